From an optimization exercise on the open Yosys and OpenROAD flow, aimed at small area; shortcuts taken in it are not production practice.
The RTL was checked by simulation tests, not by an equivalence proof against the original design.
The runs stand in the order in which they began. Some may have run side by side, so a run need not build on the results above it, and the first need not be the original design.
Some runs may be left out. An edit can pass the tests and still lose a function that they never use.
Power and IR drop assume default switching activity. The flow treats the clock pin as an ideal source, which a real chip does not have.

==> flow/design.v <==
`default_nettype none
package b3cw_pkg;
  localparam int PIX_W          = 8;
  localparam int SUM_W          = 12;
  localparam int CENTER_EXTRA   = 7;
  localparam int NORM_SHIFT     = 4;
  localparam int MAX_WIDTH_DEF  = 256;
  localparam int MAX_HEIGHT     = 4096;
  localparam int MIN_SIZE       = 3;
  localparam int CFG_WIDTH_W    = 9;
  localparam int CFG_HEIGHT_W   = 13;
  localparam int ROW_W          = 13;
  localparam int WIDTH_RESET    = 256;
  localparam int HEIGHT_RESET   = 251;
  localparam int APB_DATA_W     = 32;
  localparam int APB_ADDR_W     = 3;
  localparam logic REG_FRAME_WIDTH  = 1'b0;
  localparam logic REG_FRAME_HEIGHT = 1'b1;
  typedef logic [PIX_W-1:0] pixel_t;
  typedef struct packed {
    logic   shift;
    pixel_t top;
    pixel_t mid;
    pixel_t px;
  } win_in_t;
  typedef struct packed {
    pixel_t center_prev;
    pixel_t blur;
  } win_out_t;
endpackage
`default_nettype wire
`default_nettype none
module b3cw_cell
(
  input  wire logic   clk,
  input  wire logic   shift_en,
  input  wire logic   load_sel,
  input  b3cw_pkg::pixel_t load_data,
  input  b3cw_pkg::pixel_t neighbor_data,
  output b3cw_pkg::pixel_t      q
);
  b3cw_pkg::pixel_t q_r;
  b3cw_pkg::pixel_t q_nxt;
  always_comb begin
    q_nxt = q_r;
    if (shift_en) begin
      q_nxt = load_sel ? load_data : neighbor_data;
    end
  end
  always_ff @(posedge clk) begin
    q_r <= q_nxt;
  end
  assign q = q_r;
endmodule
`default_nettype wire
`default_nettype none
module b3cw_line
#(
  parameter int DEPTH = b3cw_pkg::MAX_WIDTH_DEF
)(
  input  wire logic                     clk,
  input  wire logic                     shift_en,
  input  wire logic [$clog2(DEPTH)-1:0] len_m1,
  input  b3cw_pkg::pixel_t                   data_in,
  output b3cw_pkg::pixel_t                        data_out
);
  localparam int IW = $clog2(DEPTH);
  b3cw_pkg::pixel_t cell_q [DEPTH];
  for (genvar i = 0; i < DEPTH; i++) begin : g_cell
    localparam logic [IW-1:0] POS = IW'(i);
    b3cw_pkg::pixel_t nb;
    if (i == DEPTH - 1) begin : g_end
      assign nb = data_in;
    end else begin : g_mid
      assign nb = cell_q[i+1];
    end
    b3cw_cell u_cell (
      .clk           (clk),
      .shift_en      (shift_en),
      .load_sel      (len_m1 == POS),
      .load_data     (data_in),
      .neighbor_data (nb),
      .q             (cell_q[i])
    );
  end
  assign data_out = cell_q[0];
endmodule
`default_nettype wire
`default_nettype none
module b3cw_window
(
  input  wire logic    clk,
  input  wire logic    rst_n,
  input  b3cw_pkg::win_in_t win_in,
  output b3cw_pkg::win_out_t     win_out
);
  logic [2:0][2:0][b3cw_pkg::PIX_W-1:0] win_r;
  logic [2:0][2:0][b3cw_pkg::PIX_W-1:0] win_nxt;
  logic [b3cw_pkg::SUM_W-1:0] sum;
  always_comb begin
    win_nxt = win_r;
    if (win_in.shift) begin
      for (int r = 0; r < 3; r++) begin
        win_nxt[r][0] = win_r[r][1];
        win_nxt[r][1] = win_r[r][2];
      end
      win_nxt[0][2] = win_in.top;
      win_nxt[1][2] = win_in.mid;
      win_nxt[2][2] = win_in.px;
    end
  end
  always_ff @(posedge clk) begin
    if (!rst_n) begin
      for (int r = 0; r < 3; r++) begin
        for (int k = 0; k < 3; k++) begin
          win_r[r][k] <= '0;
        end
      end
    end else begin
      win_r <= win_nxt;
    end
  end
  always_comb begin
    sum = b3cw_pkg::SUM_W'(win_r[0][1]) + b3cw_pkg::SUM_W'(win_r[0][2]) + b3cw_pkg::SUM_W'(win_in.top)
        + b3cw_pkg::SUM_W'(win_r[1][1]) + b3cw_pkg::SUM_W'(win_r[1][2]) + b3cw_pkg::SUM_W'(win_in.mid)
        + b3cw_pkg::SUM_W'(win_r[2][1]) + b3cw_pkg::SUM_W'(win_r[2][2]) + b3cw_pkg::SUM_W'(win_in.px)
        + b3cw_pkg::SUM_W'(b3cw_pkg::CENTER_EXTRA) * b3cw_pkg::SUM_W'(win_r[1][2]);
  end
  assign win_out.blur        = b3cw_pkg::PIX_W'(sum >> b3cw_pkg::NORM_SHIFT);
  assign win_out.center_prev = win_r[1][2];
endmodule
`default_nettype wire
`default_nettype none
module blur_3x3_center_weighted
#(
  parameter int MAX_WIDTH = b3cw_pkg::MAX_WIDTH_DEF
)(
  input  wire logic                  clk,
  input  wire logic                  rst_n,
  input  wire logic                  in_valid,
  output logic                       in_ready,
  input  wire logic                  in_mode,
  input  wire logic [b3cw_pkg::PIX_W-1:0]      in_pixel_in,
  output logic                       out_valid,
  input  wire logic                  out_ready,
  output logic [b3cw_pkg::PIX_W-1:0]           out_pixel_out,
  output logic                       out_frame_last,
  input  wire logic                  psel,
  input  wire logic                  penable,
  input  wire logic                  pwrite,
  input  wire logic [b3cw_pkg::APB_ADDR_W-1:0] paddr,
  input  wire logic [b3cw_pkg::APB_DATA_W-1:0] pwdata,
  output logic [b3cw_pkg::APB_DATA_W-1:0]      prdata,
  output logic                       pready
);
  localparam int IW   = $clog2(MAX_WIDTH);
  localparam int WW   = $clog2(MAX_WIDTH + 1);
  localparam int CMPW = (WW > b3cw_pkg::CFG_WIDTH_W) ? WW : b3cw_pkg::CFG_WIDTH_W;
  logic [b3cw_pkg::CFG_WIDTH_W-1:0]  width_raw_r,  width_raw_nxt;
  logic [b3cw_pkg::CFG_HEIGHT_W-1:0] height_raw_r, height_raw_nxt;
  logic [IW-1:0]    col_r, col_nxt;
  logic [b3cw_pkg::ROW_W-1:0] row_r, row_nxt;
  logic   out_valid_r, out_valid_nxt;
  b3cw_pkg::pixel_t out_pix_r,   out_pix_nxt;
  logic   out_last_r,  out_last_nxt;
  logic             cfg_wr;
  logic [CMPW-1:0]  width_ext;
  logic [CMPW-1:0]  w_use;
  logic [IW-1:0]    w_m1;
  logic [b3cw_pkg::ROW_W-1:0] h_use;
  logic             fire;
  logic             in_frame;
  logic             step;
  logic             has_out;
  logic             interior;
  logic             last;
  b3cw_pkg::pixel_t           px_eff;
  b3cw_pkg::pixel_t           mid_q;
  b3cw_pkg::pixel_t           top_q;
  b3cw_pkg::win_in_t          win_in;
  b3cw_pkg::win_out_t         win_out;
  assign pready = 1'b1;
  assign cfg_wr = psel && penable && pwrite && pready;
  always_comb begin
    unique case (paddr[2])
      b3cw_pkg::REG_FRAME_WIDTH:  prdata = b3cw_pkg::APB_DATA_W'(width_raw_r);
      b3cw_pkg::REG_FRAME_HEIGHT: prdata = b3cw_pkg::APB_DATA_W'(height_raw_r);
      default:          prdata = '0;
    endcase
  end
  always_comb begin
    width_raw_nxt  = width_raw_r;
    height_raw_nxt = height_raw_r;
    if (cfg_wr) begin
      unique case (paddr[2])
        b3cw_pkg::REG_FRAME_WIDTH:  width_raw_nxt  = pwdata[b3cw_pkg::CFG_WIDTH_W-1:0];
        b3cw_pkg::REG_FRAME_HEIGHT: height_raw_nxt = pwdata[b3cw_pkg::CFG_HEIGHT_W-1:0];
        default: ;
      endcase
    end
  end
  always_comb begin
    width_ext = CMPW'(width_raw_r);
    if (width_ext < CMPW'(b3cw_pkg::MIN_SIZE)) begin
      w_use = CMPW'(b3cw_pkg::MIN_SIZE);
    end else if (width_ext > CMPW'(MAX_WIDTH)) begin
      w_use = CMPW'(MAX_WIDTH);
    end else begin
      w_use = width_ext;
    end
    if (height_raw_r < b3cw_pkg::CFG_HEIGHT_W'(b3cw_pkg::MIN_SIZE)) begin
      h_use = b3cw_pkg::ROW_W'(b3cw_pkg::MIN_SIZE);
    end else if (height_raw_r > b3cw_pkg::CFG_HEIGHT_W'(b3cw_pkg::MAX_HEIGHT)) begin
      h_use = b3cw_pkg::ROW_W'(b3cw_pkg::MAX_HEIGHT);
    end else begin
      h_use = b3cw_pkg::ROW_W'(height_raw_r);
    end
  end
  assign w_m1 = IW'(w_use - CMPW'(1));
  assign in_ready = !out_valid_r || out_ready;
  assign fire     = in_valid && in_ready;
  assign in_frame = row_r < h_use;
  assign step     = fire && !(in_mode && in_frame);
  assign px_eff   = in_frame ? in_pixel_in : '0;
  assign has_out  = !((row_r == '0) || ((row_r == b3cw_pkg::ROW_W'(1)) && (col_r == '0)));
  assign interior = (col_r >= IW'(2)) && (row_r >= b3cw_pkg::ROW_W'(2)) && in_frame;
  assign last     = (row_r == h_use + b3cw_pkg::ROW_W'(1)) && (col_r == '0);
  b3cw_line #(.DEPTH(MAX_WIDTH)) u_line_mid (
    .clk      (clk),
    .shift_en (step),
    .len_m1   (w_m1),
    .data_in  (px_eff),
    .data_out (mid_q)
  );
  b3cw_line #(.DEPTH(MAX_WIDTH)) u_line_top (
    .clk      (clk),
    .shift_en (step),
    .len_m1   (w_m1),
    .data_in  (mid_q),
    .data_out (top_q)
  );
  assign win_in.shift = step;
  assign win_in.top   = top_q;
  assign win_in.mid   = mid_q;
  assign win_in.px    = px_eff;
  b3cw_window u_window (
    .clk     (clk),
    .rst_n   (rst_n),
    .win_in  (win_in),
    .win_out (win_out)
  );
  always_comb begin
    col_nxt = col_r;
    row_nxt = row_r;
    if (cfg_wr) begin
      col_nxt = '0;
      row_nxt = '0;
    end else if (step) begin
      if (has_out && last) begin
        col_nxt = '0;
        row_nxt = '0;
      end else if (col_r == w_m1) begin
        col_nxt = '0;
        row_nxt = row_r + b3cw_pkg::ROW_W'(1);
      end else begin
        col_nxt = col_r + IW'(1);
      end
    end
  end
  always_comb begin
    out_valid_nxt = out_valid_r;
    out_pix_nxt   = out_pix_r;
    out_last_nxt  = out_last_r;
    if (out_valid_r && out_ready) begin
      out_valid_nxt = 1'b0;
    end
    if (step && has_out) begin
      out_valid_nxt = 1'b1;
      out_pix_nxt   = interior ? win_out.blur : win_out.center_prev;
      out_last_nxt  = last;
    end
  end
  always_ff @(posedge clk) begin
    if (!rst_n) begin
      width_raw_r  <= b3cw_pkg::CFG_WIDTH_W'(b3cw_pkg::WIDTH_RESET);
      height_raw_r <= b3cw_pkg::CFG_HEIGHT_W'(b3cw_pkg::HEIGHT_RESET);
      col_r        <= '0;
      row_r        <= '0;
      out_valid_r  <= 1'b0;
    end else begin
      width_raw_r  <= width_raw_nxt;
      height_raw_r <= height_raw_nxt;
      col_r        <= col_nxt;
      row_r        <= row_nxt;
      out_valid_r  <= out_valid_nxt;
    end
  end
  always_ff @(posedge clk) begin
    out_pix_r  <= out_pix_nxt;
    out_last_r <= out_last_nxt;
  end
  assign out_valid      = out_valid_r;
  assign out_pixel_out  = out_pix_r;
  assign out_frame_last = out_last_r;
endmodule
`default_nettype wire
==> flow/run.sh <==
#!/bin/bash
# synth_recipe.tcl (not shown) runs the flow's synth.tcl, then flattens the netlist and writes it again
# the make line also repeats each setting of config.mk as NAME=value (left out here)
make -C /OpenROAD-flow-scripts/flow DESIGN_CONFIG=/design/flow/config.mk WORK_HOME=/design/flow/orfs CLKGATE_MAP_FILE= SYNTH_SCRIPT=/design/flow/synth_recipe.tcl finish
==> flow/config.mk <==
export PLATFORM = sky130hd
export DESIGN_NAME = blur_3x3_center_weighted
export DESIGN_NICKNAME = blur_3x3_center_weighted
export VERILOG_FILES = /design/flow/design.v
export SDC_FILE = /design/flow/constraint.sdc
export NUM_CORES = 4
export LEC_CHECK = 0
export CAP_MARGIN = 20
export CORE_MARGIN = 2
export CORE_UTILIZATION = 40
export SLEW_MARGIN = 20
==> flow/constraint.sdc <==
create_clock -name core_clock -period 10.0 [get_ports {clk}]
set_input_delay 2.0000 -clock core_clock [delete_from_list [all_inputs] [get_ports {clk}]]
set_output_delay 2.0000 -clock core_clock [all_outputs]
set_load 0.01 [all_outputs]
==> run summary, run 1 <==
* Final period util at 0.792
* # Post-CTS Setup Buffers at 0
* CP Capture Type: flop
* Post-synthesis mux area share at 0.239
* Final TNS setup at 0 ns
* Root buf cell: clkbuf_16
* Worst Setup Start Kind: flop
* Worst EP arrival at around 8.6 ns
* Synthesized area per cell at ~17 µm²
* Total track usage at 0.183
* CTS H-tree lvls at 5
* Final Hold Vio Count at 0
* Cell area power density at 191 nW/µm²
* Hold path depth at 2
* Congestion Overflow GR at 0
* Core Region at between 400000 and 500000 µm²
* Rel. slew slack at 0.214
* Max cap viols at 0
* Most area-hungry cell type in the Yosys netlist: edfxtp_1
* Number of hold buffers added after cts at 0
* Initial Utilization at 0.401
* TritonCTS clock tree: built
* Simple-Gate Fraction of Synth Area at 0.0276
* Port bufs at 53
* Area of the mapped netlist at 182000 µm²
* Vias in the first global route at 92.6k
* Max Slew Vio Count at 0
* Asr flop ratio synth at 0
* Multi-input gate area in the final layout at about 53000 µm²
* Fraction of layout instances using a drive strength above 1 at 0.458
* WL/cell at around 26 µm
* Worst hold path class: reg2reg
* DR DRC count at 0
* Fmax at between 0.1 and 0.15 GHz
* Area after DPL at ~190000 µm²
* Largest net degree at the start of global routing at roughly 190
* Compound-Gate Fraction of Synth Area at 0.0121
* Cells after synthesis at 10.5k
* FF/Latch Area at about 130000 µm²
* TritonCTS Sinks at 4197
* Row count at 248
* Adder-cell share of the synthesized area at 0.0109
* Flops & latches, synth at around 4.2k
* Tmin final at 7.92 ns
* DP HPWL at roughly 240 mm
* Clk Latency, worst-skew pair at between 0.9 and 1 ns
* Mean number of vias per cell at approximately 5.4
* Leakage at 65.6 nW
* RSZ-0062 raised after global routing: false
* Routed via count at between 80k and 90k
* Die width at about 680 µm
* Worst Clk Skew at between 0.05 and 0.06 ns
* Cell area after layout at around 200000 µm²
* Most frequent cells in the layout: 4105 x edfxtp_1, 3801 x mux2_2, 449 x clkbuf_16
* CP max FO at 11
* Number of flops mapped to enable cells by yosys at between 4k and 5k
* Peak supply drop at roughly 160 µV
* Io pins at 95
* Filler cell count at 38.6k
* R2R cell count at 26
* Post-layout net count at around 10k
* Crit Path Class: reg2reg
* Main flop type after synthesis: edfxtp_1
* Largest family of logic cells by synthesized area: multiplexers
* Least-Margin Pin Slew at 1.18 ns
* Wire length of the first global-routing pass at ~640 mm
* Post_cts resized at 0
* Final setup fails at 0
* Clk slew on worst S/H paths at about 0.060 ns
* Area Growth Syn to Fin at 11.2%
* Status: complete, no violations
* Worst endpoint required time at roughly 11 ns
* Drt total wl at 434 mm
* XOR/XNOR share of the synthesized area at 0.00230
* DIE AREA at around 460000 µm²
* Top cell type's share of synthesized area at 0.675
* Top cells by area, synth: edfxtp_1 68%, mux2_2 23%, clkbuf_1 1.1%
* 1st-pass router iterations at 8
* Die Height at roughly 680 µm
* Routability cong. at ~0.81
* Commonest non-fill, non-tap cell in the layout: edfxtp_1
* Antenna-violating nets left at 0
* Max Buffers Root-to-Sink at 4
* Synth warn at 5
* Sequential-to-total area share from yosys stat at 0.686
* Iter 0 DRT Violations at ~9k
* TritonCTS Buffers at about 430
* Distinct cells, synth at 82
* Initial antenna violation count at 24
## worst paths after layout
path | from | slack (ns) | to
worst max register to register | height_raw_r[6] | 2.08 | out_pix_r[7]
worst max-delay path | height_raw_r[6] | 2.08 | out_pix_r[7]
worst min-delay path | u_line_mid.g_cell[32].u_cell.q_r[2] | 0.52 | u_line_mid.g_cell[31].u_cell.q_r[2]
worst min register to register | u_line_mid.g_cell[32].u_cell.q_r[2] | 0.52 | u_line_mid.g_cell[31].u_cell.q_r[2]
## through the flow
step                       util  hold WS, ns  cells  setup slack (ns)  power (W)
after CTS                 0.446        0.523  16700              1.99     0.0392
final                     0.446        0.518  16700              2.08     0.0389
after floorplan               -        0.448  10500             -3.69     0.0223
after detailed placement  0.414        0.507  15900              2.03     0.0228
after global routing      0.446        0.536  16700              1.68     0.0400
after global placement    0.414        0.501  15900              1.77     0.0228
## per-layer routing
layer | wire, µm | vias up | global-route usage
met3 | 24000 | 558 | 0.0257
met1 | 202000 | 47400 | 0.272
li1 | - | 39500 | -
met5 | 0 | - | 0
met4 | 9420 | 0 | 0.0442
met2 | 198000 | 2563 | 0.282
## layout make-up
class,count,share of cell area
Inverter,103,0.00221
Clock inverter,261,0.0134
Sequential cell,4197,0.616
Multi-Input combinational cell,5377,0.263
Timing Repair Buffer,200,0.0105
Clock buffer,534,0.0570
Tap cell,6000,0.0370
Antenna cell,9,0.000111
## state kept, by name, summed over array words and instances, names as in the netlist
name                          flops
col_r                             8
height_raw_r                     13
out_last_r                        1
out_pix_r                         8
out_valid_r                       1
row_r                            13
u_line_mid.g_cell.u_cell.q_r   2048
u_line_top.g_cell.u_cell.q_r   2048
u_window.win_r                   48
width_raw_r                       9
## Yosys cell counts, types with 53 or more instances
library cell / number
buf_2: 175
buf_4: 111
clkbuf_1: 530
dfxtp_1: 92
edfxtp_1: 4105
fa_1: 64
ha_1: 57
inv_1: 103
mux2_2: 3801
mux2i_1: 53
nand2_1: 408
nor2_1: 72
nor2_2: 133
nor2_4: 82
nor2b_1: 57
o21ai_0: 287
## kinds of logic after synthesis
family | count (synthesis)
AO/OA/AOI/OAI | 389
XOR/XNOR | 48
adder cells (fa/ha/maj) | 121
buffers and inverters | 926
flip-flops | 4197
multiplexers | 3875
other | 2
AND/OR/NAND/NOR | 924
## worst max-delay path: stages, from the launching register on
cell	delay (ns)
dfxtp_1	0.42
nor4_1	0.34
nand2_1	0.08
nor3_1	0.21
o21ai_0	0.16
ha_1	0.30
nand2b_1	0.08
a21oi_1	0.07
o31ai_1	0.25
a211o_1	0.23
a21boi_0	0.12
nor2_2	0.63
nand2_4	0.49
fa_1	0.60
fa_1	0.50
fa_1	0.52
fa_1	0.55
inv_1	0.04
ha_1	0.28
nand3_1	0.10
o211ai_1	0.21
or4_1	0.51
a31o_2	0.28
a21oi_1	0.22
o21ba_2	0.16
xor2_1	0.05
mux2_2	0.26
## report_power, final
group | switching (W) | internal (W) | total [W]
Clock | 0.00685 | 0.00960 | 0.0165
Combinational | 0.00133 | 0.000737 | 0.00207
Sequential | 0.000236 | 0.0201 | 0.0203
Total | 0.00842 | 0.0304 | 0.0389
==> run 2, diff against run 1 <==
--- a/flow/design.v
+++ b/flow/design.v
@@ -34,19 +34,12 @@
 (
-  input  wire logic   clk,
-  input  wire logic   shift_en,
-  input  wire logic   load_sel,
-  input  b3cw_pkg::pixel_t load_data,
-  input  b3cw_pkg::pixel_t neighbor_data,
-  output b3cw_pkg::pixel_t      q
+  input  wire logic        clk,
+  input  wire logic        shift_en,
+  input  b3cw_pkg::pixel_t d,
+  output b3cw_pkg::pixel_t q
 );
   b3cw_pkg::pixel_t q_r;
-  b3cw_pkg::pixel_t q_nxt;
-  always_comb begin
-    q_nxt = q_r;
+  always_ff @(posedge clk) begin
     if (shift_en) begin
-      q_nxt = load_sel ? load_data : neighbor_data;
-    end
-  end
-  always_ff @(posedge clk) begin
-    q_r <= q_nxt;
+      q_r <= d;
+    end
   end
@@ -58,3 +51,4 @@
 #(
-  parameter int DEPTH = b3cw_pkg::MAX_WIDTH_DEF
+  parameter int DEPTH = b3cw_pkg::MAX_WIDTH_DEF,
+  parameter int SEG   = 16
 )(
@@ -62,10 +56,9 @@
   input  wire logic                     shift_en,
-  input  wire logic [$clog2(DEPTH)-1:0] len_m1,
-  input  b3cw_pkg::pixel_t                   data_in,
-  output b3cw_pkg::pixel_t                        data_out
-);
-  localparam int IW = $clog2(DEPTH);
+  input  wire logic [DEPTH/SEG-1:0]     seg_sel,
+  input  wire logic [$clog2(SEG)-1:0]   tap_sel,
+  input  b3cw_pkg::pixel_t              data_in,
+  output b3cw_pkg::pixel_t              data_out
+);
   b3cw_pkg::pixel_t cell_q [DEPTH];
   for (genvar i = 0; i < DEPTH; i++) begin : g_cell
-    localparam logic [IW-1:0] POS = IW'(i);
     b3cw_pkg::pixel_t nb;
@@ -73,2 +66,4 @@
       assign nb = data_in;
+    end else if ((i % SEG) == SEG - 1) begin : g_entry
+      assign nb = seg_sel[i / SEG] ? data_in : cell_q[i+1];
     end else begin : g_mid
@@ -77,11 +72,9 @@
     b3cw_cell u_cell (
-      .clk           (clk),
-      .shift_en      (shift_en),
-      .load_sel      (len_m1 == POS),
-      .load_data     (data_in),
-      .neighbor_data (nb),
-      .q             (cell_q[i])
+      .clk      (clk),
+      .shift_en (shift_en),
+      .d        (nb),
+      .q        (cell_q[i])
     );
   end
-  assign data_out = cell_q[0];
+  assign data_out = cell_q[tap_sel];
 endmodule
@@ -92,3 +85,2 @@
   input  wire logic    clk,
-  input  wire logic    rst_n,
   input  b3cw_pkg::win_in_t win_in,
@@ -96,36 +88,19 @@
 );
-  logic [2:0][2:0][b3cw_pkg::PIX_W-1:0] win_r;
-  logic [2:0][2:0][b3cw_pkg::PIX_W-1:0] win_nxt;
+  logic [9:0] c2_r;
+  logic [8:0] d1_r;
+  b3cw_pkg::pixel_t m1_r;
+  logic [8:0] d0;
   logic [b3cw_pkg::SUM_W-1:0] sum;
-  always_comb begin
-    win_nxt = win_r;
+  assign d0 = {1'b0, win_in.top} + {1'b0, win_in.px};
+  always_ff @(posedge clk) begin
     if (win_in.shift) begin
-      for (int r = 0; r < 3; r++) begin
-        win_nxt[r][0] = win_r[r][1];
-        win_nxt[r][1] = win_r[r][2];
-      end
-      win_nxt[0][2] = win_in.top;
-      win_nxt[1][2] = win_in.mid;
-      win_nxt[2][2] = win_in.px;
-    end
-  end
-  always_ff @(posedge clk) begin
-    if (!rst_n) begin
-      for (int r = 0; r < 3; r++) begin
-        for (int k = 0; k < 3; k++) begin
-          win_r[r][k] <= '0;
-        end
-      end
-    end else begin
-      win_r <= win_nxt;
-    end
-  end
-  always_comb begin
-    sum = b3cw_pkg::SUM_W'(win_r[0][1]) + b3cw_pkg::SUM_W'(win_r[0][2]) + b3cw_pkg::SUM_W'(win_in.top)
-        + b3cw_pkg::SUM_W'(win_r[1][1]) + b3cw_pkg::SUM_W'(win_r[1][2]) + b3cw_pkg::SUM_W'(win_in.mid)
-        + b3cw_pkg::SUM_W'(win_r[2][1]) + b3cw_pkg::SUM_W'(win_r[2][2]) + b3cw_pkg::SUM_W'(win_in.px)
-        + b3cw_pkg::SUM_W'(b3cw_pkg::CENTER_EXTRA) * b3cw_pkg::SUM_W'(win_r[1][2]);
-  end
-  assign win_out.blur        = b3cw_pkg::PIX_W'(sum >> b3cw_pkg::NORM_SHIFT);
-  assign win_out.center_prev = win_r[1][2];
+      c2_r <= {1'b0, d1_r} + {2'b0, m1_r};
+      d1_r <= d0;
+      m1_r <= win_in.mid;
+    end
+  end
+  assign sum = b3cw_pkg::SUM_W'(c2_r) + b3cw_pkg::SUM_W'(d1_r) + b3cw_pkg::SUM_W'(d0)
+             + b3cw_pkg::SUM_W'(win_in.mid) + {1'b0, m1_r, 3'b000};
+  assign win_out.blur        = sum[b3cw_pkg::SUM_W-1:b3cw_pkg::NORM_SHIFT];
+  assign win_out.center_prev = m1_r;
 endmodule
@@ -227,2 +202,9 @@
   assign last     = (row_r == h_use + b3cw_pkg::ROW_W'(1)) && (col_r == '0);
+  logic [MAX_WIDTH/16-1:0] seg_sel;
+  logic [3:0]              tap_sel;
+  assign tap_sel = ~w_m1[3:0];
+  always_comb begin
+    seg_sel = '0;
+    seg_sel[w_m1[IW-1:4]] = 1'b1;
+  end
   b3cw_line #(.DEPTH(MAX_WIDTH)) u_line_mid (
@@ -230,3 +212,4 @@
     .shift_en (step),
-    .len_m1   (w_m1),
+    .seg_sel  (seg_sel),
+    .tap_sel  (tap_sel),
     .data_in  (px_eff),
@@ -237,3 +220,4 @@
     .shift_en (step),
-    .len_m1   (w_m1),
+    .seg_sel  (seg_sel),
+    .tap_sel  (tap_sel),
     .data_in  (mid_q),
@@ -247,3 +231,2 @@
     .clk     (clk),
-    .rst_n   (rst_n),
     .win_in  (win_in),
==> run 2 against run 1 <==
Clock-buffer cell count shrank 43. Still clean on timing, DRC and antenna. Largest cell class unchanged. Core utilization grew 1.5 points. Sequential cell count shrank 29. Wire length shrank 51%. Sequential power is essentially flat. Hold slack lost 0.16 ns. First-iteration DRC count shrank 37%. Final cell count shrank 36%. Critical path depth grew 4. Setup slack lost 0.42 ns. Design area shrank 24%. Register-to-register slack lost 0.42 ns.
==> run summary, run 2 <==
* Port bufs at 53 (unchanged)
* Final Hold Vio Count at 0 (unchanged)
* CP Launch Point: width_raw_r[5]
* Fin Hold WS at 0.361 ns (-0.156 ns)
* Peak supply drop at 159 µV (+0.16%)
* Post-layout net count at 6046 (-42%)
* Post_cts resized at 0 (unchanged)
* CTS H-tree lvls at 5 (unchanged)
* Fmax at 0.120 GHz (-5.0%)
* Worst r2r src: width_raw_r[5]
* Fin cells at 10.6k (-36%)
* Die width at 583 µm (-14%)
* Asr flop ratio synth at 0 (unchanged)
* Vias in the first global route at 49.8k (-46%)
* Number of hold buffers added after cts at 0 (unchanged)
* Final TNS setup at 0 ns (unchanged)
* Main flop type after synthesis: edfxtp_1
* Worst Clk Skew at 0.0722 ns (+0.0144 ns)
* Worst Setup Start Kind: flop
* Drt total wl at 211 mm (-51%)
* Crit Path Class: reg2reg
* Top cell type's share of synthesized area at 0.923 (+0.247)
* Worst Hold Launch: u_line_mid.g_cell[246].u_cell.q_r[6]
* Biggest regs: u_line_mid.g_cell.u_cell.q_r (2048), u_line_top.g_cell.u_cell.q_r (2048)
* Synthesized area per cell at 24.5 µm² (+41%)
* 1st-pass router iterations at 5 (-3)
* Iter 0 DRT Violations at 5787 (-37%)
* Tmin final at 8.34 ns (+0.420 ns)
* Root buf cell: clkbuf_16
* # Post-CTS Setup Buffers at 0 (unchanged)
* Clk Latency, worst-skew pair at 0.90 ns (-0.09 ns)
* Congestion Overflow GR at 0 (unchanged)
* Least-Margin Pin Slew at 1.13 ns (-0.0436 ns)
* Total track usage at 0.120 (-0.0625)
* CP max stage cell: nor4_1
* Placed Instances at 9900 (-38%)
* Largest net degree at the start of global routing at 202 (+5.2%)
* Top cells by area, synth: edfxtp_1 92%, mux2_2 1.5%, dfxtp_1 0.66%
* Flops & latches, synth at 4168 (-0.69%)
* RSZ-0062 raised after global routing: false
* Crit-path max cell delay at 0.80 ns (+0.17 ns)
* Core Region at 334000 µm² (-27%)
* Max cap viols at 0 (unchanged)
* TritonCTS clock tree: built
* Commonest non-fill, non-tap cell in the layout: edfxtp_1
* Row count at 212 (-15%)
* Initial antenna violation count at 19 (-21%)
* Die Height at 583 µm (-14%)
* DR DRC count at 0 (unchanged)
* Most area-hungry cell type in the Yosys netlist: edfxtp_1
* Io pins at 95 (unchanged)
* Cells after synthesis at 5480 (-48%)
* CP Capture Type: flop
* DP HPWL at 108 mm (-55%)
* Final period util at 0.834 (+0.0420)
* Leakage at 49.9 nW (-24%)
* Post-synth top cells: 4124 x edfxtp_1, 191 x nand2_1, 179 x mux2_2
* Final setup fails at 0 (unchanged)
* Utilization after layout at 0.461 (+0.0148)
* Wire length of the first global-routing pass at 314 mm (-51%)
* Routability cong. at 0.761 (-5.7%)
* Worst EP arrival at 8.95 ns (+0.33 ns)
* Synth warn at 5 (unchanged)
* Clk slew on worst S/H paths at 0.06 ns (about the same)
* Status: complete, no violations
* TritonCTS Buffers at 399 (-8.1%)
* Max Buffers Root-to-Sink at 4 (unchanged)
* Fraction of layout instances using a drive strength above 1 at 0.141 (-0.317)
* Number of flops mapped to enable cells by yosys at 4124 (+0.46%)
* DIE AREA at 340000 µm² (-26%)
* Routed via count at 51.0k (-43%)
* Sequential-to-total area share from yosys stat at 0.929 (+0.244)
* CP max FO at 12 (+1)
* Area after DPL at 141000 µm² (-25%)
* Cell with the most instances after synthesis: edfxtp_1
* Cell area power density at 239 nW/µm² (+25%)
* Most frequent cells in the layout: 4124 x edfxtp_1, 410 x clkbuf_16, 191 x nand2_1
* Worst hold path class: reg2reg
* Area of the mapped netlist at 134000 µm² (-26%)
* Worst endpoint required time at 10.61 ns (-0.09 ns)
* Initial Utilization at 0.402 (+0.00135)
* TritonCTS Sinks at 4168 (-0.69%)
* Rel. slew slack at 0.244 (+0.0291)
* Distinct cells, synth at 91 (+11%)
* Antenna-violating nets left at 0 (unchanged)
* Filler cell count at 27.0k (-30%)
* Area Growth Syn to Fin at 14.5%
* Mean number of vias per cell at 4.80 (-11%)
* WL/cell at 19.9 µm (-23%)
* Cell area after layout at 154000 µm² (-24%)
* Max Slew Vio Count at 0 (unchanged)
-- run 2: layout make-up --
cell class	instances	area, µm²	share of cell area
Tap cell	4387	5490	0.0357
Antenna cell	4	10.0	0.0000651
Clock inverter	236	2480	0.0161
Clock buffer	491	10600	0.0688
Multi-Input combinational cell	1138	8750	0.0569
Timing Repair Buffer	135	1430	0.00927
Inverter	72	289	0.00188
Sequential cell	4168	125000	0.811
-- run 2: cells by family (layout without fill, tap and decap cells) --
logic type                 after synthesis  count (layout)  share of synthesized area
and+or+nand+nor                        446             446                     0.0167
adders and majority gates               81              81                    0.00850
other                                    2              24                  0.0000560
AOI/OAI and AO/OA                      314             314                     0.0163
xor gates and xnor gates                60              60                    0.00436
buffers and inverters                  192             934                    0.00666
DFF                                   4168            4168                      0.929
muxes                                  217             217                     0.0182
-- run 2: per-stage QoR --
step           power [W]  setup WS [ns]
2_1_floorplan     0.0220          -3.61
3_3_place_gp      0.0221           1.78
3_5_place_dp      0.0221           1.61
4_1_cts           0.0372           1.66
5_1_grt           0.0381           1.06
6_report          0.0367           1.66
-- run 2: layer usage --
metal / global-route usage / vias to the layer above / wire length, µm
li1: - / 22700 / -
met1: 0.191 / 26700 / 106000
met2: 0.170 / 1193 / 90400
met3: 0.0191 / 374 / 10500
met4: 0.0367 / 0 / 4990
met5: 0 / - / 0
-- run 2: path summary, 6_finish.rpt --
kind | to | slack [ns] | cells after the start
max | out_pix_r[7] | 1.66 | 30
min | u_line_mid.g_cell[245].u_cell.q_r[6] | 0.36 | 0
max reg2reg | out_pix_r[7] | 1.66 | 30
min reg2reg | u_line_mid.g_cell[245].u_cell.q_r[6] | 0.36 | 0
-- run 2: critical path: cells and delay by family, from the launching register on --
family                     cells  cell delay, ns
muxes                          1            0.09
xor gates and xnor gates       2            0.45
DFF                            1            0.46
buffers and inverters          4            0.95
and+or+nand+nor                6            1.73
AOI/OAI and AO/OA             11            2.26
adders and majority gates      6            2.14
-- run 2: report_power, final --
part,switching (W),internal [W]
Combinational,0.000922,0.000385
Clock,0.00614,0.00880
Sequential,0.000255,0.0202
Total,0.00732,0.0294
==> run 3, diff against run 2 <==
--- a/flow/design.v
+++ b/flow/design.v
@@ -35,3 +35,2 @@
   input  wire logic        clk,
-  input  wire logic        shift_en,
   input  b3cw_pkg::pixel_t d,
@@ -41,5 +40,3 @@
   always_ff @(posedge clk) begin
-    if (shift_en) begin
-      q_r <= d;
-    end
+    q_r <= d;
   end
@@ -62,10 +59,11 @@
   b3cw_pkg::pixel_t cell_q [DEPTH];
+  b3cw_pkg::pixel_t tap_q;
   for (genvar i = 0; i < DEPTH; i++) begin : g_cell
-    b3cw_pkg::pixel_t nb;
+    b3cw_pkg::pixel_t nb_n;
     if (i == DEPTH - 1) begin : g_end
-      assign nb = data_in;
+      assign nb_n = ~data_in;
     end else if ((i % SEG) == SEG - 1) begin : g_entry
-      assign nb = seg_sel[i / SEG] ? data_in : cell_q[i+1];
+      assign nb_n = seg_sel[i / SEG] ? ~data_in : cell_q[i+1];
     end else begin : g_mid
-      assign nb = cell_q[i+1];
+      assign nb_n = cell_q[i+1];
     end
@@ -73,4 +71,3 @@
       .clk      (clk),
-      .shift_en (shift_en),
-      .d        (nb),
+      .d        (shift_en ? ~nb_n : cell_q[i]),
       .q        (cell_q[i])
@@ -78,3 +75,4 @@
   end
-  assign data_out = cell_q[tap_sel];
+  assign tap_q    = cell_q[tap_sel];
+  assign data_out = tap_sel[0] ? tap_q : ~tap_q;
 endmodule
--- a/flow/config.mk
+++ b/flow/config.mk
@@ -7,2 +7,3 @@
 export LEC_CHECK = 0
+export ABC_AREA = 1
 export CAP_MARGIN = 20
@@ -11 +12,2 @@
 export SLEW_MARGIN = 20
+export SYNTH_HIERARCHICAL = 1
==> run 3 against run 2 <==
Critical endpoint unchanged. Highest routed layer unchanged. Still clean on timing, DRC and antenna. Via count grew 77%. Combinational power grew to 3.9 times the previous value. Final cell count grew 86%. Area after synthesis is essentially flat.
==> run summary, run 3 <==
* Status: complete, no violations
* Cell area after layout at 151000 µm² (-1.6%)
* Rel. slew slack at 0.281 (+0.0378)
* Worst Setup Start Kind: flop
* Worst Clk Skew at 0.0677 ns (-0.00451 ns)
* Initial Utilization at 0.402 (about the same)
* CP Capture Type: flop
* DP HPWL at 127 mm (+18%)
* TritonCTS clock tree: built
* DR DRC count at 0 (unchanged)
* Fmax at 0.145 GHz (+21%)
* Least-Margin Pin Slew at 1.08 ns (-0.0568 ns)
* WL/cell at 11.7 µm (-41%)
* Crit Path Class: reg2reg
* Final period util at 0.690 (-0.144)
* Max cap viols at 0 (unchanged)
* Worst EP arrival at 7.52 ns (-1.43 ns)
* Max Buffers Root-to-Sink at 4 (unchanged)
* Final TNS setup at 0 ns (unchanged)
* Die width at 583 µm (about the same)
* Synthesized area per cell at 8.67 µm² (-65%)
* Clk slew on worst S/H paths at 0.06 ns (about the same)
* Drt total wl at 230 mm (+8.8%)
* Root buf cell: clkbuf_16
* CP max stage cell: inv_1
* Commonest non-fill, non-tap cell in the layout: nand2_1
* Synth warn at 11 (+6)
* CP max FO at 24 (+12)
* Leakage at 64.7 nW (+30%)
* Tmin final at 6.90 ns (-1.44 ns)
* Fraction of layout instances using a drive strength above 1 at 0.0581 (-0.0829)
* Final Hold Vio Count at 0 (unchanged)
* Biggest regs: u_line_mid.g_cell.u_cell.q_r (2048), u_line_top.g_cell.u_cell.q_r (2048)
* Area Growth Syn to Fin at 12.8%
* Largest net degree at the start of global routing at 324 (+60%)
* Routed via count at 90.1k (+77%)
* Cells after synthesis at 15.5k (+180%)
* Final setup fails at 0 (unchanged)
* Worst endpoint required time at 10.62 ns (about the same)
* Most frequent cells in the layout: 4361 x nand2_1, 4140 x dfxtp_1, 4112 x o21ai_0
* Antenna-violating nets left at 0 (unchanged)
* Area after DPL at 137000 µm² (-2.5%)
* Mean number of vias per cell at 4.57 (-4.8%)
* Placed Instances at 19.0k (+92%)
* Peak supply drop at 157 µV (-1.6%)
* # Post-CTS Setup Buffers at 0 (unchanged)
* 1st-pass router iterations at 5 (unchanged)
* Clk Latency, worst-skew pair at 0.91 ns (about the same)
* Crit-path max cell delay at 0.79 ns (about the same)
* TritonCTS Buffers at 411 (+3.0%)
* Initial antenna violation count at 3 (-16)
* Row count at 212 (unchanged)
* Port bufs at 53 (unchanged)
* Post_cts resized at 0 (unchanged)
* Most used cell, CP: nand2_1
* Filler cell count at 32.4k (+20%)
* Congestion Overflow GR at 0 (unchanged)
* Cell area power density at 287 nW/µm² (+20%)
* Multi-input gate area in the final layout at 45100 µm² (+420%)
* Area of the mapped netlist at 134000 µm² (about the same)
* Wire length of the first global-routing pass at 389 mm (+24%)
* Max Slew Vio Count at 0 (unchanged)
* CTS H-tree lvls at 5 (unchanged)
* Total track usage at 0.133 (+0.0125)
* R2R cell count at 28 (-6.7%)
* Core Region at 334000 µm² (unchanged)
* DIE AREA at 340000 µm² (about the same)
* Routability cong. at 0.814 (+6.9%)
* RSZ-0062 raised after global routing: false
* Die Height at 583 µm (about the same)
* FF/Latch Area at 84000 µm² (-33%)
* Worst hold path class: reg2reg
* Hold path depth at 1 (+1)
* Post-layout net count at 15.1k (+150%)
* Iter 0 DRT Violations at 5967 (+3.1%)
* Vias in the first global route at 80.6k (+62%)
* Fin cells at 19.7k (+86%)
* Io pins at 95 (unchanged)
* Number of hold buffers added after cts at 0 (unchanged)
* TritonCTS Sinks at 4176 (+0.19%)
## run 3: through the flow
| stage | utilization | worst slack, ns | hold slack [ns] | total power (W) |
|---|---|---|---|---|
| floorplan | - | 3.98 | 0.414 | 0.0267 |
| global placement | 0.411 | 3.12 | 0.422 | 0.0280 |
| detailed placement | 0.411 | 3.11 | 0.429 | 0.0282 |
| CTS | 0.453 | 3.07 | 0.400 | 0.0441 |
| global route | 0.453 | 2.49 | 0.409 | 0.0463 |
| finish | 0.453 | 3.10 | 0.404 | 0.0435 |
## run 3: layout make-up
class	count	area share
repair buffers	157	0.0105
inverters	268	0.00680
well taps	4387	0.0363
clock inverters	153	0.0122
clock buffers	597	0.0808
multi-input cells	9990	0.298
flip-flops and latches	4176	0.555
diodes	3	0.0000496
## run 3: worst paths after layout
| kind | from | end | slack [ns] |
|---|---|---|---|
| worst max-delay path | width_raw_r[8] | out_pix_r[7] | 3.10 |
| worst min-delay path | u_line_top.g_cell[133].u_cell.q_r[5] | u_line_top.g_cell[132].u_cell.q_r[5] | 0.40 |
| worst min register to register | u_line_top.g_cell[133].u_cell.q_r[5] | u_line_top.g_cell[132].u_cell.q_r[5] | 0.40 |
| worst max register to register | width_raw_r[8] | out_pix_r[7] | 3.10 |
## run 3: layer usage
metal  vias to the layer above  part of all wire  routed length, µm  global-route usage
met1                     39100              0.52             119000               0.180
met2                       877              0.42              96500               0.216
met4                         0             0.023               5340              0.0378
met3                       366             0.039               8900              0.0235
li1                      49800                 -                  -                   -
met5                         -                 0                  0                   0
## run 3: report_power, final
group	leakage [nW]	switching (W)	internal (W)
sequential	35.2	0.00191	0.0208
combinational	22.5	0.00298	0.00213
clock	6.96	0.00626	0.00940
total	64.7	0.0111	0.0323
## run 3: worst max-delay path, delay by kind of cell (launching register included)
family,cells,cell delay [ns]
AOI/OAI and AO/OA,2,0.59
adders and majority gates,5,2.48
buffers and inverters,8,1.71
DFF,1,0.40
muxes,1,0.26
and+or+nand+nor,12,1.20
==> run 4, diff against run 3 <==
--- a/flow/design.v
+++ b/flow/design.v
@@ -35,2 +35,3 @@
   input  wire logic        clk,
+  input  wire logic        shift_en,
   input  b3cw_pkg::pixel_t d,
@@ -40,3 +41,5 @@
   always_ff @(posedge clk) begin
-    q_r <= d;
+    if (shift_en) begin
+      q_r <= d;
+    end
   end
@@ -59,11 +62,10 @@
   b3cw_pkg::pixel_t cell_q [DEPTH];
-  b3cw_pkg::pixel_t tap_q;
   for (genvar i = 0; i < DEPTH; i++) begin : g_cell
-    b3cw_pkg::pixel_t nb_n;
+    b3cw_pkg::pixel_t nb;
     if (i == DEPTH - 1) begin : g_end
-      assign nb_n = ~data_in;
+      assign nb = data_in;
     end else if ((i % SEG) == SEG - 1) begin : g_entry
-      assign nb_n = seg_sel[i / SEG] ? ~data_in : cell_q[i+1];
+      assign nb = seg_sel[i / SEG] ? data_in : cell_q[i+1];
     end else begin : g_mid
-      assign nb_n = cell_q[i+1];
+      assign nb = cell_q[i+1];
     end
@@ -71,3 +73,4 @@
       .clk      (clk),
-      .d        (shift_en ? ~nb_n : cell_q[i]),
+      .shift_en (shift_en),
+      .d        (nb),
       .q        (cell_q[i])
@@ -75,4 +78,3 @@
   end
-  assign tap_q    = cell_q[tap_sel];
-  assign data_out = tap_sel[0] ? tap_q : ~tap_q;
+  assign data_out = cell_q[tap_sel];
 endmodule
--- a/flow/config.mk
+++ b/flow/config.mk
@@ -7,3 +7,2 @@
 export LEC_CHECK = 0
-export ABC_AREA = 1
 export CAP_MARGIN = 20
@@ -11,3 +10,4 @@
 export CORE_UTILIZATION = 40
+export CTS_BUF_LIST = sky130_fd_sc_hd__clkbuf_8
+export CTS_CLUSTER_SIZE = 40
 export SLEW_MARGIN = 20
-export SYNTH_HIERARCHICAL = 1
==> run 4 against run 3 <==
Design area is 0.45% higher. Area after synthesis about the same. Highest routed layer is now met5. Fmax fell by 18%. Hold slack got worse by 0.042 ns. Non-clock buffer count fell by 22. Wire length fell by 6.1%. Combinational power decreased by 74%. Clock power is about 20% lower. Critical path type unchanged. Critical path depth rose by 2. Clock-buffer cell count rose by 41. Register-to-register slack lost 1.5 ns. Global-route usage shrank 0.97 points.
==> run summary, run 4 <==
* Final period util at 0.842 (+0.152)
* Clk Latency, worst-skew pair at 1.11 ns (+0.20 ns)
* Worst EP arrival at 9.23 ns (+1.71 ns)
* Port bufs at 53 (unchanged)
* Crit-path max cell delay at 0.85 ns (+0.06 ns)
* CTS H-tree lvls at 6 (+1)
* WL/cell at 19.6 µm (+68%)
* Io pins at 95 (unchanged)
* Worst Clk Skew at 0.0542 ns (-0.0135 ns)
* Final setup fails at 0 (unchanged)
* Post-synth top cells: 4124 x edfxtp_1, 191 x nand2_1, 179 x mux2_2
* Area after DPL at 141000 µm² (+2.6%)
* Routability cong. at 0.761 (-6.5%)
* Die Height at 583 µm (about the same)
* Antenna-violating nets left at 0 (unchanged)
* RSZ-0062 raised after global routing: false
* DR DRC count at 0 (unchanged)
* # Post-CTS Setup Buffers at 0 (unchanged)
* Commonest non-fill, non-tap cell in the layout: edfxtp_1
* TritonCTS Buffers at 631 (+54%)
* DIE AREA at 340000 µm² (about the same)
* Largest net degree at the start of global routing at 202 (-38%)
* Cells after synthesis at 5480 (-65%)
* Top cell type's share of synthesized area at 0.923
* Congestion Overflow GR at 0 (unchanged)
* Initial antenna violation count at 16 (+13)
* Least-Margin Pin Slew at 1.22 ns (+0.144 ns)
* Max Slew Vio Count at 0 (unchanged)
* Distinct cells, synth at just over 90
* Top cells by area, synth: edfxtp_1 92%, mux2_2 1.5%, dfxtp_1 0.66%
* Area of the mapped netlist at 134000 µm² (about the same)
* Post-synthesis mux area share at 0.0182
* Vias in the first global route at 52.1k (-35%)
* Worst hold path class: reg2reg
* Rel. slew slack at 0.185 (-0.0960)
* 1st-pass router iterations at 6 (+1)
* Asr flop ratio synth at 0
* Adder-cell share of the synthesized area at 0.00850
* Filler cell count at 27.4k (-15%)
* CP Capture Type: flop
* Tmin final at 8.42 ns (+1.52 ns)
* Compound-Gate Fraction of Synth Area at 0.0163
* Row count at 212 (unchanged)
* Number of hold buffers added after cts at 0 (unchanged)
* CP max stage cell: nor4_1
* Simple-Gate Fraction of Synth Area at 0.0167
* Cell with the most instances after synthesis: edfxtp_1
* Number of flops mapped to enable cells by yosys at ~4.1k
* TritonCTS Sinks at 4168 (-0.19%)
* Worst endpoint required time at 10.81 ns (+0.19 ns)
* Largest family of logic cells by synthesized area: multiplexers
* Cell area after layout at 152000 µm² (+0.45%)
* TritonCTS clock tree: built
* Leakage at 49.9 nW (-23%)
* Fraction of layout instances using a drive strength above 1 at 0.163 (+0.104)
* Fmax at 0.119 GHz (-18%)
* Routed via count at 52.3k (-42%)
* Post-layout net count at 6278 (-59%)
* Initial Utilization at 0.402 (about the same)
* Worst Setup Start Kind: flop
* CP max FO at 12 (-50%)
* Final TNS setup at 0 ns (unchanged)
* Most area-hungry cell type in the Yosys netlist: edfxtp_1
* Peak supply drop at 121 µV (-23%)
* XOR/XNOR share of the synthesized area at 0.00436
* Most frequent cells in the layout: 4124 x edfxtp_1, 638 x clkbuf_8, 265 x inv_1
* Iter 0 DRT Violations at 5778 (-3.2%)
* Post_cts resized at 0 (unchanged)
* Area Growth Syn to Fin at 13.2%
* Final Hold Vio Count at 0 (unchanged)
* Mean number of vias per cell at 4.74 (+3.8%)
* Status: complete, no violations
* Max cap viols at 0 (unchanged)
* Drt total wl at 216 mm (-6.1%)
* Total track usage at 0.123 (-0.00973)
* Root buf cell: clkbuf_8
* Biggest regs: u_line_mid.g_cell.u_cell.q_r (2048), u_line_top.g_cell.u_cell.q_r (2048)
* Cell area power density at 226 nW/µm² (-22%)
* Wire length of the first global-routing pass at 322 mm (-17%)
* Synthesized area per cell at 24.5 µm² (+180%)
* DP HPWL at 108 mm (-15%)
* Die width at 583 µm (about the same)
* Main flop type after synthesis: edfxtp_1
* Sequential-to-total area share from yosys stat at 0.929
* Synth warn at 5 (-6)
* Flops & latches, synth at roughly 4.2k
* Crit Path Class: reg2reg
* Core Region at 334000 µm² (unchanged)
* Clk slew on worst S/H paths at 0.06 ns (about the same)
* Max Buffers Root-to-Sink at 4 (unchanged)
==> run 4: cell count changes in the layout (fill, tap and decap cells not counted), moves of 171 or more <==
| cell | delta |
|---|---|
| dfxtp_1 | -4096 |
| nor2_1 | -595 |
| a21oi_1 | -242 |
| clkbuf_8 | +532 |
| nand2_1 | -4170 |
| edfxtp_1 | +4088 |
| clkinv_1 | +173 |
| nand3_1 | -272 |
| clkbuf_16 | -419 |
| o21ai_0 | -4014 |
| mux2_2 | +171 |
==> run 4: layout make-up <==
type                       instances  area (µm²)  area share
sequential                      4168      125000       0.821
clock buffer                     638        8780      0.0578
multi-input combinational       1138        8750      0.0576
tap                             4387        5490      0.0361
clock inverter                   490        2460      0.0162
timing repair buffer             135        1430     0.00938
inverter                          72         289     0.00190
antenna                            4        10.0   0.0000659
==> run 4: worst max-delay path, delay by kind of cell (launching register included) <==
family / cells / cell delay (ns)
muxes: 1 / 0.09
AOI/OAI and AO/OA: 11 / 2.25
DFF: 1 / 0.45
and+or+nand+nor: 6 / 1.80
xor gates and xnor gates: 2 / 0.45
adders and majority gates: 6 / 2.16
buffers and inverters: 4 / 0.94
==> run 4: layer usage <==
layer | up-vias | part of all wire | track usage
met4 | 4 | 0.024 | 0.0429
met2 | 1403 | 0.43 | 0.172
met1 | 27100 | 0.50 | 0.192
met3 | 396 | 0.051 | 0.0242
li1 | 23300 | - | -
met5 | - | 0.00016 | 0
==> run 4: logic make-up (layout without fill, tap and decap cells) <==
family,Yosys count,in the layout
AOI/OAI and AO/OA,314,314
xor gates and xnor gates,60,60
adders and majority gates,81,81
buffers and inverters,192,1335
DFF,4168,4168
muxes,217,217
other,2,24
and+or+nand+nor,446,446
==> run 4: stage by stage <==
stage	util	setup WS (ns)	total power (W)	hold slack, ns	std cells
floorplan	-	-3.61	0.0220	0.400	5498
global placement	0.422	1.78	0.0221	0.400	9900
detailed placement	0.422	1.61	0.0221	0.405	9900
CTS	0.455	1.61	0.0349	0.352	11000
global route	0.455	1.04	0.0358	0.365	11000
finish	0.455	1.58	0.0343	0.363	11000
==> run 4: final timing paths <==
| kind | startpoint | end | slack (ns) | depth (start not counted) |
|---|---|---|---|---|
| worst max-delay path | width_raw_r[5] | out_pix_r[7] | 1.58 | 30 |
| worst max register to register | width_raw_r[5] | out_pix_r[7] | 1.58 | 30 |
| worst min register to register | u_line_top.g_cell[114].u_cell.q_r[1] | u_line_top.g_cell[113].u_cell.q_r[1] | 0.36 | 0 |
| worst min-delay path | u_line_top.g_cell[114].u_cell.q_r[1] | u_line_top.g_cell[113].u_cell.q_r[1] | 0.36 | 0 |
==> run 4: power breakdown <==
group	internal [W]	leakage (nW)	switching (W)
clock network	0.00619	6.45	0.00633
logic	0.000385	4.52	0.000922
registers	0.0202	39.0	0.000255
==> run 5, diff against run 4 <==
--- a/flow/design.v
+++ b/flow/design.v
@@ -35,3 +35,2 @@
   input  wire logic        clk,
-  input  wire logic        shift_en,
   input  b3cw_pkg::pixel_t d,
@@ -41,5 +40,3 @@
   always_ff @(posedge clk) begin
-    if (shift_en) begin
-      q_r <= d;
-    end
+    q_r <= d;
   end
@@ -62,10 +59,11 @@
   b3cw_pkg::pixel_t cell_q [DEPTH];
+  b3cw_pkg::pixel_t tap_q;
   for (genvar i = 0; i < DEPTH; i++) begin : g_cell
-    b3cw_pkg::pixel_t nb;
+    b3cw_pkg::pixel_t nb_n;
     if (i == DEPTH - 1) begin : g_end
-      assign nb = data_in;
+      assign nb_n = ~data_in;
     end else if ((i % SEG) == SEG - 1) begin : g_entry
-      assign nb = seg_sel[i / SEG] ? data_in : cell_q[i+1];
+      assign nb_n = seg_sel[i / SEG] ? ~data_in : cell_q[i+1];
     end else begin : g_mid
-      assign nb = cell_q[i+1];
+      assign nb_n = cell_q[i+1];
     end
@@ -73,4 +71,3 @@
       .clk      (clk),
-      .shift_en (shift_en),
-      .d        (nb),
+      .d        (shift_en ? ~nb_n : cell_q[i]),
       .q        (cell_q[i])
@@ -78,3 +75,4 @@
   end
-  assign data_out = cell_q[tap_sel];
+  assign tap_q    = cell_q[tap_sel];
+  assign data_out = tap_sel[0] ? tap_q : ~tap_q;
 endmodule
--- a/flow/config.mk
+++ b/flow/config.mk
@@ -7,2 +7,3 @@
 export LEC_CHECK = 0
+export ABC_AREA = 1
 export CAP_MARGIN = 20
@@ -10,4 +11,5 @@
 export CORE_UTILIZATION = 40
-export CTS_BUF_LIST = sky130_fd_sc_hd__clkbuf_8
-export CTS_CLUSTER_SIZE = 40
+export CTS_CLUSTER_DIAMETER = 100
+export CTS_CLUSTER_SIZE = 30
 export SLEW_MARGIN = 20
+export SYNTH_HIERARCHICAL = 1
==> run 5 against run 4 <==
Clock skew increased by 0.0011 ns. Sequential share of layout area decreased by 23 points. Clock-buffer cell count decreased by 459. Synthesized cell count increased to 2.8 times the previous value. Core utilization decreased by 3.1 points. Global-route usage increased by 0.53 points. Die area about the same. Fmax increased by 21%. Hold slack improved by 0.064 ns. Area after synthesis about the same. Wire length increased by 3.3%. Critical path type unchanged. Critical endpoint unchanged. Largest cell class unchanged.
==> run summary, run 5 <==
* Post-layout net count at 14.9k (+140%)
* # Post-CTS Setup Buffers at 0 (unchanged)
* Cell area power density at 252 nW/µm² (+12%)
* Final setup fails at 0 (unchanged)
* FF/Latch Area at 84000 µm² (-33%)
* Number of hold buffers added after cts at 0 (unchanged)
* Die width at 583 µm (about the same)
* Final Hold Vio Count at 0 (unchanged)
* Multi-input gate area in the final layout at 45100 µm² (+420%)
* Crit Path Class: reg2reg
* DIE AREA at 340000 µm² (about the same)
* Max Buffers Root-to-Sink at 4 (unchanged)
* R2R cell count at 30 (unchanged)
* Worst Setup Start Kind: flop
* Area Growth Syn to Fin at 5.58%
* TritonCTS Buffers at 166 (-74%)
* TritonCTS clock tree: built
* Wire length of the first global-routing pass at 376 mm (+17%)
* Max cap viols at 0 (unchanged)
* Utilization after layout at 0.424 (-0.0310)
* Row count at 212 (unchanged)
* DP HPWL at 127 mm (+18%)
* WL/cell at 11.6 µm (-41%)
* Filler cell count at 33.3k (+21%)
* Fraction of layout instances using a drive strength above 1 at 0.0265 (-0.136)
* Fmax at 0.144 GHz (+21%)
* Rel. slew slack at 0.261 (+0.0753)
* Most used cell, CP: nand2_1
* Cells after synthesis at 15.5k (+180%)
* Worst endpoint required time at 10.61 ns (-0.20 ns)
* CP Launch Point: width_raw_r[2]
* Biggest regs: u_line_mid.g_cell.u_cell.q_r (2048), u_line_top.g_cell.u_cell.q_r (2048)
* Congestion Overflow GR at 0 (unchanged)
* Least-Margin Pin Slew at 1.11 ns (-0.113 ns)
* TritonCTS Sinks at 4176 (+0.19%)
* Mean number of vias per cell at 4.59 (-3.1%)
* Tmin final at 6.93 ns (-1.49 ns)
* CTS H-tree lvls at 4 (-2)
* Worst EP arrival at 7.54 ns (-1.69 ns)
* Worst hold path class: reg2reg
* Worst Hold Launch: u_line_top.g_cell[118].u_cell.q_r[6]
* Peak supply drop at 155 µV (+28%)
* Vias in the first global route at 77.8k (+49%)
* Max Slew Vio Count at 0 (unchanged)
* CP max stage cell: ha_1
* Routed via count at 88.0k (+68%)
* Total track usage at 0.128 (+0.00528)
* CP Capture Type: flop
* Root buf cell: clkbuf_16
* Antenna-violating nets left at 0 (unchanged)
* Synthesized area per cell at 8.67 µm² (-65%)
* Synth warn at 11 (+6)
* Iter 0 DRT Violations at 6172 (+6.8%)
* Commonest non-fill, non-tap cell in the layout: nand2_1
* Initial Utilization at 0.402 (about the same)
* Final TNS setup at 0 ns (unchanged)
* CP max FO at 24 (+12)
* Drt total wl at 223 mm (+3.3%)
* RSZ-0062 raised after global routing: false
* Clk Latency, worst-skew pair at 0.87 ns (-0.24 ns)
* Routability cong. at 0.814 (+6.9%)
* Largest net degree at the start of global routing at 324 (+60%)
* Status: complete, no violations
* Fin cells at 19.2k (+74%)
* DR DRC count at 0 (unchanged)
* Hold path depth at 1 (+1)
* Final period util at 0.693 (-0.149)
* Area of the mapped netlist at 134000 µm² (about the same)
* Clk slew on worst S/H paths at 0.11 ns (+0.05 ns)
* Die Height at 583 µm (about the same)
* Io pins at 95 (unchanged)
* Worst r2r src: width_raw_r[2]
* Most frequent cells in the layout: 4361 x nand2_1, 4140 x dfxtp_1, 4112 x o21ai_0
* Area after DPL at 137000 µm² (-2.5%)
* Port bufs at 53 (unchanged)
* Leakage at 59.9 nW (+20%)
* Core Region at 334000 µm² (unchanged)
* Post_cts resized at 0 (unchanged)
* Crit-path max cell delay at 0.78 ns (-0.07 ns)
* Initial antenna violation count at 8 (-8)
* Placed Instances at 19.0k (+92%)
* Cell area after layout at 142000 µm² (-6.8%)
* Worst Clk Skew at 0.0554 ns (+0.00114 ns)
* 1st-pass router iterations at 7 (+1)
[run 5: layout make-up]
cell class,count,area share
Clock inverter,7,0.000548
Timing Repair Buffer,157,0.0112
Antenna cell,5,0.0000884
Sequential cell,4176,0.593
Tap cell,4387,0.0388
Clock buffer,179,0.0304
Inverter,268,0.00726
Multi-Input combinational cell,9990,0.319
[run 5: per-layer routing]
layer	wire length [µm]	GRT usage	vias up	share of wire
li1	-	-	48900	-
met1	117000	0.177	38200	0.53
met2	94100	0.213	624	0.42
met3	7020	0.0165	260	0.031
met4	4680	0.0301	4	0.021
met5	27	0	-	0.00012
[run 5: worst max-delay path: cells and delay by family (launching register included)]
kind	cells	cell delay, ns
AO/OA/AOI/OAI	2	0.36
AND/OR/NAND/NOR	14	1.41
flip-flops	1	0.34
multiplexers	1	0.26
adder cells (fa/ha/maj)	5	2.61
buffers and inverters	8	1.68
[run 5: power breakdown]
| group | switching (W) | total [W] | internal, W |
|---|---|---|---|
| registers | 0.00191 | 0.0227 | 0.0207 |
| clock network | 0.00480 | 0.00792 | 0.00312 |
| logic | 0.00297 | 0.00510 | 0.00213 |
[run 5: metrics by stage]
stage	setup WS, ns	hold slack (ns)	power, W
2_1_floorplan	3.98	0.414	0.0267
3_3_place_gp	3.12	0.422	0.0280
3_5_place_dp	3.11	0.429	0.0282
4_1_cts	3.06	0.426	0.0363
5_1_grt	2.47	0.445	0.0383
6_report	3.07	0.427	0.0357
[run 5: final timing paths]
path	slack [ns]	endpoint
min reg2reg	0.43	u_line_top.g_cell[117].u_cell.q_r[6]
max reg2reg	3.07	out_pix_r[7]
min	0.43	u_line_top.g_cell[117].u_cell.q_r[6]
max	3.07	out_pix_r[7]
==> run 6, diff against run 5 <==
--- a/flow/config.mk
+++ b/flow/config.mk
@@ -10,5 +10,6 @@
 export CORE_MARGIN = 2
-export CORE_UTILIZATION = 40
+export CORE_UTILIZATION = 65
 export CTS_CLUSTER_DIAMETER = 100
 export CTS_CLUSTER_SIZE = 30
+export PLACE_DENSITY = 0.75
 export SLEW_MARGIN = 20
==> run 6 against run 5 <==
Global-route usage grew 8.5 points. Die area shrank 38%. Sequential power is essentially flat. Combinational power grew 3%. Non-clock buffer count shrank 13. Critical path type unchanged. Via count grew 2.2%. Clock power is essentially flat. Setup slack lost 0.51 ns. Sequential cell count is the same. Still clean.
==> run summary, run 6 <==
* Iter 0 DRT Violations at 6308 (+2.2%)
* WL/cell at 13.1 µm (+12%)
* Area of the mapped netlist at 134000 µm² (unchanged)
* Crit Path Class: reg2reg
* Final Hold Vio Count at 0 (unchanged)
* Antenna-violating nets left at 0 (unchanged)
* Routability cong. at 0.841 (+3.4%)
* Max Slew Vio Count at 0 (unchanged)
* Post_cts resized at 0 (unchanged)
* Final setup fails at 0 (unchanged)
* 1st-pass router iterations at 6 (-1)
* Root buf cell: clkbuf_16
* Max cap viols at 0 (unchanged)
* Cell area power density at 257 nW/µm² (+2.1%)
* Worst hold path class: reg2reg
* Port bufs at 53 (unchanged)
* Initial Utilization at 0.655 (+0.253)
* TritonCTS Sinks at 4176 (unchanged)
* DR DRC count at 0 (unchanged)
* Worst EP arrival at 8.04 ns (+0.50 ns)
* Clk slew on worst S/H paths at 0.10 ns (about the same)
* DP HPWL at 137 mm (+8.0%)
* Post-layout net count at 14.9k (-0.12%)
* Row count at 166 (-22%)
* Largest net degree at the start of global routing at 339 (+4.6%)
* Clk Latency, worst-skew pair at 0.84 ns (-0.03 ns)
* Routed via count at 90.0k (+2.2%)
* Setup WS pre-CTS at 2.57 ns (-0.531 ns)
* Synthesized area per cell at 8.67 µm² (unchanged)
* Total track usage at 0.213 (+0.0846)
* DIE AREA at 210000 µm² (-38%)
* Synth warn at 11 (unchanged)
* Io pins at 95 (unchanged)
* Leakage at 59.9 nW (about the same)
* Vias in the first global route at 81.6k (+4.8%)
* Core Region at 205000 µm² (-39%)
* TritonCTS clock tree: built
* Peak supply drop at 220 µV (+42%)
* Least-Margin Pin Slew at 1.18 ns (+0.0751 ns)
* CTS H-tree lvls at 4 (unchanged)
* Die Height at 458 µm (-21%)
* Mean number of vias per cell at 5.15 (+12%)
* Pwr Total at 0.0359 W (+0.57%)
* Drt total wl at 228 mm (+2.3%)
* Status: complete, no violations
* Placed Instances at 17.3k (-9.0%)
* Max Buffers Root-to-Sink at 3 (-1)
* Most frequent cells in the layout: 4361 x nand2_1, 4140 x dfxtp_1, 4112 x o21ai_0
* Congestion Overflow GR at 0 (unchanged)
* CP max FO at 27 (+13%)
* Cells after synthesis at 15.5k (unchanged)
* # Post-CTS Setup Buffers at 0 (unchanged)
* Rel. slew slack at 0.211 (-0.0501)
* Worst endpoint required time at 10.60 ns (about the same)
* Initial antenna violation count at 2 (-6)
* Area Growth Syn to Fin at 4.01%
* Final period util at 0.744 (+0.0510)
* CP Capture Type: flop
* Fraction of layout instances using a drive strength above 1 at 0.0265 (-0.0000551)
* Worst Setup Start Kind: flop
* Commonest non-fill, non-tap cell in the layout: nand2_1
* Setup ws final at 2.56 ns (-0.510 ns)
* Worst Clk Skew at 0.0337 ns (-0.0217 ns)
* Die width at 458 µm (-21%)
* Fin Hold WS at 0.435 ns (+0.00778 ns)
* Crit-path max cell delay at 1.00 ns (+0.22 ns)
* Fmax at 0.134 GHz (-6.8%)
* Fin cells at 17.5k (-8.9%)
* CP max stage cell: nor2_4
* Wire length of the first global-routing pass at 382 mm (+1.6%)
* Biggest regs: u_line_mid.g_cell.u_cell.q_r (2048), u_line_top.g_cell.u_cell.q_r (2048)
* TritonCTS Buffers at 161 (-3.0%)
* Number of hold buffers added after cts at 0 (unchanged)
* RSZ-0062 raised after global routing: false
* Final TNS setup at 0 ns (unchanged)
* Filler cell count at 16.5k (-50%)
* Tmin final at 7.44 ns (+0.510 ns)
-- run 6: layer usage --
metal  track usage  share of wire
met5             0              0
met3        0.0242          0.027
met2         0.370           0.45
met4        0.0492          0.020
met1         0.285           0.50
-- run 6: where the power goes --
part,internal [W],switching [W],total (W)
registers,0.0207,0.00196,0.0227
clock network,0.00310,0.00480,0.00789
logic,0.00214,0.00313,0.00527
total,0.0260,0.00989,0.0359
-- run 6: worst max-delay path: cells and delay by family, from the launching register on --
family	cells	cell delay, ns
buffers and inverters	5	0.34
AOI/OAI and AO/OA	6	1.19
DFF	1	0.43
adders and majority gates	6	2.14
muxes	1	0.28
and+or+nand+nor	13	2.80
-- run 6: worst paths after layout --
| kind | startpoint | to | slack, ns | cells after the start |
|---|---|---|---|---|
| hold reg to reg | u_line_mid.g_cell[99].u_cell.q_r[5] | u_line_mid.g_cell[98].u_cell.q_r[5] | 0.44 | 1 |
| setup / recovery | height_raw_r[3] | out_pix_r[7] | 2.56 | 31 |
| setup reg to reg | height_raw_r[3] | out_pix_r[7] | 2.56 | 31 |
| hold / removal | u_line_mid.g_cell[99].u_cell.q_r[5] | u_line_mid.g_cell[98].u_cell.q_r[5] | 0.44 | 1 |
-- run 6: final cells by class --
class,count,area (µm²),area share
sequential,4176,84000,0.602
multi-input combinational,9990,45100,0.324
clock buffer,171,4220,0.0302
tap,2688,3360,0.0241
timing repair buffer,144,1480,0.0106
inverter,268,1030,0.00737
clock inverter,21,284,0.00204
antenna,3,7.51,0.0000538
-- run 6: through the flow --
step,utilization,area [µm²]
finish,0.681,139000
global route,0.681,139000
CTS,0.681,139000
detailed placement,0.659,135000
global placement,0.659,135000
floorplan,-,134000
==> run 7, diff against run 6 <==
--- a/flow/design.v
+++ b/flow/design.v
@@ -48,4 +48,3 @@
 #(
-  parameter int DEPTH = b3cw_pkg::MAX_WIDTH_DEF,
-  parameter int SEG   = 16
+  parameter int DEPTH = b3cw_pkg::MAX_WIDTH_DEF
 )(
@@ -53,4 +52,3 @@
   input  wire logic                     shift_en,
-  input  wire logic [DEPTH/SEG-1:0]     seg_sel,
-  input  wire logic [$clog2(SEG)-1:0]   tap_sel,
+  input  wire logic [$clog2(DEPTH)-1:0] len_m1,
   input  b3cw_pkg::pixel_t              data_in,
@@ -58,21 +56,34 @@
 );
+  localparam int IW = $clog2(DEPTH);
   b3cw_pkg::pixel_t cell_q [DEPTH];
-  b3cw_pkg::pixel_t tap_q;
+  b3cw_pkg::pixel_t cell_in [DEPTH];
+  b3cw_pkg::pixel_t seg_in [IW+1];
+  assign seg_in[IW] = data_in;
+  for (genvar k = IW - 1; k >= 0; k--) begin : g_seg
+    localparam int LEN   = 1 << k;
+    localparam int FIRST = DEPTH - (2 << k);
+    for (genvar j = 0; j < LEN; j++) begin : g_in
+      if (j == 0) begin : g_head
+        assign cell_in[FIRST] = ~seg_in[k+1];
+      end else begin : g_body
+        assign cell_in[FIRST+j] = ~cell_q[FIRST+j-1];
+      end
+    end
+    b3cw_pkg::pixel_t seg_out;
+    if (LEN % 2 == 1) begin : g_odd
+      assign seg_out = ~cell_q[FIRST+LEN-1];
+    end else begin : g_even
+      assign seg_out = cell_q[FIRST+LEN-1];
+    end
+    assign seg_in[k] = len_m1[k] ? seg_out : seg_in[k+1];
+  end
+  assign cell_in[DEPTH-1] = ~seg_in[0];
   for (genvar i = 0; i < DEPTH; i++) begin : g_cell
-    b3cw_pkg::pixel_t nb_n;
-    if (i == DEPTH - 1) begin : g_end
-      assign nb_n = ~data_in;
-    end else if ((i % SEG) == SEG - 1) begin : g_entry
-      assign nb_n = seg_sel[i / SEG] ? ~data_in : cell_q[i+1];
-    end else begin : g_mid
-      assign nb_n = cell_q[i+1];
-    end
     b3cw_cell u_cell (
-      .clk      (clk),
-      .d        (shift_en ? ~nb_n : cell_q[i]),
-      .q        (cell_q[i])
+      .clk (clk),
+      .d   (shift_en ? cell_in[i] : cell_q[i]),
+      .q   (cell_q[i])
     );
   end
-  assign tap_q    = cell_q[tap_sel];
-  assign data_out = tap_sel[0] ? tap_q : ~tap_q;
+  assign data_out = ~cell_q[DEPTH-1];
 endmodule
@@ -200,9 +211,2 @@
   assign last     = (row_r == h_use + b3cw_pkg::ROW_W'(1)) && (col_r == '0);
-  logic [MAX_WIDTH/16-1:0] seg_sel;
-  logic [3:0]              tap_sel;
-  assign tap_sel = ~w_m1[3:0];
-  always_comb begin
-    seg_sel = '0;
-    seg_sel[w_m1[IW-1:4]] = 1'b1;
-  end
   b3cw_line #(.DEPTH(MAX_WIDTH)) u_line_mid (
@@ -210,4 +214,3 @@
     .shift_en (step),
-    .seg_sel  (seg_sel),
-    .tap_sel  (tap_sel),
+    .len_m1   (w_m1),
     .data_in  (px_eff),
@@ -218,4 +221,3 @@
     .shift_en (step),
-    .seg_sel  (seg_sel),
-    .tap_sel  (tap_sel),
+    .len_m1   (w_m1),
     .data_in  (mid_q),
==> run 7 against run 6 <==
Still clean on timing, DRC and antenna. Via count shrank 5.6%. Wire length shrank 5.3%. Sequential cell count is the same. Hold slack worse by 0.015 ns. Setup slack better by 0.67 ns. First-iteration DRC count down 2.5%. Clock-buffer cell count increased by 5. Clock power fell by 1%. Core utilization shrank 1.0 points. Register-to-register slack better by 0.67 ns. Combinational power fell by 13%. Synthesized cell count is 5.8% lower. Critical endpoint unchanged. Highest routed layer unchanged.
==> run summary, run 7 <==
* Port bufs at 53 (unchanged)
* Initial Utilization at 0.655 (about the same)
* Post-layout net count at 14.0k (-5.7%)
* Clk slew on worst S/H paths at 0.11 ns (about the same)
* Final setup fails at 0 (unchanged)
* Post_cts resized at 0 (unchanged)
* Hold path depth at 1 (unchanged)
* Worst Setup Start Kind: flop
* R2R cell count at 32 (+3.2%)
* Number of flops mapped to enable cells by yosys at 36
* TritonCTS Buffers at 160 (-0.62%)
* GR Layer Usage met2 at 0.355 (-0.0148)
* CP max FO at 27 (unchanged)
* Max Slew Vio Count at 0 (unchanged)
* GRT met1 Usage at 0.273 (-0.0124)
* Biggest regs: u_line_mid.g_cell.u_cell.q_r (2048), u_line_top.g_cell.u_cell.q_r (2048)
* CTS H-tree lvls at 4 (unchanged)
* Max Buffers Root-to-Sink at 3 (unchanged)
* 1st-pass router iterations at 6 (unchanged)
* Placed Instances at 16.4k (-5.0%)
* Wire length of the first global-routing pass at 365 mm (-4.4%)
* Main flop type after synthesis: dfxtp_1
* WHS Endpoint: u_line_mid.g_cell[87].u_cell.q_r[7]
* Setup ws final at 3.23 ns (+0.672 ns)
* Fmax at 0.148 GHz (+9.9%)
* Tmin final at 6.77 ns (-0.672 ns)
* Mean number of vias per cell at 5.12 (-0.70%)
* Antenna-violating nets left at 0 (unchanged)
* Final period util at 0.677 (-0.0672)
* Initial antenna violation count at 6 (+4)
* Clk Latency, worst-skew pair at 0.83 ns (about the same)
* Leakage at 58.4 nW (-2.5%)
* R2r endpoint: out_pix_r[7]
* Final Hold Vio Count at 0 (unchanged)
* Flops & latches, synth at around 4.2k
* Post-synth top cells: 4376 x nand2_1, 4140 x dfxtp_1, 3897 x o21ai_0
* WL/cell at 13.0 µm (-0.36%)
* Gr busiest metal: met2
* DP HPWL at 139 mm (+0.90%)
* Met3 Use GR at 0.0235 (-0.000777)
* Most frequent cells in the layout: 4376 x nand2_1, 4140 x dfxtp_1, 3895 x o21ai_0
* TritonCTS clock tree: built
* Row count at 165 (-0.60%)
* TritonCTS Sinks at 4176 (unchanged)
* Synth warn at 15 (+4)
* CP Capture Type: flop
* DR DRC count at 0 (unchanged)
* Routed via count at 84.9k (-5.6%)
* Total track usage at 0.204 (-0.00885)
* Worst r2r src: height_raw_r[3]
* Top cells by area, synth: dfxtp_1 63%, o21ai_0 15%, nand2_1 12%
* Vias in the first global route at 77.8k (-4.6%)
* Largest net degree at the start of global routing at 306 (-9.7%)
* Cells after synthesis at 14.6k (-5.8%)
* Drt total wl at 216 mm (-5.3%)
* Worst hold path class: reg2reg
* Worst Path Buf+Inv at 5 (unchanged)
* Synthesized area per cell at 9.11 µm² (+5.0%)
* Worst endpoint required time at 10.58 ns (-0.02 ns)
* Commonest non-fill, non-tap cell in the layout: nand2_1
* Pwr Total at 0.0349 W (-2.6%)
* R2r setup slk at 3.23 ns (+0.67 ns)
* Worst Hold Launch: u_line_mid.g_cell[86].u_cell.q_r[7]
* DIE AREA at 208000 µm² (-1.1%)
* Fin cells at 16.6k (-4.9%)
* Most used cell, CP: nand2_1
* Most area-hungry cell type in the Yosys netlist: dfxtp_1
* # Post-CTS Setup Buffers at 0 (unchanged)
* RSZ-0062 raised after global routing: false
* Crit Path Class: reg2reg
* Area of the mapped netlist at 133000 µm² (-1.1%)
* Worst EP arrival at 7.35 ns (-0.69 ns)
* Core Region at 203000 µm² (-1.1%)
* Cell area power density at 257 nW/µm² (about the same)
* Routability cong. at 0.826 (-1.7%)
* Setup WS pre-CTS at 3.15 ns (+0.575 ns)
* Die width at 456 µm (-0.57%)
* Crit-path max cell delay at 0.56 ns (-0.44 ns)
* Peak supply drop at 239 µV (+8.3%)
* Cell with the most instances after synthesis: nand2_1
* Die Height at 456 µm (-0.57%)
* CP max stage cell: nor2_1
* Number of hold buffers added after cts at 0 (unchanged)
* Filler cell count at 16.3k (-1.6%)
* Worst Clk Skew at 0.0384 ns (+0.00471 ns)
* Least-Margin Pin Slew at 1.06 ns (-0.122 ns)
* Final TNS setup at 0 ns (unchanged)
* Root buf cell: clkbuf_16
* Max cap viols at 0 (unchanged)
* Io pins at 95 (unchanged)
* Asr flop ratio synth at 0
* Distinct cells, synth at 50
* Congestion Overflow GR at 0 (unchanged)
* Iter 0 DRT Violations at 6148 (-2.5%)
* Rel. slew slack at 0.292 (+0.0815)
* Status: complete, no violations
* Top cell type's share of synthesized area at 0.625
* Area Growth Syn to Fin at 2.52%
* Fraction of layout instances using a drive strength above 1 at 0.0295 (+0.00298)
* Sequential-to-total area share from yosys stat at 0.633
* Delay-heaviest family, CP: simple AND/OR/NAND/NOR gates
## run 7: logic make-up (layout without fill, tap and decap cells)
logic type	after synthesis	in the layout	synth area share
AND/OR/NAND/NOR	4918	4918	0.146
flip-flops	4176	4176	0.633
AO/OA/AOI/OAI	4132	4132	0.157
buffers and inverters	1204	551	0.0516
adder cells (fa/ha/maj)	76	76	0.00859
XOR/XNOR	38	38	0.00257
multiplexers	8	8	0.000680
other	2	26	0.0000567
## run 7: stage by stage
step,utilization,area (µm²),hold WS [ns]
floorplan,-,133000,0.416
global placement,0.649,131000,0.422
detailed placement,0.649,131000,0.423
CTS,0.671,136000,0.420
global route,0.671,136000,0.446
finish,0.671,136000,0.420
## run 7: cell type report
| type | count | area (µm²) | area share |
|---|---|---|---|
| Antenna cell | 6 | 15.0 | 0.000110 |
| Clock buffer | 176 | 4230 | 0.0312 |
| Clock inverter | 9 | 188 | 0.00138 |
| Inverter | 245 | 955 | 0.00702 |
| Multi-Input combinational cell | 9192 | 41800 | 0.308 |
| Sequential cell | 4176 | 84000 | 0.618 |
| Tap cell | 2672 | 3340 | 0.0246 |
| Timing Repair Buffer | 121 | 1360 | 0.0100 |
## run 7: Yosys stat by module, one instance, submodules excluded, a selection
module | flops+latches | area (µm²)
b3cw_window | 27 | 2710
b3cw_cell | 8 | 160
blur_3x3_center_weighted | 53 | 4180
## run 7: report_power, final
group	switching (W)	internal [W]	leakage [nW]
registers	0.00195	0.0206	35.2
logic	0.00264	0.00192	21.0
clock network	0.00472	0.00308	2.16
## run 7: worst max-delay path by stage
stage	slack (ns)	end	cells past startpoint	startpoint
finish	3.23	out_pix_r[7]	32	height_raw_r[3]
global route	2.71	out_pix_r[7]	31	height_raw_r[2]
CTS	3.17	out_pix_r[7]	32	height_raw_r[3]
detailed placement	3.15	out_pix_r[7]	23	in_pixel_in[0]
global placement	3.11	out_pix_r[7]	23	in_pixel_in[0]
floorplan	4.55	out_pix_r[7]	22	in_pixel_in[0]
## run 7: worst reg2reg max path, delay by kind of cell (launching register included)
family | cells | cell delay [ns]
adders and majority gates | 6 | 2.19
and+or+nand+nor | 15 | 2.39
DFF | 1 | 0.45
AOI/OAI and AO/OA | 5 | 0.86
muxes | 1 | 0.26
buffers and inverters | 5 | 0.37
## run 7: metal layers
layer,vias to the layer above,wire [µm],share of wire
met3,210,4670,0.022
met5,-,0,0
met2,526,102000,0.47
met1,38100,105000,0.49
met4,0,4370,0.020
li1,46100,-,-
==> run 8, diff against run 7 <==
--- a/flow/config.mk
+++ b/flow/config.mk
@@ -10,6 +10,6 @@
 export CORE_MARGIN = 2
-export CORE_UTILIZATION = 65
+export CORE_UTILIZATION = 70
 export CTS_CLUSTER_DIAMETER = 100
-export CTS_CLUSTER_SIZE = 30
-export PLACE_DENSITY = 0.75
+export CTS_CLUSTER_SIZE = 35
+export PLACE_DENSITY = 0.85
 export SLEW_MARGIN = 20
==> run 8 against run 7 <==
Clock-buffer cell count shrank 23. Non-clock buffer count decreased by 5. Wire length shrank 2.5%. Synthesized cell count stayed put. Area after synthesis stayed put. Final cell count down 1.2%. Sequential power about the same. Die area fell by 7.1%. Via count up 0.30%. Critical endpoint unchanged. Highest routed layer is now met5.
==> run summary, run 8 <==
* Status: complete, no violations
* Iter 0 DRT Violations at 6172 (+0.39%)
* Clk slew on worst S/H paths at 0.12 ns (about the same)
* Most frequent cells in the layout: 4376 x nand2_1, 4140 x dfxtp_1, 3897 x o21ai_0
* Synth warn at 15 (unchanged)
* Crit Path Class: reg2reg
* Antenna-violating nets left at 0 (unchanged)
* WL/cell at 12.9 µm (-1.2%)
* Final Hold Vio Count at 0 (unchanged)
* Vias in the first global route at 77.4k (-0.58%)
* TritonCTS Buffers at 139 (-13%)
* Asr flop ratio synth at 0 (unchanged)
* Total track usage at 0.213 (+0.00886)
* Fmax at 0.152 GHz (+3.1%)
* Port bufs at 53 (unchanged)
* Area of the mapped netlist at 133000 µm² (unchanged)
* Core Region at 188000 µm² (-7.2%)
* Main flop type after synthesis: dfxtp_1
* Post-synth top cells: 4376 x nand2_1, 4140 x dfxtp_1, 3897 x o21ai_0
* Number of flops mapped to enable cells by yosys at 36 (unchanged)
* Post_cts resized at 0 (unchanged)
* Largest net degree at the start of global routing at 377 (+23%)
* Routability cong. at 0.826 (unchanged)
* Worst Clk Skew at 0.0418 ns (+0.00339 ns)
* Most used cell, CP: nand2_1
* Synthesized area per cell at 9.11 µm² (unchanged)
* Peak supply drop at 241 µV (+0.76%)
* Commonest non-fill, non-tap cell in the layout: nand2_1
* TritonCTS clock tree: built
* Area Growth Syn to Fin at 1.87%
* Final TNS setup at 0 ns (unchanged)
* Row count at 159 (-3.6%)
* Biggest regs: u_line_mid.g_cell.u_cell.q_r (2048), u_line_top.g_cell.u_cell.q_r (2048)
* Drt total wl at 211 mm (-2.5%)
* Distinct cells, synth at 50 (unchanged)
* Mean number of vias per cell at 5.20 (+1.5%)
* Die Height at 439 µm (-3.6%)
* Congestion Overflow GR at 0 (unchanged)
* 1st-pass router iterations at 6 (unchanged)
* Die width at 439 µm (-3.6%)
* Leakage at 58.1 nW (-0.53%)
* Cell with the most instances after synthesis: nand2_1
* Least-Margin Pin Slew at 1.10 ns (+0.0357 ns)
* Max Buffers Root-to-Sink at 3 (unchanged)
* CP max FO at 27 (unchanged)
* Routed via count at 85.2k (+0.30%)
* Top cell type's share of synthesized area at 0.625 (unchanged)
* CTS H-tree lvls at 4 (unchanged)
* Worst Setup Start Kind: flop
* Fraction of layout instances using a drive strength above 1 at 0.0278 (-0.00161)
* Tmin final at 6.57 ns (-0.204 ns)
* Cells after synthesis at 14.6k (unchanged)
* DP HPWL at 134 mm (-3.4%)
* Clk Latency, worst-skew pair at 0.84 ns (about the same)
* Worst EP arrival at 7.15 ns (-0.20 ns)
* Sequential-to-total area share from yosys stat at 0.633 (unchanged)
* Top cells by area, synth: dfxtp_1 63%, o21ai_0 15%, nand2_1 12%
* TritonCTS Sinks at 4176 (unchanged)
* Worst Path Buf+Inv at 5 (unchanged)
* RSZ-0062 raised after global routing: false
* Delay-heaviest family, CP: simple AND/OR/NAND/NOR gates
* Max cap viols at 0 (unchanged)
* Fin Hold WS at 0.418 ns (-0.00259 ns)
* Worst endpoint required time at 10.58 ns (about the same)
* Io pins at 95 (unchanged)
* Final setup fails at 0 (unchanged)
* Worst hold path class: reg2reg
* Max Slew Vio Count at 0 (unchanged)
* Most area-hungry cell type in the Yosys netlist: dfxtp_1
* Wire length of the first global-routing pass at 355 mm (-2.9%)
* Number of hold buffers added after cts at 0 (unchanged)
* Initial Utilization at 0.705 (+0.0506)
* Rel. slew slack at 0.268 (-0.0238)
* CP max stage cell: nor2_1
* Fin cells at 16.4k (-1.2%)
* Cell area power density at 255 nW/µm² (-0.61%)
* Post-layout net count at 14.0k (-0.19%)
* Initial antenna violation count at 6 (unchanged)
* DR DRC count at 0 (unchanged)
* Placed Instances at 16.2k (-1.1%)
* CP Capture Type: flop
* Flops & latches, synth at 4176 (unchanged)
* Final period util at 0.657 (-0.0204)
* DIE AREA at 193000 µm² (-7.1%)
* Crit-path max cell delay at 0.73 ns (+0.17 ns)
* # Post-CTS Setup Buffers at 0 (unchanged)
* Root buf cell: clkbuf_16
[run 8: cell count changes in the layout (fill, tap and decap cells not counted), moves of 2 or more]
| cell | change |
|---|---|
| buf_4 | -4 |
| o21ai_0 | +2 |
| buf_12 | -3 |
| clkbuf_16 | -24 |
| o21ai_1 | -2 |
| diode_2 | -3 |
| inv_6 | +4 |
[run 8: layout make-up]
type	instances	area, µm²
inverters	245	955
diodes	3	7.51
clock buffers	153	3650
well taps	2495	3120
clock inverters	14	189
fillers	13900	53000
repair buffers	116	1310
flip-flops and latches	4176	84000
multi-input cells	9192	41900
[run 8: path summary, 6_finish.rpt]
| check | start | end | slack [ns] | depth (start not counted) |
|---|---|---|---|---|
| setup reg to reg | height_raw_r[3] | out_pix_r[7] | 3.43 | 31 |
| hold reg to reg | u_line_top.g_cell[203].u_cell.q_r[6] | u_line_top.g_cell[204].u_cell.q_r[6] | 0.42 | 1 |
| hold / removal | u_line_top.g_cell[203].u_cell.q_r[6] | u_line_top.g_cell[204].u_cell.q_r[6] | 0.42 | 1 |
| setup / recovery | height_raw_r[3] | out_pix_r[7] | 3.43 | 31 |
[run 8: worst reg2reg max path: cells and delay by family, from the launching register on]
| family | cells | cell delay [ns] |
|---|---|---|
| buf+inv | 5 | 0.50 |
| compound gates | 6 | 1.04 |
| fa+ha+maj | 5 | 1.85 |
| simple gates | 14 | 2.21 |
| flops | 1 | 0.47 |
| mux | 1 | 0.27 |
[run 8: cell families (layout without fill, tap and decap cells)]
family / Yosys count / after routing / synth area share
compound gates: 4132 / 4132 / 0.157
xor+xnor: 38 / 38 / 0.00257
fa+ha+maj: 76 / 76 / 0.00859
buf+inv: 1204 / 528 / 0.0516
flops: 4176 / 4176 / 0.633
mux: 8 / 8 / 0.000680
other cells: 2 / 23 / 0.0000567
simple gates: 4918 / 4918 / 0.146
[run 8: through the flow]
| stage | setup WS, ns | utilization | total power, W | area, µm² |
|---|---|---|---|---|
| CTS | 3.33 | 0.718 | 0.0348 | 135000 |
| floorplan | 4.55 | - | 0.0261 | 133000 |
| detailed placement | 3.18 | 0.697 | 0.0275 | 131000 |
| global placement | 3.14 | 0.697 | 0.0271 | 131000 |
| global route | 2.89 | 0.718 | 0.0367 | 135000 |
| finish | 3.43 | 0.718 | 0.0345 | 135000 |
[run 8: metal layers]
metal / vias up / GRT usage / part of all wire
li1: 46000 / - / -
met3: 197 / 0.0248 / 0.027
met1: 38300 / 0.295 / 0.49
met2: 667 / 0.358 / 0.46
met4: 2 / 0.0510 / 0.019
met5: - / 0 / 0.000047
[run 8: report_power, final]
part           switching, W  leakage [nW]  total, W  internal, W
clock network       0.00463          1.87   0.00731      0.00268
logic               0.00273          21.0   0.00465      0.00192
registers           0.00193          35.2    0.0225       0.0206
[run 8: Yosys stat by module (local to each module, per instance), excerpt]
| module | flops+latches | cells inside |
|---|---|---|
| b3cw_cell | 8 | 8 |
| b3cw_window | 27 | 297 |
| blur_3x3_center_weighted | 53 | 641 |
==> run 9, diff against run 8 <==
--- a/flow/design.v
+++ b/flow/design.v
@@ -101,7 +101,234 @@
   logic [8:0] d0;
+  logic [9:0] c2_nxt;
   logic [b3cw_pkg::SUM_W-1:0] sum;
-  assign d0 = {1'b0, win_in.top} + {1'b0, win_in.px};
+  logic s1;
+  logic c2;
+  logic s3;
+  logic c4;
+  logic s5;
+  logic c6;
+  logic s7;
+  logic c8;
+  logic s9;
+  logic c10;
+  logic s11;
+  logic c12;
+  logic s13;
+  logic c14;
+  logic s15;
+  logic c16;
+  logic s17;
+  logic c18;
+  logic s19;
+  logic c20;
+  logic s21;
+  logic c22;
+  logic s23;
+  logic c24;
+  logic s25;
+  logic c26;
+  logic s27;
+  logic c28;
+  logic s29;
+  logic c30;
+  logic s31;
+  logic c32;
+  logic s33;
+  logic c34;
+  logic s35;
+  logic c36;
+  logic s37;
+  logic c38;
+  logic s39;
+  logic c40;
+  logic s41;
+  logic c42;
+  logic s43;
+  logic c44;
+  logic s45;
+  logic c46;
+  logic s47;
+  logic c48;
+  logic s49;
+  logic c50;
+  logic s51;
+  logic c52;
+  logic s53;
+  logic c54;
+  logic s55;
+  logic c56;
+  logic s57;
+  logic c58;
+  logic s59;
+  logic c60;
+  logic s61;
+  logic c62;
+  logic s63;
+  logic c64;
+  logic s65;
+  logic c66;
+  logic s67;
+  logic c68;
+  logic s69;
+  logic c70;
+  logic s71;
+  logic c72;
+  logic s73;
+  logic c74;
+  logic s75;
+  logic c76;
+  logic s77;
+  logic c78;
+  logic s79;
+  logic c80;
+  logic s81;
+  logic c82;
+  logic s83;
+  logic c84;
+  logic s85;
+  logic c86;
+  logic s87;
+  logic c88;
+  logic s89;
+  logic c90;
+  logic s91;
+  logic c92;
+  logic s93;
+  logic c94;
+  logic s95;
+  logic c96;
+  logic s97;
+  logic c98;
+  logic s99;
+  logic c100;
+  logic s101;
+  logic c102;
+  logic s103;
+  logic c104;
+  logic s105;
+  logic c106;
+  logic s107;
+  logic c108;
+  logic s109;
+  logic c110;
+  logic s111;
+  logic c112;
+  assign s1 = win_in.top[0] ^ win_in.px[0];
+  assign c2 = win_in.top[0] & win_in.px[0];
+  assign s3 = win_in.top[1] ^ win_in.px[1] ^ c2;
+  assign c4 = (win_in.top[1] & win_in.px[1]) | (win_in.top[1] & c2) | (win_in.px[1] & c2);
+  assign s5 = win_in.top[2] ^ win_in.px[2] ^ c4;
+  assign c6 = (win_in.top[2] & win_in.px[2]) | (win_in.top[2] & c4) | (win_in.px[2] & c4);
+  assign s7 = win_in.top[3] ^ win_in.px[3] ^ c6;
+  assign c8 = (win_in.top[3] & win_in.px[3]) | (win_in.top[3] & c6) | (win_in.px[3] & c6);
+  assign s9 = win_in.top[4] ^ win_in.px[4] ^ c8;
+  assign c10 = (win_in.top[4] & win_in.px[4]) | (win_in.top[4] & c8) | (win_in.px[4] & c8);
+  assign s11 = win_in.top[5] ^ win_in.px[5] ^ c10;
+  assign c12 = (win_in.top[5] & win_in.px[5]) | (win_in.top[5] & c10) | (win_in.px[5] & c10);
+  assign s13 = win_in.top[6] ^ win_in.px[6] ^ c12;
+  assign c14 = (win_in.top[6] & win_in.px[6]) | (win_in.top[6] & c12) | (win_in.px[6] & c12);
+  assign s15 = win_in.top[7] ^ win_in.px[7] ^ c14;
+  assign c16 = (win_in.top[7] & win_in.px[7]) | (win_in.top[7] & c14) | (win_in.px[7] & c14);
+  assign s17 = d1_r[0] ^ m1_r[0];
+  assign c18 = d1_r[0] & m1_r[0];
+  assign s19 = d1_r[1] ^ m1_r[1] ^ c18;
+  assign c20 = (d1_r[1] & m1_r[1]) | (d1_r[1] & c18) | (m1_r[1] & c18);
+  assign s21 = d1_r[2] ^ m1_r[2] ^ c20;
+  assign c22 = (d1_r[2] & m1_r[2]) | (d1_r[2] & c20) | (m1_r[2] & c20);
+  assign s23 = d1_r[3] ^ m1_r[3] ^ c22;
+  assign c24 = (d1_r[3] & m1_r[3]) | (d1_r[3] & c22) | (m1_r[3] & c22);
+  assign s25 = d1_r[4] ^ m1_r[4] ^ c24;
+  assign c26 = (d1_r[4] & m1_r[4]) | (d1_r[4] & c24) | (m1_r[4] & c24);
+  assign s27 = d1_r[5] ^ m1_r[5] ^ c26;
+  assign c28 = (d1_r[5] & m1_r[5]) | (d1_r[5] & c26) | (m1_r[5] & c26);
+  assign s29 = d1_r[6] ^ m1_r[6] ^ c28;
+  assign c30 = (d1_r[6] & m1_r[6]) | (d1_r[6] & c28) | (m1_r[6] & c28);
+  assign s31 = d1_r[7] ^ m1_r[7] ^ c30;
+  assign c32 = (d1_r[7] & m1_r[7]) | (d1_r[7] & c30) | (m1_r[7] & c30);
+  assign s33 = d1_r[8] ^ c32;
+  assign c34 = d1_r[8] & c32;
+  assign s35 = c2_r[3] ^ d1_r[3];
+  assign c36 = c2_r[3] & d1_r[3];
+  assign s37 = c2_r[4] ^ d1_r[4] ^ s9;
+  assign c38 = (c2_r[4] & d1_r[4]) | (c2_r[4] & s9) | (d1_r[4] & s9);
+  assign s39 = c2_r[5] ^ d1_r[5] ^ s11;
+  assign c40 = (c2_r[5] & d1_r[5]) | (c2_r[5] & s11) | (d1_r[5] & s11);
+  assign s41 = c2_r[6] ^ d1_r[6] ^ s13;
+  assign c42 = (c2_r[6] & d1_r[6]) | (c2_r[6] & s13) | (d1_r[6] & s13);
+  assign s43 = c2_r[7] ^ d1_r[7] ^ s15;
+  assign c44 = (c2_r[7] & d1_r[7]) | (c2_r[7] & s15) | (d1_r[7] & s15);
+  assign s45 = c2_r[8] ^ d1_r[8];
+  assign c46 = c2_r[8] & d1_r[8];
+  assign s47 = c2_r[0] ^ d1_r[0];
+  assign c48 = c2_r[0] & d1_r[0];
+  assign s49 = c2_r[1] ^ d1_r[1] ^ s3;
+  assign c50 = (c2_r[1] & d1_r[1]) | (c2_r[1] & s3) | (d1_r[1] & s3);
+  assign s51 = c2_r[2] ^ d1_r[2] ^ s5;
+  assign c52 = (c2_r[2] & d1_r[2]) | (c2_r[2] & s5) | (d1_r[2] & s5);
+  assign s53 = s7 ^ win_in.mid[3] ^ m1_r[0];
+  assign c54 = (s7 & win_in.mid[3]) | (s7 & m1_r[0]) | (win_in.mid[3] & m1_r[0]);
+  assign s55 = win_in.mid[4] ^ m1_r[1] ^ c36;
+  assign c56 = (win_in.mid[4] & m1_r[1]) | (win_in.mid[4] & c36) | (m1_r[1] & c36);
+  assign s57 = win_in.mid[5] ^ m1_r[2] ^ c38;
+  assign c58 = (win_in.mid[5] & m1_r[2]) | (win_in.mid[5] & c38) | (m1_r[2] & c38);
+  assign s59 = win_in.mid[6] ^ m1_r[3] ^ c40;
+  assign c60 = (win_in.mid[6] & m1_r[3]) | (win_in.mid[6] & c40) | (m1_r[3] & c40);
+  assign s61 = win_in.mid[7] ^ m1_r[4] ^ c42;
+  assign c62 = (win_in.mid[7] & m1_r[4]) | (win_in.mid[7] & c42) | (m1_r[4] & c42);
+  assign s63 = c16 ^ m1_r[5] ^ c44;
+  assign c64 = (c16 & m1_r[5]) | (c16 & c44) | (m1_r[5] & c44);
+  assign s65 = c2_r[9] ^ m1_r[6];
+  assign c66 = c2_r[9] & m1_r[6];
+  assign s67 = s1 ^ win_in.mid[0];
+  assign c68 = s1 & win_in.mid[0];
+  assign s69 = win_in.mid[1] ^ c48 ^ s49;
+  assign c70 = (win_in.mid[1] & c48) | (win_in.mid[1] & s49) | (c48 & s49);
+  assign s71 = win_in.mid[2] ^ c50 ^ s51;
+  assign c72 = (win_in.mid[2] & c50) | (win_in.mid[2] & s51) | (c50 & s51);
+  assign s73 = s35 ^ c52 ^ s53;
+  assign c74 = (s35 & c52) | (s35 & s53) | (c52 & s53);
+  assign s75 = s37 ^ c54 ^ s55;
+  assign c76 = (s37 & c54) | (s37 & s55) | (c54 & s55);
+  assign s77 = s39 ^ c56 ^ s57;
+  assign c78 = (s39 & c56) | (s39 & s57) | (c56 & s57);
+  assign s79 = s41 ^ c58 ^ s59;
+  assign c80 = (s41 & c58) | (s41 & s59) | (c58 & s59);
+  assign s81 = s43 ^ c60 ^ s61;
+  assign c82 = (s43 & c60) | (s43 & s61) | (c60 & s61);
+  assign s83 = s45 ^ c62 ^ s63;
+  assign c84 = (s45 & c62) | (s45 & s63) | (c62 & s63);
+  assign s85 = c46 ^ c64 ^ s65;
+  assign c86 = (c46 & c64) | (c46 & s65) | (c64 & s65);
+  assign s87 = m1_r[7] ^ c66;
+  assign c88 = m1_r[7] & c66;
+  assign s89 = s47 ^ s67;
+  assign c90 = s47 & s67;
+  assign s91 = c68 ^ s69 ^ c90;
+  assign c92 = (c68 & s69) | (c68 & c90) | (s69 & c90);
+  assign s93 = c70 ^ s71 ^ c92;
+  assign c94 = (c70 & s71) | (c70 & c92) | (s71 & c92);
+  assign s95 = c72 ^ s73 ^ c94;
+  assign c96 = (c72 & s73) | (c72 & c94) | (s73 & c94);
+  assign s97 = c74 ^ s75 ^ c96;
+  assign c98 = (c74 & s75) | (c74 & c96) | (s75 & c96);
+  assign s99 = c76 ^ s77 ^ c98;
+  assign c100 = (c76 & s77) | (c76 & c98) | (s77 & c98);
+  assign s101 = c78 ^ s79 ^ c100;
+  assign c102 = (c78 & s79) | (c78 & c100) | (s79 & c100);
+  assign s103 = c80 ^ s81 ^ c102;
+  assign c104 = (c80 & s81) | (c80 & c102) | (s81 & c102);
+  assign s105 = c82 ^ s83 ^ c104;
+  assign c106 = (c82 & s83) | (c82 & c104) | (s83 & c104);
+  assign s107 = c84 ^ s85 ^ c106;
+  assign c108 = (c84 & s85) | (c84 & c106) | (s85 & c106);
+  assign s109 = c86 ^ s87 ^ c108;
+  assign c110 = (c86 & s87) | (c86 & c108) | (s87 & c108);
+  assign s111 = c88 ^ c110;
+  assign c112 = c88 & c110;
+  assign d0 = {c16, s15, s13, s11, s9, s7, s5, s3, s1};
+  assign c2_nxt = {c34, s33, s31, s29, s27, s25, s23, s21, s19, s17};
+  assign sum = {s111, s109, s107, s105, s103, s101, s99, s97, s95, s93, s91, s89};
   always_ff @(posedge clk) begin
     if (win_in.shift) begin
-      c2_r <= {1'b0, d1_r} + {2'b0, m1_r};
+      c2_r <= c2_nxt;
       d1_r <= d0;
@@ -110,4 +337,2 @@
   end
-  assign sum = b3cw_pkg::SUM_W'(c2_r) + b3cw_pkg::SUM_W'(d1_r) + b3cw_pkg::SUM_W'(d0)
-             + b3cw_pkg::SUM_W'(win_in.mid) + {1'b0, m1_r, 3'b000};
   assign win_out.blur        = sum[b3cw_pkg::SUM_W-1:b3cw_pkg::NORM_SHIFT];
@@ -139,17 +364,17 @@
 );
-  localparam int IW   = $clog2(MAX_WIDTH);
-  localparam int WW   = $clog2(MAX_WIDTH + 1);
-  localparam int CMPW = (WW > b3cw_pkg::CFG_WIDTH_W) ? WW : b3cw_pkg::CFG_WIDTH_W;
+  localparam int IW = $clog2(MAX_WIDTH);
+  localparam int RW = b3cw_pkg::ROW_W;
   logic [b3cw_pkg::CFG_WIDTH_W-1:0]  width_raw_r,  width_raw_nxt;
   logic [b3cw_pkg::CFG_HEIGHT_W-1:0] height_raw_r, height_raw_nxt;
-  logic [IW-1:0]    col_r, col_nxt;
-  logic [b3cw_pkg::ROW_W-1:0] row_r, row_nxt;
-  logic   out_valid_r, out_valid_nxt;
-  b3cw_pkg::pixel_t out_pix_r,   out_pix_nxt;
-  logic   out_last_r,  out_last_nxt;
+  logic [IW-1:0] col_r;
+  logic [RW-1:0] rows_left_r;    
+  logic          row0_r;         
+  logic          row1_r;         
+  logic          drain2_r;       
+  logic   out_valid_r;
+  b3cw_pkg::pixel_t out_pix_r;
+  logic   out_last_r;
   logic             cfg_wr;
-  logic [CMPW-1:0]  width_ext;
-  logic [CMPW-1:0]  w_use;
   logic [IW-1:0]    w_m1;
-  logic [b3cw_pkg::ROW_W-1:0] h_use;
+  logic [RW-1:0]    h_nxt;
   logic             fire;
@@ -160,2 +385,5 @@
   logic             last;
+  logic             col0;
+  logic             wrap;
+  logic             restart;
   b3cw_pkg::pixel_t           px_eff;
@@ -166,19 +394,14 @@
   assign pready = 1'b1;
-  assign cfg_wr = psel && penable && pwrite && pready;
+  assign cfg_wr = psel && penable && pwrite;
+  assign prdata = paddr[2] ? b3cw_pkg::APB_DATA_W'(height_raw_r)
+                           : b3cw_pkg::APB_DATA_W'(width_raw_r);
+  assign width_raw_nxt  = (cfg_wr && !paddr[2]) ? pwdata[b3cw_pkg::CFG_WIDTH_W-1:0]  : width_raw_r;
+  assign height_raw_nxt = (cfg_wr &&  paddr[2]) ? pwdata[b3cw_pkg::CFG_HEIGHT_W-1:0] : height_raw_r;
   always_comb begin
-    unique case (paddr[2])
-      b3cw_pkg::REG_FRAME_WIDTH:  prdata = b3cw_pkg::APB_DATA_W'(width_raw_r);
-      b3cw_pkg::REG_FRAME_HEIGHT: prdata = b3cw_pkg::APB_DATA_W'(height_raw_r);
-      default:          prdata = '0;
-    endcase
-  end
-  always_comb begin
-    width_raw_nxt  = width_raw_r;
-    height_raw_nxt = height_raw_r;
-    if (cfg_wr) begin
-      unique case (paddr[2])
-        b3cw_pkg::REG_FRAME_WIDTH:  width_raw_nxt  = pwdata[b3cw_pkg::CFG_WIDTH_W-1:0];
-        b3cw_pkg::REG_FRAME_HEIGHT: height_raw_nxt = pwdata[b3cw_pkg::CFG_HEIGHT_W-1:0];
-        default: ;
-      endcase
+    if (width_raw_r[8]) begin
+      w_m1 = 8'd255;
+    end else if (width_raw_r[7:0] < 8'd3) begin
+      w_m1 = 8'd2;
+    end else begin
+      w_m1 = width_raw_r[7:0] - 8'd1;
     end
@@ -186,27 +409,21 @@
   always_comb begin
-    width_ext = CMPW'(width_raw_r);
-    if (width_ext < CMPW'(b3cw_pkg::MIN_SIZE)) begin
-      w_use = CMPW'(b3cw_pkg::MIN_SIZE);
-    end else if (width_ext > CMPW'(MAX_WIDTH)) begin
-      w_use = CMPW'(MAX_WIDTH);
-    end else begin
-      w_use = width_ext;
-    end
-    if (height_raw_r < b3cw_pkg::CFG_HEIGHT_W'(b3cw_pkg::MIN_SIZE)) begin
-      h_use = b3cw_pkg::ROW_W'(b3cw_pkg::MIN_SIZE);
-    end else if (height_raw_r > b3cw_pkg::CFG_HEIGHT_W'(b3cw_pkg::MAX_HEIGHT)) begin
-      h_use = b3cw_pkg::ROW_W'(b3cw_pkg::MAX_HEIGHT);
+    if (height_raw_nxt < 13'd3) begin
+      h_nxt = 13'd3;
+    end else if (height_raw_nxt > 13'd4096) begin
+      h_nxt = 13'd4096;
     end else begin
-      h_use = b3cw_pkg::ROW_W'(height_raw_r);
+      h_nxt = height_raw_nxt;
     end
   end
-  assign w_m1 = IW'(w_use - CMPW'(1));
   assign in_ready = !out_valid_r || out_ready;
   assign fire     = in_valid && in_ready;
-  assign in_frame = row_r < h_use;
+  assign in_frame = (rows_left_r != '0);
   assign step     = fire && !(in_mode && in_frame);
   assign px_eff   = in_frame ? in_pixel_in : '0;
-  assign has_out  = !((row_r == '0) || ((row_r == b3cw_pkg::ROW_W'(1)) && (col_r == '0)));
-  assign interior = (col_r >= IW'(2)) && (row_r >= b3cw_pkg::ROW_W'(2)) && in_frame;
-  assign last     = (row_r == h_use + b3cw_pkg::ROW_W'(1)) && (col_r == '0);
+  assign col0     = (col_r == '0);
+  assign wrap     = (col_r == w_m1);
+  assign has_out  = !(row0_r || (row1_r && col0));
+  assign interior = (col_r[IW-1:1] != '0) && !row0_r && !row1_r && in_frame;
+  assign last     = drain2_r && col0;
+  assign restart  = cfg_wr || (step && has_out && last);
   b3cw_line #(.DEPTH(MAX_WIDTH)) u_line_mid (
@@ -234,33 +451,2 @@
   );
-  always_comb begin
-    col_nxt = col_r;
-    row_nxt = row_r;
-    if (cfg_wr) begin
-      col_nxt = '0;
-      row_nxt = '0;
-    end else if (step) begin
-      if (has_out && last) begin
-        col_nxt = '0;
-        row_nxt = '0;
-      end else if (col_r == w_m1) begin
-        col_nxt = '0;
-        row_nxt = row_r + b3cw_pkg::ROW_W'(1);
-      end else begin
-        col_nxt = col_r + IW'(1);
-      end
-    end
-  end
-  always_comb begin
-    out_valid_nxt = out_valid_r;
-    out_pix_nxt   = out_pix_r;
-    out_last_nxt  = out_last_r;
-    if (out_valid_r && out_ready) begin
-      out_valid_nxt = 1'b0;
-    end
-    if (step && has_out) begin
-      out_valid_nxt = 1'b1;
-      out_pix_nxt   = interior ? win_out.blur : win_out.center_prev;
-      out_last_nxt  = last;
-    end
-  end
   always_ff @(posedge clk) begin
@@ -270,3 +456,6 @@
       col_r        <= '0;
-      row_r        <= '0;
+      rows_left_r  <= RW'(b3cw_pkg::HEIGHT_RESET);
+      row0_r       <= 1'b1;
+      row1_r       <= 1'b0;
+      drain2_r     <= 1'b0;
       out_valid_r  <= 1'b0;
@@ -275,5 +464,20 @@
       height_raw_r <= height_raw_nxt;
-      col_r        <= col_nxt;
-      row_r        <= row_nxt;
-      out_valid_r  <= out_valid_nxt;
+      if (restart) begin
+        col_r       <= '0;
+        rows_left_r <= h_nxt;
+        row0_r      <= 1'b1;
+        row1_r      <= 1'b0;
+        drain2_r    <= 1'b0;
+      end else if (step) begin
+        if (wrap) begin
+          col_r       <= '0;
+          rows_left_r <= in_frame ? rows_left_r - RW'(1) : '0;
+          row0_r      <= 1'b0;
+          row1_r      <= row0_r;
+          drain2_r    <= !in_frame;
+        end else begin
+          col_r <= col_r + IW'(1);
+        end
+      end
+      out_valid_r <= (step && has_out) || (out_valid_r && !out_ready);
     end
@@ -281,4 +485,6 @@
   always_ff @(posedge clk) begin
-    out_pix_r  <= out_pix_nxt;
-    out_last_r <= out_last_nxt;
+    if (step && has_out) begin
+      out_pix_r  <= interior ? win_out.blur : win_out.center_prev;
+      out_last_r <= last;
+    end
   end
--- a/flow/config.mk
+++ b/flow/config.mk
@@ -12,3 +12,3 @@
 export CTS_CLUSTER_DIAMETER = 100
-export CTS_CLUSTER_SIZE = 35
+export CTS_CLUSTER_SIZE = 30
 export PLACE_DENSITY = 0.85
==> run 9 against run 8 <==
Clock-buffer cell count grew 9. Hold slack gained 0.0064 ns. Fmax shrank 20%. Sequential share of layout area grew 0.50 points. Global-route usage grew 0.28 points. Sequential cell count grew 3. Still clean. Register-to-register slack lost 1.3 ns. Core utilization grew 0.31 points. Critical path depth shrank 9. Critical endpoint unchanged.
==> run summary, run 9 <==
* CTS H-tree lvls at 4 (unchanged)
* DP HPWL at 133 mm (-0.76%)
* Cell with the most instances after synthesis: nand2_1
* TritonCTS Sinks at 4179 (+0.072%)
* Flops & latches, synth at 4179 (+0.072%)
* Post-layout net count at 13.7k (-1.9%)
* Synthesized area per cell at 9.18 µm² (+0.76%)
* CP max stage cell: fa_1
* CP Capture Type: flop
* Top cell type's share of synthesized area at 0.632 (+0.00660)
* Crit-path max cell delay at 0.50 ns (-0.23 ns)
* Synth warn at 15 (unchanged)
* Area after DPL at 130000 µm² (-1.0%)
* Port bufs at 53 (unchanged)
* Max Buffers Root-to-Sink at 3 (unchanged)
* Delay-heaviest family, CP: adder cells
* Worst Setup Start Kind: input pin
* Io pins at 95 (unchanged)
* Cell area after layout at 134000 µm² (-0.73%)
* 1st-pass router iterations at 6 (unchanged)
* Biggest regs: u_line_mid.g_cell.u_cell.q_r (2048), u_line_top.g_cell.u_cell.q_r (2048)
* Most used cell, CP: fa_1
* Final period util at 0.824 (+0.167)
* Leakage at 57.3 nW (-1.3%)
* Final setup fails at 0 (unchanged)
* Worst endpoint required time at 10.62 ns (+0.04 ns)
* Die Height at 437 µm (-0.48%)
* TritonCTS Buffers at 157 (+13%)
* Die width at 437 µm (-0.48%)
* # Post-CTS Setup Buffers at 0 (unchanged)
* Gr busiest metal: met2
* Congestion Overflow GR at 0 (unchanged)
* GRT met1 Usage at 0.285 (-0.0102)
* Cells after synthesis at 14.3k (-1.7%)
* Routability cong. at 0.837 (+1.3%)
* Initial Utilization at 0.706 (+0.00130)
* Mean number of vias per cell at 5.23 (+0.74%)
* Largest net degree at the start of global routing at 349 (-7.4%)
* Drt total wl at 211 mm (+0.19%)
* Fmax at 0.121 GHz (-20%)
* Status: complete, no violations
* Tmin final at 8.24 ns (+1.67 ns)
* Routed via count at 84.4k (-0.91%)
* Main flop type after synthesis: dfxtp_1
* RSZ-0062 raised after global routing: false
* Number of flops mapped to enable cells by yosys at 36 (unchanged)
* Crit Path Class: in2reg
* Wire length of the first global-routing pass at 357 mm (+0.71%)
* Root buf cell: clkbuf_16
* Commonest non-fill, non-tap cell in the layout: nand2_1
* Post-synth top cells: 4318 x nand2_1, 4143 x dfxtp_1, 3887 x o21ai_0
* Most area-hungry cell type in the Yosys netlist: dfxtp_1
* Max Slew Vio Count at 0 (unchanged)
* Worst Clk Skew at 0.0288 ns (-0.0130 ns)
* TritonCTS clock tree: built
* Peak supply drop at 233 µV (-3.3%)
* DIE AREA at 191000 µm² (-0.96%)
* Worst hold path class: reg2reg
* GR Layer Usage met2 at 0.374 (+0.0157)
* Final Hold Vio Count at 0 (unchanged)
* CP max FO at 2 (-93%)
* Total track usage at 0.216 (+0.00280)
* Asr flop ratio synth at 0 (unchanged)
* Met3 Use GR at 0.0238 (-0.00104)
* Most frequent cells in the layout: 4318 x nand2_1, 4143 x dfxtp_1, 3887 x o21ai_0
* Top cells by area, synth: dfxtp_1 63%, o21ai_0 15%, nand2_1 12%
* DR DRC count at 0 (unchanged)
* Area of the mapped netlist at 131000 µm² (-0.97%)
* Critical path depth at 22 (-29%)
* Clk Latency, worst-skew pair at 0.86 ns (+0.02 ns)
* Rel. slew slack at 0.229 (-0.0394)
* Initial antenna violation count at 1 (-5)
* Critical Path, Cell by Cell: clkdlybuf4s50_1 -> inv_1 -> nor2_1 -> ha_1 -> inv_1 -> fa_1 -> fa_1 -> fa_1 -> fa_1 -> inv_1 -> fa_1 -> fa_1 -> fa_1 -> fa_1 -> fa_1 -> fa_1 -> fa_1 -> fa_1 -> inv_1 -> fa_1 -> xnor2_1 -> mux2_2
* Iter 0 DRT Violations at 5774 (-6.4%)
* Area Growth Syn to Fin at 2.12%
* Max cap viols at 0 (unchanged)
* Core Region at 186000 µm² (-1.2%)
* Number of hold buffers added after cts at 0 (unchanged)
* Worst EP arrival at 8.86 ns (+1.71 ns)
* Fraction of layout instances using a drive strength above 1 at 0.0276 (-0.000288)
* Clk slew on worst S/H paths at 0.11 ns (about the same)
* Post_cts resized at 0 (unchanged)
* Antenna-violating nets left at 0 (unchanged)
* Worst Path Buf+Inv at 5 (unchanged)
* Sequential-to-total area share from yosys stat at 0.640 (+0.00668)
* Hold path depth at 1 (unchanged)
* Row count at 158 (-0.63%)
* Distinct cells, synth at 44 (-12%)
* Vias in the first global route at 78.1k (+0.98%)
* R2R cell count at 26 (-16%)
* WL/cell at 13.1 µm (+1.9%)
* Least-Margin Pin Slew at 1.16 ns (+0.0590 ns)
* Cell area power density at 248 nW/µm² (-2.8%)
* Final TNS setup at 0 ns (unchanged)
[run 9: cell types whose count changed after synthesis, sizes merged, moves of 11 or more]
cell,before,now
xor2,33,15
nand3,230,205
inv,245,189
nor2,203,179
a21oi,40,20
buf,511,522
fa,25,40
nand2,4403,4341
ha,51,16
[run 9: kinds of logic after synthesis]
family / Yosys count / synth area share
AO/OA/AOI/OAI: 4093 / 0.157
XOR/XNOR: 19 / 0.00127
multiplexers: 8 / 0.000686
other: 2 / 0.0000572
flip-flops: 4179 / 0.640
AND/OR/NAND/NOR: 4789 / 0.143
buffers and inverters: 1158 / 0.0509
adder cells (fa/ha/maj): 56 / 0.00762
[run 9: per-module statistics from Yosys (local to each module, per instance), excerpt]
module	flops+latches	cells
blur_3x3_center_weighted	56	534
b3cw_cell	8	8
b3cw_window	27	154
[run 9: layout make-up]
class,count,area [µm²]
Sequential cell,4179,84000
Fill cell,13600,51800
Multi-Input combinational cell,8985,40600
Clock buffer,162,4030
Tap cell,2480,3100
Timing Repair Buffer,111,1290
Inverter,190,743
Clock inverter,15,216
Antenna cell,2,5.00
[run 9: final timing paths]
| check | start | end | slack, ns |
|---|---|---|---|
| max reg2reg | rows_left_r[0] | out_pix_r[7] | 2.15 |
| max | in_pixel_in[0] | out_pix_r[7] | 1.76 |
| min | u_line_mid.g_cell[92].u_cell.q_r[6] | u_line_mid.g_cell[93].u_cell.q_r[6] | 0.42 |
| min reg2reg | u_line_mid.g_cell[92].u_cell.q_r[6] | u_line_mid.g_cell[93].u_cell.q_r[6] | 0.42 |
[run 9: power breakdown]
| part | switching, W | internal, W | total [W] |
|---|---|---|---|
| Clock | 0.00469 | 0.00297 | 0.00766 |
| Sequential | 0.00175 | 0.0202 | 0.0220 |
| Combinational | 0.00211 | 0.00157 | 0.00368 |
[run 9: stage by stage]
step | setup slack, ns | hold WS (ns) | power (W) | util | cells
floorplan | 1.48 | 0.416 | 0.0250 | - | 14300
global placement | 0.579 | 0.422 | 0.0256 | 0.698 | 15900
detailed placement | 0.786 | 0.424 | 0.0260 | 0.698 | 15900
CTS | 1.72 | 0.426 | 0.0336 | 0.721 | 16100
global route | 1.46 | 0.450 | 0.0352 | 0.721 | 16100
finish | 1.76 | 0.424 | 0.0333 | 0.721 | 16100
[run 9: layer usage]
layer	wire length [µm]	vias up
met5	0	-
met3	4870	274
met1	99300	38300
met2	101000	667
met4	5900	0
li1	-	45200
[run 9: worst reg2reg max path, stage by stage, from the launching register on]
cell and delay (ns):
dfxtp_1 0.35, inv_1 0.08, ha_1 0.24, nand2_2 0.16
nor2_4 0.07, nand3_2 0.15, inv_1 0.16, nor2_1 0.19
ha_1 0.19, inv_1 0.05, fa_1 0.38, fa_1 0.40
fa_1 0.40, fa_1 0.49, inv_1 0.06, fa_1 0.50
fa_1 0.44, fa_1 0.43, fa_1 0.47, fa_1 0.46
fa_1 0.47, fa_1 0.46, fa_1 0.43, inv_1 0.09
fa_1 0.18, xnor2_1 0.06, mux2_2 0.25
==> run 10, diff against run 9 <==
--- a/flow/config.mk
+++ b/flow/config.mk
@@ -8,3 +8,3 @@
 export ABC_AREA = 1
-export CAP_MARGIN = 20
+export CAP_MARGIN = 0
 export CORE_MARGIN = 2
@@ -12,5 +12,5 @@
 export CTS_CLUSTER_DIAMETER = 100
-export CTS_CLUSTER_SIZE = 30
+export CTS_CLUSTER_SIZE = 32
 export PLACE_DENSITY = 0.85
-export SLEW_MARGIN = 20
+export SLEW_MARGIN = 0
 export SYNTH_HIERARCHICAL = 1
==> run 10 against run 9 <==
Sequential share of layout area rose by 0.14 points. Critical endpoint unchanged. Largest cell class unchanged. First-iteration DRC count up 0.64%. Critical path depth unchanged.
==> run summary, run 10 <==
* TritonCTS Buffers at 149 (-5.1%)
* R2r endpoint: out_pix_r[7]
* Routed via count at 84.4k (+0.0047%)
* Post-synth top cells: 4318 x nand2_1, 4143 x dfxtp_1, 3887 x o21ai_0
* DIE AREA at 191000 µm² (unchanged)
* Io pins at 95 (unchanged)
* Iter 0 DRT Violations at 5811 (+0.64%)
* Top cells by area, synth: dfxtp_1 63%, o21ai_0 15%, nand2_1 12%
* TritonCTS Sinks at 4179 (unchanged)
* Post-layout net count at 13.7k (-0.073%)
* Initial antenna violation count at 1 (unchanged)
* Worst r2r src: rows_left_r[0]
* Least-Margin Pin Slew at 1.23 ns (+0.0697 ns)
* Sequential-to-total area share from yosys stat at 0.640 (unchanged)
* Synth warn at 15 (unchanged)
* CP max FO at 2 (unchanged)
* R2R cell count at 26 (unchanged)
* Core Region at 186000 µm² (unchanged)
* Commonest non-fill, non-tap cell in the layout: nand2_1
* Fin Hold WS at 0.430 ns (+0.00617 ns)
* Most area-hungry cell type in the Yosys netlist: dfxtp_1
* Cell area after layout at 134000 µm² (-0.23%)
* DR DRC count at 0 (unchanged)
* Number of hold buffers added after cts at 0 (unchanged)
* Flops & latches, synth at 4179 (unchanged)
* Vias in the first global route at 77.9k (-0.28%)
* Final setup fails at 0 (unchanged)
* Crit Path Class: in2reg
* Max cap viols at 0 (unchanged)
* Cell area power density at 247 nW/µm² (-0.40%)
* Worst EP arrival at 8.85 ns (about the same)
* Root buf cell: clkbuf_16
* Area of the mapped netlist at 131000 µm² (unchanged)
* Congestion Overflow GR at 0 (unchanged)
* Mean number of vias per cell at 5.24 (about the same)
* CP max stage cell: fa_1
* Critical Path, Cell by Cell: clkdlybuf4s50_1 -> inv_1 -> nor2_1 -> ha_1 -> inv_1 -> fa_1 -> fa_1 -> fa_1 -> fa_1 -> inv_1 -> fa_1 -> fa_1 -> fa_1 -> fa_1 -> fa_1 -> fa_1 -> fa_1 -> fa_1 -> inv_1 -> fa_1 -> xnor2_1 -> mux2_2
* Area Growth Syn to Fin at 1.88%
* Die Height at 437 µm (unchanged)
* Wire length of the first global-routing pass at 357 mm (-0.20%)
* Synthesized area per cell at 9.18 µm² (unchanged)
* Most used cell, CP: fa_1
* WL/cell at 13.1 µm (-0.27%)
* Number of flops mapped to enable cells by yosys at 36 (unchanged)
* Fraction of layout instances using a drive strength above 1 at 0.0268 (-0.000713)
* Fmax at 0.121 GHz (-0.30%)
* Final TNS setup at 0 ns (unchanged)
* Row count at 158 (unchanged)
* Final Hold Vio Count at 0 (unchanged)
* Clk slew on worst S/H paths at 0.11 ns (about the same)
* Worst Clk Skew at 0.0363 ns (+0.00748 ns)
* R2r setup slk at 2.15 ns (about the same)
* Clk Latency, worst-skew pair at 0.84 ns (-0.02 ns)
* TritonCTS clock tree: built
* Leakage at 57.2 nW (-0.25%)
* Post_cts resized at 0 (unchanged)
* Worst hold path class: reg2reg
* Rel. slew slack at 0.182 (-0.0465)
* Initial Utilization at 0.706 (unchanged)
* Final period util at 0.827 (+0.00250)
* Total track usage at 0.215 (-0.000589)
* DP HPWL at 133 mm (unchanged)
* Worst Setup Start Kind: input pin
* WHS Endpoint: u_line_top.g_cell[93].u_cell.q_r[2]
* Antenna-violating nets left at 0 (unchanged)
* Hold path depth at 1 (unchanged)
* CTS H-tree lvls at 4 (unchanged)
* Biggest regs: u_line_mid.g_cell.u_cell.q_r (2048), u_line_top.g_cell.u_cell.q_r (2048)
* Area after DPL at 130000 µm² (unchanged)
* Max Slew Vio Count at 0 (unchanged)
* Die width at 437 µm (unchanged)
* Asr flop ratio synth at 0 (unchanged)
* Pwr Total at 0.0331 W (-0.63%)
* Peak supply drop at 233 µV (+0.21%)
* Cell with the most instances after synthesis: nand2_1
* Largest net degree at the start of global routing at 349 (unchanged)
* Top cell type's share of synthesized area at 0.632 (unchanged)
* Port bufs at 53 (unchanged)
* 1st-pass router iterations at 6 (unchanged)
* Utilization after layout at 0.720 (-0.00166)
* Worst endpoint required time at 10.59 ns (-0.03 ns)
* Main flop type after synthesis: dfxtp_1
* Max Buffers Root-to-Sink at 3 (unchanged)
* Tmin final at 8.27 ns (+0.0250 ns)
* CP Capture Type: flop
* Crit-path max cell delay at 0.50 ns (about the same)
* Worst Hold Launch: u_line_top.g_cell[92].u_cell.q_r[2]
* # Post-CTS Setup Buffers at 0 (unchanged)
* Cells after synthesis at 14.3k (unchanged)
* Distinct cells, synth at 44 (unchanged)
* Routability cong. at 0.837 (unchanged)
* RSZ-0062 raised after global routing: false
* Drt total wl at 211 mm (-0.33%)
* Status: complete, no violations
* Most frequent cells in the layout: 4318 x nand2_1, 4143 x dfxtp_1, 3887 x o21ai_0
## run 10: cell counts after synthesis
No cell type changed its count.
## run 10: worst max-delay path by stage
| stage | start | endpoint | slack (ns) | depth (start not counted) |
|---|---|---|---|---|
| 2_1_floorplan | in_pixel_in[0] | out_pix_r[7] | 1.48 | 22 |
| 3_3_place_gp | in_pixel_in[0] | out_pix_r[7] | 0.58 | 24 |
| 3_5_place_dp | in_pixel_in[0] | out_pix_r[7] | 0.79 | 22 |
| 4_1_cts | in_pixel_in[0] | out_pix_r[7] | 1.71 | 22 |
| 5_1_grt | in_pixel_in[0] | out_pix_r[7] | 1.43 | 22 |
| 6_report | in_pixel_in[0] | out_pix_r[7] | 1.73 | 22 |
## run 10: kinds of logic (layout without fill, tap and decap cells)
| family | Yosys count | count (layout) | synth area share |
|---|---|---|---|
| and+or+nand+nor | 4789 | 4789 | 0.143 |
| DFF | 4179 | 4179 | 0.640 |
| AOI/OAI and AO/OA | 4093 | 4093 | 0.157 |
| buffers and inverters | 1158 | 468 | 0.0509 |
| adders and majority gates | 56 | 56 | 0.00762 |
| xor gates and xnor gates | 19 | 19 | 0.00127 |
| muxes | 8 | 8 | 0.000686 |
| other | 2 | 21 | 0.0000572 |
## run 10: area by class of cell
class	instances	area [µm²]
Timing Repair Buffer	109	1230
Tap cell	2480	3100
Multi-Input combinational cell	8985	40600
Clock buffer	154	3830
Fill cell	13700	52100
Sequential cell	4179	84000
Antenna cell	1	2.50
Clock inverter	15	174
Inverter	190	743
## run 10: per-module statistics from Yosys (local to each module, per instance), excerpt
module | cells | times used | area (µm²) | flops+latches
blur_3x3_center_weighted | 534 | 1 | 3510 | 56
b3cw_window | 154 | 1 | 2090 | 27
b3cw_cell | 8 | 512 | 160 | 8
## run 10: layer usage
metal / wire length [µm] / part of all wire / track usage
met5: 0 / 0 / 0
met3: 4700 / 0.022 / 0.0230
met1: 99300 / 0.47 / 0.284
met4: 6800 / 0.032 / 0.0733
met2: 99900 / 0.47 / 0.369
## run 10: power by group
group	leakage (nW)	internal [W]	total (W)	switching, W
clock network	1.97	0.00281	0.00746	0.00465
registers	35.2	0.0202	0.0220	0.00175
logic	20.0	0.00157	0.00368	0.00210
## run 10: critical path: cells and delay by family
family / cells / cell delay (ns)
muxes: 1 / 0.25
xor gates and xnor gates: 1 / 0.06
buffers and inverters: 5 / 0.68
adders and majority gates: 14 / 5.70
and+or+nand+nor: 1 / 0.17
## run 10: per-stage QoR
stage	worst slack [ns]	cells
2_1_floorplan	1.48	14300
3_3_place_gp	0.579	15900
3_5_place_dp	0.786	15900
4_1_cts	1.71	16100
5_1_grt	1.43	16100
6_report	1.73	16100
==> run 11, diff against run 10 <==
==> flow/flow/run.sh (new file) <==
#!/bin/bash
# Own layout flow: the standard layout (standard.sh, unchanged synthesis,
# floorplan, power grid, placement and routing) with two ORFS knobs set:
#  - clock tree: clusters of up to 32 sinks within 100 um, no dummy loads,
#    clkbuf_8 for the upper tree levels;
#  - port buffers: sky130_fd_sc_hd__buf_1 on every input and output port.
# make's full output goes to flow_make.log here; ORFS keeps each step's log
# under orfs/logs/.
set -euo pipefail
bash standard.sh \
  "CTS_ARGS=-sink_clustering_enable -repair_clock_nets -sink_clustering_size 32 -sink_clustering_max_diameter 100 -dont_use_dummy_load -tree_buf sky130_fd_sc_hd__clkbuf_8" \
  "BUFFER_PORTS_ARGS=-buffer_cell sky130_fd_sc_hd__buf_1" \
  finish > flow_make.log 2>&1
==> flow/standard.sh (new file) <==
#!/bin/bash
# synth_recipe.tcl (not shown) runs the flow's synth.tcl, then flattens the netlist and writes it again
# the make line also repeats each setting of config.mk as NAME=value (left out here)
make -C /OpenROAD-flow-scripts/flow DESIGN_CONFIG=/design/flow/config.mk WORK_HOME=/design/flow/orfs CLKGATE_MAP_FILE= SYNTH_SCRIPT=/design/flow/synth_recipe.tcl "${@:-finish}"
--- a/flow/config.mk
+++ b/flow/config.mk
@@ -8,3 +8,3 @@
 export ABC_AREA = 1
-export CAP_MARGIN = 0
+export CAP_MARGIN = 20
 export CORE_MARGIN = 2
@@ -12,5 +12,5 @@
 export CTS_CLUSTER_DIAMETER = 100
-export CTS_CLUSTER_SIZE = 32
+export CTS_CLUSTER_SIZE = 30
 export PLACE_DENSITY = 0.85
-export SLEW_MARGIN = 0
+export SLEW_MARGIN = 20
 export SYNTH_HIERARCHICAL = 1
removed: flow/run.sh
==> run 11 against run 10 <==
Sequential share of layout area increased by 0.30 points. Register-to-register slack got worse by 0.05 ns. Clock power decreased by 5.0%. Synthesized cell count unchanged. Largest power group unchanged.
==> run summary, run 11 <==
* Multi-input gate area in the final layout at 40600 µm² (unchanged)
* DR DRC count at 0 (unchanged)
* Tmin final at 8.00 ns (-0.262 ns)
* Clk slew on worst S/H paths at 0.11 ns (about the same)
* Io pins at 95 (unchanged)
* Initial Utilization at 0.706 (unchanged)
* Max Slew Vio Count at 0 (unchanged)
* Congestion Overflow GR at 0 (unchanged)
* Die width at 437 µm (unchanged)
* Max cap viols at 0 (unchanged)
* Post-synthesis mux area share at 0.000686 (unchanged)
* Post-layout net count at 13.7k (+0.13%)
* Root buf cell: clkbuf_16
* Area of the mapped netlist at 131000 µm² (unchanged)
* Filler cell count at 13.8k (+0.68%)
* # Post-CTS Setup Buffers at 0 (unchanged)
* Compound-Gate Fraction of Synth Area at 0.157 (unchanged)
* DP HPWL at 136 mm (+2.3%)
* Cell area after layout at 133000 µm² (-0.48%)
* Vias in the first global route at 78.0k (+0.068%)
* Most frequent cells in the layout: 4318 x nand2_1, 4143 x dfxtp_1, 3887 x o21ai_0
* Total track usage at 0.216 (+0.00134)
* Synthesized area per cell at 9.18 µm² (unchanged)
* Routability cong. at 0.827 (-1.3%)
* Fraction of layout instances using a drive strength above 1 at 0.0268 (-0.0000694)
* Fin Hold WS at 0.376 ns (-0.0547 ns)
* TritonCTS Sinks at 4179 (unchanged)
* Metal2 WL at 103 mm (+3.5%)
* Final TNS setup at 0 ns (unchanged)
* Final setup fails at 0 (unchanged)
* Sequential-to-total area share from yosys stat at 0.640 (unchanged)
* Largest family of logic cells by synthesized area: compound AO/OA/AOI/OAI gates
* Clk Latency, worst-skew pair at 0.88 ns (+0.04 ns)
* Antenna-violating nets left at 0 (unchanged)
* XOR/XNOR share of the synthesized area at 0.00127 (unchanged)
* Biggest regs: u_line_mid.g_cell.u_cell.q_r (2048), u_line_top.g_cell.u_cell.q_r (2048)
* Post_cts resized at 0 (unchanged)
* TritonCTS clock tree: built
* Largest net degree at the start of global routing at 353 (+1.1%)
* Fmax at 0.125 GHz (+3.3%)
* Row count at 158 (unchanged)
* Simple-Gate Fraction of Synth Area at 0.143 (unchanged)
* Area Growth Syn to Fin at 1.40%
* Asr flop ratio synth at 0 (unchanged)
* Area after DPL at 129000 µm² (-0.19%)
* Distinct cells, synth at 44 (unchanged)
* 1st-pass router iterations at 5 (-1)
* DIE AREA at 191000 µm² (unchanged)
* Leakage at 56.9 nW (-0.48%)
* RSZ-0062 raised after global routing: false
* Final period util at 0.800 (-0.0262)
* Worst Clk Skew at 0.0832 ns (+0.0469 ns)
* R2r setup slk at 2.10 ns (-0.05 ns)
* Worst hold path class: reg2reg
* Synth warn at 15 (unchanged)
* CP Capture Type: flop
* Number of hold buffers added after cts at 0 (unchanged)
* Wire length of the first global-routing pass at 358 mm (+0.32%)
* Crit Path Class: in2reg
* FF/Latch Area at 84000 µm² (unchanged)
* Final Hold Vio Count at 0 (unchanged)
* Number of flops mapped to enable cells by yosys at 36 (unchanged)
* Commonest non-fill, non-tap cell in the layout: nand2_1
* Met3 WL at 5.44 mm (+16%)
* Port bufs at 53 (unchanged)
* Drt total wl at 214 mm (+1.5%)
* Initial antenna violation count at 4 (+3)
* Adder-cell share of the synthesized area at 0.00762 (unchanged)
* Cell area power density at 246 nW/µm² (-0.63%)
* Rel. slew slack at 0.281 (+0.0986)
* Worst endpoint required time at 10.60 ns (about the same)
* CP max FO at 2 (unchanged)
* Metal1 wirelength at 99.7 mm (+0.41%)
* Max Buffers Root-to-Sink at 3 (unchanged)
* Least-Margin Pin Slew at 1.08 ns (-0.148 ns)
* Core Region at 186000 µm² (unchanged)
* Status: complete, no violations
* Top cell type's share of synthesized area at 0.632 (unchanged)
* Cell with the most instances after synthesis: nand2_1
* Die Height at 437 µm (unchanged)
* Cells after synthesis at 14.3k (unchanged)
* Worst Setup Start Kind: input pin
* Most area-hungry cell type in the Yosys netlist: dfxtp_1
* Flops & latches, synth at 4179 (unchanged)
* Iter 0 DRT Violations at 6040 (+3.9%)
* TritonCTS Buffers at 149 (unchanged)
* WL/cell at 13.3 µm (+1.5%)
* Routed via count at 84.7k (+0.32%)
* Main flop type after synthesis: dfxtp_1
* Top cells by area, synth: dfxtp_1 63%, o21ai_0 15%, nand2_1 12%
* Post-synth top cells: 4318 x nand2_1, 4143 x dfxtp_1, 3887 x o21ai_0
* Worst EP arrival at 8.60 ns (-0.25 ns)
* CTS H-tree lvls at 4 (unchanged)
* Peak supply drop at 223 µV (-4.5%)
* Mean number of vias per cell at 5.25 (+0.30%)
* Highest routed metal layer: met4
## run 11: critical path: stages
cell and delay [ns]:
buf_1 0.07, inv_1 0.04, nor2_1 0.25, ha_1 0.21
inv_1 0.05, fa_1 0.37, fa_1 0.38, fa_1 0.40
fa_1 0.51, inv_1 0.07, fa_1 0.50, fa_1 0.43
fa_1 0.44, fa_1 0.46, fa_1 0.47, fa_1 0.46
fa_1 0.47, fa_1 0.42, inv_1 0.09, fa_1 0.19
xnor2_1 0.07, mux2_2 0.26
## run 11: cells by family after synthesis
logic type | Yosys count
other | 2
AO/OA/AOI/OAI | 4093
buffers and inverters | 1158
flip-flops | 4179
multiplexers | 8
adder cells (fa/ha/maj) | 56
XOR/XNOR | 19
AND/OR/NAND/NOR | 4789
## run 11: per-layer routing
layer | vias up | track usage
met4 | 0 | 0.0585
met3 | 277 | 0.0251
met1 | 38500 | 0.285
met5 | - | 0
li1 | 45200 | -
met2 | 732 | 0.378
## run 11: final cells by class
class,instances,area share
Timing Repair Buffer,127,0.00778
Antenna cell,5,0.0000940
Multi-Input combinational cell,8985,0.305
Sequential cell,4179,0.631
Inverter,190,0.00558
Tap cell,2480,0.0233
Clock buffer,149,0.0267
## run 11: Yosys stat by module (local to each module, per instance), excerpt
module | area (µm²) | cells inside | times used
blur_3x3_center_weighted | 3510 | 534 | 1
b3cw_cell | 160 | 8 | 512
b3cw_window | 2090 | 154 | 1
## run 11: worst paths after layout
| check | depth (start not counted) | startpoint | end |
|---|---|---|---|
| worst max-delay path | 22 | in_pixel_in[0] | out_pix_r[7] |
| worst min-delay path | 1 | u_line_mid.g_cell[76].u_cell.q_r[7] | u_line_mid.g_cell[77].u_cell.q_r[7] |
| worst max register to register | 26 | rows_left_r[0] | out_pix_r[7] |
| worst min register to register | 1 | u_line_mid.g_cell[76].u_cell.q_r[7] | u_line_mid.g_cell[77].u_cell.q_r[7] |
## run 11: power breakdown
part	internal, W	total, W	switching (W)	leakage (nW)
Sequential	0.0202	0.0220	0.00176	35.2
Clock	0.00254	0.00709	0.00454	1.75
Combinational	0.00156	0.00367	0.00211	20.0
## run 11: through the flow
step	std cells	power, W	worst slack [ns]	util
floorplan	14300	0.0250	1.48	-
global placement	16000	0.0256	1.02	0.697
detailed placement	16000	0.0260	1.10	0.697
CTS	16100	0.0330	2.03	0.716
global route	16100	0.0346	1.77	0.716
finish	16100	0.0327	2.00	0.716
==> run 12, diff against run 11 <==
--- a/flow/config.mk
+++ b/flow/config.mk
@@ -8,3 +8,3 @@
 export ABC_AREA = 1
-export CAP_MARGIN = 20
+export CAP_MARGIN = 0
 export CORE_MARGIN = 2
@@ -12,5 +12,5 @@
 export CTS_CLUSTER_DIAMETER = 100
-export CTS_CLUSTER_SIZE = 30
+export CTS_CLUSTER_SIZE = 32
 export PLACE_DENSITY = 0.85
-export SLEW_MARGIN = 20
+export SLEW_MARGIN = 0
 export SYNTH_HIERARCHICAL = 1
==> run 12 against run 11 <==
Clock-buffer cell count unchanged. Largest cell class unchanged. Sequential power is essentially flat. Combinational power is essentially flat. Critical path depth unchanged. Sequential share of layout area about the same. First-iteration DRC count increased by 0.88%. Synthesized cell count unchanged. Core utilization is essentially flat. Non-clock buffer count shrank 2. Via count is 0.15% higher. Clock skew fell by 0.0031 ns.
==> run summary, run 12 <==
* Filler cell count at 13.8k (+0.065%)
* WL/cell at 13.2 µm (-0.23%)
* Max Buffers Root-to-Sink at 3 (unchanged)
* Number of flops mapped to enable cells by yosys at 36 (unchanged)
* Vias in the first global route at 78.0k (unchanged)
* Pwr Total at 0.0327 W (about the same)
* Final Hold Vio Count at 0 (unchanged)
* Number of hold buffers added after cts at 0 (unchanged)
* Worst Path Buf+Inv at 5 (unchanged)
* CTS H-tree lvls at 4 (unchanged)
* Fin Hold WS at 0.382 ns (+0.00668 ns)
* TritonCTS Sinks at 4179 (unchanged)
* Clk Latency, worst-skew pair at 0.87 ns (about the same)
* Flops & latches, synth at 4179 (unchanged)
* Initial Utilization at 0.706 (unchanged)
* Core Region at 186000 µm² (unchanged)
* Least-Margin Pin Slew at 1.10 ns (+0.0165 ns)
* DP HPWL at 136 mm (unchanged)
* RSZ-0062 raised after global routing: false
* Biggest regs: u_line_mid.g_cell.u_cell.q_r (2048), u_line_top.g_cell.u_cell.q_r (2048)
* DR DRC count at 0 (unchanged)
* Top cells by area, synth: dfxtp_1 63%, o21ai_0 15%, nand2_1 12%
* Total track usage at 0.216 (unchanged)
* Worst EP arrival at 8.60 ns (about the same)
* Synthesized area per cell at 9.18 µm² (unchanged)
* Largest net degree at the start of global routing at 353 (unchanged)
* Crit-path max cell delay at 0.51 ns (about the same)
* Final period util at 0.801 (about the same)
* Setup WS pre-CTS at 1.10 ns (unchanged)
* Final TNS setup at 0 ns (unchanged)
* FF/Latch Area at 84000 µm² (unchanged)
* Port bufs at 53 (unchanged)
* Io pins at 95 (unchanged)
* Post-layout net count at 13.7k (-0.015%)
* Root buf cell: clkbuf_16
* Cell with the most instances after synthesis: nand2_1
* Congestion Overflow GR at 0 (unchanged)
* Initial antenna violation count at 4 (unchanged)
* Clk slew on worst S/H paths at 0.11 ns (about the same)
* Post_cts resized at 0 (unchanged)
* Area of the mapped netlist at 131000 µm² (unchanged)
* Rel. slew slack at 0.270 (-0.0110)
* Mean number of vias per cell at 5.26 (+0.19%)
* Sequential-to-total area share from yosys stat at 0.640 (unchanged)
* CP Capture Type: flop
* Synth warn at 15 (unchanged)
* Most frequent cells in the layout: 4318 x nand2_1, 4143 x dfxtp_1, 3887 x o21ai_0
* Tmin final at 8.01 ns (+0.00716 ns)
* Leakage at 56.9 nW (about the same)
* Delay-heaviest family, CP: adder cells
* Most area-hungry cell type in the Yosys netlist: dfxtp_1
* # Post-CTS Setup Buffers at 0 (unchanged)
* Antenna-violating nets left at 0 (unchanged)
* Worst hold path class: reg2reg
* Peak supply drop at 222 µV (-0.30%)
* Max cap viols at 0 (unchanged)
* Fraction of layout instances using a drive strength above 1 at 0.0266 (-0.000143)
* Multi-input gate area in the final layout at 40600 µm² (unchanged)
* Cells after synthesis at 14.3k (unchanged)
* Status: complete, no violations
* Worst Setup Start Kind: input pin
* Post-synth top cells: 4318 x nand2_1, 4143 x dfxtp_1, 3887 x o21ai_0
* Die width at 437 µm (unchanged)
* Worst endpoint required time at 10.59 ns (about the same)
* 1st-pass router iterations at 5 (unchanged)
* Crit Path Class: in2reg
* Area Growth Syn to Fin at 1.34% (about the same)
* CP max FO at 2 (unchanged)
* Distinct cells, synth at 44 (unchanged)
* DIE AREA at 191000 µm² (unchanged)
* Max Slew Vio Count at 0 (unchanged)
* Most used cell, CP: fa_1
* CP max stage cell: fa_1
* TritonCTS Buffers at 149 (unchanged)
* Main flop type after synthesis: dfxtp_1
* Top cell type's share of synthesized area at 0.632 (unchanged)
* Cell area power density at 246 nW/µm² (about the same)
* Row count at 158 (unchanged)
* Drt total wl at 213 mm (-0.27%)
* Critical Path, Cell by Cell: buf_1 -> inv_1 -> nor2_1 -> ha_1 -> inv_1 -> fa_1 -> fa_1 -> fa_1 -> fa_1 -> inv_1 -> fa_1 -> fa_1 -> fa_1 -> fa_1 -> fa_1 -> fa_1 -> fa_1 -> fa_1 -> inv_1 -> fa_1 -> xnor2_1 -> mux2_2
* Wire length of the first global-routing pass at 358 mm (unchanged)
* Die Height at 437 µm (unchanged)
* Worst Clk Skew at 0.0801 ns (-0.00308 ns)
* Fmax at 0.125 GHz (about the same)
* Iter 0 DRT Violations at 6093 (+0.88%)
* Routability cong. at 0.827 (unchanged)
* Commonest non-fill, non-tap cell in the layout: nand2_1
* Asr flop ratio synth at 0 (unchanged)
* Routed via count at 84.8k (+0.15%)
* Setup ws final at 1.99 ns (-0.00716 ns)
* Final setup fails at 0 (unchanged)
* TritonCTS clock tree: built
## run 12: cell types whose count changed in the layout (fill, tap and decap cells not counted)
| cell | previous run | this run |
|---|---|---|
| diode_2 | 5 | 1 |
| buf_4 | 52 | 53 |
| buf_6 | 1 | 0 |
| buf_16 | 2 | 0 |
## run 12: metal layers
layer	GRT usage	share of wire	vias to the layer above
li1	-	-	45200
met1	0.285	0.47	38600
met2	0.378	0.48	735
met3	0.0251	0.026	271
met4	0.0585	0.024	0
met5	0	0	-
## run 12: cell type report
type                       instances  share of cell area
tap                             2480              0.0233
antenna                            1           0.0000188
timing repair buffer             125             0.00735
clock buffer                     149              0.0267
multi-input combinational       8985               0.306
sequential                      4179               0.632
inverter                         190             0.00559
## run 12: worst register-to-register path: stages, from the launching register on
cell     delay [ns]
dfxtp_1        0.35
inv_1          0.08
ha_1           0.23
nand2_2        0.16
nor2_4         0.07
nand3_2        0.13
inv_1          0.14
nor2_1         0.27
ha_1           0.21
inv_1          0.05
fa_1           0.37
fa_1           0.38
fa_1           0.40
fa_1           0.51
inv_1          0.06
fa_1           0.50
fa_1           0.44
fa_1           0.44
fa_1           0.46
fa_1           0.48
fa_1           0.46
fa_1           0.47
fa_1           0.42
inv_1          0.09
fa_1           0.19
xnor2_1        0.07
mux2_2         0.26
## run 12: path summary, 6_finish.rpt
| check | startpoint | endpoint | slack (ns) | depth (start not counted) |
|---|---|---|---|---|
| max | in_pixel_in[0] | out_pix_r[7] | 1.99 | 22 |
| max reg2reg | rows_left_r[0] | out_pix_r[7] | 2.10 | 26 |
| min reg2reg | u_line_mid.g_cell[76].u_cell.q_r[7] | u_line_mid.g_cell[77].u_cell.q_r[7] | 0.38 | 1 |
| min | u_line_mid.g_cell[76].u_cell.q_r[7] | u_line_mid.g_cell[77].u_cell.q_r[7] | 0.38 | 1 |
## run 12: logic make-up (layout without fill, tap and decap cells)
kind of cell | Yosys count | after routing | synth area share
AO/OA/AOI/OAI | 4093 | 4093 | 0.157
XOR/XNOR | 19 | 19 | 0.00127
adder cells (fa/ha/maj) | 56 | 56 | 0.00762
buffers and inverters | 1158 | 464 | 0.0509
flip-flops | 4179 | 4179 | 0.640
multiplexers | 8 | 8 | 0.000686
other | 2 | 21 | 0.0000572
AND/OR/NAND/NOR | 4789 | 4789 | 0.143
## run 12: metrics by stage
step / std cells / utilization / area, µm²
2_1_floorplan: 14300 / - / 131000
3_3_place_gp: 16000 / 0.697 / 129000
3_5_place_dp: 16000 / 0.697 / 129000
4_1_cts: 16100 / 0.716 / 133000
5_1_grt: 16100 / 0.716 / 133000
6_report: 16100 / 0.716 / 133000
## run 12: modules after synthesis (local to each module, per instance), a selection
module                    cell area (µm²)  cells  flops+latches  copies in the design
blur_3x3_center_weighted             3510    534             56                     1
b3cw_window                          2090    154             27                     1
b3cw_cell                             160      8              8                   512
## run 12: report_power, final
group / switching [W] / total, W / internal [W]
clock network: 0.00454 / 0.00708 / 0.00254
logic: 0.00211 / 0.00367 / 0.00156
registers: 0.00176 / 0.0220 / 0.0202
total: 0.00840 / 0.0327 / 0.0243
==> run 13, diff against run 12 <==
--- a/flow/design.v
+++ b/flow/design.v
@@ -215,114 +215,58 @@
   logic c112;
-  assign s1 = win_in.top[0] ^ win_in.px[0];
-  assign c2 = win_in.top[0] & win_in.px[0];
-  assign s3 = win_in.top[1] ^ win_in.px[1] ^ c2;
-  assign c4 = (win_in.top[1] & win_in.px[1]) | (win_in.top[1] & c2) | (win_in.px[1] & c2);
-  assign s5 = win_in.top[2] ^ win_in.px[2] ^ c4;
-  assign c6 = (win_in.top[2] & win_in.px[2]) | (win_in.top[2] & c4) | (win_in.px[2] & c4);
-  assign s7 = win_in.top[3] ^ win_in.px[3] ^ c6;
-  assign c8 = (win_in.top[3] & win_in.px[3]) | (win_in.top[3] & c6) | (win_in.px[3] & c6);
-  assign s9 = win_in.top[4] ^ win_in.px[4] ^ c8;
-  assign c10 = (win_in.top[4] & win_in.px[4]) | (win_in.top[4] & c8) | (win_in.px[4] & c8);
-  assign s11 = win_in.top[5] ^ win_in.px[5] ^ c10;
-  assign c12 = (win_in.top[5] & win_in.px[5]) | (win_in.top[5] & c10) | (win_in.px[5] & c10);
-  assign s13 = win_in.top[6] ^ win_in.px[6] ^ c12;
-  assign c14 = (win_in.top[6] & win_in.px[6]) | (win_in.top[6] & c12) | (win_in.px[6] & c12);
-  assign s15 = win_in.top[7] ^ win_in.px[7] ^ c14;
-  assign c16 = (win_in.top[7] & win_in.px[7]) | (win_in.top[7] & c14) | (win_in.px[7] & c14);
-  assign s17 = d1_r[0] ^ m1_r[0];
-  assign c18 = d1_r[0] & m1_r[0];
-  assign s19 = d1_r[1] ^ m1_r[1] ^ c18;
-  assign c20 = (d1_r[1] & m1_r[1]) | (d1_r[1] & c18) | (m1_r[1] & c18);
-  assign s21 = d1_r[2] ^ m1_r[2] ^ c20;
-  assign c22 = (d1_r[2] & m1_r[2]) | (d1_r[2] & c20) | (m1_r[2] & c20);
-  assign s23 = d1_r[3] ^ m1_r[3] ^ c22;
-  assign c24 = (d1_r[3] & m1_r[3]) | (d1_r[3] & c22) | (m1_r[3] & c22);
-  assign s25 = d1_r[4] ^ m1_r[4] ^ c24;
-  assign c26 = (d1_r[4] & m1_r[4]) | (d1_r[4] & c24) | (m1_r[4] & c24);
-  assign s27 = d1_r[5] ^ m1_r[5] ^ c26;
-  assign c28 = (d1_r[5] & m1_r[5]) | (d1_r[5] & c26) | (m1_r[5] & c26);
-  assign s29 = d1_r[6] ^ m1_r[6] ^ c28;
-  assign c30 = (d1_r[6] & m1_r[6]) | (d1_r[6] & c28) | (m1_r[6] & c28);
-  assign s31 = d1_r[7] ^ m1_r[7] ^ c30;
-  assign c32 = (d1_r[7] & m1_r[7]) | (d1_r[7] & c30) | (m1_r[7] & c30);
-  assign s33 = d1_r[8] ^ c32;
-  assign c34 = d1_r[8] & c32;
-  assign s35 = c2_r[3] ^ d1_r[3];
-  assign c36 = c2_r[3] & d1_r[3];
-  assign s37 = c2_r[4] ^ d1_r[4] ^ s9;
-  assign c38 = (c2_r[4] & d1_r[4]) | (c2_r[4] & s9) | (d1_r[4] & s9);
-  assign s39 = c2_r[5] ^ d1_r[5] ^ s11;
-  assign c40 = (c2_r[5] & d1_r[5]) | (c2_r[5] & s11) | (d1_r[5] & s11);
-  assign s41 = c2_r[6] ^ d1_r[6] ^ s13;
-  assign c42 = (c2_r[6] & d1_r[6]) | (c2_r[6] & s13) | (d1_r[6] & s13);
-  assign s43 = c2_r[7] ^ d1_r[7] ^ s15;
-  assign c44 = (c2_r[7] & d1_r[7]) | (c2_r[7] & s15) | (d1_r[7] & s15);
-  assign s45 = c2_r[8] ^ d1_r[8];
-  assign c46 = c2_r[8] & d1_r[8];
-  assign s47 = c2_r[0] ^ d1_r[0];
-  assign c48 = c2_r[0] & d1_r[0];
-  assign s49 = c2_r[1] ^ d1_r[1] ^ s3;
-  assign c50 = (c2_r[1] & d1_r[1]) | (c2_r[1] & s3) | (d1_r[1] & s3);
-  assign s51 = c2_r[2] ^ d1_r[2] ^ s5;
-  assign c52 = (c2_r[2] & d1_r[2]) | (c2_r[2] & s5) | (d1_r[2] & s5);
-  assign s53 = s7 ^ win_in.mid[3] ^ m1_r[0];
-  assign c54 = (s7 & win_in.mid[3]) | (s7 & m1_r[0]) | (win_in.mid[3] & m1_r[0]);
-  assign s55 = win_in.mid[4] ^ m1_r[1] ^ c36;
-  assign c56 = (win_in.mid[4] & m1_r[1]) | (win_in.mid[4] & c36) | (m1_r[1] & c36);
-  assign s57 = win_in.mid[5] ^ m1_r[2] ^ c38;
-  assign c58 = (win_in.mid[5] & m1_r[2]) | (win_in.mid[5] & c38) | (m1_r[2] & c38);
-  assign s59 = win_in.mid[6] ^ m1_r[3] ^ c40;
-  assign c60 = (win_in.mid[6] & m1_r[3]) | (win_in.mid[6] & c40) | (m1_r[3] & c40);
-  assign s61 = win_in.mid[7] ^ m1_r[4] ^ c42;
-  assign c62 = (win_in.mid[7] & m1_r[4]) | (win_in.mid[7] & c42) | (m1_r[4] & c42);
-  assign s63 = c16 ^ m1_r[5] ^ c44;
-  assign c64 = (c16 & m1_r[5]) | (c16 & c44) | (m1_r[5] & c44);
-  assign s65 = c2_r[9] ^ m1_r[6];
-  assign c66 = c2_r[9] & m1_r[6];
-  assign s67 = s1 ^ win_in.mid[0];
-  assign c68 = s1 & win_in.mid[0];
-  assign s69 = win_in.mid[1] ^ c48 ^ s49;
-  assign c70 = (win_in.mid[1] & c48) | (win_in.mid[1] & s49) | (c48 & s49);
-  assign s71 = win_in.mid[2] ^ c50 ^ s51;
-  assign c72 = (win_in.mid[2] & c50) | (win_in.mid[2] & s51) | (c50 & s51);
-  assign s73 = s35 ^ c52 ^ s53;
-  assign c74 = (s35 & c52) | (s35 & s53) | (c52 & s53);
-  assign s75 = s37 ^ c54 ^ s55;
-  assign c76 = (s37 & c54) | (s37 & s55) | (c54 & s55);
-  assign s77 = s39 ^ c56 ^ s57;
-  assign c78 = (s39 & c56) | (s39 & s57) | (c56 & s57);
-  assign s79 = s41 ^ c58 ^ s59;
-  assign c80 = (s41 & c58) | (s41 & s59) | (c58 & s59);
-  assign s81 = s43 ^ c60 ^ s61;
-  assign c82 = (s43 & c60) | (s43 & s61) | (c60 & s61);
-  assign s83 = s45 ^ c62 ^ s63;
-  assign c84 = (s45 & c62) | (s45 & s63) | (c62 & s63);
-  assign s85 = c46 ^ c64 ^ s65;
-  assign c86 = (c46 & c64) | (c46 & s65) | (c64 & s65);
-  assign s87 = m1_r[7] ^ c66;
-  assign c88 = m1_r[7] & c66;
-  assign s89 = s47 ^ s67;
-  assign c90 = s47 & s67;
-  assign s91 = c68 ^ s69 ^ c90;
-  assign c92 = (c68 & s69) | (c68 & c90) | (s69 & c90);
-  assign s93 = c70 ^ s71 ^ c92;
-  assign c94 = (c70 & s71) | (c70 & c92) | (s71 & c92);
-  assign s95 = c72 ^ s73 ^ c94;
-  assign c96 = (c72 & s73) | (c72 & c94) | (s73 & c94);
-  assign s97 = c74 ^ s75 ^ c96;
-  assign c98 = (c74 & s75) | (c74 & c96) | (s75 & c96);
-  assign s99 = c76 ^ s77 ^ c98;
-  assign c100 = (c76 & s77) | (c76 & c98) | (s77 & c98);
-  assign s101 = c78 ^ s79 ^ c100;
-  assign c102 = (c78 & s79) | (c78 & c100) | (s79 & c100);
-  assign s103 = c80 ^ s81 ^ c102;
-  assign c104 = (c80 & s81) | (c80 & c102) | (s81 & c102);
-  assign s105 = c82 ^ s83 ^ c104;
-  assign c106 = (c82 & s83) | (c82 & c104) | (s83 & c104);
-  assign s107 = c84 ^ s85 ^ c106;
-  assign c108 = (c84 & s85) | (c84 & c106) | (s85 & c106);
-  assign s109 = c86 ^ s87 ^ c108;
-  assign c110 = (c86 & s87) | (c86 & c108) | (s87 & c108);
-  assign s111 = c88 ^ c110;
-  assign c112 = c88 & c110;
+  b3cw_ha u_s1 (.a(win_in.top[0]), .b(win_in.px[0]), .s(s1), .co(c2));
+  b3cw_fa u_s3 (.a(win_in.top[1]), .b(win_in.px[1]), .c(c2), .s(s3), .co(c4));
+  b3cw_fa u_s5 (.a(win_in.top[2]), .b(win_in.px[2]), .c(c4), .s(s5), .co(c6));
+  b3cw_fa u_s7 (.a(win_in.top[3]), .b(win_in.px[3]), .c(c6), .s(s7), .co(c8));
+  b3cw_fa u_s9 (.a(win_in.top[4]), .b(win_in.px[4]), .c(c8), .s(s9), .co(c10));
+  b3cw_fa u_s11 (.a(win_in.top[5]), .b(win_in.px[5]), .c(c10), .s(s11), .co(c12));
+  b3cw_fa u_s13 (.a(win_in.top[6]), .b(win_in.px[6]), .c(c12), .s(s13), .co(c14));
+  b3cw_fa u_s15 (.a(win_in.top[7]), .b(win_in.px[7]), .c(c14), .s(s15), .co(c16));
+  b3cw_ha u_s17 (.a(d1_r[0]), .b(m1_r[0]), .s(s17), .co(c18));
+  b3cw_fa u_s19 (.a(d1_r[1]), .b(m1_r[1]), .c(c18), .s(s19), .co(c20));
+  b3cw_fa u_s21 (.a(d1_r[2]), .b(m1_r[2]), .c(c20), .s(s21), .co(c22));
+  b3cw_fa u_s23 (.a(d1_r[3]), .b(m1_r[3]), .c(c22), .s(s23), .co(c24));
+  b3cw_fa u_s25 (.a(d1_r[4]), .b(m1_r[4]), .c(c24), .s(s25), .co(c26));
+  b3cw_fa u_s27 (.a(d1_r[5]), .b(m1_r[5]), .c(c26), .s(s27), .co(c28));
+  b3cw_fa u_s29 (.a(d1_r[6]), .b(m1_r[6]), .c(c28), .s(s29), .co(c30));
+  b3cw_fa u_s31 (.a(d1_r[7]), .b(m1_r[7]), .c(c30), .s(s31), .co(c32));
+  b3cw_ha u_s33 (.a(d1_r[8]), .b(c32), .s(s33), .co(c34));
+  b3cw_ha u_s35 (.a(c2_r[3]), .b(d1_r[3]), .s(s35), .co(c36));
+  b3cw_fa u_s37 (.a(c2_r[4]), .b(d1_r[4]), .c(s9), .s(s37), .co(c38));
+  b3cw_fa u_s39 (.a(c2_r[5]), .b(d1_r[5]), .c(s11), .s(s39), .co(c40));
+  b3cw_fa u_s41 (.a(c2_r[6]), .b(d1_r[6]), .c(s13), .s(s41), .co(c42));
+  b3cw_fa u_s43 (.a(c2_r[7]), .b(d1_r[7]), .c(s15), .s(s43), .co(c44));
+  b3cw_ha u_s45 (.a(c2_r[8]), .b(d1_r[8]), .s(s45), .co(c46));
+  b3cw_ha u_s47 (.a(c2_r[0]), .b(d1_r[0]), .s(s47), .co(c48));
+  b3cw_fa u_s49 (.a(c2_r[1]), .b(d1_r[1]), .c(s3), .s(s49), .co(c50));
+  b3cw_fa u_s51 (.a(c2_r[2]), .b(d1_r[2]), .c(s5), .s(s51), .co(c52));
+  b3cw_fa u_s53 (.a(s7), .b(win_in.mid[3]), .c(m1_r[0]), .s(s53), .co(c54));
+  b3cw_fa u_s55 (.a(win_in.mid[4]), .b(m1_r[1]), .c(c36), .s(s55), .co(c56));
+  b3cw_fa u_s57 (.a(win_in.mid[5]), .b(m1_r[2]), .c(c38), .s(s57), .co(c58));
+  b3cw_fa u_s59 (.a(win_in.mid[6]), .b(m1_r[3]), .c(c40), .s(s59), .co(c60));
+  b3cw_fa u_s61 (.a(win_in.mid[7]), .b(m1_r[4]), .c(c42), .s(s61), .co(c62));
+  b3cw_fa u_s63 (.a(c16), .b(m1_r[5]), .c(c44), .s(s63), .co(c64));
+  b3cw_ha u_s65 (.a(c2_r[9]), .b(m1_r[6]), .s(s65), .co(c66));
+  b3cw_ha u_s67 (.a(s1), .b(win_in.mid[0]), .s(s67), .co(c68));
+  b3cw_fa u_s69 (.a(win_in.mid[1]), .b(c48), .c(s49), .s(s69), .co(c70));
+  b3cw_fa u_s71 (.a(win_in.mid[2]), .b(c50), .c(s51), .s(s71), .co(c72));
+  b3cw_fa u_s73 (.a(s35), .b(c52), .c(s53), .s(s73), .co(c74));
+  b3cw_fa u_s75 (.a(s37), .b(c54), .c(s55), .s(s75), .co(c76));
+  b3cw_fa u_s77 (.a(s39), .b(c56), .c(s57), .s(s77), .co(c78));
+  b3cw_fa u_s79 (.a(s41), .b(c58), .c(s59), .s(s79), .co(c80));
+  b3cw_fa u_s81 (.a(s43), .b(c60), .c(s61), .s(s81), .co(c82));
+  b3cw_fa u_s83 (.a(s45), .b(c62), .c(s63), .s(s83), .co(c84));
+  b3cw_fa u_s85 (.a(c46), .b(c64), .c(s65), .s(s85), .co(c86));
+  b3cw_ha u_s87 (.a(m1_r[7]), .b(c66), .s(s87), .co(c88));
+  b3cw_ha u_s89 (.a(s47), .b(s67), .s(s89), .co(c90));
+  b3cw_fa u_s91 (.a(c68), .b(s69), .c(c90), .s(s91), .co(c92));
+  b3cw_fa u_s93 (.a(c70), .b(s71), .c(c92), .s(s93), .co(c94));
+  b3cw_fa u_s95 (.a(c72), .b(s73), .c(c94), .s(s95), .co(c96));
+  b3cw_fa u_s97 (.a(c74), .b(s75), .c(c96), .s(s97), .co(c98));
+  b3cw_fa u_s99 (.a(c76), .b(s77), .c(c98), .s(s99), .co(c100));
+  b3cw_fa u_s101 (.a(c78), .b(s79), .c(c100), .s(s101), .co(c102));
+  b3cw_fa u_s103 (.a(c80), .b(s81), .c(c102), .s(s103), .co(c104));
+  b3cw_fa u_s105 (.a(c82), .b(s83), .c(c104), .s(s105), .co(c106));
+  b3cw_fa u_s107 (.a(c84), .b(s85), .c(c106), .s(s107), .co(c108));
+  b3cw_fa u_s109 (.a(c86), .b(s87), .c(c108), .s(s109), .co(c110));
+  b3cw_ha u_s111 (.a(c88), .b(c110), .s(s111), .co(c112));
   assign d0 = {c16, s15, s13, s11, s9, s7, s5, s3, s1};
@@ -340,2 +284,27 @@
 endmodule
+`default_nettype wire
+`default_nettype none
+module b3cw_fa
+(
+  input  wire logic a,
+  input  wire logic b,
+  input  wire logic c,
+  output logic      s,
+  output logic      co
+);
+  assign s  = a ^ b ^ c;
+  assign co = (a & b) | (a & c) | (b & c);
+endmodule
+`default_nettype wire
+`default_nettype none
+module b3cw_ha
+(
+  input  wire logic a,
+  input  wire logic b,
+  output logic      s,
+  output logic      co
+);
+  assign s  = a ^ b;
+  assign co = a & b;
+endmodule
 `default_nettype wire
==> run 13 against run 12 <==
Clock-buffer cell count stayed put. Final cell count is 0.42% lower. Hold slack worse by 0.0034 ns. Design area is 0.21% lower. Global-route usage is 0.44 points lower. Total power is 0.34% lower. Fmax is 2.9% lower. Die area is 0.14% lower. Wire length is 2.8% lower. Sequential share of layout area is 0.13 points higher. Register-to-register slack worse by 0.35 ns. Sequential cell count stayed put. Critical endpoint unchanged.
==> run summary, run 13 <==
* Hold path depth at 1 (unchanged)
* DIE AREA at 191000 µm² (-0.14%)
* DP HPWL at 130 mm (-4.6%)
* TritonCTS Sinks at 4179 (unchanged)
* Root buf cell: clkbuf_16
* WL/cell at 12.9 µm (-2.4%)
* Flops & latches, synth at 4179 (unchanged)
* R2R cell count at 24 (-7.7%)
* Synthesized area per cell at 9.21 µm² (+0.30%)
* Most area-hungry cell type in the Yosys netlist: dfxtp_1
* Worst Hold Launch: u_line_top.g_cell[138].u_cell.q_r[4]
* WHS Endpoint: u_line_top.g_cell[139].u_cell.q_r[4]
* Rel. slew slack at 0.211 (-0.0590)
* Congestion Overflow GR at 0 (unchanged)
* Die Height at 437 µm (about the same)
* Cell with the most instances after synthesis: nand2_1
* Routability cong. at 0.798 (-3.5%)
* Fmax at 0.121 GHz (-2.9%)
* Most frequent cells in the layout: 4313 x nand2_1, 4143 x dfxtp_1, 3887 x o21ai_0
* Clk slew on worst S/H paths at 0.11 ns (about the same)
* Status: complete, no violations
* Fraction of layout instances using a drive strength above 1 at 0.0254 (-0.00124)
* Worst Clk Skew at 0.0934 ns (+0.0133 ns)
* Number of flops mapped to enable cells by yosys at 36 (unchanged)
* Post-layout net count at 13.7k (-0.57%)
* Initial antenna violation count at 1 (-3)
* Row count at 158 (unchanged)
* Final setup fails at 0 (unchanged)
* Main flop type after synthesis: dfxtp_1
* Area Growth Syn to Fin at 1.27% (about the same)
* Worst Setup Start Kind: flop
* Asr flop ratio synth at 0 (unchanged)
* Max Slew Vio Count at 0 (unchanged)
* Final period util at 0.825 (+0.0237)
* # Post-CTS Setup Buffers at 0 (unchanged)
* RSZ-0062 raised after global routing: false
* Top cell type's share of synthesized area at 0.633 (+0.000874)
* TritonCTS Buffers at 149 (unchanged)
* Core Region at 186000 µm² (unchanged)
* Cells after synthesis at 14.2k (-0.44%)
* Distinct cells, synth at 43 (-2.3%)
* Largest net degree at the start of global routing at 345 (-2.3%)
* R2r setup slk at 1.75 ns (-0.35 ns)
* Peak supply drop at 191 µV (-14%)
* Tmin final at 8.25 ns (+0.237 ns)
* Routed via count at 84.1k (-0.87%)
* Worst hold path class: reg2reg
* Vias in the first global route at 78.0k (+0.10%)
* Port bufs at 53 (unchanged)
* Number of hold buffers added after cts at 0 (unchanged)
* Biggest regs: u_line_mid.g_cell.u_cell.q_r (2048), u_line_top.g_cell.u_cell.q_r (2048)
* Initial Utilization at 0.705 (-0.000976)
* CP max FO at 8 (+6)
* CP Capture Type: flop
* Sequential-to-total area share from yosys stat at 0.641 (+0.000886)
* Pwr Total at 0.0326 W (-0.34%)
* Worst EP arrival at 8.85 ns (+0.25 ns)
* Wire length of the first global-routing pass at 354 mm (-1.1%)
* Area of the mapped netlist at 131000 µm² (-0.14%)
* Io pins at 95 (unchanged)
* Final Hold Vio Count at 0 (unchanged)
* Total track usage at 0.212 (-0.00440)
* Post-synth top cells: 4313 x nand2_1, 4143 x dfxtp_1, 3887 x o21ai_0
* Crit Path Class: reg2reg
* Cell area power density at 246 nW/µm² (-0.14%)
* Die width at 437 µm (about the same)
* Drt total wl at 207 mm (-2.8%)
* Max Buffers Root-to-Sink at 3 (unchanged)
* Synth warn at 15 (unchanged)
* Least-Margin Pin Slew at 1.18 ns (+0.0885 ns)
* DR DRC count at 0 (unchanged)
* Mean number of vias per cell at 5.24 (-0.46%)
* Commonest non-fill, non-tap cell in the layout: nand2_1
* Worst endpoint required time at 10.60 ns (about the same)
* Post_cts resized at 0 (unchanged)
* Top cells by area, synth: dfxtp_1 63%, o21ai_0 15%, nand2_1 12%
* R2r endpoint: out_pix_r[7]
* TritonCTS clock tree: built
* Worst r2r src: rows_left_r[0]
* Clk Latency, worst-skew pair at 0.89 ns (+0.02 ns)
* Iter 0 DRT Violations at 5828 (-4.3%)
* Final TNS setup at 0 ns (unchanged)
* 1st-pass router iterations at 7 (+2)
* Fin Hold WS at 0.379 ns (-0.00339 ns)
* Leakage at 56.5 nW (-0.63%)
* Max cap viols at 0 (unchanged)
* CTS H-tree lvls at 4 (unchanged)
* Antenna-violating nets left at 0 (unchanged)
## run 13: final cells by class
cell class / instances / area, µm²
fill: 13500 / 53100
multi-input combinational: 8973 / 40700
clock buffer: 149 / 3550
antenna: 17 / 42.5
tap: 2480 / 3100
inverter: 139 / 552
sequential: 4179 / 84000
timing repair buffer: 105 / 840
## run 13: report_power, final
group          leakage, nW  switching (W)  internal, W
Clock                 1.75        0.00453      0.00254
Combinational         19.6        0.00204      0.00154
Sequential            35.2        0.00174       0.0202
Total                 56.5        0.00831       0.0243
## run 13: kinds of logic after synthesis
family	count (synthesis)	synth area share
multiplexers	8	0.000687
flip-flops	4179	0.641
adder cells (fa/ha/maj)	61	0.00840
AND/OR/NAND/NOR	4779	0.143
other	2	0.0000573
XOR/XNOR	16	0.00107
AO/OA/AOI/OAI	4089	0.157
buffers and inverters	1107	0.0495
## run 13: stage by stage
step / utilization / worst slack (ns) / instance area, µm² / cells
2_1_floorplan: - / 1.57 / 131000 / 14300
3_3_place_gp: 0.695 / 1.14 / 129000 / 15900
3_5_place_dp: 0.695 / 1.11 / 129000 / 15900
4_1_cts: 0.714 / 1.60 / 133000 / 16000
5_1_grt: 0.714 / 1.47 / 133000 / 16000
6_report: 0.714 / 1.75 / 133000 / 16000
## run 13: worst max-delay path: stages, from the launching register on
cell	delay, ns
dfxtp_1	0.33
inv_1	0.10
ha_1	0.21
nand2_2	0.14
nor2_4	0.16
nand3_2	0.30
inv_1	0.32
nor2_1	0.07
buf_4	0.16
ha_1	0.19
fa_1	0.38
fa_1	0.40
fa_1	0.40
fa_1	0.40
fa_1	0.39
fa_1	0.53
fa_1	0.46
fa_1	0.51
fa_1	0.41
fa_1	0.40
fa_1	0.39
fa_1	0.39
fa_1	0.38
ha_1	0.30
mux2_2	0.27
## run 13: routing by layer
layer,wire length [µm],GRT usage
met5,0,0
met4,5830,0.0628
met3,4550,0.0239
met2,99600,0.370
met1,97100,0.278
## run 13: worst max path at each step
stage | start | endpoint | slack (ns) | depth (start not counted)
after floorplan | in_pixel_in[0] | out_pix_r[7] | 1.57 | 19
after global placement | in_pixel_in[0] | out_pix_r[7] | 1.14 | 20
after detailed placement | in_pixel_in[0] | out_pix_r[7] | 1.11 | 20
after CTS | rows_left_r[0] | out_pix_r[7] | 1.60 | 24
after global routing | rows_left_r[0] | out_pix_r[7] | 1.47 | 24
final | rows_left_r[0] | out_pix_r[7] | 1.75 | 24
## run 13: Yosys stat by module, one instance, submodules excluded, excerpt
module,cells inside,times used
b3cw_fa,1,45
b3cw_ha,1,11
blur_3x3_center_weighted,534,1
b3cw_window,35,1
b3cw_cell,8,512
==> run 14, diff against run 13 <==
==> flow/flow/run.sh (replaced) <==
#!/bin/bash
# Own layout flow: the standard layout (standard.sh, unchanged synthesis,
# floorplan, power grid, placement and routing) with two ORFS knobs set:
#  - clock tree: clusters of up to 36 sinks within 80 um, no dummy loads,
#    clkbuf_8 for the upper tree levels;
#  - port buffers: sky130_fd_sc_hd__buf_1 on every input and output port.
# make's full output goes to flow_make.log here; ORFS keeps each step's log
# under orfs/logs/.
set -euo pipefail
bash standard.sh \
  "CTS_ARGS=-sink_clustering_enable -repair_clock_nets -sink_clustering_size 36 -sink_clustering_max_diameter 80 -dont_use_dummy_load -tree_buf sky130_fd_sc_hd__clkbuf_8" \
  "BUFFER_PORTS_ARGS=-buffer_cell sky130_fd_sc_hd__buf_1" \
  finish > flow_make.log 2>&1
--- a/flow/config.mk
+++ b/flow/config.mk
@@ -10,6 +10,6 @@
 export CORE_MARGIN = 2
-export CORE_UTILIZATION = 70
-export CTS_CLUSTER_DIAMETER = 100
-export CTS_CLUSTER_SIZE = 32
-export PLACE_DENSITY = 0.85
+export CORE_UTILIZATION = 78
+export CTS_CLUSTER_DIAMETER = 80
+export CTS_CLUSTER_SIZE = 36
+export PLACE_DENSITY = 0.9
 export SLEW_MARGIN = 0
==> run 14 against run 13 <==
First-iteration DRC count increased by 1.1%. Sequential share of layout area rose by 0.26 points. Largest cell class unchanged. Critical path type unchanged. Final cell count decreased by 1.9%. Critical endpoint unchanged. Highest routed layer is now met5.
==> run summary, run 14 <==
* Placed Instances at 15.6k (-1.7%)
* RSZ-0062 raised after global routing: false
* DR DRC count at 0 (unchanged)
* Die width at 414 µm (-5.2%)
* Routability cong. at 0.839 (+5.2%)
* Fmax at 0.122 GHz (+0.54%)
* Routed via count at 84.9k (+0.96%)
* Max cap viols at 0 (unchanged)
* Fin cells at 15.7k (-1.9%)
* Asr flop ratio synth at 0 (unchanged)
* Worst Hold Launch: u_line_mid.g_cell[101].u_cell.q_r[6]
* Worst Setup Start Kind: flop
* CP Capture Type: flop
* TritonCTS Sinks at 4179 (unchanged)
* Fraction of layout instances using a drive strength above 1 at 0.0250 (-0.000432)
* Area of the mapped netlist at 131000 µm² (unchanged)
* DIE AREA at 171000 µm² (-10%)
* Final Hold Vio Count at 0 (unchanged)
* Flops & latches, synth at 4179 (unchanged)
* 1st-pass router iterations at 6 (-1)
* Antenna-violating nets left at 0 (unchanged)
* Delay-heaviest family, CP: adder cells
* R2R cell count at 23 (-4.2%)
* Distinct cells, synth at 43 (unchanged)
* Cell area power density at 246 nW/µm² (+0.23%)
* Fin Hold WS at 0.362 ns (-0.0171 ns)
* R2r setup slk at 1.80 ns (+0.04 ns)
* Most used cell, CP: fa_1
* R2r endpoint: out_pix_r[7]
* Total track usage at 0.241 (+0.0286)
* Io pins at 95 (unchanged)
* Most frequent cells in the layout: 4313 x nand2_1, 4143 x dfxtp_1, 3887 x o21ai_0
* Core Region at 167000 µm² (-10%)
* Rel. slew slack at 0.252 (+0.0407)
* Clk slew on worst S/H paths at 0.12 ns (about the same)
* Critical Path, Cell by Cell: inv_1 -> ha_1 -> nand2_2 -> nor2_4 -> nand3_2 -> inv_1 -> nor2_1 -> ha_1 -> fa_1 -> fa_1 -> fa_1 -> fa_1 -> fa_1 -> fa_1 -> fa_1 -> fa_1 -> fa_1 -> fa_1 -> fa_1 -> fa_1 -> fa_1 -> ha_1 -> mux2_2
* Post-synth top cells: 4313 x nand2_1, 4143 x dfxtp_1, 3887 x o21ai_0
* CTS H-tree lvls at 4 (unchanged)
* Worst Path Buf+Inv at 2 (-1)
* Peak supply drop at 206 µV (+7.7%)
* Post_cts resized at 0 (unchanged)
* Number of flops mapped to enable cells by yosys at 36 (unchanged)
* Worst Clk Skew at 0.0970 ns (+0.00363 ns)
* Commonest non-fill, non-tap cell in the layout: nand2_1
* Vias in the first global route at 78.6k (+0.70%)
* Cell area after layout at 132000 µm² (-0.42%)
* Port bufs at 53 (unchanged)
* Root buf cell: clkbuf_16
* WL/cell at 13.4 µm (+4.1%)
* Clk Latency, worst-skew pair at 0.84 ns (-0.05 ns)
* Utilization after layout at 0.792 (+0.0771)
* Filler cell count at 10.6k (-21%)
* Cell with the most instances after synthesis: nand2_1
* Final setup fails at 0 (unchanged)
* Worst EP arrival at 8.81 ns (-0.04 ns)
* Number of hold buffers added after cts at 0 (unchanged)
* DP HPWL at 134 mm (+3.5%)
* Cells after synthesis at 14.2k (unchanged)
* Worst hold path class: reg2reg
* Drt total wl at 212 mm (+2.2%)
* Worst endpoint required time at 10.60 ns (about the same)
* # Post-CTS Setup Buffers at 0 (unchanged)
* Final period util at 0.820 (-0.00443)
* Iter 0 DRT Violations at 5894 (+1.1%)
* Max Slew Vio Count at 0 (unchanged)
* Die Height at 414 µm (-5.2%)
* Top cells by area, synth: dfxtp_1 63%, o21ai_0 15%, nand2_1 12%
* Most area-hungry cell type in the Yosys netlist: dfxtp_1
* Hold path depth at 1 (unchanged)
* Worst r2r src: rows_left_r[0]
* TritonCTS clock tree: built
* Tmin final at 8.20 ns (-0.0443 ns)
* Crit Path Class: reg2reg
* Main flop type after synthesis: dfxtp_1
* Initial antenna violation count at 3 (+2)
* Biggest regs: u_line_mid.g_cell.u_cell.q_r (2048), u_line_top.g_cell.u_cell.q_r (2048)
* Top cell type's share of synthesized area at 0.633 (unchanged)
* WHS Endpoint: u_line_mid.g_cell[102].u_cell.q_r[6]
* Area Growth Syn to Fin at 0.854%
* Wire length of the first global-routing pass at 354 mm (+0.14%)
* Largest net degree at the start of global routing at 349 (+1.2%)
* Congestion Overflow GR at 0 (unchanged)
* Least-Margin Pin Slew at 1.12 ns (-0.0611 ns)
* Mean number of vias per cell at 5.39 (+2.9%)
* Sequential-to-total area share from yosys stat at 0.641 (unchanged)
* TritonCTS Buffers at 142 (-4.7%)
* CP max FO at 8 (unchanged)
* Initial Utilization at 0.785 (+0.0794)
* Max Buffers Root-to-Sink at 3 (unchanged)
* Row count at 150 (-5.1%)
* Post-layout net count at 13.7k (-0.044%)
* Leakage at 56.5 nW (-0.13%)
* Synth warn at 15 (unchanged)
* Area after DPL at 129000 µm² (-0.26%)
* Final TNS setup at 0 ns (unchanged)
* Crit-path max cell delay at 0.54 ns (about the same)
* Synthesized area per cell at 9.21 µm² (unchanged)
* CP max stage cell: fa_1
* Status: complete, no violations
[run 14: cell counts after synthesis]
Identical to the previous run, type by type.
[run 14: kinds of logic (layout without fill, tap and decap cells)]
group,after synthesis,in the layout,synth area share
DFF,4179,4179,0.641
adders and majority gates,61,61,0.00840
buffers and inverters,1107,387,0.0495
other,2,22,0.0000573
xor gates and xnor gates,16,16,0.00107
AOI/OAI and AO/OA,4089,4089,0.157
and+or+nand+nor,4779,4779,0.143
muxes,8,8,0.000687
[run 14: final cells by class]
class	count	area (µm²)	area share
Tap cell	2204	2760	0.0209
Multi-Input combinational cell	8973	40700	0.308
Inverter	139	552	0.00417
Antenna cell	2	5.00	0.0000379
Clock buffer	142	3370	0.0255
Sequential cell	4179	84000	0.635
Timing Repair Buffer	106	847	0.00641
[run 14: Yosys stat by module, one instance, submodules excluded, a selection]
| module | cell area (µm²) | flops+latches | copies in the design | cells |
|---|---|---|---|---|
| b3cw_fa | 20.0 | 0 | 45 | 1 |
| b3cw_window | 871 | 27 | 1 | 35 |
| b3cw_ha | 12.5 | 0 | 11 | 1 |
| blur_3x3_center_weighted | 3510 | 56 | 1 | 534 |
| b3cw_cell | 160 | 8 | 512 | 8 |
[run 14: where the power goes]
part / total (W) / internal [W] / leakage (nW) / switching (W)
clock: 0.00691 / 0.00243 / 1.67 / 0.00448
combinational: 0.00366 / 0.00155 / 19.6 / 0.00211
sequential: 0.0220 / 0.0202 / 35.2 / 0.00176
total: 0.0325 / 0.0242 / 56.5 / 0.00836
[run 14: metal layers]
metal  vias up  wire, µm  GRT usage
met2       820    105000      0.429
met5         -         9          0
met3       323      4750     0.0253
li1      45000         -          -
met4         2      5960     0.0746
met1     38800     95900      0.309
[run 14: worst register-to-register path: stages (launching register included)]
cell	delay, ns
dfxtp_1	0.33
inv_1	0.10
ha_1	0.22
nand2_2	0.14
nor2_4	0.17
nand3_2	0.33
inv_1	0.35
nor2_1	0.13
ha_1	0.21
fa_1	0.38
fa_1	0.39
fa_1	0.42
fa_1	0.39
fa_1	0.54
fa_1	0.46
fa_1	0.51
fa_1	0.43
fa_1	0.39
fa_1	0.41
fa_1	0.41
fa_1	0.39
fa_1	0.38
ha_1	0.28
mux2_2	0.26
[run 14: worst max-delay path by stage]
stage / start / endpoint / slack (ns) / depth (start not counted)
2_1_floorplan: in_pixel_in[0] / out_pix_r[7] / 1.57 / 19
5_1_grt: rows_left_r[0] / out_pix_r[7] / 1.49 / 23
3_5_place_dp: in_pixel_in[0] / out_pix_r[7] / 1.22 / 19
3_3_place_gp: in_pixel_in[0] / out_pix_r[7] / 1.26 / 19
6_report: rows_left_r[0] / out_pix_r[7] / 1.80 / 23
4_1_cts: rows_left_r[0] / out_pix_r[7] / 1.68 / 23
[run 14: stage by stage]
stage / power [W] / worst slack (ns)
finish: 0.0325 / 1.80
global route: 0.0343 / 1.49
CTS: 0.0327 / 1.68
detailed placement: 0.0259 / 1.22
global placement: 0.0254 / 1.26
floorplan: 0.0249 / 1.57
==> run 15, diff against run 14 <==
==> flow/flow/run.sh (replaced) <==
#!/bin/bash
# Own layout flow: the standard layout (standard.sh, unchanged synthesis,
# floorplan, power grid, placement and routing) with two ORFS knobs set:
#  - clock tree: clusters of up to 34 sinks within 80 um, no dummy loads,
#    clkbuf_8 for the upper tree levels;
#  - port buffers: sky130_fd_sc_hd__buf_1 on every input and output port.
# make's full output goes to flow_make.log here; ORFS keeps each step's log
# under orfs/logs/.
set -euo pipefail
bash standard.sh \
  "CTS_ARGS=-sink_clustering_enable -repair_clock_nets -sink_clustering_size 34 -sink_clustering_max_diameter 80 -dont_use_dummy_load -tree_buf sky130_fd_sc_hd__clkbuf_8" \
  "BUFFER_PORTS_ARGS=-buffer_cell sky130_fd_sc_hd__buf_1" \
  finish > flow_make.log 2>&1
--- a/flow/config.mk
+++ b/flow/config.mk
@@ -12,3 +12,3 @@
 export CTS_CLUSTER_DIAMETER = 80
-export CTS_CLUSTER_SIZE = 36
+export CTS_CLUSTER_SIZE = 34
 export PLACE_DENSITY = 0.9
==> run 15 against run 14 <==
First-iteration DRC count increased by 0.63%. Wire length increased by 0.74%. Total power increased by 0.27%. Sequential share of layout area decreased by 0.053 points. Fmax about the same. Area after synthesis unchanged. Design area about the same. Combinational power about the same. Setup slack got worse by 0.0071 ns. Core utilization increased by 0.066 points. Largest cell class unchanged.
==> run summary, run 15 <==
* Status: complete, no violations
* Drt total wl at 213 mm (+0.74%)
* Least-Margin Pin Slew at 1.33 ns (+0.210 ns)
* Tmin final at 8.21 ns (+0.00714 ns)
* Leakage at 56.5 nW (about the same)
* Iter 0 DRT Violations at 5931 (+0.63%)
* Wire length of the first global-routing pass at 356 mm (+0.44%)
* Biggest regs: u_line_mid.g_cell.u_cell.q_r (2048), u_line_top.g_cell.u_cell.q_r (2048)
* Synth warn at 15 (unchanged)
* Clk Latency, worst-skew pair at 0.85 ns (about the same)
* CTS H-tree lvls at 4 (unchanged)
* Cells after synthesis at 14.2k (unchanged)
* Gr busiest metal: met2
* TritonCTS Sinks at 4179 (unchanged)
* Critical Path, Cell by Cell: inv_1 -> ha_1 -> nand2_2 -> nor2_4 -> nand3_2 -> inv_1 -> nor2_1 -> ha_1 -> fa_1 -> fa_1 -> fa_1 -> fa_1 -> fa_1 -> fa_1 -> fa_1 -> fa_1 -> fa_1 -> fa_1 -> fa_1 -> fa_1 -> fa_1 -> ha_1 -> mux2_2
* Worst hold path class: reg2reg
* Cell area after layout at 132000 µm² (about the same)
* Distinct cells, synth at 43 (unchanged)
* Die Height at 414 µm (unchanged)
* Comb power frac at 0.112 (about the same)
* Crit Path Class: reg2reg
* Total track usage at 0.242 (+0.00132)
* Sequential-to-total area share from yosys stat at 0.641 (unchanged)
* GRT met1 Usage at 0.309 (+0.000562)
* CP max FO at 8 (unchanged)
* Switching Power at 0.00838 W (+0.29%)
* Routability cong. at 0.839 (unchanged)
* Fin Hold WS at 0.377 ns (+0.0152 ns)
* Worst Path Buf+Inv at 2 (unchanged)
* Congestion Overflow GR at 0 (unchanged)
* Crit-path max cell delay at 0.53 ns (about the same)
* Top cell type's share of synthesized area at 0.633 (unchanged)
* Root buf cell: clkbuf_16
* DIE AREA at 171000 µm² (unchanged)
* CP Launch Point: rows_left_r[0]
* Clk slew on worst S/H paths at 0.11 ns (about the same)
* Die width at 414 µm (unchanged)
* Flops & latches, synth at 4179 (unchanged)
* Main flop type after synthesis: dfxtp_1
* Antenna-violating nets left at 0 (unchanged)
* Delay-heaviest family, CP: adder cells
* GR Layer Usage met2 at 0.431 (+0.00276)
* Largest net degree at the start of global routing at 349 (unchanged)
* Max Buffers Root-to-Sink at 3 (unchanged)
* Clock power frac at 0.214 (+0.002)
* Max cap viols at 0 (unchanged)
* Number of hold buffers added after cts at 0 (unchanged)
* Switching Share at 0.257 (about the same)
* Core Region at 167000 µm² (unchanged)
* Most frequent cells in the layout: 4313 x nand2_1, 4143 x dfxtp_1, 3887 x o21ai_0
* Worst Clk Skew at 0.0970 ns (-0.0000137 ns)
* Post-synth top cells: 4313 x nand2_1, 4143 x dfxtp_1, 3887 x o21ai_0
* Worst Setup Start Kind: flop
* Worst Hold Launch: u_line_top.g_cell[165].u_cell.q_r[0]
* Initial Utilization at 0.785 (unchanged)
* Initial antenna violation count at 2 (-1)
* CP max stage cell: fa_1
* Final TNS setup at 0 ns (unchanged)
* Final setup fails at 0 (unchanged)
* Asr flop ratio synth at 0 (unchanged)
* RSZ-0062 raised after global routing: false
* Rel. slew slack at 0.111 (-0.140)
* CP Capture Type: flop
* Worst EP arrival at 8.78 ns (-0.03 ns)
* Worst endpoint required time at 10.57 ns (-0.03 ns)
* Port bufs at 53 (unchanged)
* Area of the mapped netlist at 131000 µm² (unchanged)
* Utilization after layout at 0.792 (about the same)
* Met3 Use GR at 0.0273 (+0.00201)
* Mean number of vias per cell at 5.39 (about the same)
* Post_cts resized at 0 (unchanged)
* Final Hold Vio Count at 0 (unchanged)
* 1st-pass router iterations at 6 (unchanged)
* Cell area power density at 247 nW/µm² (+0.19%)
* Commonest non-fill, non-tap cell in the layout: nand2_1
* Worst r2r src: rows_left_r[0]
* Area Growth Syn to Fin at 0.938% (about the same)
* # Post-CTS Setup Buffers at 0 (unchanged)
* TritonCTS clock tree: built
* Number of flops mapped to enable cells by yosys at 36 (unchanged)
* Top cells by area, synth: dfxtp_1 63%, o21ai_0 15%, nand2_1 12%
* TritonCTS Buffers at 146 (+2.8%)
* Pwr Total at 0.0326 W (+0.27%)
* Area after DPL at 129000 µm² (unchanged)
* WL/cell at 13.5 µm (+0.68%)
* Synthesized area per cell at 9.21 µm² (unchanged)
* P_int at 0.0242 W (+0.27%)
* DP HPWL at 134 mm (unchanged)
* Most area-hungry cell type in the Yosys netlist: dfxtp_1
* Fraction of layout instances using a drive strength above 1 at 0.0253 (+0.000288)
* Sequential power share at 0.674 (about the same)
* Fmax at 0.122 GHz (about the same)
* Max Slew Vio Count at 0 (unchanged)
* Cell with the most instances after synthesis: nand2_1
* Io pins at 95 (unchanged)
* Vias in the first global route at 78.8k (+0.30%)
* Final period util at 0.821 (about the same)
* DR DRC count at 0 (unchanged)
* Peak supply drop at 215 µV (+4.7%)
* Most used cell, CP: fa_1
* Post-layout net count at 13.7k (+0.029%)
* Routed via count at 84.9k (+0.060%)
* Row count at 150 (unchanged)
## run 15: layout make-up
cell class,instances,area (µm²)
timing repair buffer,106,847
antenna,6,15.0
tap,2204,2760
sequential,4179,84000
fill,10600,34700
inverter,139,552
clock buffer,146,3470
multi-input combinational,8973,40700
## run 15: worst paths after layout
kind	slack [ns]	cells past startpoint	to
worst max-delay path	1.79	23	out_pix_r[7]
worst min-delay path	0.38	1	u_line_top.g_cell[166].u_cell.q_r[0]
worst max register to register	1.79	23	out_pix_r[7]
worst min register to register	0.38	1	u_line_top.g_cell[166].u_cell.q_r[0]
## run 15: modules after synthesis (local to each module, per instance), excerpt
module                    copies in the design  cells inside  cell area (µm²)  flops+latches
b3cw_cell                                  512             8              160              8
b3cw_fa                                     45             1             20.0              0
b3cw_ha                                     11             1             12.5              0
b3cw_window                                  1            35              871             27
blur_3x3_center_weighted                     1           534             3510             56
## run 15: worst register-to-register path, stage by stage, from the launching register on
cell,delay [ns]
dfxtp_1,0.33
inv_1,0.10
ha_1,0.22
nand2_2,0.14
nor2_4,0.17
nand3_2,0.32
inv_1,0.36
nor2_1,0.13
ha_1,0.21
fa_1,0.39
fa_1,0.39
fa_1,0.41
fa_1,0.39
fa_1,0.53
fa_1,0.45
fa_1,0.51
fa_1,0.43
fa_1,0.39
fa_1,0.41
fa_1,0.41
fa_1,0.39
fa_1,0.38
ha_1,0.28
mux2_2,0.26
## run 15: per-stage QoR
| stage | worst slack [ns] | instances |
|---|---|---|
| CTS | 1.64 | 15700 |
| finish | 1.79 | 15800 |
| floorplan | 1.57 | 14300 |
| global route | 1.45 | 15800 |
| global placement | 1.26 | 15600 |
| detailed placement | 1.22 | 15600 |
## run 15: layer usage
metal  up-vias  wire length [µm]
li1      45000                 -
met5         -                 8
met2       826            106000
met4         2              5880
met1     38800             96400
met3       324              5030
## run 15: logic make-up (layout without fill, tap and decap cells)
logic type      Yosys count  count (layout)  synth area share
simple gates           4779            4779             0.143
flops                  4179            4179             0.641
compound gates         4089            4089             0.157
buf+inv                1107             391            0.0495
fa+ha+maj                61              61           0.00840
xor+xnor                 16              16           0.00107
mux                       8               8          0.000687
other cells               2              26         0.0000573
## run 15: power by group through the flow
stage / registers [W] / logic [W] / clock network, W
6_report: 0.0220 / 0.00366 / 0.00699
4_1_cts: 0.0220 / 0.00372 / 0.00715
2_1_floorplan: 0.0217 / 0.00323 / 0
5_1_grt: 0.0224 / 0.00437 / 0.00770
3_3_place_gp: 0.0221 / 0.00333 / 0
3_5_place_dp: 0.0223 / 0.00366 / 0
==> run 16, diff against run 15 <==
==> flow/flow/run.sh (replaced) <==
#!/bin/bash
# Own layout flow: the standard layout (standard.sh, unchanged synthesis,
# floorplan, power grid, placement and routing) with two ORFS knobs set:
#  - clock tree: clusters of up to 32 sinks within 100 um, no dummy loads,
#    clkbuf_8 for the upper tree levels;
#  - port buffers: sky130_fd_sc_hd__buf_1 on every input and output port.
# make's full output goes to flow_make.log here; ORFS keeps each step's log
# under orfs/logs/.
set -euo pipefail
bash standard.sh \
  "CTS_ARGS=-sink_clustering_enable -repair_clock_nets -sink_clustering_size 32 -sink_clustering_max_diameter 100 -dont_use_dummy_load -tree_buf sky130_fd_sc_hd__clkbuf_8" \
  "BUFFER_PORTS_ARGS=-buffer_cell sky130_fd_sc_hd__buf_1" \
  finish > flow_make.log 2>&1
--- a/flow/config.mk
+++ b/flow/config.mk
@@ -11,4 +11,4 @@
 export CORE_UTILIZATION = 78
-export CTS_CLUSTER_DIAMETER = 80
-export CTS_CLUSTER_SIZE = 34
+export CTS_CLUSTER_DIAMETER = 100
+export CTS_CLUSTER_SIZE = 32
 export PLACE_DENSITY = 0.9
==> run 16 against run 15 <==
Still clean on timing, DRC and antenna. Register-to-register slack better by 0.05 ns. Clock-buffer cell count grew 3. Clock power rose by 1%. Largest cell class unchanged. Highest routed layer unchanged.
==> run summary, run 16 <==
* Status: complete, no violations
* Io pins at 95 (unchanged)
* TritonCTS Buffers at 149 (+2.1%)
* Area of the mapped netlist at 131000 µm² (unchanged)
* Iter 0 DRT Violations at 6048 (+2.0%)
* P_int at 0.0243 W (+0.21%)
* Number of flops mapped to enable cells by yosys at 36 (unchanged)
* TritonCTS clock tree: built
* Rel. slew slack at 0.220 (+0.109)
* Most frequent cells in the layout: 4313 x nand2_1, 4143 x dfxtp_1, 3887 x o21ai_0
* Distinct cells, synth at 43 (unchanged)
* Cells after synthesis at 14.2k (unchanged)
* Largest net degree at the start of global routing at 349 (unchanged)
* Wire length of the first global-routing pass at 355 mm (-0.26%)
* Die Height at 414 µm (unchanged)
* Biggest regs: u_line_mid.g_cell.u_cell.q_r (2048), u_line_top.g_cell.u_cell.q_r (2048)
* Port bufs at 53 (unchanged)
* Worst Path Buf+Inv at 2 (unchanged)
* Post-synth top cells: 4313 x nand2_1, 4143 x dfxtp_1, 3887 x o21ai_0
* Sequential-to-total area share from yosys stat at 0.641 (unchanged)
* Die width at 414 µm (unchanged)
* Routed via count at 84.9k (-0.0047%)
* # Post-CTS Setup Buffers at 0 (unchanged)
* Area Growth Syn to Fin at 0.991% (about the same)
* RSZ-0062 raised after global routing: false
* Tmin final at 8.17 ns (-0.0450 ns)
* Worst EP arrival at 8.77 ns (about the same)
* R2r setup slk at 1.83 ns (+0.05 ns)
* CP Capture Type: flop
* Congestion Overflow GR at 0 (unchanged)
* Clk slew on worst S/H paths at 0.12 ns (about the same)
* Clk Latency, worst-skew pair at 0.86 ns (about the same)
* Vias in the first global route at 78.6k (-0.27%)
* DR DRC count at 0 (unchanged)
* Commonest non-fill, non-tap cell in the layout: nand2_1
* Antenna-violating nets left at 0 (unchanged)
* Worst hold path class: reg2reg
* Critical Path, Cell by Cell: inv_1 -> ha_1 -> nand2_2 -> nor2_4 -> nand3_2 -> inv_1 -> nor2_1 -> ha_1 -> fa_1 -> fa_1 -> fa_1 -> fa_1 -> fa_1 -> fa_1 -> fa_1 -> fa_1 -> fa_1 -> fa_1 -> fa_1 -> fa_1 -> fa_1 -> ha_1 -> mux2_2
* Worst endpoint required time at 10.61 ns (+0.04 ns)
* WL/cell at 13.5 µm (-0.41%)
* Top cell type's share of synthesized area at 0.633 (unchanged)
* Utilization after layout at 0.793 (about the same)
* Most area-hungry cell type in the Yosys netlist: dfxtp_1
* Delay-heaviest family, CP: adder cells
* 1st-pass router iterations at 6 (unchanged)
* Max cap viols at 0 (unchanged)
* Flops & latches, synth at 4179 (unchanged)
* Crit Path Class: reg2reg
* Filler cell count at 10.6k (unchanged)
* Most used cell, CP: fa_1
* Initial Utilization at 0.785 (unchanged)
* Fmax at 0.122 GHz (+0.55%)
* Top cells by area, synth: dfxtp_1 63%, o21ai_0 15%, nand2_1 12%
* Fraction of layout instances using a drive strength above 1 at 0.0255 (+0.000216)
* Main flop type after synthesis: dfxtp_1
* Cell with the most instances after synthesis: nand2_1
* Worst Clk Skew at 0.110 ns (+0.0133 ns)
* Asr flop ratio synth at 0 (unchanged)
* Final setup fails at 0 (unchanged)
* Cell area power density at 247 nW/µm² (+0.13%)
* Routability cong. at 0.839 (unchanged)
* Initial antenna violation count at 2 (unchanged)
* Core Region at 167000 µm² (unchanged)
* Peak supply drop at 190 µV (-12%)
* Comb power frac at 0.112 (about the same)
* Max Buffers Root-to-Sink at 3 (unchanged)
* Switching Share at 0.257 (about the same)
* DIE AREA at 171000 µm² (unchanged)
* Total track usage at 0.242 (-0.000395)
* Post_cts resized at 0 (unchanged)
* Synth warn at 15 (unchanged)
* Pwr Total at 0.0327 W (+0.19%)
* Final period util at 0.817 (-0.00450)
* TritonCTS Sinks at 4179 (unchanged)
* DP HPWL at 134 mm (unchanged)
* Clock power frac at 0.216 (+0.002)
* Final TNS setup at 0 ns (unchanged)
* Sequential power share at 0.672 (-0.002)
* Synthesized area per cell at 9.21 µm² (unchanged)
* Final Hold Vio Count at 0 (unchanged)
* Switching Power at 0.00839 W (+0.12%)
* Worst Setup Start Kind: flop
* Root buf cell: clkbuf_16
* CP max stage cell: fa_1
* Leakage at 56.5 nW (about the same)
* Crit-path max cell delay at 0.53 ns (about the same)
* Drt total wl at 212 mm (-0.41%)
* Row count at 150 (unchanged)
* CP max FO at 8 (unchanged)
* Post-layout net count at 13.7k (+0.022%)
* Least-Margin Pin Slew at 1.17 ns (-0.164 ns)
* CTS H-tree lvls at 4 (unchanged)
* Mean number of vias per cell at 5.39 (about the same)
* Number of hold buffers added after cts at 0 (unchanged)
* Max Slew Vio Count at 0 (unchanged)
## run 16: power groups by stage
| stage | clock [W] | sequential, W | combinational (W) |
|---|---|---|---|
| after floorplan | 0 | 0.0217 | 0.00323 |
| after global placement | 0 | 0.0221 | 0.00333 |
| after detailed placement | 0 | 0.0223 | 0.00366 |
| after CTS | 0.00723 | 0.0220 | 0.00371 |
| after global routing | 0.00779 | 0.0224 | 0.00436 |
| final | 0.00706 | 0.0220 | 0.00366 |
## run 16: cells by family (layout without fill, tap and decap cells)
group	Yosys count	count (layout)	synth area share
AO/OA/AOI/OAI	4089	4089	0.157
multiplexers	8	8	0.000687
other	2	24	0.0000573
XOR/XNOR	16	16	0.00107
AND/OR/NAND/NOR	4779	4779	0.143
flip-flops	4179	4179	0.641
buffers and inverters	1107	394	0.0495
adder cells (fa/ha/maj)	61	61	0.00840
## run 16: metrics by stage
step	cell area [µm²]	hold slack [ns]	setup slack, ns	cells
CTS	132000	0.369	1.68	15800
detailed placement	129000	0.425	1.22	15600
floorplan	131000	0.416	1.57	14300
global route	132000	0.384	1.50	15800
finish	132000	0.362	1.83	15800
global placement	129000	0.422	1.26	15600
## run 16: per-layer routing
metal  routed length, µm  vias to the layer above  global-route usage
li1                    -                    45000                   -
met1               96100                    38800               0.310
met2              105000                      814               0.430
met3                5150                      316              0.0264
met4                5790                        2              0.0736
met5                   8                        -                   0
## run 16: Yosys stat by module, one instance, submodules excluded, excerpt
| module | cell area (µm²) | copies in the design | cells inside | flip-flops and latches |
|---|---|---|---|---|
| b3cw_ha | 12.5 | 11 | 1 | 0 |
| b3cw_cell | 160 | 512 | 8 | 8 |
| b3cw_fa | 20.0 | 45 | 1 | 0 |
| blur_3x3_center_weighted | 3510 | 1 | 534 | 56 |
| b3cw_window | 871 | 1 | 35 | 27 |
## run 16: final cells by class
| cell class | instances | area (µm²) | share of cell area |
|---|---|---|---|
| antenna | 4 | 10.0 | 0.0000756 |
| clock buffer | 149 | 3550 | 0.0268 |
| inverter | 139 | 552 | 0.00417 |
| multi-input combinational | 8973 | 40700 | 0.307 |
| sequential | 4179 | 84000 | 0.635 |
| tap | 2204 | 2760 | 0.0208 |
| timing repair buffer | 106 | 847 | 0.00640 |
## run 16: worst paths after layout
kind / to / startpoint / cells after the start
min reg2reg: u_line_top.g_cell[166].u_cell.q_r[0] / u_line_top.g_cell[165].u_cell.q_r[0] / 1
min: u_line_top.g_cell[166].u_cell.q_r[0] / u_line_top.g_cell[165].u_cell.q_r[0] / 1
max reg2reg: out_pix_r[7] / rows_left_r[0] / 23
max: out_pix_r[7] / rows_left_r[0] / 23
==> run 17, diff against run 16 <==
==> flow/flow/run.sh (replaced) <==
#!/bin/bash
# Own layout flow: the standard layout (standard.sh, unchanged synthesis,
# floorplan, power grid, placement and routing) with two ORFS knobs set:
#  - clock tree: clusters of up to 32 sinks within 100 um, no dummy loads,
#    clkbuf_4 for the upper tree levels;
#  - port buffers: sky130_fd_sc_hd__buf_1 on every input and output port.
# make's full output goes to flow_make.log here; ORFS keeps each step's log
# under orfs/logs/.
set -euo pipefail
bash standard.sh \
  "CTS_ARGS=-sink_clustering_enable -repair_clock_nets -sink_clustering_size 32 -sink_clustering_max_diameter 100 -dont_use_dummy_load -tree_buf sky130_fd_sc_hd__clkbuf_4" \
  "BUFFER_PORTS_ARGS=-buffer_cell sky130_fd_sc_hd__buf_1" \
  finish > flow_make.log 2>&1
==> run 17 against run 16 <==
Sequential cell count unchanged. Clock skew increased by 0.043 ns. Combinational power about the same. Hold slack got worse by 0.034 ns. Critical path type unchanged. Critical path depth unchanged. Setup slack improved by 0.032 ns. Critical endpoint unchanged. Die area unchanged. Wire length about the same. Sequential share of layout area about the same.
==> run summary, run 17 <==
* Max Slew Vio Count at 0 (unchanged)
* Row count at 150 (unchanged)
* Distinct cells, synth at 43 (unchanged)
* DP HPWL at 134 mm (unchanged)
* Flops & latches, synth at 4179 (unchanged)
* Top cells by area, synth: dfxtp_1 63%, o21ai_0 15%, nand2_1 12%
* Worst endpoint required time at 10.71 ns (+0.10 ns)
* Fraction of layout instances using a drive strength above 1 at 0.0255 (unchanged)
* Initial Utilization at 0.785 (unchanged)
* Wire length of the first global-routing pass at 355 mm (-0.12%)
* Vias in the first global route at 78.5k (-0.088%)
* Synthesized area per cell at 9.21 µm² (unchanged)
* Area of the mapped netlist at 131000 µm² (unchanged)
* Clk Latency, worst-skew pair at 0.98 ns (+0.12 ns)
* Filler cell count at 10.6k (+0.23%)
* Die Height at 414 µm (unchanged)
* Asr flop ratio synth at 0 (unchanged)
* Mean number of vias per cell at 5.39 (about the same)
* Crit-path max cell delay at 0.53 ns (about the same)
* Main flop type after synthesis: dfxtp_1
* Peak supply drop at 188 µV (-0.98%)
* Worst Setup Start Kind: flop
* Worst r2r src: rows_left_r[0]
* Final TNS setup at 0 ns (unchanged)
* R2R cell count at 23 (unchanged)
* Final period util at 0.813 (-0.00321)
* Antenna-violating nets left at 0 (unchanged)
* Commonest non-fill, non-tap cell in the layout: nand2_1
* Biggest regs: u_line_mid.g_cell.u_cell.q_r (2048), u_line_top.g_cell.u_cell.q_r (2048)
* Routability cong. at 0.839 (unchanged)
* Max Buffers Root-to-Sink at 3 (unchanged)
* Worst Clk Skew at 0.154 ns (+0.0434 ns)
* CP max stage cell: fa_1
* Pwr Total at 0.0326 W (-0.34%)
* Iter 0 DRT Violations at 6080 (+0.53%)
* Cell area power density at 246 nW/µm² (-0.27%)
* Most frequent cells in the layout: 4313 x nand2_1, 4143 x dfxtp_1, 3887 x o21ai_0
* Core Region at 167000 µm² (unchanged)
* Area Growth Syn to Fin at 0.923% (about the same)
* # Post-CTS Setup Buffers at 0 (unchanged)
* Port bufs at 53 (unchanged)
* Post-layout net count at 13.7k (unchanged)
* Drt total wl at 212 mm (about the same)
* Post_cts resized at 0 (unchanged)
* Delay-heaviest family, CP: adder cells
* 1st-pass router iterations at 10 (+4)
* DIE AREA at 171000 µm² (unchanged)
* Post-synth top cells: 4313 x nand2_1, 4143 x dfxtp_1, 3887 x o21ai_0
* Root buf cell: clkbuf_16
* Congestion Overflow GR at 0 (unchanged)
* Synth warn at 15 (unchanged)
* CP Capture Type: flop
* TritonCTS clock tree: built
* Final setup fails at 0 (unchanged)
* Worst hold path class: reg2reg
* Setup ws final at 1.87 ns (+0.0321 ns)
* Cells after synthesis at 14.2k (unchanged)
* Initial antenna violation count at 2 (unchanged)
* Least-Margin Pin Slew at 1.17 ns (+0.00406 ns)
* WHS Endpoint: u_line_top.g_cell[166].u_cell.q_r[0]
* Io pins at 95 (unchanged)
* Largest net degree at the start of global routing at 349 (unchanged)
* WL/cell at 13.5 µm (about the same)
* Setup WS pre-CTS at 1.22 ns (unchanged)
* CTS H-tree lvls at 4 (unchanged)
* Clk slew on worst S/H paths at 0.12 ns (about the same)
* Sequential-to-total area share from yosys stat at 0.641 (unchanged)
* Final Hold Vio Count at 0 (unchanged)
* Worst Path Buf+Inv at 2 (unchanged)
* R2r endpoint: out_pix_r[7]
* Total track usage at 0.241 (-0.000507)
* Hold path depth at 1 (unchanged)
* Top cell type's share of synthesized area at 0.633 (unchanged)
* Crit Path Class: reg2reg
* Cell with the most instances after synthesis: nand2_1
* Number of flops mapped to enable cells by yosys at 36 (unchanged)
* Routed via count at 84.9k (+0.0071%)
* R2r setup slk at 1.87 ns (+0.03 ns)
* Number of hold buffers added after cts at 0 (unchanged)
* TritonCTS Sinks at 4179 (unchanged)
* Tmin final at 8.13 ns (-0.0321 ns)
* RSZ-0062 raised after global routing: false
* Rel. slew slack at 0.218 (-0.00271)
* Fmax at 0.123 GHz (+0.39%)
* Max cap viols at 0 (unchanged)
* Worst Hold Launch: u_line_top.g_cell[165].u_cell.q_r[0]
* Critical Path, Cell by Cell: inv_1 -> ha_1 -> nand2_2 -> nor2_4 -> nand3_2 -> inv_1 -> nor2_1 -> ha_1 -> fa_1 -> fa_1 -> fa_1 -> fa_1 -> fa_1 -> fa_1 -> fa_1 -> fa_1 -> fa_1 -> fa_1 -> fa_1 -> fa_1 -> fa_1 -> ha_1 -> mux2_2
* Status: complete, no violations
* Most area-hungry cell type in the Yosys netlist: dfxtp_1
* CP max FO at 8 (unchanged)
* Worst EP arrival at 8.85 ns (+0.08 ns)
* DR DRC count at 0 (unchanged)
* Most used cell, CP: fa_1
* Die width at 414 µm (unchanged)
* TritonCTS Buffers at 149 (unchanged)
* Leakage at 56.5 nW (about the same)
-- run 17: cell counts after synthesis --
Identical to the previous run, type by type.
-- run 17: how the worst max path moves through the flow --
| stage | startpoint | to | slack (ns) | cells after the start |
|---|---|---|---|---|
| after floorplan | in_pixel_in[0] | out_pix_r[7] | 1.57 | 19 |
| after global placement | in_pixel_in[0] | out_pix_r[7] | 1.26 | 19 |
| after detailed placement | in_pixel_in[0] | out_pix_r[7] | 1.22 | 19 |
| after CTS | rows_left_r[0] | out_pix_r[7] | 1.70 | 23 |
| after global routing | rows_left_r[0] | out_pix_r[7] | 1.52 | 23 |
| final | rows_left_r[0] | out_pix_r[7] | 1.87 | 23 |
-- run 17: kinds of logic (layout without fill, tap and decap cells) --
logic type	after synthesis	in the layout	synth area share
DFF	4179	4179	0.641
muxes	8	8	0.000687
and+or+nand+nor	4779	4779	0.143
buffers and inverters	1107	394	0.0495
other	2	28	0.0000573
AOI/OAI and AO/OA	4089	4089	0.157
adders and majority gates	61	61	0.00840
xor gates and xnor gates	16	16	0.00107
-- run 17: worst register-to-register path: cells and delay by family (launching register included) --
kind | cells | cell delay, ns
buffers and inverters | 2 | 0.45
adder cells (fa/ha/maj) | 16 | 6.22
AND/OR/NAND/NOR | 4 | 0.75
multiplexers | 1 | 0.26
flip-flops | 1 | 0.33
-- run 17: through the flow --
| step | hold WS, ns | std cells | cell area (µm²) | util |
|---|---|---|---|---|
| floorplan | 0.416 | 14300 | 131000 | - |
| global placement | 0.422 | 15600 | 129000 | 0.771 |
| detailed placement | 0.425 | 15600 | 129000 | 0.771 |
| CTS | 0.340 | 15800 | 132000 | 0.792 |
| global route | 0.369 | 15800 | 132000 | 0.792 |
| finish | 0.328 | 15800 | 132000 | 0.792 |
-- run 17: metal layers --
layer	vias up	routed length (µm)	track usage
met5	-	8	0
met4	2	5900	0.0731
met3	317	4840	0.0261
met2	802	105000	0.429
met1	38800	96400	0.310
li1	45000	-	-
-- run 17: Yosys stat by module (local to each module, per instance), a selection --
module                    cell area (µm²)  flops+latches
b3cw_ha                              12.5              0
b3cw_fa                              20.0              0
blur_3x3_center_weighted             3510             56
b3cw_window                           871             27
b3cw_cell                             160              8
-- run 17: area by class of cell --
cell class	count	area (µm²)	area share
Inverter	139	552	0.00417
Antenna cell	8	20.0	0.000151
Clock buffer	149	3450	0.0261
Tap cell	2204	2760	0.0208
Sequential cell	4179	84000	0.635
Timing Repair Buffer	106	847	0.00640
Multi-Input combinational cell	8973	40700	0.307
-- run 17: power by group --
part,switching (W),internal [W]
clock network,0.00451,0.00244
logic,0.00211,0.00155
registers,0.00176,0.0202
total,0.00839,0.0242

static timing again, ports no longer ideal:
No port has a modelled driver above. Below, the same layouts with a new extraction and two added sets of constraints.
Step 1, drivers: a clkbuf_16 drives clk and a buf_2 each remaining input, both assumed.
Step 2 moves the port delays by t, midway between the first and last clock arrival at a register: inputs arrive t later, outputs are due t later. That takes back most of the time a late clock gives input paths.
a / b / c = no drivers / after step 1 / after step 2; a / b = the first two.
run | t, ns | slack for setup (ns) | worst setup path at the end
run 1 | 1.073 | 2.080 / 2.080 / 2.080 | register to register
run 2 | 0.964 | 1.660 / 1.660 / 1.660 | register to register
run 3 | 0.974 | 3.097 / 3.097 / 3.097 | register to register
run 4 | 1.189 | 1.580 / 1.580 / 1.580 | register to register
run 5 | 0.939 | 3.066 / 3.066 / 3.066 | register to register
run 6 | 0.911 | 2.556 / 2.556 / 2.556 | register to register
run 7 | 0.897 | 3.228 / 3.228 / 3.187 | input to register
run 8 | 0.899 | 3.432 / 3.432 / 3.272 | input to register
run 9 | 0.927 | 1.758 / 1.806 / 0.879 | input to register
run 10 | 0.905 | 1.733 / 1.784 / 0.879 | input to register
run 11 | 0.923 | 1.995 / 2.064 / 1.140 | input to register
run 12 | 0.910 | 1.988 / 2.056 / 1.146 | input to register
run 13 | 0.912 | 1.751 / 1.751 / 1.195 | input to register
run 14 | 0.875 | 1.796 / 1.796 / 1.335 | input to register
run 15 | 0.887 | 1.789 / 1.789 / 1.294 | input to register
run 16 | 0.887 | 1.834 / 1.834 / 1.324 | input to register
run 17 | 0.984 | 1.866 / 1.866 / 1.339 | input to register
After both steps setup and hold are still met in every run listed. For run 9, which loses most, drivers alone change the setup slack by +0.048 ns; drivers and shift together by -0.879 ns.
